This is an optimization exercise on Yosys and OpenROAD, whose aim is small area, not a production implementation.
Where RTL was checked, it was by simulation tests only, not by an equivalence proof against the original.
Runs are listed by start time; runs that overlapped did not see each other's results, and the first one shown may already differ from the original design.
Some runs may be left out. An edit can pass the tests and still lose a function that they never use.
No functional check of the RTL was part of run 6.
No activity file was given, so power comes from the tool's default toggle rates. The clock port is modelled as an ideal driver; clocking choices that lean on that would not hold on a real chip.

File: design/flow/run.sh
#!/bin/bash
# synth_recipe.tcl (not shown) runs the flow's synth.tcl, then flattens the netlist and writes it again
# the make line also repeats each setting of config.mk as NAME=value (left out here)
make -C /OpenROAD-flow-scripts/flow DESIGN_CONFIG=/design/flow/config.mk WORK_HOME=/design/flow/orfs CLKGATE_MAP_FILE= SYNTH_SCRIPT=/design/flow/synth_recipe.tcl finish
File: design/flow/config.mk
export PLATFORM = sky130hd
export DESIGN_NAME = cpuCore
export DESIGN_NICKNAME = cpuCore
export VERILOG_FILES = /design/flow/design.v
export SDC_FILE = /design/flow/constraint.sdc
export NUM_CORES = 4
export LEC_CHECK = 0
export CAP_MARGIN = 20
export CORE_MARGIN = 2
export CORE_UTILIZATION = 40
export SLEW_MARGIN = 20
File: design/flow/constraint.sdc
create_clock -name core_clock -period 10.5 [get_ports {clk}]
set_input_delay 2.1000 -clock core_clock [delete_from_list [all_inputs] [get_ports {clk}]]
set_output_delay 2.1000 -clock core_clock [all_outputs]
set_load 0.01 [all_outputs]
File: design/flow/design.v
package isaPkg;
	localparam int WordWidth = 32;
	localparam int IAddrWidth = 8;
	localparam int DAddrWidth = 8;
	localparam int RegIdxWidth = 5;
	typedef logic [WordWidth-1:0] word_t;
	typedef logic [IAddrWidth-1:0] iaddr_t;
	typedef logic [DAddrWidth-1:0] daddr_t;
	typedef logic [RegIdxWidth-1:0] regIdx_t;
	localparam logic [5:0] OpRType = 6'b000000;
	localparam logic [5:0] OpAddi = 6'b001000;
	localparam logic [5:0] OpSubi = 6'b001001;
	localparam logic [5:0] OpAndi = 6'b001100;
	localparam logic [5:0] OpOri = 6'b001101;
	localparam logic [5:0] OpLw = 6'b100011;
	localparam logic [5:0] OpSw = 6'b101011;
	localparam logic [5:0] OpJpc = 6'b000010;
	localparam logic [5:0] OpBrfl = 6'b000100;
	localparam logic [5:0] OpCall = 6'b000011;
	localparam logic [5:0] OpRet = 6'b000001;
	localparam logic [5:0] OpHalt = 6'b111111;
	localparam logic [5:0] FnAdd = 6'b100000;
	localparam logic [5:0] FnSub = 6'b100010;
	localparam logic [5:0] FnAnd = 6'b100100;
	localparam logic [5:0] FnOr = 6'b100101;
	localparam logic [5:0] FnSlt = 6'b101010;
	localparam logic [5:0] FnMul = 6'b011000;
	localparam int OpcodeMsb = 31;
	localparam int OpcodeLsb = 26;
	localparam int RsMsb = 25;
	localparam int RsLsb = 21;
	localparam int RtMsb = 20;
	localparam int RtLsb = 16;
	localparam int RdMsb = 15;
	localparam int RdLsb = 11;
	localparam int FunctMsb = 5;
	localparam int FunctLsb = 0;
	localparam int ImmMsb = 15;
	localparam int ImmLsb = 0;
	localparam int TargetMsb = 7;
	localparam int TargetLsb = 0;
endpackage
package ctrlPkg;
	typedef enum logic [2:0] {
		AluAdd = 3'd0,
		AluSub = 3'd1,
		AluAnd = 3'd2,
		AluOr = 3'd3,
		AluSlt = 3'd4,
		AluMul = 3'd5,
		AluFunct = 3'd6
	} aluOp_t;
	typedef enum logic [1:0] {
		PcNext = 2'd0,
		PcBranch = 2'd1,
		PcJump = 2'd2,
		PcReturn = 2'd3
	} pcSrc_t;
	typedef enum logic {
		OpbReg = 1'b0,
		OpbImm = 1'b1
	} opbSel_t;
	typedef enum logic [2:0] {
		StFetch = 3'd0,
		StDecode = 3'd1,
		StExecute = 3'd2,
		StMemory = 3'd3,
		StWriteback = 3'd4
	} stage_t;
	localparam int StackDepth = 8;
endpackage
module aluUnit (
	input ctrlPkg::aluOp_t op,
	input logic [5:0] funct,
	input isaPkg::word_t a,
	input isaPkg::word_t b,
	output isaPkg::word_t result,
	output logic zero
);
	ctrlPkg::aluOp_t effOp;
	always_comb
	begin
		effOp = op;
		if (op == ctrlPkg::AluFunct)
		begin
			case (funct)
				isaPkg::FnSub: effOp = ctrlPkg::AluSub;
				isaPkg::FnAnd: effOp = ctrlPkg::AluAnd;
				isaPkg::FnOr: effOp = ctrlPkg::AluOr;
				isaPkg::FnSlt: effOp = ctrlPkg::AluSlt;
				isaPkg::FnMul: effOp = ctrlPkg::AluMul;
				default: effOp = ctrlPkg::AluAdd;
			endcase
		end
	end
	always_comb
	begin
		case (effOp)
			ctrlPkg::AluSub:
				result = a - b;
			ctrlPkg::AluAnd:
				result = a & b;
			ctrlPkg::AluOr:
				result = a | b;
			ctrlPkg::AluSlt:
				result = ($signed(a) < $signed(b)) ? isaPkg::word_t'(1) : '0;
			ctrlPkg::AluMul:
				result = a * b;
			default:
				result = a + b;
		endcase
	end
	assign zero = result == '0;
endmodule
module registerFile (
	input logic clk,
	input logic reset,
	input isaPkg::regIdx_t readIdxA,
	input isaPkg::regIdx_t readIdxB,
	output isaPkg::word_t readDataA,
	output isaPkg::word_t readDataB,
	input logic writeEn,
	input isaPkg::regIdx_t writeIdx,
	input isaPkg::word_t writeData
);
	localparam int NumRegs = 2 ** isaPkg::RegIdxWidth;
	isaPkg::word_t regs [NumRegs];
	always_ff @(posedge clk)
	begin
		if (reset)
		begin
			for (int i = 0; i < NumRegs; i++)
				regs[i] <= '0;
		end
		else if (writeEn && writeIdx != '0)
			regs[writeIdx] <= writeData;
	end
	assign readDataA = (readIdxA == '0) ? '0 : regs[readIdxA];
	assign readDataB = (readIdxB == '0) ? '0 : regs[readIdxB];
endmodule
module returnStack #(
	parameter int Depth = ctrlPkg::StackDepth
) (
	input logic clk,
	input logic reset,
	input logic push,
	input logic pop,
	input isaPkg::iaddr_t pushAddr,
	output isaPkg::iaddr_t topAddr
);
	localparam int PtrWidth = (Depth > 1) ? $clog2(Depth) : 1;
	isaPkg::iaddr_t entries [Depth];
	logic [PtrWidth-1:0] ptr;
	logic [PtrWidth-1:0] topPtr;
	logic [PtrWidth:0] count;
	assign topPtr = (ptr == '0) ? PtrWidth'(Depth - 1) : ptr - 1'b1;
	assign topAddr = (count == '0) ? '0 : entries[topPtr];
	always_ff @(posedge clk)
	begin
		if (reset)
		begin
			ptr <= '0;
			count <= '0;
		end
		else if (push)
		begin
			ptr <= (ptr == PtrWidth'(Depth - 1)) ? '0 : ptr + 1'b1;
			if (count != (PtrWidth + 1)'(Depth))
				count <= count + 1'b1;
		end
		else if (pop && count != '0)
		begin
			ptr <= topPtr;
			count <= count - 1'b1;
		end
	end
	always_ff @(posedge clk)
	begin
		if (push)
			entries[ptr] <= pushAddr;
	end
endmodule
module controlUnit (
	input logic clk,
	input logic reset,
	input logic [5:0] opcode,
	input logic [5:0] funct,
	input logic aluZero,
	output ctrlPkg::stage_t stage,
	output ctrlPkg::aluOp_t aluOp,
	output ctrlPkg::opbSel_t opbSel,
	output logic regDst,
	output logic memToReg,
	output logic memRead,
	output logic memWrite,
	output logic regWrite,
	output logic push,
	output logic pop,
	output logic pcWrite,
	output ctrlPkg::pcSrc_t pcSrc,
	output logic halted
);
	logic isLoad;
	logic isStore;
	logic writesReg;
	logic pushesRet;
	logic popsRet;
	logic isHalt;
	logic functValid;
	logic atMemory;
	logic atWriteback;
	logic active;
	always_ff @(posedge clk)
	begin
		if (reset)
		begin
			stage <= ctrlPkg::StFetch;
			halted <= 1'b0;
		end
		else
		begin
			if (stage == ctrlPkg::StWriteback)
				stage <= ctrlPkg::StFetch;
			else
				stage <= ctrlPkg::stage_t'(stage + 3'd1);
			if (atWriteback && isHalt)
				halted <= 1'b1;
		end
	end
	assign functValid = (funct == isaPkg::FnAdd) || (funct == isaPkg::FnSub) ||
		(funct == isaPkg::FnAnd) || (funct == isaPkg::FnOr) ||
		(funct == isaPkg::FnSlt) || (funct == isaPkg::FnMul);
	always_comb
	begin
		aluOp = ctrlPkg::AluAdd;
		opbSel = ctrlPkg::OpbReg;
		pcSrc = ctrlPkg::PcNext;
		regDst = 1'b0;
		memToReg = 1'b0;
		isLoad = 1'b0;
		isStore = 1'b0;
		writesReg = 1'b0;
		pushesRet = 1'b0;
		popsRet = 1'b0;
		isHalt = 1'b0;
		case (opcode)
			isaPkg::OpRType:
			begin
				aluOp = ctrlPkg::AluFunct;
				regDst = 1'b1;
				writesReg = functValid;
			end
			isaPkg::OpAddi, isaPkg::OpSubi, isaPkg::OpAndi, isaPkg::OpOri:
			begin
				opbSel = ctrlPkg::OpbImm;
				writesReg = 1'b1;
				case (opcode)
					isaPkg::OpSubi: aluOp = ctrlPkg::AluSub;
					isaPkg::OpAndi: aluOp = ctrlPkg::AluAnd;
					isaPkg::OpOri: aluOp = ctrlPkg::AluOr;
					default: aluOp = ctrlPkg::AluAdd;
				endcase
			end
			isaPkg::OpLw:
			begin
				opbSel = ctrlPkg::OpbImm;
				memToReg = 1'b1;
				isLoad = 1'b1;
				writesReg = 1'b1;
			end
			isaPkg::OpSw:
			begin
				opbSel = ctrlPkg::OpbImm;
				isStore = 1'b1;
			end
			isaPkg::OpJpc:
				pcSrc = ctrlPkg::PcJump;
			isaPkg::OpBrfl:
			begin
				aluOp = ctrlPkg::AluSub;
				pcSrc = aluZero ? ctrlPkg::PcBranch : ctrlPkg::PcNext;
			end
			isaPkg::OpCall:
			begin
				pushesRet = 1'b1;
				pcSrc = ctrlPkg::PcJump;
			end
			isaPkg::OpRet:
			begin
				popsRet = 1'b1;
				pcSrc = ctrlPkg::PcReturn;
			end
			isaPkg::OpHalt:
				isHalt = 1'b1;
			default:
				pcSrc = ctrlPkg::PcNext;
		endcase
	end
	assign atMemory = stage == ctrlPkg::StMemory;
	assign atWriteback = stage == ctrlPkg::StWriteback;
	assign active = !halted;
	assign memRead = isLoad && atMemory && active;
	assign memWrite = isStore && atMemory && active;
	assign regWrite = writesReg && atWriteback && active;
	assign push = pushesRet && atWriteback && active;
	assign pop = popsRet && atWriteback && active;
	assign pcWrite = !isHalt && atWriteback && active;
endmodule
module cpuCore (
	input logic clk,
	input logic reset,
	output isaPkg::iaddr_t instrAddr,
	input isaPkg::word_t instrData,
	output isaPkg::daddr_t memAddr,
	output isaPkg::word_t memWriteData,
	input isaPkg::word_t memReadData,
	output logic memRead,
	output logic memWrite,
	output logic halted
);
	isaPkg::iaddr_t pc;
	isaPkg::iaddr_t pcPlusOne;
	isaPkg::iaddr_t branchTarget;
	isaPkg::iaddr_t jumpTarget;
	isaPkg::iaddr_t nextPc;
	isaPkg::iaddr_t topAddr;
	isaPkg::word_t instr;
	isaPkg::word_t regA;
	isaPkg::word_t regB;
	isaPkg::word_t readDataA;
	isaPkg::word_t readDataB;
	isaPkg::word_t immExt;
	isaPkg::word_t opB;
	isaPkg::word_t aluOut;
	isaPkg::word_t aluResult;
	isaPkg::word_t memData;
	isaPkg::word_t writeData;
	isaPkg::regIdx_t rsIdx;
	isaPkg::regIdx_t rtIdx;
	isaPkg::regIdx_t rdIdx;
	isaPkg::regIdx_t writeIdx;
	logic [5:0] opcode;
	logic [5:0] funct;
	ctrlPkg::stage_t stage;
	ctrlPkg::aluOp_t aluOp;
	ctrlPkg::opbSel_t opbSel;
	ctrlPkg::pcSrc_t pcSrc;
	logic regDst;
	logic memToReg;
	logic regWrite;
	logic push;
	logic pop;
	logic pcWrite;
	logic aluZero;
	assign opcode = instr[isaPkg::OpcodeMsb:isaPkg::OpcodeLsb];
	assign rsIdx = instr[isaPkg::RsMsb:isaPkg::RsLsb];
	assign rtIdx = instr[isaPkg::RtMsb:isaPkg::RtLsb];
	assign rdIdx = instr[isaPkg::RdMsb:isaPkg::RdLsb];
	assign funct = instr[isaPkg::FunctMsb:isaPkg::FunctLsb];
	assign immExt = {{(isaPkg::WordWidth - isaPkg::ImmMsb - 1){instr[isaPkg::ImmMsb]}},
		instr[isaPkg::ImmMsb:isaPkg::ImmLsb]};
	assign jumpTarget = instr[isaPkg::TargetMsb:isaPkg::TargetLsb];
	assign pcPlusOne = pc + 1'b1;
	assign branchTarget = pcPlusOne + immExt[isaPkg::IAddrWidth-1:0];
	always_comb
	begin
		case (pcSrc)
			ctrlPkg::PcBranch: nextPc = branchTarget;
			ctrlPkg::PcJump: nextPc = jumpTarget;
			ctrlPkg::PcReturn: nextPc = topAddr;
			default: nextPc = pcPlusOne;
		endcase
	end
	always_ff @(posedge clk)
	begin
		if (reset)
			pc <= '0;
		else if (pcWrite)
			pc <= nextPc;
	end
	assign instrAddr = pc;
	always_ff @(posedge clk)
	begin
		case (stage)
			ctrlPkg::StFetch:
				instr <= instrData;
			ctrlPkg::StDecode:
			begin
				regA <= readDataA;
				regB <= readDataB;
			end
			ctrlPkg::StExecute:
				aluResult <= aluOut;
			ctrlPkg::StMemory:
				memData <= memReadData;
			default:
				instr <= instr;
		endcase
	end
	assign opB = (opbSel == ctrlPkg::OpbImm) ? immExt : regB;
	assign writeIdx = regDst ? rdIdx : rtIdx;
	assign writeData = memToReg ? memData : aluResult;
	assign memAddr = aluResult[isaPkg::DAddrWidth-1:0];
	assign memWriteData = regB;
	controlUnit ctrl (
		.clk(clk),
		.reset(reset),
		.opcode(opcode),
		.funct(funct),
		.aluZero(aluZero),
		.stage(stage),
		.aluOp(aluOp),
		.opbSel(opbSel),
		.regDst(regDst),
		.memToReg(memToReg),
		.memRead(memRead),
		.memWrite(memWrite),
		.regWrite(regWrite),
		.push(push),
		.pop(pop),
		.pcWrite(pcWrite),
		.pcSrc(pcSrc),
		.halted(halted)
	);
	aluUnit alu (
		.op(aluOp),
		.funct(funct),
		.a(regA),
		.b(opB),
		.result(aluOut),
		.zero(aluZero)
	);
	registerFile regs (
		.clk(clk),
		.reset(reset),
		.readIdxA(rsIdx),
		.readIdxB(rtIdx),
		.readDataA(readDataA),
		.readDataB(readDataB),
		.writeEn(regWrite),
		.writeIdx(writeIdx),
		.writeData(writeData)
	);
	returnStack stack (
		.clk(clk),
		.reset(reset),
		.push(push),
		.pop(pop),
		.pushAddr(pcPlusOne),
		.topAddr(topAddr)
	);
endmodule
==> impl_results.md, run 1 <==
- Mean post-synth cell area: between 10 and 15 µm²
- PortBufs: ~120
- Distinct cells, synth: between 100 and 150
- Footprint of the multi-input gates: slightly above 40000 µm²
- Initial Utilization: just over 40%
- Overall die width: between 400 and 500 µm
- # setup viols final: 0
- Max-cap violations: 0
- Hold Crit Depth: 1
- Die area: between 200000 and 250000 µm²
- Clock transition at path regs: about 60 ps
- Slowest-stage cell, CP: o41ai_1
- Total Routing Usage GR: 28.7%
- Routed Antenna Nets: 0
- Area growth, synth to finish: 12.2%
- CTS hold repair buffers: 0
- Share of cells above drive strength 1: roughly a fifth
- Cts repair resizes: 0
- R2r setup slk: about 270 ps
- Max Slew Vio Count: 0
- Fillers: approximately 18000
- DR vias: 57600
- Critical Path RT: between 10000 and 15000 ps
- Rows: ~170
- Area after DPL: around 87000 µm²
- Clk buf depth: 3
- Skew-Pair Late Insertion Delay: around 800 ps
- Global-route wire length before repair: between 400000 and 500000 µm
- TritonCTS clock tree: built
- Number of synthesized register bits: around 1300
- Final Critical Period: just over 10000 ps
- WL per Instance: approximately 33 µm
- Placer congestion estimate: 1.03
- Worst hold endpoint: ctrl.stage[0]
- HP Class: reg -> reg
- Status: finished clean
- Most frequent cells in the layout: nor2_1 (1344), edfxtp_1 (1248), mux4_2 (648)
- Initial antenna violation count: 4
- Worst r2r path cells: 34
- Fmax: ~98 MHz
- Final Hold Fails: 0
- Fin area: roughly 90000 µm²
- Clock sink total: 1267
- CTS Buf Count: between 100 and 150
- Area fraction of the dominant cell type after synthesis: about 46%
- Dominant cell type by area after synthesis: edfxtp_1
- Post-CTS Setup Repair Bufs: 0
- Most frequent CP cell: fa_1
- Worst-path maximum fanout: 19
- Setup crit start kind: flip-flop
- DRT Wirelength: 302000 µm
- Most common cell after layout, fill and taps aside: nor2_1
- Height of the die: 456 µm
- EDFF count, synth: 1248
- Number of warning messages in the yosys log: 5
- Main synth FF type: edfxtp_1
- Worst Setup Path Type: reg -> reg
- Core ar.: between 200000 and 250000 µm²
- Nets@finish: just over 7000
- Ports: about 120
- Post-Syn Area: 81800 µm²
- FF+latch area: roughly 38000 µm²
- Critical Path AT: ~11000 ps
- DR DRC count: 0
- CP Capture Type: flip-flop
- DR pass1 iterations: 5
- Vias per std cell: ~6.2
- Slew Limit Headroom: about a quarter
- DRT iter0 DRCs: roughly 8000
- Worst Max-Slew Pin Slew: between 1000 and 1500 ps
- RSZ-0062 raised after global routing: false
- Reg2Reg Capture Point: pc[4]
- Ranking of synthesized cells by area: edfxtp_1 (46%), mux4_2 (18%), fa_1 (10%), nor2_1 (6.2%), ha_1 (3.7%)
- Largest net degree at the start of global routing: 139
- Mapped Cells: between 6000 and 7000
- Vias in the first global route: 58800
- Fin crit share: 97.4%
- Post-synthesis sequential area ratio: between 40% and 50%
- CTS Root Cell: clkbuf_16
- Dpl hpwl: between 200000 and 250000 µm
- H-Tree Depth: 4
- Asr flop ratio synth: 0%
- GR Overflow Total: 0
- Slowest stage delay, CP: 700 ps
- Final TNS setup: 0 ps
- Critical R2R Launch: instr[31]
- Worst Clk Skew: 42.7 ps
- Hold path startpoint: ctrl.stage[0]
==> cells by family (layout without fill, tap and decap cells) <==
family / Yosys count / after routing / share of synthesized area [%]
AOI/OAI and AO/OA: 546 / 547 / 4.70
and+or+nand+nor: 2187 / 2187 / 11.0
muxes: 725 / 725 / 18.8
DFF: 1267 / 1267 / 46.3
xor gates and xnor gates: 104 / 104 / 1.11
buffers and inverters: 922 / 1048 / 4.37
adders and majority gates: 651 / 651 / 13.7
other: 1 / 38 / 0.00459
==> routing by layer <==
layer  routed length (µm)  track usage, %  vias to the layer above
li1                     -               -                    23200
met2               143000            46.7                     3795
met3                32200            6.54                      917
met1               106000            35.6                    29700
met5                   13               0                        -
met4                20000            15.9                        2
==> critical path, delay by kind of cell, from the launching register on <==
kind | cells | cell delay, ps
DFF | 1 | 430
adders and majority gates | 9 | 4320
and+or+nand+nor | 9 | 1550
buffers and inverters | 8 | 1170
AOI/OAI and AO/OA | 8 | 2660
==> worst max-delay path by stage <==
stage                     startpoint     to  slack, ps
final                      instr[31]  pc[4]        270
after global placement     instr[31]  pc[4]        250
after CTS                  instr[27]  pc[4]        120
after floorplan            instr[27]  pc[4]        450
after global routing       instr[31]  pc[5]         40
after detailed placement   instr[27]  pc[4]        160
==> Yosys cell counts (all sizes together) (10+ instances only) <==
| cell type | n |
|---|---|
| ha | 239 |
| o211ai | 24 |
| dfxtp | 19 |
| nand2b | 48 |
| a211oi | 33 |
| a21oi | 138 |
| nor4 | 17 |
| a21o | 35 |
| a22oi | 10 |
| xor2 | 28 |
| mux2i | 76 |
| and2 | 17 |
| mux4 | 648 |
| o21ai | 83 |
| a31oi | 15 |
| o31ai | 10 |
| edfxtp | 1248 |
| nor2 | 1345 |
| a2111oi | 12 |
| xnor2 | 76 |
| buf | 100 |
| clkbuf | 405 |
| clkinv | 17 |
| a221oi | 30 |
| o221ai | 13 |
| o21bai | 12 |
| o21a | 25 |
| or2 | 10 |
| nor3 | 61 |
| nand2 | 556 |
| inv | 400 |
| nor2b | 21 |
| fa | 412 |
| nand3 | 30 |
| and3 | 13 |
| or3 | 12 |
==> metrics by stage <==
stage          worst slack (ps)  hold slack (ps)  utilization, %  std cells
4_1_cts                     117              502            45.1       9227
2_1_floorplan               446              433               -       6434
3_5_place_dp                160              489            43.0       8970
5_1_grt                    43.5              543            45.2       9233
3_3_place_gp                249              452            42.9       8964
6_report                    275              496            45.2       9239
==> sequential cells by signal, indices dropped and copies added, names as in the netlist <==
name           flops
regB              32
memData           32
stack.entries     64
aluResult         32
instr             32
ctrl.halted        1
pc                 8
regA              32
ctrl.stage         3
stack.count        4
regs.regs       1024
stack.ptr          3
==> cell type report <==
type                    count  share of cell area [%]
multi-input cells        4246                    44.9
flip-flops and latches   1267                    41.3
clock buffers             182                    4.08
repair buffers            374                    3.68
well taps                2672                    3.64
inverters                 417                    1.72
clock inverters            75                   0.664
diodes                      6                  0.0164
Power of run 1 is not shown: default switching activity piles up to over one toggle a cycle in this logic, so the estimate is an artifact.
==> inputs of run 2 (changes only) <==
==> design/flow/design.v (replaced) <==
package isaPkg;
	localparam logic [5:0] OpRType = 6'b000000;
	localparam logic [5:0] OpAddi = 6'b001000;
	localparam logic [5:0] OpSubi = 6'b001001;
	localparam logic [5:0] OpAndi = 6'b001100;
	localparam logic [5:0] OpOri = 6'b001101;
	localparam logic [5:0] OpLw = 6'b100011;
	localparam logic [5:0] OpSw = 6'b101011;
	localparam logic [5:0] OpJpc = 6'b000010;
	localparam logic [5:0] OpBrfl = 6'b000100;
	localparam logic [5:0] OpCall = 6'b000011;
	localparam logic [5:0] OpRet = 6'b000001;
	localparam logic [5:0] OpHalt = 6'b111111;
	localparam logic [5:0] FnAdd = 6'b100000;
	localparam logic [5:0] FnSub = 6'b100010;
	localparam logic [5:0] FnAnd = 6'b100100;
	localparam logic [5:0] FnOr = 6'b100101;
	localparam logic [5:0] FnSlt = 6'b101010;
	localparam logic [5:0] FnMul = 6'b011000;
endpackage
package ctrlPkg;
	localparam int StackDepth = 8;
endpackage
module aluUnit (
	input logic clk,
	input logic first,
	input logic subtract,
	input logic isAnd,
	input logic isOr,
	input logic isCmp,
	input logic sltEnd,
	input logic a,
	input logic b,
	output logic sum,
	output logic result,
	output logic carry
);
	logic bx;
	logic ci;
	logic co;
	assign bx = b ^ subtract;
	assign ci = first ? subtract : carry;
	assign sum = a ^ bx ^ ci;
	assign co = (a & bx) | (ci & (a ^ bx));
	always_comb
	begin
		if (isAnd)
			result = a & b;
		else if (isOr)
			result = a | b;
		else
			result = sum;
	end
	always_ff @(posedge clk)
	begin
		if (isCmp)
			carry <= (ci & !first) | (a ^ b);
		else if (sltEnd)
			carry <= sum ^ co ^ ci;
		else
			carry <= co;
	end
endmodule
module mulUnit (
	input logic clk,
	input logic a,
	input logic [31:0] b,
	output logic p
);
	logic [30:0] s;
	logic [30:0] c;
	logic [31:0] pp;
	assign pp = a ? b : '0;
	assign p = s[0] ^ c[0] ^ pp[0];
	always_ff @(posedge clk)
	begin
		for (int j = 0; j < 31; j++)
		begin
			c[j] <= (s[j] & c[j]) | (s[j] & pp[j]) | (c[j] & pp[j]);
			if (j < 30)
				s[j] <= s[j + 1] ^ c[j + 1] ^ pp[j + 1];
			else
				s[j] <= pp[j + 1];
		end
	end
endmodule
module registerFile (
	input logic clk,
	input logic clr,
	input logic [4:0] readIdxA,
	input logic [4:0] readIdxB,
	output logic readBitA,
	output logic readBitB,
	input logic writeEn,
	input logic [4:0] writeIdx,
	input logic writeBit
);
	logic [31:0] regs [1:31];
	logic [31:0] head;
	logic [7:0] hiSel;
	logic [3:0] loSel;
	always_comb
	begin
		for (int k = 0; k < 8; k++)
			hiSel[k] = clr | (writeEn && writeIdx[4:2] == 3'(k));
		for (int j = 0; j < 4; j++)
			loSel[j] = clr | (writeIdx[1:0] == 2'(j));
	end
	assign head[0] = 1'b0;
	for (genvar r = 1; r < 32; r++)
	begin : g_reg
		assign head[r] = regs[r][0];
		always_ff @(posedge clk)
			regs[r] <= {(hiSel[r / 4] && loSel[r % 4]) ? writeBit : regs[r][0], regs[r][31:1]};
	end
	assign readBitA = head[readIdxA];
	assign readBitB = head[readIdxB];
endmodule
module returnStack (
	input logic clk,
	input logic reset,
	input logic writeEn,
	input logic pushBit,
	input logic push,
	input logic pop,
	output logic topBit
);
	localparam int Depth = ctrlPkg::StackDepth;
	logic [7:0] entries [Depth];
	logic [2:0] ptr;
	logic [3:0] count;
	logic [7:0] heads;
	logic [7:0] topHeads;
	logic nonEmpty;
	assign nonEmpty = count != 4'd0;
	for (genvar e = 0; e < Depth; e++)
	begin : g_ent
		assign heads[e] = entries[e][0];
		assign topHeads[(e + 1) % Depth] = entries[e][0];
		always_ff @(posedge clk)
			entries[e] <= {(writeEn && ptr == 3'(e)) ? pushBit : entries[e][0], entries[e][7:1]};
	end
	assign topBit = nonEmpty && topHeads[ptr];
	always_ff @(posedge clk)
	begin
		if (reset)
			count <= '0;
		else if (push)
		begin
			if (count != 4'd8)
				count <= count + 4'd1;
		end
		else if (pop && nonEmpty)
			count <= count - 4'd1;
	end
	always_ff @(posedge clk)
	begin
		if (push)
			ptr <= ptr + 3'd1;
		else if (pop && nonEmpty)
			ptr <= ptr - 3'd1;
	end
endmodule
module controlUnit (
	input logic [5:0] opcode,
	input logic [5:0] funct,
	output logic isRType,
	output logic aluWrite,
	output logic isSlt,
	output logic isMul,
	output logic isLw,
	output logic isSw,
	output logic isJump,
	output logic isBr,
	output logic isCall,
	output logic isRet,
	output logic isHalt,
	output logic useImm,
	output logic subtract,
	output logic isAnd,
	output logic isOr,
	output logic twoFrames
);
	logic fnAdd;
	logic fnSub;
	logic fnAnd;
	logic fnOr;
	logic opAddi;
	logic opSubi;
	logic opAndi;
	logic opOri;
	assign isRType = opcode == isaPkg::OpRType;
	assign fnAdd = funct == isaPkg::FnAdd;
	assign fnSub = funct == isaPkg::FnSub;
	assign fnAnd = funct == isaPkg::FnAnd;
	assign fnOr = funct == isaPkg::FnOr;
	assign opAddi = opcode == isaPkg::OpAddi;
	assign opSubi = opcode == isaPkg::OpSubi;
	assign opAndi = opcode == isaPkg::OpAndi;
	assign opOri = opcode == isaPkg::OpOri;
	assign isSlt = isRType && funct == isaPkg::FnSlt;
	assign isMul = isRType && funct == isaPkg::FnMul;
	assign isLw = opcode == isaPkg::OpLw;
	assign isSw = opcode == isaPkg::OpSw;
	assign isBr = opcode == isaPkg::OpBrfl;
	assign isCall = opcode == isaPkg::OpCall;
	assign isJump = isCall || opcode == isaPkg::OpJpc;
	assign isRet = opcode == isaPkg::OpRet;
	assign isHalt = opcode == isaPkg::OpHalt;
	assign aluWrite = (isRType && (fnAdd || fnSub || fnAnd || fnOr)) ||
		opAddi || opSubi || opAndi || opOri;
	assign useImm = opAddi || opSubi || opAndi || opOri || isLw || isSw;
	assign subtract = isRType ? (fnSub || funct == isaPkg::FnSlt) : opSubi;
	assign isAnd = isRType ? fnAnd : opAndi;
	assign isOr = isRType ? fnOr : opOri;
	assign twoFrames = isLw || isSw || isSlt || isMul || isBr;
endmodule
module cpuCore (
	input logic clk,
	input logic reset,
	output logic [7:0] instrAddr,
	input logic [31:0] instrData,
	output logic [7:0] memAddr,
	output logic [31:0] memWriteData,
	input logic [31:0] memReadData,
	output logic memRead,
	output logic memWrite,
	output logic halted
);
	logic [4:0] cnt;
	logic ph;
	logic clr;
	logic run;
	logic [7:0] pc;
	logic [7:0] ma;
	logic [31:0] mwd;
	logic isRType;
	logic aluWrite;
	logic isSlt;
	logic isMul;
	logic isLw;
	logic isSw;
	logic isJump;
	logic isBr;
	logic isCall;
	logic isRet;
	logic isHalt;
	logic useImm;
	logic subtract;
	logic isAnd;
	logic isOr;
	logic twoFrames;
	logic last;
	logic first;
	logic frameEnd;
	logic addrWin;
	logic pcWin;
	logic immBit;
	logic [3:0] immSel;
	logic rsBit;
	logic rtBit;
	logic bBit;
	logic sum;
	logic aluBit;
	logic carry;
	logic prodBit;
	logic loadBit;
	logic writeEn;
	logic writeBit;
	logic [4:0] writeIdx;
	logic pcBit;
	logic pcAdd;
	logic pcCi;
	logic pcSum;
	logic pcCarry;
	logic nextPcBit;
	logic topBit;
	controlUnit ctrl (
		.opcode(instrData[31:26]),
		.funct(instrData[5:0]),
		.isRType(isRType),
		.aluWrite(aluWrite),
		.isSlt(isSlt),
		.isMul(isMul),
		.isLw(isLw),
		.isSw(isSw),
		.isJump(isJump),
		.isBr(isBr),
		.isCall(isCall),
		.isRet(isRet),
		.isHalt(isHalt),
		.useImm(useImm),
		.subtract(subtract),
		.isAnd(isAnd),
		.isOr(isOr),
		.twoFrames(twoFrames)
	);
	assign run = !clr && !halted;
	assign last = !twoFrames || ph;
	assign first = cnt == 5'd0 && !ph;
	assign frameEnd = cnt == 5'd31;
	always_ff @(posedge clk)
	begin
		if (reset)
		begin
			cnt <= '0;
			ph <= 1'b0;
			clr <= 1'b1;
			halted <= 1'b0;
		end
		else
		begin
			cnt <= cnt + 5'd1;
			if (frameEnd)
			begin
				clr <= 1'b0;
				if (run)
					ph <= !last;
			end
			if (run && isHalt)
				halted <= 1'b1;
		end
	end
	assign immSel = {cnt[3] && !(isJump || isBr), cnt[2:0]};
	assign immBit = cnt[4] ? instrData[15] : instrData[immSel];
	assign bBit = useImm ? immBit : rtBit;
	aluUnit alu (
		.clk(clk),
		.first(first),
		.subtract(subtract),
		.isAnd(isAnd),
		.isOr(isOr),
		.isCmp(isBr),
		.sltEnd(frameEnd && !ph),
		.a(rsBit),
		.b(bBit),
		.sum(sum),
		.result(aluBit),
		.carry(carry)
	);
	always_ff @(posedge clk)
	begin
		if (!ph)
			mwd <= {rtBit, mwd[31:1]};
	end
	mulUnit mul (
		.clk(clk),
		.a(rsBit && isMul && ph),
		.b(mwd),
		.p(prodBit)
	);
	assign loadBit = memReadData[cnt];
	always_comb
	begin
		if (isLw)
			writeBit = loadBit;
		else if (isMul)
			writeBit = prodBit;
		else if (isSlt)
			writeBit = cnt == 5'd0 && carry;
		else
			writeBit = aluBit;
	end
	assign writeIdx = isRType ? instrData[15:11] : instrData[20:16];
	assign writeEn = run && ((aluWrite && !ph) || ((isSlt || isMul) && ph) ||
		(isLw && (ph ^ (cnt[4] || cnt[3]))));
	registerFile regs (
		.clk(clk),
		.clr(clr),
		.readIdxA(instrData[25:21]),
		.readIdxB(instrData[20:16]),
		.readBitA(rsBit),
		.readBitB(rtBit),
		.writeEn(writeEn),
		.writeIdx(writeIdx),
		.writeBit(writeBit && !clr)
	);
	assign pcBit = pc[cnt[2:0]];
	assign pcAdd = isBr && !carry && immBit;
	assign pcCi = cnt[2:0] == 3'd0 || pcCarry;
	assign pcSum = pcBit ^ pcAdd ^ pcCi;
	always_ff @(posedge clk)
		pcCarry <= (pcBit & pcAdd) | (pcCi & (pcBit ^ pcAdd));
	always_comb
	begin
		if (isRet)
			nextPcBit = topBit;
		else if (isJump)
			nextPcBit = immBit;
		else
			nextPcBit = pcSum;
	end
	assign addrWin = !ph && cnt[4:3] == 2'd0 && (isLw || isSw);
	assign pcWin = last && cnt[4:3] == 2'd1;
	always_ff @(posedge clk)
	begin
		if (run && (addrWin || pcWin))
			ma <= {addrWin ? sum : nextPcBit, ma[7:1]};
	end
	always_ff @(posedge clk)
	begin
		if (reset)
			pc <= '0;
		else if (run && frameEnd && last)
			pc <= ma;
	end
	returnStack stack (
		.clk(clk),
		.reset(reset),
		.writeEn(run && pcWin && isCall),
		.pushBit(pcSum),
		.push(run && frameEnd && isCall),
		.pop(run && frameEnd && isRet),
		.topBit(topBit)
	);
	always_ff @(posedge clk)
	begin
		memRead <= !reset && run && isLw;
		memWrite <= !reset && run && isSw && !ph && frameEnd;
	end
	assign instrAddr = pc;
	assign memAddr = ma;
	assign memWriteData = mwd;
endmodule
==> run 2 against run 1 <==
Register-to-register slack gained 5600 ps; still clean on timing, DRC and antenna; design area shrank 62%; cell count shrank 67%; largest cell class is now sequential cells; global-route usage shrank 16 points; critical endpoint is now regs.regs[30][31]; first-iteration DRC count shrank 92%.
==> impl_results.md, run 2 <==
- Fin crit share: about 57%
- DR DRC count: 0
- Initial Utilization: between 40% and 50%
- Placer congestion estimate: 0.866
- Worst hold endpoint: regs.regs[3][0]
- Max reg flops: between 900 and 1000
- Reg2Reg Capture Point: regs.regs[30][31]
- GR Util met2: about 18%
- Clock sink total: roughly 1200
- Max Slew Vio Count: 0
- Status: finished clean
- Share of cells above drive strength 1: 10.9%
- Count leader, synth: dfxtp_1
- Overall die width: 272 µm
- Core ar.: 71400 µm²
- Number of warning messages in the yosys log: 7
- Critical Path AT: about 6500 ps
- Ranking of synthesized cells by area: dfxtp_1 (80%), edfxtp_1 (4.5%), fa_1 (2.4%), mux4_2 (2.3%), inv_1 (1.9%)
- Worst-path maximum fanout: 31
- Skew-Pair Late Insertion Delay: roughly 650 ps
- WL per Instance: 14.7 µm
- Rows: 98
- Mapped Cells: approximately 1800
- Vias per std cell: 4.23
- GR Overflow Total: 0
- Routed Antenna Nets: 0
- CP Capture Type: flip-flop
- Slew Limit Headroom: roughly 28%
- Initial antenna violation count: 2
- Placed cell count: roughly 2900
- Main synth FF type: dfxtp_1
- Nets@finish: 2139
- CTS Root Cell: clkbuf_16
- Area growth, synth to finish: 20.4%
- Critical R2R Launch: cnt[0]
- Post-synthesis sequential area ratio: between 80% and 90%
- Distinct cells, synth: 70
- Fmax: approximately 170 MHz
- CP Launch Point: instrData[17]
- Power Density: approximately 240 nW/µm²
- RSZ-0062 raised after global routing: false
- Vias in the first global route: ~13000
- Top cells by count, synth: dfxtp_1 (1142), inv_1 (148), nor2_1 (67)
- Internal Power: ~0.007 W
- Hold Crit Depth: 0
- Biggest regs: regs.regs: 992 flops, stack.entries: 64 flops, mwd: 32 flops
- Biggest register: regs.regs
- Setup crit start kind: input pin
- Routing usage on met1: about 18%
- HP Class: reg -> reg
- Number of synthesized register bits: 1185
- H-Tree Depth: 3
- Total Routing Usage GR: roughly 12%
- Clk buf depth: 3
- Final TNS setup: 0 ps
- PortBufs: between 100 and 150
- # setup viols final: 0
- P_leak: around 14 nW
- EDFF count, synth: 43
- DR pass1 iterations: 4
- Most common cell after layout, fill and taps aside: dfxtp_1
- Reg power frac: between 50 and 60%
- Mean post-synth cell area: between 15 and 20 µm²
- Worst Clk Skew: between 20 and 30 ps
- Sw Share: between 10% and 20%
- GR Layer Usage met3: 2.94%
- Comb power frac: 1.5%
- Critical Path RT: roughly 11000 ps
- Die area: approximately 74000 µm²
- Worst r2r path cells: 13
- Most frequent cells in the layout: dfxtp_1 (1142), inv_1 (148), clkdlybuf4s50_1 (116)
- Hold path startpoint: regs.regs[3][1]
- Worst Setup Path Type: in -> reg
- Dpl hpwl: approximately 29000 µm
- Area fraction of the dominant cell type after synthesis: between 70% and 80%
- Asr flop ratio synth: 0%
- Post-CTS Setup Repair Bufs: 0
- Worst Max-Slew Pin Slew: 1070 ps
- Height of the die: around 270 µm
- Switching power: about 0.0016 W
- Clock Power Share: 45.0%
- Clock transition at path regs: about 60 ps
- Final Critical Period: between 5000 and 6000 ps
- Ports: between 100 and 150
- CTS Buf Count: roughly 110
- R2r setup slk: 5880 ps
- Post-Syn Area: ~29000 µm²
- CTS hold repair buffers: 0
- DRT iter0 DRCs: 644
- DRT Wirelength: roughly 45000 µm
- Non-filler instance count after layout: ~3000
- TritonCTS clock tree: built
- Final Hold Fails: 0
- Max-cap violations: 0
- Cts repair resizes: 0
- DR vias: about 13000
- Dominant cell type by area after synthesis: dfxtp_1
- Peak supply drop: 0.163 mV
- Gr busiest metal: met2
- Largest net degree at the start of global routing: 43
- Global-route wire length before repair: slightly above 70000 µm
- Fillers: 6059
[run 2: cell count changes after synthesis, sizes merged, moves of 73 or more]
cell	delta
nor2	-1278
edfxtp	-1205
dfxtp	+1123
mux4	-618
nand2	-492
clkbuf	-386
fa	-377
inv	-252
ha	-224
a21oi	-126
buf	-85
o21ai	-73
[run 2: worst max-delay path by stage]
stage,endpoint,slack [ps]
after floorplan,regs.regs[10][31],5140
after global placement,regs.regs[25][31],3880
after detailed placement,regs.regs[9][31],3840
after CTS,regs.regs[9][31],4520
after global routing,regs.regs[21][31],4240
final,regs.regs[30][31],4520
[run 2: power groups by stage]
| stage | combinational (W) | clock, W | sequential (W) |
|---|---|---|---|
| finish | 0.000126 | 0.00382 | 0.00454 |
| global route | 0.000134 | 0.00412 | 0.00454 |
| CTS | 0.000127 | 0.00393 | 0.00454 |
| detailed placement | 0.000126 | 0 | 0.00464 |
| global placement | 0.000127 | 0 | 0.00464 |
| floorplan | 0.0000546 | 0 | 0.00464 |
[run 2: routing by layer]
layer	wire length, µm	vias to the layer above
li1	-	6293
met1	22200	6261
met2	18900	323
met3	2520	88
met4	1210	2
met5	10	-
[run 2: critical path, stage by stage]
cell and delay [ps]:
clkdlybuf4s50_1 850, mux4_2 590, mux4_2 460, o22ai_1 300
mux2i_1 220, xnor2_1 240, fa_1 610, o311ai_0 150
a32o_1 280, a21oi_2 150, buf_4 350, a211oi_1 150
[run 2: kinds of logic (layout without fill, tap and decap cells)]
family | count (synthesis) | in the layout | share of synthesized area, %
AND/OR/NAND/NOR | 238 | 238 | 4.08
adder cells (fa/ha/maj) | 50 | 50 | 3.09
XOR/XNOR | 9 | 9 | 0.274
other | 0 | 3 | 0
multiplexers | 59 | 59 | 3.36
buffers and inverters | 182 | 467 | 2.48
AO/OA/AOI/OAI | 102 | 102 | 2.73
flip-flops | 1185 | 1185 | 84.0
[run 2: final cells by class]
type / count / area (µm²) / area share, %
antenna: 3 / 7.51 / 0.0217
clock buffer: 147 / 3060 / 8.83
clock inverter: 48 / 551 / 1.59
inverter: 148 / 556 / 1.60
multi-input combinational: 458 / 3900 / 11.3
sequential: 1185 / 24200 / 69.7
tap: 950 / 1190 / 3.43
timing repair buffer: 124 / 1220 / 3.53
[run 2: per-stage QoR]
stage | power [W] | util [%] | cell area, µm² | hold WS [ps] | setup slack, ps
floorplan | 0.00469 | - | 28800 | 310 | 5140
finish | 0.00848 | 48.5 | 34600 | 312 | 4520
global placement | 0.00477 | 43.5 | 31000 | 310 | 3880
CTS | 0.00859 | 48.5 | 34600 | 308 | 4520
detailed placement | 0.00477 | 43.5 | 31000 | 312 | 3840
global route | 0.00879 | 48.5 | 34600 | 303 | 4240
==> inputs of run 3 (changes only) <==
--- a/design/flow/design.v
+++ b/design/flow/design.v
@@ -71,17 +71,18 @@
 	logic [30:0] c;
 	logic [31:0] pp;
 	assign pp = a ? b : '0;
-	assign p = s[0] ^ c[0] ^ pp[0];
+	assign p = sm[0];
+	logic [30:0] cn;
+	logic [31:0] sm;
+	for (genvar j = 0; j < 31; j++)
+	begin : g_fa
+		assign {cn[j], sm[j]} = 2'(s[j]) + 2'(c[j]) + 2'(pp[j]);
+	end
+	assign sm[31] = pp[31];
 	always_ff @(posedge clk)
 	begin
-		for (int j = 0; j < 31; j++)
-		begin
-			c[j] <= (s[j] & c[j]) | (s[j] & pp[j]) | (c[j] & pp[j]);
-			if (j < 30)
-				s[j] <= s[j + 1] ^ c[j + 1] ^ pp[j + 1];
-			else
-				s[j] <= pp[j + 1];
-		end
+		c <= cn;
+		s <= sm[31:1];
 	end
 endmodule
 module registerFile (
--- a/design/flow/config.mk
+++ b/design/flow/config.mk
@@ -8,4 +8,5 @@
 export CAP_MARGIN = 20
 export CORE_MARGIN = 2
 export CORE_UTILIZATION = 40
+export CTS_BUF_LIST = sky130_fd_sc_hd__clkbuf_4
 export SLEW_MARGIN = 20
==> run 3 against run 2 <==
Global-route usage up 1.0 points; routed wire length up 4.7%; clock power down 9.7%; hold slack worse by 51 ps; total power down 4.1%; critical path depth up 2; synthesized cell count down 6.7%; sequential cell count unchanged; die area down 0.93%.
==> impl_results.md, run 3 <==
- Status: finished clean
- Nets@finish: roughly 2200
- Number of warning messages in the yosys log: 7
- Mapped Cells: ~1700
- Mean post-synth cell area: approximately 17 µm²
- Post-Syn Area: ~28000 µm²
- DRT iter0 DRCs: a little under 700
- Count leader, synth: dfxtp_1
- DR pass1 iterations: 4
- DR DRC count: 0
- Worst Setup Path Type: in -> reg
- Reg power frac: 55.9%
- WL per Instance: approximately 15 µm
- Final core occ: about 50%
- Placer congestion estimate: approximately 0.8
- GR Overflow Total: 0
- Most frequent cells in the layout: dfxtp_1 (1142), clkbuf_4 (415), clkdlybuf4s50_1 (116)
- CTS Root Cell: clkbuf_4
- Total Routing Usage GR: 13.3%
- Clock sink total: about 1200
- Fmax: between 150 and 200 MHz
- Area growth, synth to finish: 19.9%
- Rows: just under 100
- Clk buf depth: 4
- Final TNS setup: 0 ps
- Top cells by count, synth: dfxtp_1 (1142), edfxtp_1 (43), nand2_1 (39)
- PortBufs: between 100 and 150
- Height of the die: ~270 µm
- DRT Wirelength: between 40000 and 50000 µm
- Power Density: around 240 nW/µm²
- CTS Buf Count: between 200 and 300
- Dpl hpwl: just under 30000 µm
- Global-route wire length before repair: ~76000 µm
- RSZ-0062 raised after global routing: false
- Initial Utilization: around two fifths
- # setup viols final: 0
- P_leak: between 10 and 15 nW
- Main synth FF type: dfxtp_1
- Max Slew Vio Count: 0
- Max reg flops: slightly below 1000
- Distinct cells, synth: 72
- Biggest register: regs.regs
- Sw Share: approximately 20%
- Ports: around 120
- Internal Power: approximately 0.0065 W
- Comb power frac: 1.6%
- Critical Path RT: 11390 ps
- Overall die width: about 270 µm
- Hold path startpoint: regs.regs[30][29]
- Vias per std cell: between 4 and 5
- Worst-path maximum fanout: 31
- Final Critical Period: 5530 ps
- Post-CTS Setup Repair Bufs: 0
- Final Hold Fails: 0
- Critical Path AT: about 6400 ps
- Initial antenna violation count: 6
- Biggest regs: regs.regs: 992 flops, stack.entries: 64 flops, mwd: 32 flops
- Die area: 73400 µm²
- Worst Clk Skew: just under 100 ps
- Routed Antenna Nets: 0
- CP Capture Type: flip-flop
- Share of cells above drive strength 1: between 20 and 25%
- Critical R2R Launch: cnt[0]
- Asr flop ratio synth: 0%
- HP Class: reg -> reg
- Vias in the first global route: between 10000 and 15000
- Footprint of the multi-input gates: between 4000 and 5000 µm²
- Ranking of synthesized cells by area: dfxtp_1 (80%), edfxtp_1 (4.5%), mux4_2 (2.7%), fa_1 (2.5%), mux2i_1 (1.1%)
- Slew Limit Headroom: 35.7%
- Clock Power Share: 42.5%
- Skew-Pair Late Insertion Delay: 1020 ps
- Peak supply drop: about 0.15 mV
- Largest net degree at the start of global routing: between 40 and 50
- FF+latch area: 24200 µm²
- Number of synthesized register bits: 1185
- Reg2Reg Capture Point: regs.regs[23][31]
- Core ar.: 70300 µm²
- Most common cell after layout, fill and taps aside: dfxtp_1
- Post-synthesis sequential area ratio: a little over four fifths
- Dominant cell type by area after synthesis: dfxtp_1
- Worst r2r path cells: 14
- Fin area: 34200 µm²
- TritonCTS clock tree: built
- Clock transition at path regs: about 60 ps
- Max-cap violations: 0
- Worst hold endpoint: regs.regs[30][28]
- Fin crit share: between 50% and 60%
- Fillers: 6027
- Hold Crit Depth: 0
- EDFF count, synth: 43
- Worst Max-Slew Pin Slew: 962 ps
- Setup crit start kind: input pin
- Area fraction of the dominant cell type after synthesis: 80.3%
- Switching power: between 0.0015 and 0.002 W
- H-Tree Depth: 5
- Cts repair resizes: 0
- Area after DPL: between 30000 and 40000 µm²
- CTS hold repair buffers: 0
- DR vias: around 14000
- R2r setup slk: 5930 ps
-- run 3: metal layers --
layer  track usage, %  share of wire, %  vias up
met5                0             0.047        -
met4             6.64               2.1        4
met3             5.11               6.4       83
met2             19.1                44      405
met1             17.5                48     6550
li1                 -                 -     6608
-- run 3: stage by stage --
step / hold slack [ps] / std cells / setup WS [ps] / power, W
after global routing: 254 / 3206 / 4850 / 0.00856
after detailed placement: 312 / 2731 / 4020 / 0.00478
after global placement: 310 / 2731 / 4090 / 0.00478
after floorplan: 310 / 1702 / 5070 / 0.00470
final: 262 / 3206 / 4970 / 0.00814
after CTS: 239 / 3202 / 5120 / 0.00830
-- run 3: kinds of logic after synthesis --
| kind of cell | synth area share (%) |
|---|---|
| adders and majority gates | 3.12 |
| and+or+nand+nor | 3.69 |
| DFF | 84.8 |
| xor gates and xnor gates | 0.246 |
| AOI/OAI and AO/OA | 3.25 |
| muxes | 3.82 |
| buffers and inverters | 1.09 |
-- run 3: final cells by class --
cell class | count | area share (%)
flip-flops and latches | 1185 | 70.7
multi-input cells | 444 | 11.8
clock buffers | 415 | 9.12
repair buffers | 124 | 3.58
well taps | 940 | 3.44
clock inverters | 56 | 0.879
inverters | 38 | 0.418
diodes | 4 | 0.0293
-- run 3: worst max-delay path: stages --
cell,delay [ps]
clkdlybuf4s50_1,620
mux4_2,550
mux2_2,280
or3_1,370
a31oi_1,290
mux2i_1,200
xor2_1,340
fa_1,500
o31ai_1,90
mux2i_1,130
o311ai_2,250
a21oi_2,90
buf_4,250
o32ai_1,340
-- run 3: power groups by stage --
stage                     Clock [W]  Sequential, W  Combinational [W]
after floorplan                   0        0.00465          0.0000556
after global placement            0        0.00465           0.000134
after detailed placement          0        0.00465           0.000133
after CTS                   0.00362        0.00455           0.000134
after global routing        0.00387        0.00455           0.000142
final                       0.00345        0.00455           0.000133
-- run 3: how the worst max path moves through the flow --
stage             startpoint                 to  slack (ps)  cells after the start
2_1_floorplan  instrData[15]  regs.regs[22][31]        5070                     14
6_report       instrData[15]  regs.regs[23][31]        4970                     14
3_3_place_gp   instrData[15]  regs.regs[23][31]        4090                     14
3_5_place_dp   instrData[15]  regs.regs[23][31]        4020                     14
5_1_grt        instrData[15]  regs.regs[23][31]        4850                     14
4_1_cts        instrData[15]  regs.regs[23][31]        5120                     14
==> inputs of run 4 (changes only) <==
--- a/design/flow/config.mk
+++ b/design/flow/config.mk
@@ -8,5 +8,5 @@
 export CAP_MARGIN = 20
 export CORE_MARGIN = 2
 export CORE_UTILIZATION = 40
-export CTS_BUF_LIST = sky130_fd_sc_hd__clkbuf_4
+export CTS_BUF_LIST = sky130_fd_sc_hd__clkbuf_8
 export SLEW_MARGIN = 20
==> run 4 against run 3 <==
Critical path depth is the same; core utilization is essentially flat; sequential power is essentially flat; hold slack gained 34 ps; combinational power is essentially flat; first-iteration DRC count grew 4.8%; design area is essentially flat; count of clock-buffer cells in the layout shrank 217.
==> impl_results.md, run 4 <==
- Status: finished clean
- Final core occ: between 40% and 50%
- Placer congestion estimate: between 0.8 and 0.9
- Ports: 117
- Most common cell after layout, fill and taps aside: dfxtp_1
- Max reg flops: between 900 and 1000
- TritonCTS clock tree: built
- Worst Setup Path Type: in -> reg
- Asr flop ratio synth: 0%
- H-Tree Depth: 4
- CTS Root Cell: clkbuf_8
- Post-Syn Area: around 28000 µm²
- Most frequent cells in the layout: dfxtp_1 (1142), clkbuf_8 (198), clkdlybuf4s50_1 (116)
- Die area: approximately 73000 µm²
- Biggest register: regs.regs
- Worst-path cell chain: clkdlybuf4s50_1, mux4_2, mux2_2, or3_1, a31oi_1, mux2i_1, xor2_1, fa_1, o31ai_1, mux2i_1, o311ai_2, a21oi_2, buf_4, o32ai_1
- Initial antenna violation count: 5
- Core ar.: between 70000 and 80000 µm²
- Rows: 97
- Fin crit share: a little over half
- DR pass1 iterations: 5
- Peak supply drop: between 0.15 and 0.2 mV
- Slew Limit Headroom: 34.5%
- Worst Max-Slew Pin Slew: between 900 and 1000 ps
- Post-synthesis sequential area ratio: a little over four fifths
- Worst-path maximum fanout: 31
- Main synth FF type: dfxtp_1
- WL per Instance: around 15 µm
- Share of cells above drive strength 1: between 10 and 15%
- Slowest-stage cell, CP: clkdlybuf4s50_1
- Routed Antenna Nets: 0
- Clock sink total: ~1200
- Critical Path AT: between 6000 and 7000 ps
- Max Slew Vio Count: 0
- Final Critical Period: roughly 5800 ps
- Critical Path RT: 11170 ps
- Worst Clk Skew: roughly 32 ps
- Mapped Cells: between 1500 and 2000
- DR vias: ~13000
- Fillers: ~6000
- Largest net degree at the start of global routing: 41
- Placed cell count: between 2000 and 3000
- Number of synthesized register bits: between 1000 and 1500
- Count leader, synth: dfxtp_1
- FF+latch area: between 20000 and 25000 µm²
- P_leak: around 14 nW
- GR Overflow Total: 0
- Buffers plus inverters on the worst setup path: 2
- RSZ-0062 raised after global routing: false
- # setup viols final: 0
- PortBufs: 116
- CP Capture Type: flip-flop
- Post-CTS Setup Repair Bufs: 0
- Total Routing Usage GR: 13.0%
- CTS Buf Count: 168
- Final TNS setup: 0 ps
- Vias per std cell: 4.29
- Clock transition at path regs: roughly 60 ps
- Max-cap violations: 0
- Dominant cell type by area after synthesis: dfxtp_1
- Height of the die: about 270 µm
- Setup crit start kind: input pin
- Top Family by Delay on Critical Path: multiplexers
- Footprint of the multi-input gates: roughly 4000 µm²
- DRT iter0 DRCs: slightly above 700
- Nets@finish: around 2100
- Vias in the first global route: approximately 14000
- DR DRC count: 0
- Power Density: around 240 nW/µm²
- Mean post-synth cell area: around 17 µm²
- Clk buf depth: 3
- Hold slack final: just under 300 ps
- Area growth, synth to finish: 19.9%
- Final Hold Fails: 0
- Top cells by count, synth: dfxtp_1 (1142), edfxtp_1 (43), nand2_1 (39)
- Skew-Pair Late Insertion Delay: around 800 ps
- Most frequent CP cell: mux2i_1
- Global-route wire length before repair: 74300 µm
- Ranking of synthesized cells by area: dfxtp_1 (80%), edfxtp_1 (4.5%), mux4_2 (2.7%), fa_1 (2.5%), mux2i_1 (1.1%)
- HP Class: reg -> reg
- R2r setup slk: 5950 ps
- Non-filler instance count after layout: a little over 3000
- Initial Utilization: 40.5%
- EDFF count, synth: 43
- Overall die width: 271 µm
- Area fraction of the dominant cell type after synthesis: between 80% and 90%
- DRT Wirelength: 46300 µm
- Distinct cells, synth: 72
- Slowest stage delay, CP: 630 ps
- Number of warning messages in the yosys log: 7
- PnR Total Power: between 0.008 and 0.009 W
- CTS hold repair buffers: 0
- Dpl hpwl: between 20000 and 30000 µm
- Cts repair resizes: 0
- Biggest regs: regs.regs: 992 flops, stack.entries: 64 flops, mwd: 32 flops
- Fmax: 173 MHz
-- run 4: cell counts after synthesis --
No cell type changed its count.
-- run 4: worst paths after layout --
path,startpoint,to,cells after the start
setup / recovery,instrData[15],regs.regs[23][31],14
hold / removal,regs.regs[29][20],regs.regs[29][19],0
setup reg to reg,cnt[0],regs.regs[23][31],14
hold reg to reg,regs.regs[29][20],regs.regs[29][19],0
-- run 4: where the power goes --
group	switching (W)	internal [W]
registers	0.0000148	0.00454
logic	0.0000637	0.0000693
clock network	0.00157	0.00192
total	0.00165	0.00652
-- run 4: cells by family (layout without fill, tap and decap cells) --
| group | after synthesis | in the layout | share of synthesized area, % |
|---|---|---|---|
| DFF | 1185 | 1185 | 84.8 |
| and+or+nand+nor | 188 | 188 | 3.69 |
| other | 0 | 4 | 0 |
| buffers and inverters | 73 | 456 | 1.09 |
| xor gates and xnor gates | 8 | 8 | 0.246 |
| AOI/OAI and AO/OA | 132 | 132 | 3.25 |
| muxes | 66 | 66 | 3.82 |
| adders and majority gates | 50 | 50 | 3.12 |
-- run 4: worst register-to-register path, delay by kind of cell (launching register included) --
kind / cells / cell delay (ps)
mux: 4 / 1150
fa+ha+maj: 1 / 500
buf+inv: 2 / 590
flops: 1 / 440
xor+xnor: 1 / 340
simple gates: 1 / 370
compound gates: 5 / 1080
-- run 4: stage by stage --
stage	instance area [µm²]	setup WS, ps
2_1_floorplan	28500	5070
3_3_place_gp	30700	4090
3_5_place_dp	30700	4020
4_1_cts	34100	4860
5_1_grt	34100	4540
6_report	34100	4740
-- run 4: metal layers --
| layer | global-route usage [%] | share of wire, % | wire length, µm |
|---|---|---|---|
| met1 | 17.5 | 48 | 22100 |
| met2 | 19.0 | 43 | 20000 |
| met3 | 4.30 | 6.9 | 3170 |
| met4 | 6.25 | 2.2 | 1000 |
| met5 | 0 | 0.035 | 16 |
-- run 4: layout make-up --
class,count,share of cell area (%)
inverter,38,0.418
sequential,1185,70.7
antenna,4,0.0293
tap,940,3.44
multi-input combinational,444,11.8
clock inverter,96,1.99
timing repair buffer,124,3.58
clock buffer,198,7.98
==> inputs of run 5 (changes only) <==
==> design/flow/flow/run.sh (new file) <==
#!/bin/bash
# Standard layout with smaller port buffers and a clock tree without dummy loads.
set -euo pipefail
export BUFFER_PORTS_ARGS="-buffer_cell sky130_fd_sc_hd__buf_1"
export CTS_ARGS="-sink_clustering_enable -repair_clock_nets -dont_use_dummy_load -buf_list sky130_fd_sc_hd__clkbuf_16 -sink_clustering_size 30 -sink_clustering_max_diameter 100"
bash standard.sh > standard.log 2>&1
==> design/flow/standard.sh (new file) <==
#!/bin/bash
# synth_recipe.tcl (not shown) runs the flow's synth.tcl, then flattens the netlist and writes it again
# the make line also repeats each setting of config.mk as NAME=value (left out here)
make -C /OpenROAD-flow-scripts/flow DESIGN_CONFIG=/design/flow/config.mk WORK_HOME=/design/flow/orfs CLKGATE_MAP_FILE= SYNTH_SCRIPT=/design/flow/synth_recipe.tcl "${@:-finish}"
==> design/flow/config.mk (replaced) <==
export PLATFORM = sky130hd
export DESIGN_NAME = cpuCore
export DESIGN_NICKNAME = cpuCore
export VERILOG_FILES = /design/flow/design.v
export SDC_FILE = /design/flow/constraint.sdc
export NUM_CORES = 4
export LEC_CHECK = 0
export ABC_AREA = 1
export CAP_MARGIN = 20
export CORE_MARGIN = 2
export CORE_UTILIZATION = 65
export SLEW_MARGIN = 20
removed: design/flow/run.sh
==> run 5 against run 4 <==
Still clean; register-to-register slack improved by 460 ps; via count decreased by 0.65%; worst setup slack improved by 600 ps; clock power decreased by 43%; sequential cell count unchanged; critical path depth increased by 6; core utilization increased by 22 points; total power decreased by 18%; sequential share of layout area increased by 8.4 points; non-clock buffer count decreased by 7; routed wire length decreased by 0.21%; largest cell class unchanged; highest routed layer unchanged.
==> impl_results.md, run 5 <==
- Status: finished clean
- CTS hold repair buffers: 0
- Final Hold Fails: 0
- PnR worst setup slack: 5330 ps
- Setup crit start kind: input pin
- Slowest stage delay, CP: 560 ps
- DRT iter0 DRCs: about 940
- Asr flop ratio synth: 0%
- Rows: 76
- Slowest-stage cell, CP: buf_1
- Worst-path maximum fanout: 31
- Max Slew Vio Count: 0
- WL per Instance: ~17 µm
- Routed Antenna Nets: 0
- Share of cells above drive strength 1: 3.82%
- H-Tree Depth: 2
- Placer congestion estimate: 0.853
- DR vias: approximately 13000
- HP Class: reg -> reg
- Dpl hpwl: around 28000 µm
- Fin area: 30500 µm²
- Slew Limit Headroom: about 39%
- Worst Clk Skew: 53.7 ps
- TritonCTS clock tree: built
- Main synth FF type: dfxtp_1
- Count leader, synth: dfxtp_1
- RSZ-0062 raised after global routing: false
- Global-route wire length before repair: between 70000 and 80000 µm
- P_leak: around 13 nW
- Peak supply drop: roughly 0.25 mV
- Placed cell count: around 2600
- Hold path startpoint: stack.entries[1][4]
- Top cells by count, synth: dfxtp_1 (1142), nand2_1 (197), nor2_1 (122)
- Initial antenna violation count: 3
- Ranking of synthesized cells by area: dfxtp_1 (81%), edfxtp_1 (4.6%), nand2_1 (2.6%), fa_1 (2.5%), nor2_1 (1.6%)
- # setup viols final: 0
- PortBufs: roughly 120
- Distinct cells, synth: 38
- EDFF count, synth: 43
- Critical Path RT: 10940 ps
- Mapped Cells: roughly 2000
- Cts repair resizes: 0
- Largest net degree at the start of global routing: 39
- Area after DPL: between 20000 and 30000 µm²
- Routing usage on met1: about 29%
- Gr busiest metal: met2
- Height of the die: roughly 210 µm
- Area growth, synth to finish: 7.57%
- Number of warning messages in the yosys log: 7
- DR DRC count: 0
- Core ar.: around 43000 µm²
- Ports: between 100 and 150
- Overall die width: 213 µm
- Max-cap violations: 0
- Fin crit share: 49.2%
- Nets@finish: 2213
- Dominant cell type by area after synthesis: dfxtp_1
- Skew-Pair Late Insertion Delay: ~600 ps
- Biggest regs: regs.regs: 992 flops, stack.entries: 64 flops, mwd: 32 flops
- Critical R2R Launch: cnt[1]
- Worst Max-Slew Pin Slew: around 920 ps
- Post-synthesis sequential area ratio: 85.2%
- Non-filler instance count after layout: roughly 2700
- Clock transition at path regs: about 110 ps
- Total Routing Usage GR: around a fifth
- Post-CTS Setup Repair Bufs: 0
- CP Capture Type: flip-flop
- DR pass1 iterations: 5
- DRT Wirelength: about 46000 µm
- Fmax: roughly 190 MHz
- CTS Root Cell: clkbuf_16
- Die area: 45300 µm²
- Vias in the first global route: ~13000
- Max reg flops: about 990
- Final Critical Period: around 5200 ps
- Post-Syn Area: ~28000 µm²
- Area fraction of the dominant cell type after synthesis: between 80% and 90%
- Most frequent cells in the layout: dfxtp_1 (1141), nand2_1 (196), nor2_1 (122)
- Vias per std cell: 4.81
- GR Overflow Total: 0
- Mean post-synth cell area: about 14 µm²
- Worst-path cell chain: buf_1, inv_2, nor2_1, nor2_1, o31ai_1, nand3_1, nand3_1, nand2_1, nand2_1, nand2_1, fa_1, inv_1, nand2_1, nand3_1, nand2_1, nand2_1, nand2_1, nand2_1, nand2_2, o21ai_1
- GR Util met2: between 30 and 40%
- Initial Utilization: 65.8%
- Most common cell after layout, fill and taps aside: dfxtp_1
- CTS Buf Count: 45
- Antenna diodes: 0
- Hold slack final: ~300 ps
- Critical Path AT: around 5600 ps
- Biggest register: regs.regs
- Worst Setup Path Type: in -> reg
- CP Launch Point: instrData[16]
- Pre-CTS setup slack: 4470 ps
- Clock sink total: between 1000 and 1500
- Number of synthesized register bits: 1185
- Power Density: approximately 220 nW/µm²
- Final TNS setup: 0 ps
- Most frequent CP cell: nand2_1
- GR Layer Usage met3: 3.27%
- Clk buf depth: 3
-- run 5: area by class of cell --
| cell class | instances | area [µm²] |
|---|---|---|
| clock buffers | 45 | 1130 |
| inverters | 112 | 420 |
| well taps | 585 | 732 |
| flip-flops and latches | 1185 | 24200 |
| fillers | 2761 | 12600 |
| multi-input cells | 636 | 3630 |
| repair buffers | 117 | 443 |
-- run 5: logic make-up (layout without fill, tap and decap cells) --
family          after synthesis  in the layout  share of synthesized area, %
fa+ha+maj                    50             50                          3.13
flops                      1185           1185                          85.2
simple gates                427            427                          6.34
buf+inv                     140            274                          2.04
xor+xnor                      4              4                         0.124
compound gates              155            155                          3.20
-- run 5: per-stage QoR --
step | power [W] | util (%)
2_1_floorplan | 0.00473 | -
3_3_place_gp | 0.00478 | 68.2
3_5_place_dp | 0.00478 | 68.2
4_1_cts | 0.00672 | 70.8
5_1_grt | 0.00688 | 70.8
6_report | 0.00667 | 70.8
-- run 5: critical path: cells and delay by family --
| family | cells | cell delay (ps) |
|---|---|---|
| simple gates | 14 | 1590 |
| buf+inv | 3 | 900 |
| fa+ha+maj | 1 | 510 |
| compound gates | 2 | 450 |
-- run 5: report_power, final --
| group | internal [W] | leakage [nW] | total, W | switching [W] |
|---|---|---|---|---|
| Clock | 0.000776 | 0.555 | 0.00199 | 0.00121 |
| Sequential | 0.00454 | 9.64 | 0.00456 | 0.0000188 |
| Combinational | 0.0000413 | 2.39 | 0.000124 | 0.0000832 |
-- run 5: worst paths after layout --
kind                                            end  slack [ps]  depth (start not counted)
worst max-delay path              regs.regs[16][31]        5330                         20
worst min-delay path            stack.entries[1][3]         300                          0
worst max register to register    regs.regs[16][31]        6410                         21
worst min register to register  stack.entries[1][3]         300                          0
-- run 5: per-layer routing --
| layer | share of wire [%] | wire length [µm] |
|---|---|---|
| met4 | 2.2 | 1020 |
| met2 | 46 | 21200 |
| met5 | 0.030 | 14 |
| met3 | 4.6 | 2120 |
| met1 | 47 | 21800 |
==> inputs of run 6 (changes only) <==
--- a/design/flow/design.v
+++ b/design/flow/design.v
@@ -120,28 +120,25 @@
 module returnStack (
 	input logic clk,
 	input logic reset,
-	input logic writeEn,
+	input logic [2:0] slot,
 	input logic pushBit,
+	input logic pushing,
 	input logic push,
 	input logic pop,
+	output logic popWin,
 	output logic topBit
 );
-	localparam int Depth = ctrlPkg::StackDepth;
-	logic [7:0] entries [Depth];
+	logic [63:0] ring;
 	logic [2:0] ptr;
 	logic [3:0] count;
-	logic [7:0] heads;
-	logic [7:0] topHeads;
 	logic nonEmpty;
+	logic pushWin;
 	assign nonEmpty = count != 4'd0;
-	for (genvar e = 0; e < Depth; e++)
-	begin : g_ent
-		assign heads[e] = entries[e][0];
-		assign topHeads[(e + 1) % Depth] = entries[e][0];
-		always_ff @(posedge clk)
-			entries[e] <= {(writeEn && ptr == 3'(e)) ? pushBit : entries[e][0], entries[e][7:1]};
-	end
-	assign topBit = nonEmpty && topHeads[ptr];
+	assign pushWin = slot == ptr;
+	assign popWin = slot + 3'd1 == ptr;
+	assign topBit = nonEmpty && ring[0];
+	always_ff @(posedge clk)
+		ring <= {(pushing && pushWin) ? pushBit : ring[0], ring[63:1]};
 	always_ff @(posedge clk)
 	begin
 		if (reset)
@@ -214,7 +211,7 @@
 	assign subtract = isRType ? (fnSub || funct == isaPkg::FnSlt) : opSubi;
 	assign isAnd = isRType ? fnAnd : opAndi;
 	assign isOr = isRType ? fnOr : opOri;
-	assign twoFrames = isLw || isSw || isSlt || isMul || isBr;
+	assign twoFrames = isLw || isSw || isSlt || isMul || isBr || isCall || isRet;
 endmodule
 module cpuCore (
 	input logic clk,
@@ -229,6 +226,8 @@
 	output logic halted
 );
 	logic [4:0] cnt;
+	logic slotHi;
+	logic popWin;
 	logic ph;
 	logic clr;
 	logic run;
@@ -256,6 +255,7 @@
 	logic frameEnd;
 	logic addrWin;
 	logic pcWin;
+	logic maIn;
 	logic immBit;
 	logic [3:0] immSel;
 	logic rsBit;
@@ -313,6 +313,8 @@
 		begin
 			cnt <= cnt + 5'd1;
 			if (frameEnd)
+				slotHi <= !slotHi;
+			if (frameEnd)
 			begin
 				clr <= 1'b0;
 				if (run)
@@ -323,7 +325,7 @@
 		end
 	end
 	assign immSel = {cnt[3] && !(isJump || isBr), cnt[2:0]};
-	assign immBit = cnt[4] ? instrData[15] : instrData[immSel];
+	assign immBit = (cnt[4] && !(isJump || isBr)) ? instrData[15] : instrData[immSel];
 	assign bBit = useImm ? immBit : rtBit;
 	aluUnit alu (
 		.clk(clk),
@@ -384,34 +386,43 @@
 		pcCarry <= (pcBit & pcAdd) | (pcCi & (pcBit ^ pcAdd));
 	always_comb
 	begin
-		if (isRet)
-			nextPcBit = topBit;
-		else if (isJump)
+		if (isJump)
 			nextPcBit = immBit;
 		else
 			nextPcBit = pcSum;
 	end
 	assign addrWin = !ph && cnt[4:3] == 2'd0 && (isLw || isSw);
-	assign pcWin = last && cnt[4:3] == 2'd1;
+	assign pcWin = last && cnt[4:3] == 2'd3;
+	always_comb
+	begin
+		if (addrWin)
+			maIn = sum;
+		else if (isRet)
+			maIn = popWin ? topBit : ma[0];
+		else
+			maIn = nextPcBit;
+	end
 	always_ff @(posedge clk)
 	begin
-		if (run && (addrWin || pcWin))
-			ma <= {addrWin ? sum : nextPcBit, ma[7:1]};
+		if (run && (addrWin || pcWin || isRet))
+			ma <= {maIn, ma[7:1]};
 	end
 	always_ff @(posedge clk)
 	begin
 		if (reset)
 			pc <= '0;
 		else if (run && frameEnd && last)
-			pc <= ma;
+			pc <= {maIn, ma[7:1]};
 	end
 	returnStack stack (
 		.clk(clk),
 		.reset(reset),
-		.writeEn(run && pcWin && isCall),
+		.slot({slotHi, cnt[4:3]}),
 		.pushBit(pcSum),
-		.push(run && frameEnd && isCall),
-		.pop(run && frameEnd && isRet),
+		.pushing(run && isCall),
+		.push(run && frameEnd && last && isCall),
+		.pop(run && frameEnd && last && isRet),
+		.popWin(popWin),
 		.topBit(topBit)
 	);
 	always_ff @(posedge clk)
==> design/flow/flow/run.sh (replaced) <==
#!/bin/bash
# The standard layout, with two changes:
#  - after the standard synthesis, the combinational logic is mapped again
#    by ABC for area (registers, full adders and their names are kept);
#  - ports are buffered with buf_1 and the clock tree has no dummy loads.
set -euo pipefail
here=$(pwd)
export BUFFER_PORTS_ARGS="-buffer_cell sky130_fd_sc_hd__buf_1"
export CTS_ARGS="-sink_clustering_enable -repair_clock_nets -dont_use_dummy_load -buf_list sky130_fd_sc_hd__clkbuf_16 -sink_clustering_size 30 -sink_clustering_max_diameter 100"
bash standard.sh synth > synth.log 2>&1
res=$here/orfs/results/sky130hd/cpuCore/base
cp "$res/1_2_yosys.v" "$here/std_1_2_yosys.v"
bash "$here/flow/remap.sh" "$here/std_1_2_yosys.v" "$res/1_2_yosys.v" > remap.log 2>&1
bash standard.sh > standard.log 2>&1
==> design/flow/flow/remap.sh (new file) <==
#!/bin/bash
# usage: remap.sh IN.v OUT.v -- maps the combinational cells of a mapped
# netlist again with ABC for area. Flip-flops, full adders and tie cells stay
# as they are, with their names.
set -euo pipefail
in=$1; out=$2
flow=${FLOW_HOME:-/OpenROAD-flow-scripts/flow}
lib=$flow/platforms/sky130hd/lib/sky130_fd_sc_hd__tt_025C_1v80.lib
yosys_bin=$(command -v yosys || echo /OpenROAD-flow-scripts/tools/install/yosys/bin/yosys)
work=$(mktemp -d)
printf 'strash\ndch -f\namap\n' > $work/area.abc
dont=""
for c in $(sed -n '/^export DONT_USE_CELLS/,/^$/p' $flow/platforms/sky130hd/config.mk | grep -o 'sky130_fd_sc_hd__[a-z0-9_]*'); do dont="$dont -dont_use $c"; done
# Logic models of the combinational cells, to take the netlist apart.
$yosys_bin -q -p "read_liberty -ignore_miss_func $lib; delete sky130_fd_sc_hd__*df* sky130_fd_sc_hd__*dl* sky130_fd_sc_hd__fa_* sky130_fd_sc_hd__conb_1; write_verilog -noattr $work/cells.v"
cat > $work/remap.ys <<EOS
read_liberty -lib $lib
read_verilog $in
hierarchy -top cpuCore
techmap -map $work/cells.v
techmap
opt -purge
rename -hide w:* o:* i:* %u %d
abc -liberty $lib $dont -script $work/area.abc
splitnets
opt_clean -purge
hilomap -singleton -hicell sky130_fd_sc_hd__conb_1 HI -locell sky130_fd_sc_hd__conb_1 LO
insbuf -buf sky130_fd_sc_hd__buf_1 A X
opt_clean -purge
check -assert -mapped
stat -liberty $lib
write_verilog -noattr -nohex -nodec $out
EOS
$yosys_bin -s $work/remap.ys
rm -rf $work
--- a/design/flow/config.mk
+++ b/design/flow/config.mk
@@ -5,8 +5,7 @@
 export SDC_FILE = /design/flow/constraint.sdc
 export NUM_CORES = 4
 export LEC_CHECK = 0
-export ABC_AREA = 1
 export CAP_MARGIN = 20
 export CORE_MARGIN = 2
-export CORE_UTILIZATION = 65
+export CORE_UTILIZATION = 40
 export SLEW_MARGIN = 20
==> run 6 against run 5 <==
Clock skew about the same; design area is 0.70% lower; synthesized cell count decreased by 13%; sequential share of layout area grew 0.65 points; sequential cell count up 1; synthesized area decreased by 2.8%; via count decreased by 5.5%; register-to-register slack got worse by 1900 ps; die area up 57%; total power barely moved.
==> impl_results.md, run 6 <==
- Most frequent CP cell: clkinv_1
- PortBufs: 116
- Vias in the first global route: ~12000
- Placed cell count: 2715
- Max Slew Vio Count: 0
- Power Density: 220 nW/µm²
- Rows: 96
- Fmax: ~130 MHz
- Clock sink total: ~1200
- CTS hold repair buffers: 0
- Worst Setup Path Type: in -> reg
- Worst-path maximum fanout: 32
- CTS Root Cell: clkbuf_16
- Cts repair resizes: 0
- Core ar.: just under 70000 µm²
- Slew Limit Headroom: roughly 43%
- Overall die width: roughly 270 µm
- Largest net degree at the start of global routing: 37
- Biggest register: regs.regs
- Clock transition at path regs: 100 ps
- Slowest-stage cell, CP: or4_2
- Biggest regs: regs.regs: 992 flops, stack.ring: 64 flops, mwd: 32 flops
- Initial Utilization: a little over 40%
- CTS Buf Count: 46
- TritonCTS clock tree: built
- Fin crit share: 71.6%
- Most frequent cells in the layout: dfxtp_1 (1142), buf_1 (116), nor2_1 (92)
- Mapped Cells: 1714
- CP Capture Type: flip-flop
- Post-Syn Area: ~28000 µm²
- Setup crit start kind: input pin
- Max-cap violations: 0
- Critical Path RT: around 11000 ps
- Final Hold Fails: 0
- RSZ-0062 raised after global routing: false
- Dpl hpwl: around 28000 µm
- P_leak: between 10 and 15 nW
- WL per Instance: roughly 15 µm
- Number of warning messages in the yosys log: 6
- GR Overflow Total: 0
- Global-route wire length before repair: ~66000 µm
- H-Tree Depth: 2
- Slowest stage delay, CP: about 940 ps
- Clk buf depth: 3
- Mean post-synth cell area: ~16 µm²
- Vias per std cell: between 4 and 5
- Buffers plus inverters on the worst setup path: 3
- Worst Max-Slew Pin Slew: between 800 and 900 ps
- DRT iter0 DRCs: 797
- Status: finished clean
- Hold slack final: roughly 270 ps
- Worst Clk Skew: between 50 and 60 ps
- DR DRC count: 0
- DRT Wirelength: 42000 µm
- Non-filler instance count after layout: ~2800
- Total Routing Usage GR: around an eighth
- Fillers: between 6000 and 7000
- DR pass1 iterations: 5
- Area growth, synth to finish: 9.86%
- Nets@finish: between 1500 and 2000
- Skew-Pair Late Insertion Delay: 620 ps
- HP Class: reg -> reg
- Routed Antenna Nets: 0
- Final TNS setup: 0 ps
- # setup viols final: 0
- Peak supply drop: between 0.15 and 0.2 mV
- Ports: 117
- Share of cells above drive strength 1: between 2 and 3%
- Placer congestion estimate: 0.846
- Max reg flops: 992
- Top Family by Delay on Critical Path: compound AO/OA/AOI/OAI gates
- Height of the die: between 200 and 300 µm
- Most common cell after layout, fill and taps aside: dfxtp_1
- Die area: 71100 µm²
- Post-CTS Setup Repair Bufs: 0
- R2r setup slk: 4560 ps
- Critical Path AT: approximately 8000 ps
- Worst-path cell chain: buf_1, clkinv_1, a221oi_1, nor3_1, a311oi_1, a31oi_1, a21oi_1, clkinv_1, or4_2, nand2b_1, fa_1, nor2_1, a41oi_1, o21a_1, a21o_1, or2_0, o32ai_1
- Final Critical Period: approximately 7500 ps
- DR vias: roughly 12000
- Initial antenna violation count: 6
run 6: per-stage QoR:
stage	instance area (µm²)	worst slack (ps)	total power (W)	utilization, %
2_1_floorplan	27600	4290	0.00472	-
3_3_place_gp	29100	2460	0.00477	42.6
3_5_place_dp	29100	2290	0.00478	42.6
4_1_cts	30300	2950	0.00675	44.2
5_1_grt	30300	2490	0.00692	44.2
6_report	30300	2980	0.00666	44.2
run 6: area by class of cell:
cell class | instances | area, µm² | area share [%]
multi-input combinational | 456 | 3120 | 10.3
antenna | 2 | 5.00 | 0.0165
inverter | 72 | 270 | 0.892
sequential | 1186 | 24200 | 79.8
tap | 882 | 1100 | 3.64
clock buffer | 46 | 1150 | 3.80
timing repair buffer | 119 | 458 | 1.51
run 6: power breakdown:
part           total, W  internal (W)  switching (W)
Combinational  0.000122     0.0000392      0.0000827
Clock           0.00199      0.000791        0.00120
Sequential      0.00455       0.00454      0.0000141
Total           0.00666       0.00537        0.00129
run 6: worst paths after layout:
kind	from	end	cells after the start
max	instrData[21]	regs.regs[27][31]	17
min	regs.regs[20][20]	regs.regs[20][19]	0
max reg2reg	cnt[0]	stack.ptr[2]	17
min reg2reg	regs.regs[20][20]	regs.regs[20][19]	0
run 6: routing by layer:
| layer | global-route usage [%] | share of wire [%] |
|---|---|---|
| met1 | 17.8 | 51 |
| met2 | 16.8 | 40 |
| met3 | 2.69 | 6.7 |
| met4 | 3.77 | 2.4 |
| met5 | 0 | 0.098 |
==> inputs of run 7 (changes only) <==
--- a/design/flow/design.v
+++ b/design/flow/design.v
@@ -162,7 +162,7 @@
 module controlUnit (
 	input logic [5:0] opcode,
 	input logic [5:0] funct,
-	output logic isRType,
+	output logic iType,
 	output logic aluWrite,
 	output logic isSlt,
 	output logic isMul,
@@ -173,29 +173,17 @@
 	output logic isCall,
 	output logic isRet,
 	output logic isHalt,
-	output logic useImm,
 	output logic subtract,
 	output logic isAnd,
-	output logic isOr,
-	output logic twoFrames
+	output logic isOr
 );
-	logic fnAdd;
-	logic fnSub;
-	logic fnAnd;
-	logic fnOr;
-	logic opAddi;
-	logic opSubi;
-	logic opAndi;
-	logic opOri;
+	logic isRType;
+	logic fnAlu;
+	logic opAlu;
 	assign isRType = opcode == isaPkg::OpRType;
-	assign fnAdd = funct == isaPkg::FnAdd;
-	assign fnSub = funct == isaPkg::FnSub;
-	assign fnAnd = funct == isaPkg::FnAnd;
-	assign fnOr = funct == isaPkg::FnOr;
-	assign opAddi = opcode == isaPkg::OpAddi;
-	assign opSubi = opcode == isaPkg::OpSubi;
-	assign opAndi = opcode == isaPkg::OpAndi;
-	assign opOri = opcode == isaPkg::OpOri;
+	assign fnAlu = funct == isaPkg::FnAdd || funct == isaPkg::FnSub ||
+		funct == isaPkg::FnAnd || funct == isaPkg::FnOr;
+	assign opAlu = opcode[5:4] == 2'b00 && opcode[3] && !opcode[1];
 	assign isSlt = isRType && funct == isaPkg::FnSlt;
 	assign isMul = isRType && funct == isaPkg::FnMul;
 	assign isLw = opcode == isaPkg::OpLw;
@@ -205,13 +193,11 @@
 	assign isJump = isCall || opcode == isaPkg::OpJpc;
 	assign isRet = opcode == isaPkg::OpRet;
 	assign isHalt = opcode == isaPkg::OpHalt;
-	assign aluWrite = (isRType && (fnAdd || fnSub || fnAnd || fnOr)) ||
-		opAddi || opSubi || opAndi || opOri;
-	assign useImm = opAddi || opSubi || opAndi || opOri || isLw || isSw;
-	assign subtract = isRType ? (fnSub || funct == isaPkg::FnSlt) : opSubi;
-	assign isAnd = isRType ? fnAnd : opAndi;
-	assign isOr = isRType ? fnOr : opOri;
-	assign twoFrames = isLw || isSw || isSlt || isMul || isBr || isCall || isRet;
+	assign aluWrite = (isRType && fnAlu) || opAlu;
+	assign iType = opcode[5] || opcode[3];
+	assign subtract = iType ? opcode[0] && !opcode[5] : funct[1];
+	assign isAnd = iType ? opcode[2] && !opcode[0] : funct[2] && !funct[0];
+	assign isOr = iType ? opcode[2] && opcode[0] : funct[2] && funct[0];
 endmodule
 module cpuCore (
 	input logic clk,
@@ -225,16 +211,15 @@
 	output logic memWrite,
 	output logic halted
 );
-	logic [4:0] cnt;
-	logic slotHi;
-	logic popWin;
+	logic [5:0] cnt;
+	logic [4:0] c;
 	logic ph;
 	logic clr;
 	logic run;
 	logic [7:0] pc;
 	logic [7:0] ma;
 	logic [31:0] mwd;
-	logic isRType;
+	logic iType;
 	logic aluWrite;
 	logic isSlt;
 	logic isMul;
@@ -245,17 +230,15 @@
 	logic isCall;
 	logic isRet;
 	logic isHalt;
-	logic useImm;
 	logic subtract;
 	logic isAnd;
 	logic isOr;
-	logic twoFrames;
-	logic last;
 	logic first;
 	logic frameEnd;
+	logic instrEnd;
 	logic addrWin;
 	logic pcWin;
-	logic maIn;
+	logic target;
 	logic immBit;
 	logic [3:0] immSel;
 	logic rsBit;
@@ -275,11 +258,13 @@
 	logic pcSum;
 	logic pcCarry;
 	logic nextPcBit;
+	logic maIn;
+	logic popWin;
 	logic topBit;
 	controlUnit ctrl (
 		.opcode(instrData[31:26]),
 		.funct(instrData[5:0]),
-		.isRType(isRType),
+		.iType(iType),
 		.aluWrite(aluWrite),
 		.isSlt(isSlt),
 		.isMul(isMul),
@@ -290,43 +275,37 @@
 		.isCall(isCall),
 		.isRet(isRet),
 		.isHalt(isHalt),
-		.useImm(useImm),
 		.subtract(subtract),
 		.isAnd(isAnd),
-		.isOr(isOr),
-		.twoFrames(twoFrames)
+		.isOr(isOr)
 	);
+	assign c = cnt[4:0];
+	assign ph = cnt[5];
 	assign run = !clr && !halted;
-	assign last = !twoFrames || ph;
-	assign first = cnt == 5'd0 && !ph;
-	assign frameEnd = cnt == 5'd31;
+	assign first = cnt == 6'd0;
+	assign frameEnd = c == 5'd31;
+	assign instrEnd = cnt == 6'd63;
 	always_ff @(posedge clk)
 	begin
 		if (reset)
 		begin
 			cnt <= '0;
-			ph <= 1'b0;
 			clr <= 1'b1;
 			halted <= 1'b0;
 		end
 		else
 		begin
-			cnt <= cnt + 5'd1;
-			if (frameEnd)
-				slotHi <= !slotHi;
-			if (frameEnd)
-			begin
+			cnt <= cnt + 6'd1;
+			if (instrEnd)
 				clr <= 1'b0;
-				if (run)
-					ph <= !last;
-			end
 			if (run && isHalt)
 				halted <= 1'b1;
 		end
 	end
-	assign immSel = {cnt[3] && !(isJump || isBr), cnt[2:0]};
-	assign immBit = (cnt[4] && !(isJump || isBr)) ? instrData[15] : instrData[immSel];
-	assign bBit = useImm ? immBit : rtBit;
+	assign target = isJump || isBr;
+	assign immSel = {c[3] && !target, c[2:0]};
+	assign immBit = (c[4] && !target) ? instrData[15] : instrData[immSel];
+	assign bBit = iType ? immBit : rtBit;
 	aluUnit alu (
 		.clk(clk),
 		.first(first),
@@ -352,21 +331,19 @@
 		.b(mwd),
 		.p(prodBit)
 	);
-	assign loadBit = memReadData[cnt];
+	assign loadBit = memReadData[c];
 	always_comb
 	begin
-		if (isLw)
+		if (instrData[31])
 			writeBit = loadBit;
-		else if (isMul)
-			writeBit = prodBit;
-		else if (isSlt)
-			writeBit = cnt == 5'd0 && carry;
+		else if (instrData[29] || instrData[5])
+			writeBit = isSlt ? c == 5'd0 && carry : aluBit;
 		else
-			writeBit = aluBit;
+			writeBit = prodBit;
 	end
-	assign writeIdx = isRType ? instrData[15:11] : instrData[20:16];
+	assign writeIdx = iType ? instrData[20:16] : instrData[15:11];
 	assign writeEn = run && ((aluWrite && !ph) || ((isSlt || isMul) && ph) ||
-		(isLw && (ph ^ (cnt[4] || cnt[3]))));
+		(isLw && (ph ^ (c[4] || c[3]))));
 	registerFile regs (
 		.clk(clk),
 		.clr(clr),
@@ -378,21 +355,15 @@
 		.writeIdx(writeIdx),
 		.writeBit(writeBit && !clr)
 	);
-	assign pcBit = pc[cnt[2:0]];
+	assign pcBit = pc[c[2:0]];
 	assign pcAdd = isBr && !carry && immBit;
-	assign pcCi = cnt[2:0] == 3'd0 || pcCarry;
+	assign pcCi = c[2:0] == 3'd0 || pcCarry;
 	assign pcSum = pcBit ^ pcAdd ^ pcCi;
 	always_ff @(posedge clk)
 		pcCarry <= (pcBit & pcAdd) | (pcCi & (pcBit ^ pcAdd));
-	always_comb
-	begin
-		if (isJump)
-			nextPcBit = immBit;
-		else
-			nextPcBit = pcSum;
-	end
-	assign addrWin = !ph && cnt[4:3] == 2'd0 && (isLw || isSw);
-	assign pcWin = last && cnt[4:3] == 2'd3;
+	assign nextPcBit = isJump ? immBit : pcSum;
+	assign addrWin = !ph && c[4:3] == 2'd0 && instrData[31];
+	assign pcWin = ph && c[4:3] == 2'd3;
 	always_comb
 	begin
 		if (addrWin)
@@ -411,23 +382,23 @@
 	begin
 		if (reset)
 			pc <= '0;
-		else if (run && frameEnd && last)
+		else if (run && instrEnd)
 			pc <= {maIn, ma[7:1]};
 	end
 	returnStack stack (
 		.clk(clk),
 		.reset(reset),
-		.slot({slotHi, cnt[4:3]}),
+		.slot(cnt[5:3]),
 		.pushBit(pcSum),
 		.pushing(run && isCall),
-		.push(run && frameEnd && last && isCall),
-		.pop(run && frameEnd && last && isRet),
+		.push(run && instrEnd && isCall),
+		.pop(run && instrEnd && isRet),
 		.popWin(popWin),
 		.topBit(topBit)
 	);
 	always_ff @(posedge clk)
 	begin
-		memRead <= !reset && run && isLw;
+		memRead <= !reset && run && instrData[31] && !instrData[29];
 		memWrite <= !reset && run && isSw && !ph && frameEnd;
 	end
 	assign instrAddr = pc;
==> design/flow/flow/remap.sh (replaced) <==
#!/bin/bash
# usage: remap.sh IN.v OUT.v -- maps the combinational cells of a mapped
# netlist again with ABC for area, trying a few ABC scripts and keeping the
# smallest result. Flip-flops, full adders and tie cells stay as they are,
# with their names.
set -euo pipefail
in=$1; out=$2
flow=${FLOW_HOME:-/OpenROAD-flow-scripts/flow}
lib=$flow/platforms/sky130hd/lib/sky130_fd_sc_hd__tt_025C_1v80.lib
yosys_bin=$(command -v yosys || echo /OpenROAD-flow-scripts/tools/install/yosys/bin/yosys)
work=$(mktemp -d)
printf 'strash\ndch -f\namap\n' > $work/s1.abc
printf 'strash\ndch -f\nmap -a\n' > $work/s2.abc
printf 'strash\n&get -n\n&dch -f\n&nf -R 1000\n&put\n' > $work/s3.abc
printf 'strash\ndch -f\namap\nstrash\ndch -f\namap\n' > $work/s4.abc
dont=""
for c in $(sed -n '/^export DONT_USE_CELLS/,/^$/p' $flow/platforms/sky130hd/config.mk | grep -o 'sky130_fd_sc_hd__[a-z0-9_]*'); do dont="$dont -dont_use $c"; done
# Logic models of the combinational cells, to take the netlist apart.
$yosys_bin -q -p "read_liberty -ignore_miss_func $lib; delete sky130_fd_sc_hd__*df* sky130_fd_sc_hd__*dl* sky130_fd_sc_hd__fa_* sky130_fd_sc_hd__conb_1; write_verilog -noattr $work/cells.v"
best=""
bestArea=""
for s in s1 s2 s3 s4; do
cat > $work/$s.ys <<EOS
read_liberty -lib $lib
read_verilog $in
hierarchy -top cpuCore
techmap -map $work/cells.v
techmap
opt -purge
rename -hide w:* o:* i:* %u %d
abc -liberty $lib $dont -script $work/$s.abc
splitnets
opt_clean -purge
hilomap -singleton -hicell sky130_fd_sc_hd__conb_1 HI -locell sky130_fd_sc_hd__conb_1 LO
insbuf -buf sky130_fd_sc_hd__buf_1 A X
opt_clean -purge
check -assert -mapped
tee -o $work/$s.stat stat -liberty $lib
write_verilog -noattr -nohex -nodec $work/$s.v
EOS
	$yosys_bin -s $work/$s.ys > $work/$s.log 2>&1 || { echo "$s failed"; continue; }
	area=$(grep "Chip area" $work/$s.stat | head -1 | awk '{print $NF}')
	echo "$s: $area"
	if [[ -z "$bestArea" ]] || awk "BEGIN{exit !($area < $bestArea)}"; then best=$s; bestArea=$area; fi
done
echo "best: $best $bestArea"
cat $work/$best.log
cp $work/$best.v $out
rm -rf $work
--- a/design/flow/config.mk
+++ b/design/flow/config.mk
@@ -5,7 +5,8 @@
 export SDC_FILE = /design/flow/constraint.sdc
 export NUM_CORES = 4
 export LEC_CHECK = 0
+export ABC_AREA = 1
 export CAP_MARGIN = 20
 export CORE_MARGIN = 2
-export CORE_UTILIZATION = 40
+export CORE_UTILIZATION = 65
 export SLEW_MARGIN = 20
==> run 7 against run 6 <==
Still clean; clock power barely moved; sequential power about the same; register-to-register slack better by 710 ps; largest cell class unchanged; largest power group unchanged.
==> impl_results.md, run 7 <==
- Status: finished clean
- GR Overflow Total: 0
- Worst Setup Path Type: in -> reg
- Critical Path AT: just over 7000 ps
- DR pass1 iterations: 7
- Largest net degree at the start of global routing: 33
- DRT Wirelength: between 40000 and 50000 µm
- HP Class: reg -> reg
- TritonCTS clock tree: built
- Share of cells above drive strength 1: under 10%
- Final Hold Fails: 0
- Most frequent cells in the layout: dfxtp_1 (1142), nor2_1 (143), buf_1 (116)
- # setup viols final: 0
- Placer congestion estimate: around 0.9
- WL per Instance: ~19 µm
- Area growth, synth to finish: 8.26%
- Peak supply drop: 0.201 mV
- Worst Clk Skew: 72.7 ps
- Max Slew Vio Count: 0
- Most common cell after layout, fill and taps aside: dfxtp_1
- Critical Path RT: 11000 ps
- Sw Share: about a fifth
- Height of the die: 209 µm
- Vias in the first global route: 12300
- Post-CTS Setup Repair Bufs: 0
- Clk buf depth: 3
- Worst-path maximum fanout: 31
- Setup crit start kind: input pin
- Biggest regs: regs.regs: 992 flops, stack.ring: 64 flops, mwd: 32 flops
- Die area: about 44000 µm²
- Hold slack final: between 200 and 300 ps
- Routed Antenna Nets: 0
- Reg power frac: 68.3%
- Internal Power: approximately 0.0053 W
- Global-route wire length before repair: between 70000 and 80000 µm
- Max-cap violations: 0
- Ports: about 120
- Initial antenna violation count: 1
- Biggest register: regs.regs
- Rows: 75
- DRT iter0 DRCs: 1027
- Worst Max-Slew Pin Slew: between 1000 and 1500 ps
- Nets@finish: just under 2000
- P_leak: ~12 nW
- Clock sink total: 1185
- CTS Root Cell: clkbuf_16
- DR DRC count: 0
- Mean post-synth cell area: roughly 16 µm²
- Final Critical Period: about 6600 ps
- Skew-Pair Late Insertion Delay: roughly 640 ps
- Number of warning messages in the yosys log: 6
- Max reg flops: 992
- CTS hold repair buffers: 0
- Final TNS setup: 0 ps
- Vias per std cell: between 5 and 6
- H-Tree Depth: 2
- Fin crit share: a little over three fifths
- Dpl hpwl: around 27000 µm
- Fillers: roughly 2600
- Overall die width: approximately 210 µm
- Comb power frac: roughly 1.6%
- Core ar.: 41800 µm²
- Cts repair resizes: 0
- Initial Utilization: between 60 and 70%
- Fmax: around 150 MHz
- Clock transition at path regs: 110 ps
- Area after DPL: ~29000 µm²
- Post-Syn Area: 27400 µm²
- DR vias: 12100
- Clock Power Share: between 30 and 40%
- Power Density: around 220 nW/µm²
- RSZ-0062 raised after global routing: false
- Fin area: a little under 30000 µm²
- CTS Buf Count: between 40 and 50
- Switching power: roughly 0.0013 W
- CP Capture Type: flip-flop
- Slew Limit Headroom: ~28%
- PortBufs: approximately 120
- Total Routing Usage GR: around a fifth
- Mapped Cells: 1711
run 7: through the flow:
step                util, %  worst slack (ps)  cells  total power, W
floorplan                 -              4580   1711         0.00471
global placement       68.3              3460   2369         0.00476
detailed placement     68.3              3250   2369         0.00476
CTS                    71.0              3880   2414         0.00670
global route           71.0              3510   2414         0.00685
finish                 71.0              3950   2415         0.00666
run 7: cell type report:
type                            instances  area, µm²  share of cell area, %
Sequential cell                      1185      24200                   81.5
Antenna cell                            1       2.50                0.00844
Inverter                               67        251                  0.848
Timing Repair Buffer                  119        458                   1.54
Tap cell                              539        674                   2.27
Multi-Input combinational cell        459       2990                   10.1
Clock buffer                           45       1130                   3.80
run 7: critical path, cell delays in order:
cell and delay (ps):
buf_1 520, clkinv_1 600, o221ai_1 340, o311ai_0 160, and3_1 190, o32a_1 360
o22ai_1 270, clkinv_1 170, a22oi_1 330, fa_1 510, nand3_1 90, o2111ai_1 110
o31a_1 120, nor2_1 90, nor3_1 50, or3_2 760, a21oi_1 270
run 7: power groups by stage:
| stage | Combinational [W] | Clock [W] | Sequential [W] |
|---|---|---|---|
| after floorplan | 0.0000539 | 0 | 0.00466 |
| after global placement | 0.000107 | 0 | 0.00465 |
| after detailed placement | 0.000107 | 0 | 0.00465 |
| after CTS | 0.000107 | 0.00204 | 0.00455 |
| after global routing | 0.000118 | 0.00218 | 0.00455 |
| final | 0.000108 | 0.00200 | 0.00455 |
run 7: worst paths after layout:
kind	from	endpoint	slack (ps)	depth (start not counted)
max	instrData[16]	regs.regs[29][31]	3950	17
min	regs.regs[24][29]	regs.regs[24][28]	270	0
max reg2reg	cnt[0]	regs.regs[29][31]	5270	17
min reg2reg	regs.regs[24][29]	regs.regs[24][28]	270	0
run 7: per-layer routing:
layer  part of all wire (%)  GRT usage (%)
met2                     48           35.3
met5                  0.020              0
met3                    4.3           3.13
met1                     46           29.5
met4                    2.1           6.23
==> inputs of run 8 (changes only) <==
--- a/design/flow/flow/run.sh
+++ b/design/flow/flow/run.sh
@@ -6,7 +6,7 @@
 set -euo pipefail
 here=$(pwd)
 export BUFFER_PORTS_ARGS="-buffer_cell sky130_fd_sc_hd__buf_1"
-export CTS_ARGS="-sink_clustering_enable -repair_clock_nets -dont_use_dummy_load -buf_list sky130_fd_sc_hd__clkbuf_16 -sink_clustering_size 30 -sink_clustering_max_diameter 100"
+export CTS_ARGS="-sink_clustering_enable -repair_clock_nets -dont_use_dummy_load -buf_list sky130_fd_sc_hd__clkbuf_8 -sink_clustering_size 17 -sink_clustering_max_diameter 70"
 bash standard.sh synth > synth.log 2>&1
 res=$here/orfs/results/sky130hd/cpuCore/base
 cp "$res/1_2_yosys.v" "$here/std_1_2_yosys.v"
==> run 8 against run 7 <==
Clock skew increased by 8.5 ps; sequential share of layout area barely moved; cell count increased by 1.5%; via count decreased by 0.51%; core utilization hardly changed; hold slack got worse by 3.9 ps; count of clock-buffer cells in the layout increased by 36; sequential cell count unchanged; die area did not move; critical path depth unchanged; critical endpoint is now regs.regs[3][31].
==> impl_results.md, run 8 <==
- R2r setup slk: approximately 5300 ps
- Worst Setup Path Type: in -> reg
- Worst-path maximum fanout: 31
- H-Tree Depth: 3
- GR Util met2: between 20 and 30%
- Gr busiest metal: met2
- Initial Utilization: 65.6%
- Core ar.: 41800 µm²
- Vias in the first global route: 12000
- Power Density: 221 nW/µm²
- Clock sink total: between 1000 and 1500
- Fmax: 154 MHz
- FF+latch area: around 24000 µm²
- Most frequent cells in the layout: dfxtp_1 (1142), nor2_1 (143), buf_1 (116)
- Final Critical Period: 6500 ps
- Final core occ: between 70% and 80%
- Mapped Cells: 1711
- Total Routing Usage GR: between 10% and 20%
- Max Slew Vio Count: 0
- Peak supply drop: 0.160 mV
- Critical Path AT: between 7000 and 8000 ps
- Nets@finish: 2015
- PnR worst setup slack: 4000 ps
- Clk buf depth: 3
- Routing usage on met1: between 20% and 30%
- DRT Wirelength: around 41000 µm
- Reg2Reg Capture Point: regs.regs[3][31]
- Dpl hpwl: between 20000 and 30000 µm
- DR DRC count: 0
- Footprint of the multi-input gates: between 2000 and 3000 µm²
- Area growth, synth to finish: 8.23%
- CP Launch Point: instrData[16]
- WL per Instance: between 15 and 20 µm
- Initial antenna violation count: 3
- Worst Max-Slew Pin Slew: between 1000 and 1500 ps
- CP Capture Type: flip-flop
- CTS hold repair buffers: 0
- CTS Root Cell: clkbuf_8
- Height of the die: between 200 and 250 µm
- Worst Clk Skew: 81.2 ps
- Skew-Pair Late Insertion Delay: ~660 ps
- Worst r2r path cells: 17
- Rows: 75
- GR Overflow Total: 0
- PortBufs: about 120
- Overall die width: ~210 µm
- CTS Buf Count: 81
- Placer congestion estimate: between 0.8 and 0.9
- # setup viols final: 0
- Largest net degree at the start of global routing: 33
- Vias per std cell: a little under 5
- Post-Syn Area: 27400 µm²
- GR Layer Usage met3: 4.28%
- Slew Limit Headroom: roughly 28%
- Ports: around 120
- Max-cap violations: 0
- Biggest regs: regs.regs: 992 flops, stack.ring: 64 flops, mwd: 32 flops
- Fillers: around 2600
- Share of cells above drive strength 1: roughly 4.4%
- Number of warning messages in the yosys log: 6
- Global-route wire length before repair: 64200 µm
- Final TNS setup: 0 ps
- DRT iter0 DRCs: about 940
- Status: finished clean
- Biggest register: regs.regs
- P_leak: 11.6 nW
- PnR Total Power: about 0.0066 W
- Most common cell after layout, fill and taps aside: dfxtp_1
- Die area: around 44000 µm²
- Clock transition at path regs: 90 ps
- RSZ-0062 raised after global routing: false
- Mean post-synth cell area: 16.0 µm²
- TritonCTS clock tree: built
- Post-CTS Setup Repair Bufs: 0
- HP Class: reg -> reg
- Crit path capture: regs.regs[3][31]
- Fin crit share: 61.9%
- Critical Path RT: ~11000 ps
- Routed Antenna Nets: 0
- Critical R2R Launch: cnt[0]
- Max reg flops: about 990
- Cts repair resizes: 0
- Setup crit start kind: input pin
- DR pass1 iterations: 5
- DR vias: approximately 12000
- Pre-CTS setup slack: about 3300 ps
- Final Hold Fails: 0
run 8: worst min path at each step:
stage                            startpoint                to  slack [ps]  cells after the start
after floorplan            regs.regs[10][1]  regs.regs[10][0]         310                      0
after global placement    regs.regs[14][10]  regs.regs[14][9]         310                      0
after detailed placement   regs.regs[20][1]  regs.regs[20][0]         310                      0
after CTS                  regs.regs[3][25]  regs.regs[3][24]         270                      0
after global routing       regs.regs[3][31]  regs.regs[3][30]         270                      0
final                      regs.regs[3][25]  regs.regs[3][24]         270                      0
run 8: power breakdown:
| part | internal (W) | switching, W |
|---|---|---|
| Clock | 0.000695 | 0.00120 |
| Sequential | 0.00453 | 0.0000134 |
| Combinational | 0.0000376 | 0.0000699 |
| Total | 0.00527 | 0.00128 |
run 8: layout make-up:
class                   count  area share (%)
flip-flops and latches   1185            81.5
multi-input cells         459            10.1
clock buffers              81            3.76
well taps                 539            2.28
repair buffers            119            1.54
inverters                  67           0.848
diodes                      2          0.0169
run 8: worst max-delay path, stage by stage:
cell       delay [ps]
buf_1             540
clkinv_1          610
o221ai_1          340
o311ai_0          160
and3_1            190
o32a_1            370
o22ai_1           270
clkinv_1          160
a22oi_1           320
fa_1              510
nand3_1            90
o2111ai_1         100
o31a_1            120
nor2_1             90
nor3_1             50
or3_2             760
a21oi_1           220
run 8: metal layers:
layer  wire length [µm]  up-vias
met4               1110        2
met1              19500     5681
met3               2220       81
met5                 11        -
li1                   -     5924
met2              17800      338
run 8: per-stage QoR:
stage,instance area (µm²),cells,hold WS [ps]
CTS,29600,2450,269
global route,29600,2451,269
detailed placement,28500,2369,312
finish,29600,2452,266
global placement,28500,2369,310
floorplan,27400,1711,310
==> inputs of run 9 (changes only) <==
--- a/design/flow/design.v
+++ b/design/flow/design.v
@@ -139,25 +139,28 @@
 	assign topBit = nonEmpty && ring[0];
 	always_ff @(posedge clk)
 		ring <= {(pushing && pushWin) ? pushBit : ring[0], ring[63:1]};
+	logic up;
+	logic down;
+	logic [3:0] flip;
+	assign up = push && !count[3];
+	assign down = !push && pop && nonEmpty;
+	assign flip[0] = up || down;
+	assign flip[1] = (up && count[0]) || (down && !count[0]);
+	assign flip[2] = (up && count[1:0] == 2'b11) || (down && count[1:0] == 2'b00);
+	assign flip[3] = (up && count[2:0] == 3'b111) || (down && count[2:0] == 3'b000);
 	always_ff @(posedge clk)
 	begin
 		if (reset)
 			count <= '0;
-		else if (push)
-		begin
-			if (count != 4'd8)
-				count <= count + 4'd1;
-		end
-		else if (pop && nonEmpty)
-			count <= count - 4'd1;
+		else
+			count <= count ^ flip;
 	end
+	logic [2:0] ptrFlip;
+	assign ptrFlip[0] = push || down;
+	assign ptrFlip[1] = (push && ptr[0]) || (down && !ptr[0]);
+	assign ptrFlip[2] = (push && ptr[1:0] == 2'b11) || (down && ptr[1:0] == 2'b00);
 	always_ff @(posedge clk)
-	begin
-		if (push)
-			ptr <= ptr + 3'd1;
-		else if (pop && nonEmpty)
-			ptr <= ptr - 3'd1;
-	end
+		ptr <= ptr ^ ptrFlip;
 endmodule
 module controlUnit (
 	input logic [5:0] opcode,
--- a/design/flow/flow/run.sh
+++ b/design/flow/flow/run.sh
@@ -6,7 +6,7 @@
 set -euo pipefail
 here=$(pwd)
 export BUFFER_PORTS_ARGS="-buffer_cell sky130_fd_sc_hd__buf_1"
-export CTS_ARGS="-sink_clustering_enable -repair_clock_nets -dont_use_dummy_load -buf_list sky130_fd_sc_hd__clkbuf_8 -sink_clustering_size 17 -sink_clustering_max_diameter 70"
+export CTS_ARGS="-sink_clustering_enable -repair_clock_nets -dont_use_dummy_load -buf_list sky130_fd_sc_hd__clkbuf_8 -sink_clustering_size 19 -sink_clustering_max_diameter 75"
 bash standard.sh synth > synth.log 2>&1
 res=$here/orfs/results/sky130hd/cpuCore/base
 cp "$res/1_2_yosys.v" "$here/std_1_2_yosys.v"
--- a/design/flow/flow/remap.sh
+++ b/design/flow/flow/remap.sh
@@ -13,13 +13,14 @@
 printf 'strash\ndch -f\nmap -a\n' > $work/s2.abc
 printf 'strash\n&get -n\n&dch -f\n&nf -R 1000\n&put\n' > $work/s3.abc
 printf 'strash\ndch -f\namap\nstrash\ndch -f\namap\n' > $work/s4.abc
+printf 'strash\ndc2\ndch -f\namap\n' > $work/s5.abc
 dont=""
 for c in $(sed -n '/^export DONT_USE_CELLS/,/^$/p' $flow/platforms/sky130hd/config.mk | grep -o 'sky130_fd_sc_hd__[a-z0-9_]*'); do dont="$dont -dont_use $c"; done
 # Logic models of the combinational cells, to take the netlist apart.
 $yosys_bin -q -p "read_liberty -ignore_miss_func $lib; delete sky130_fd_sc_hd__*df* sky130_fd_sc_hd__*dl* sky130_fd_sc_hd__fa_* sky130_fd_sc_hd__conb_1; write_verilog -noattr $work/cells.v"
 best=""
 bestArea=""
-for s in s1 s2 s3 s4; do
+for s in s1 s2 s3 s4 s5; do
 cat > $work/$s.ys <<EOS
 read_liberty -lib $lib
 read_verilog $in
==> run 9 against run 8 <==
Still clean; clock skew shrank 3.7 ps; routed wire length grew 3.1%; worst setup slack gained 56 ps; die area shrank 0.30%; via count shrank 0.37%; core utilization shrank 0.30 points; clock power shrank 4%; total power shrank 1.3%; non-clock buffer count is the same; largest power group unchanged; highest routed layer is now met4.
==> impl_results.md, run 9 <==
- Status: finished clean
- Height of the die: about 210 µm
- DR pass1 iterations: 5
- # setup viols final: 0
- Global-route wire length before repair: 66000 µm
- Peak supply drop: 0.167 mV
- Post-CTS Setup Repair Bufs: 0
- Total Routing Usage GR: 19.8%
- Die area: between 40000 and 50000 µm²
- Placer congestion estimate: 0.863
- P_leak: 11.5 nW
- Worst Clk Skew: slightly below 80 ps
- DRT Wirelength: about 42000 µm
- TritonCTS clock tree: built
- Hold slack final: 257 ps
- Most common cell after layout, fill and taps aside: dfxtp_1
- Comb power frac: 1.7%
- Hold Crit Depth: 0
- WL per Instance: about 17 µm
- Worst Setup Path Type: in -> reg
- Vias in the first global route: between 10000 and 15000
- Fin crit share: between 60 and 70%
- CP Capture Type: flip-flop
- Final Hold Fails: 0
- Clock sink total: approximately 1200
- Cts repair resizes: 0
- Most frequent cells in the layout: dfxtp_1 (1145), nor2_1 (140), buf_1 (116)
- Overall die width: 209 µm
- RSZ-0062 raised after global routing: false
- Vias per std cell: slightly below 5
- Ports: 117
- Post-Syn Area: about 27000 µm²
- DR vias: around 12000
- FF+latch area: ~24000 µm²
- Initial antenna violation count: 3
- Largest net degree at the start of global routing: 38
- Clock transition at path regs: between 100 and 150 ps
- Reg power frac: between 70% and 80%
- Number of warning messages in the yosys log: 6
- Max reg flops: 992
- GR Overflow Total: 0
- Slew Limit Headroom: about two fifths
- Metal2 WL: between 15000 and 20000 µm
- Dpl hpwl: about 28000 µm
- Core ar.: 41700 µm²
- Fmax: roughly 160 MHz
- Fillers: 2600
- WL met1: 19900 µm
- Footprint of the multi-input gates: 2940 µm²
- Top Layer Used: met4
- Worst r2r path cells: 19
- PortBufs: about 120
- CTS Root Cell: clkbuf_8
- Mean post-synth cell area: around 16 µm²
- H-Tree Depth: 3
- Max-cap violations: 0
- Critical Path RT: between 10000 and 15000 ps
- PnR worst setup slack: 4060 ps
- DRT iter0 DRCs: roughly 760
- Internal Power: about 0.0052 W
- Switching power: approximately 0.0013 W
- CTS Buf Count: 72
- Area growth, synth to finish: 7.86%
- Final TNS setup: 0 ps
- Rows: 75
- Power Density: roughly 220 nW/µm²
- Clock Power Share: between 20 and 30%
- Routed Antenna Nets: 0
- Max Slew Vio Count: 0
- HP Class: reg -> reg
- Clk buf depth: 3
- Skew-Pair Late Insertion Delay: 650 ps
- Nets@finish: ~2000
- Biggest register: regs.regs
- Met3 routed wirelength: 1840 µm
- Worst-path maximum fanout: 31
- Critical Path AT: approximately 6900 ps
- CTS hold repair buffers: 0
- Setup crit start kind: input pin
- Pre-CTS setup slack: about 3500 ps
- Biggest regs: regs.regs: 992 flops, stack.ring: 64 flops, mwd: 32 flops
- Worst Max-Slew Pin Slew: 910 ps
- Final core occ: around 70%
- Final Critical Period: 6440 ps
- Mapped Cells: about 1700
- Sw Share: 19.7%
- DR DRC count: 0
- Initial Utilization: about two thirds
- Share of cells above drive strength 1: under 10%
==> run 9: changes by cell type in the layout (fill, tap and decap cells not counted), moves of 7 or more <==
cell	delta
o22ai_1	+7
o21ai_0	+14
nand3_1	-9
nor3_1	-13
clkbuf_8	-9
==> run 9: metal layers <==
metal / up-vias / track usage [%]
li1: 5901 / -
met1: 5725 / 27.8
met2: 266 / 30.7
met3: 90 / 3.97
met4: 0 / 7.73
met5: - / 0
==> run 9: metrics by stage <==
step | power [W] | cell area (µm²) | cells
6_report | 0.00647 | 29500 | 2440
4_1_cts | 0.00653 | 29400 | 2434
3_5_place_dp | 0.00476 | 28400 | 2362
5_1_grt | 0.00668 | 29400 | 2437
3_3_place_gp | 0.00476 | 28400 | 2362
2_1_floorplan | 0.00471 | 27300 | 1704
==> run 9: power groups by stage <==
stage / clock, W / combinational, W / sequential (W)
2_1_floorplan: 0 / 0.0000540 / 0.00466
3_3_place_gp: 0 / 0.000108 / 0.00465
3_5_place_dp: 0 / 0.000107 / 0.00465
4_1_cts: 0.00187 / 0.000108 / 0.00455
5_1_grt: 0.00200 / 0.000119 / 0.00455
6_report: 0.00181 / 0.000108 / 0.00455
==> run 9: path summary, 6_finish.rpt <==
path	slack, ps	endpoint	startpoint
worst max-delay path	4060	regs.regs[24][31]	instrData[31]
worst min-delay path	260	regs.regs[6][1]	regs.regs[6][2]
worst max register to register	5950	regs.regs[24][31]	cnt[1]
worst min register to register	260	regs.regs[6][1]	regs.regs[6][2]
==> run 9: final cells by class <==
class                           instances  area share, %
Timing Repair Buffer                  119           1.55
Inverter                               67          0.854
Antenna cell                            6         0.0510
Sequential cell                      1185           81.9
Multi-Input combinational cell        452           9.98
Tap cell                              539           2.29
Clock buffer                           72           3.36
==> run 9: worst max-delay path, cell delays in order <==
cell	delay [ps]
buf_1	140
nor2_1	440
clkinv_1	440
nor4_1	540
clkinv_1	210
nand2_1	170
nor2_1	60
nor3_1	220
nor3_1	80
a21oi_1	240
a21oi_1	190
nor2_1	130
a21oi_1	90
fa_1	590
o221ai_1	130
a311oi_1	270
a2111oi_0	100
a31oi_2	260
buf_4	370
a21oi_1	120
==> inputs of run 10 (changes only) <==
--- a/design/flow/flow/run.sh
+++ b/design/flow/flow/run.sh
@@ -6,7 +6,7 @@
 set -euo pipefail
 here=$(pwd)
 export BUFFER_PORTS_ARGS="-buffer_cell sky130_fd_sc_hd__buf_1"
-export CTS_ARGS="-sink_clustering_enable -repair_clock_nets -dont_use_dummy_load -buf_list sky130_fd_sc_hd__clkbuf_8 -sink_clustering_size 19 -sink_clustering_max_diameter 75"
+export CTS_ARGS="-sink_clustering_enable -repair_clock_nets -dont_use_dummy_load -buf_list sky130_fd_sc_hd__clkbuf_8 -sink_clustering_size 22 -sink_clustering_max_diameter 60"
 bash standard.sh synth > synth.log 2>&1
 res=$here/orfs/results/sky130hd/cpuCore/base
 cp "$res/1_2_yosys.v" "$here/std_1_2_yosys.v"
==> run 10 against run 9 <==
Still clean; largest cell class unchanged; count of clock-buffer cells in the layout fell by 6; sequential cell count did not move; hold slack improved by 16 ps; critical path depth did not move; clock skew rose by 40 ps; highest routed layer unchanged; critical path type unchanged; clock power fell by 3%; synthesized area did not move; sequential power barely moved; total power fell by 0.85%; synthesized cell count did not move.
==> impl_results.md, run 10 <==
- Status: finished clean
- H-Tree Depth: 3
- RSZ-0062 raised after global routing: false
- Comb power frac: under 10%
- # setup viols final: 0
- Mean post-synth cell area: 16.0 µm²
- Sw Share: between 10% and 20%
- Slew Limit Headroom: 40.8%
- GR Overflow Total: 0
- Nets@finish: 1991
- Worst Setup Path Type: in -> reg
- Core ar.: 41700 µm²
- Post-Syn Area: ~27000 µm²
- TritonCTS clock tree: built
- Global-route wire length before repair: around 66000 µm
- Clk buf depth: 3
- Largest net degree at the start of global routing: 38
- Overall die width: 209 µm
- Biggest register: regs.regs
- Number of warning messages in the yosys log: 6
- Max reg flops: roughly 1000
- Clock Power Share: between 20% and 30%
- Final TNS setup: 0 ps
- Max-cap violations: 0
- Clock transition at path regs: 110 ps
- DRT Wirelength: between 40000 and 50000 µm
- Rows: 75
- Final Hold Fails: 0
- Switching power: 0.00126 W
- Mapped Cells: around 1700
- Peak supply drop: about 0.22 mV
- Placer congestion estimate: between 0.8 and 0.9
- Max Slew Vio Count: 0
- CP Capture Type: flip-flop
- DR vias: ~12000
- Dpl hpwl: approximately 28000 µm
- DRT iter0 DRCs: 810
- Fmax: about 150 MHz
- Post-CTS Setup Repair Bufs: 0
- Internal Power: approximately 0.0051 W
- HP Class: reg -> reg
- Total Routing Usage GR: about a fifth
- Die area: around 44000 µm²
- DR pass1 iterations: 5
- Initial Utilization: between 60% and 70%
- Setup crit start kind: input pin
- CTS Root Cell: clkbuf_8
- Skew-Pair Late Insertion Delay: around 660 ps
- Vias per std cell: approximately 4.9
- Ports: 117
- Final Critical Period: 6500 ps
- Fin crit share: around 62%
- Cts repair resizes: 0
- Height of the die: around 210 µm
- Worst Clk Skew: approximately 120 ps
- CTS Buf Count: between 60 and 70
- CTS hold repair buffers: 0
- Worst Max-Slew Pin Slew: approximately 890 ps
- Most common cell after layout, fill and taps aside: dfxtp_1
- Worst r2r path cells: 19
- Routed Antenna Nets: 0
- Critical Path AT: about 6900 ps
- Worst-path maximum fanout: 31
- Vias in the first global route: approximately 12000
- Power Density: roughly 220 nW/µm²
- Hold Crit Depth: 0
- DR DRC count: 0
- Reg power frac: a little under three quarters
- Share of cells above drive strength 1: under 10%
- Most frequent cells in the layout: dfxtp_1 (1145), nor2_1 (140), buf_1 (116)
- PortBufs: roughly 120
- WL per Instance: 17.1 µm
- Biggest regs: regs.regs: 992 flops, stack.ring: 64 flops, mwd: 32 flops
- Critical Path RT: approximately 11000 ps
- Area growth, synth to finish: 7.56%
- Initial antenna violation count: 4
- P_leak: between 10 and 15 nW
- Hold slack final: 272 ps
- Clock sink total: approximately 1200
==> run 10: cell count changes in the layout (fill, tap and decap cells not counted), sizes merged <==
cell | before | now
clkbuf | 72 | 66
==> run 10: metrics by stage <==
step | total power (W) | area, µm² | cells | util, % | setup WS [ps]
3_5_place_dp | 0.00476 | 28400 | 2362 | 68.3 | 3490
4_1_cts | 0.00646 | 29400 | 2428 | 70.5 | 4120
2_1_floorplan | 0.00471 | 27300 | 1704 | - | 3800
3_3_place_gp | 0.00476 | 28400 | 2362 | 68.3 | 3660
6_report | 0.00641 | 29400 | 2434 | 70.5 | 4000
5_1_grt | 0.00662 | 29400 | 2431 | 70.5 | 3450
==> run 10: worst paths after layout <==
check / startpoint / endpoint / slack (ps)
worst max-delay path: instrData[31] / regs.regs[10][31] / 4000
worst min-delay path: regs.regs[18][6] / regs.regs[18][5] / 270
worst max register to register: cnt[1] / regs.regs[10][31] / 5960
worst min register to register: regs.regs[18][6] / regs.regs[18][5] / 270
==> run 10: final cells by class <==
cell class	count	area, µm²
Fill cell	2637	12300
Timing Repair Buffer	119	458
Tap cell	539	674
Multi-Input combinational cell	452	2940
Antenna cell	6	15.0
Sequential cell	1185	24100
Clock buffer	66	908
Inverter	67	251
==> run 10: metal layers <==
metal  track usage [%]  up-vias  share of wire, %
met5                 0        -                 0
met2              30.3      273                45
met3              3.83       83               4.2
li1                  -     5885                 -
met4              7.54        0               3.0
met1              28.0     5674                48
==> run 10: power groups by stage <==
stage	Combinational, W	Sequential, W	Clock (W)
finish	0.000108	0.00455	0.00175
global route	0.000119	0.00456	0.00194
CTS	0.000108	0.00455	0.00180
detailed placement	0.000107	0.00465	0
global placement	0.000108	0.00465	0
floorplan	0.0000540	0.00466	0
==> run 10: critical path, stage by stage <==
cell,delay (ps)
buf_1,140
nor2_1,440
clkinv_1,440
nor4_1,540
clkinv_1,210
nand2_1,170
nor2_1,60
nor3_1,220
nor3_1,80
a21oi_1,250
a21oi_1,200
nor2_1,130
a21oi_1,80
fa_1,590
o221ai_1,130
a311oi_1,270
a2111oi_0,100
a31oi_2,260
buf_4,370
a21oi_1,110
==> inputs of run 11 (changes only) <==
--- a/design/flow/flow/run.sh
+++ b/design/flow/flow/run.sh
@@ -6,7 +6,7 @@
 set -euo pipefail
 here=$(pwd)
 export BUFFER_PORTS_ARGS="-buffer_cell sky130_fd_sc_hd__buf_1"
-export CTS_ARGS="-sink_clustering_enable -repair_clock_nets -dont_use_dummy_load -buf_list sky130_fd_sc_hd__clkbuf_8 -sink_clustering_size 22 -sink_clustering_max_diameter 60"
+export CTS_ARGS="-sink_clustering_enable -repair_clock_nets -dont_use_dummy_load -buf_list sky130_fd_sc_hd__clkbuf_8 -sink_clustering_size 20 -sink_clustering_max_diameter 75"
 bash standard.sh synth > synth.log 2>&1
 res=$here/orfs/results/sky130hd/cpuCore/base
 cp "$res/1_2_yosys.v" "$here/std_1_2_yosys.v"
==> run 11 against run 10 <==
Sequential share of layout area is 0.12 points lower; combinational power barely moved; sequential power hardly changed; core utilization is 0.099 points higher; total power grew 0.28%; hold slack better by 12 ps; register-to-register slack worse by 30 ps; global-route usage is 0.27 points lower; synthesized area unchanged; critical endpoint is now regs.regs[28][31].
==> impl_results.md, run 11 <==
- Status: finished clean
- Most common cell after layout, fill and taps aside: dfxtp_1
- DR pass1 iterations: 4
- Worst-path maximum fanout: 31
- FF+latch area: ~24000 µm²
- Critical Path AT: approximately 7000 ps
- Cts repair resizes: 0
- Largest net degree at the start of global routing: 38
- Biggest register: regs.regs
- DRT Wirelength: about 40000 µm
- GR Overflow Total: 0
- HP Class: reg -> reg
- Skew-Pair Late Insertion Delay: 670 ps
- Internal Power: 0.00517 W
- Switching power: between 0.001 and 0.0015 W
- TritonCTS clock tree: built
- P_leak: roughly 11 nW
- Final Hold Fails: 0
- Vias per std cell: about 5
- Core ar.: around 42000 µm²
- Routed Antenna Nets: 0
- Fillers: between 2000 and 3000
- DR DRC count: 0
- Area growth, synth to finish: 7.71%
- # setup viols final: 0
- Critical Path RT: around 11000 ps
- Mapped Cells: between 1500 and 2000
- Ports: 117
- Share of cells above drive strength 1: between 3 and 4%
- Comb power frac: 1.7%
- PnR Total Power: roughly 0.0064 W
- RSZ-0062 raised after global routing: false
- Hold slack final: between 200 and 300 ps
- Clock sink total: roughly 1200
- Reg power frac: 70.8%
- PnR worst setup slack: between 4000 and 5000 ps
- Clk buf depth: 3
- DR vias: around 12000
- Number of warning messages in the yosys log: 6
- Power Density: roughly 220 nW/µm²
- Overall die width: around 210 µm
- Peak supply drop: 0.173 mV
- CTS Buf Count: 69
- Die area: ~44000 µm²
- Slew Limit Headroom: roughly 38%
- Max Slew Vio Count: 0
- Rows: 75
- Initial antenna violation count: 4
- Most frequent cells in the layout: dfxtp_1 (1145), nor2_1 (140), buf_1 (116)
- Clock Power Share: between 20 and 30%
- Post-Syn Area: 27300 µm²
- Area after DPL: roughly 28000 µm²
- Worst Setup Path Type: in -> reg
- Placer congestion estimate: 0.863
- Mean post-synth cell area: ~16 µm²
- Sw Share: 19.6%
- Nets@finish: 1994
- Pre-CTS setup slack: approximately 3500 ps
- Global-route wire length before repair: 65000 µm
- Biggest regs: regs.regs: 992 flops, stack.ring: 64 flops, mwd: 32 flops
- Height of the die: 209 µm
- H-Tree Depth: 3
- WL per Instance: roughly 17 µm
- CTS Root Cell: clkbuf_8
- Clock transition at path regs: ~120 ps
- CTS hold repair buffers: 0
- Worst Clk Skew: 88.5 ps
- Max-cap violations: 0
- DRT iter0 DRCs: 734
- Initial Utilization: between 60 and 70%
- Total Routing Usage GR: 19.4%
- Dpl hpwl: between 20000 and 30000 µm
- CP Capture Type: flip-flop
- Fmax: between 150 and 200 MHz
- Post-CTS Setup Repair Bufs: 0
- Final TNS setup: 0 ps
- Max reg flops: between 900 and 1000
- Fin crit share: about three fifths
- PortBufs: 116
- Fin area: between 20000 and 30000 µm²
- Final Critical Period: around 6500 ps
- Vias in the first global route: 12100
- Worst Max-Slew Pin Slew: slightly above 900 ps
- Setup crit start kind: input pin
- Footprint of the multi-input gates: around 2900 µm²
-- run 11: changes by cell type in the layout (fill, tap and decap cells not counted) --
cell / previous run / this run
clkbuf_8: 66 / 69
-- run 11: power groups by stage --
stage	registers (W)	clock network, W	logic (W)
4_1_cts	0.00455	0.00183	0.000108
2_1_floorplan	0.00466	0	0.0000540
5_1_grt	0.00455	0.00197	0.000119
3_3_place_gp	0.00465	0	0.000108
3_5_place_dp	0.00465	0	0.000107
6_report	0.00455	0.00177	0.000108
-- run 11: final timing paths --
check                        from                end  slack (ps)  depth (start not counted)
setup / recovery    instrData[31]  regs.regs[28][31]        4040                         20
hold / removal    regs.regs[4][2]    regs.regs[4][1]         280                          0
setup reg to reg           cnt[1]  regs.regs[28][31]        5930                         19
hold reg to reg   regs.regs[4][2]    regs.regs[4][1]         280                          0
-- run 11: area by class of cell --
cell class | count | share of cell area [%]
clock buffers | 69 | 3.23
diodes | 6 | 0.0510
multi-input cells | 452 | 10.0
flip-flops and latches | 1185 | 82.0
inverters | 67 | 0.855
repair buffers | 119 | 1.56
well taps | 539 | 2.29
-- run 11: critical path, cell delays in order --
cell,delay (ps)
buf_1,140
nor2_1,450
clkinv_1,440
nor4_1,550
clkinv_1,220
nand2_1,170
nor2_1,60
nor3_1,220
nor3_1,80
a21oi_1,240
a21oi_1,200
nor2_1,130
a21oi_1,80
fa_1,590
o221ai_1,130
a311oi_1,280
a2111oi_0,110
a31oi_2,260
buf_4,370
a21oi_1,120
-- run 11: per-layer routing --
layer / share of wire, % / track usage [%] / up-vias
met5: 0 / 0 / -
met4: 3.3 / 8.20 / 0
met3: 4.5 / 3.83 / 97
met2: 45 / 29.8 / 270
met1: 47 / 27.4 / 5686
li1: - / - / 5886
-- run 11: metrics by stage --
step | instances | util [%]
final | 2437 | 70.6
after global routing | 2434 | 70.6
after floorplan | 1704 | -
after CTS | 2431 | 70.5
after detailed placement | 2362 | 68.3
after global placement | 2362 | 68.3
==> inputs of run 12 (changes only) <==
--- a/design/flow/design.v
+++ b/design/flow/design.v
@@ -400,10 +400,8 @@
 		.topBit(topBit)
 	);
 	always_ff @(posedge clk)
-	begin
-		memRead <= !reset && run && instrData[31] && !instrData[29];
 		memWrite <= !reset && run && isSw && !ph && frameEnd;
-	end
+	assign memRead = !memWrite;
 	assign instrAddr = pc;
 	assign memAddr = ma;
 	assign memWriteData = mwd;
--- a/design/flow/flow/remap.sh
+++ b/design/flow/flow/remap.sh
@@ -14,13 +14,16 @@
 printf 'strash\n&get -n\n&dch -f\n&nf -R 1000\n&put\n' > $work/s3.abc
 printf 'strash\ndch -f\namap\nstrash\ndch -f\namap\n' > $work/s4.abc
 printf 'strash\ndc2\ndch -f\namap\n' > $work/s5.abc
+printf 'strash\nbalance\ndch -f\namap\n' > $work/s6.abc
+printf 'strash\ndch\namap\n' > $work/s7.abc
+printf 'strash\ndc2\ndc2\ndch -f\namap\n' > $work/s8.abc
 dont=""
 for c in $(sed -n '/^export DONT_USE_CELLS/,/^$/p' $flow/platforms/sky130hd/config.mk | grep -o 'sky130_fd_sc_hd__[a-z0-9_]*'); do dont="$dont -dont_use $c"; done
 # Logic models of the combinational cells, to take the netlist apart.
 $yosys_bin -q -p "read_liberty -ignore_miss_func $lib; delete sky130_fd_sc_hd__*df* sky130_fd_sc_hd__*dl* sky130_fd_sc_hd__fa_* sky130_fd_sc_hd__conb_1; write_verilog -noattr $work/cells.v"
 best=""
 bestArea=""
-for s in s1 s2 s3 s4 s5; do
+for s in s1 s2 s3 s4 s5 s6 s7 s8; do
 cat > $work/$s.ys <<EOS
 read_liberty -lib $lib
 read_verilog $in
==> run 12 against run 11 <==
Combinational power fell by 4%; sequential power hardly changed; critical endpoint is now regs.regs[16][31]; maximum frequency increased by 4.0%; cell count down 1.1%.
==> impl_results.md, run 12 <==
- DRT Wirelength: slightly above 40000 µm
- Placer congestion estimate: roughly 0.87
- Status: finished clean
- # setup viols final: 0
- Final Hold Fails: 0
- DRT iter0 DRCs: about 680
- Metal2 WL: about 18000 µm
- Fin crit share: 59.2%
- Critical Path AT: between 6000 and 7000 ps
- Clk buf depth: 3
- Worst Clk Skew: approximately 56 ps
- Power Density: about 220 nW/µm²
- Initial antenna violation count: 1
- DR vias: around 12000
- Hold Crit Depth: 0
- Peak supply drop: between 0.15 and 0.2 mV
- Area after DPL: 28400 µm²
- CP Capture Type: flip-flop
- Overall die width: about 210 µm
- Top Layer Used: met4
- Reg2Reg Capture Point: regs.regs[16][31]
- Critical R2R Launch: cnt[0]
- DR pass1 iterations: 5
- Worst Max-Slew Pin Slew: 921 ps
- Mapped Cells: 1684
- Mean post-synth cell area: 16.2 µm²
- Number of warning messages in the yosys log: 6
- Hold slack final: 263 ps
- Dpl hpwl: around 27000 µm
- GR Overflow Total: 0
- Most common cell after layout, fill and taps aside: dfxtp_1
- Routed Antenna Nets: 0
- Fin area: 29300 µm²
- Non-filler instance count after layout: approximately 2400
- R2r setup slk: a little under 6000 ps
- Fmax: ~160 MHz
- CTS Buf Count: a little under 70
- Global-route wire length before repair: ~63000 µm
- Max Slew Vio Count: 0
- Critical Path RT: between 10000 and 15000 ps
- Worst-path maximum fanout: 31
- Cts repair resizes: 0
- Core ar.: about 42000 µm²
- Share of cells above drive strength 1: 3.90%
- Worst hold endpoint: regs.regs[15][26]
- Max reg flops: 992
- PortBufs: about 120
- Total Routing Usage GR: a little under a fifth
- P_leak: about 11 nW
- Clock sink total: roughly 1200
- WL met1: 19000 µm
- WL per Instance: 16.7 µm
- Setup crit start kind: input pin
- Ports: ~120
- Post-CTS Setup Repair Bufs: 0
- HP Class: reg -> reg
- RSZ-0062 raised after global routing: false
- Slew Limit Headroom: between 30% and 40%
- Skew-Pair Late Insertion Delay: 640 ps
- Worst Setup Path Type: in -> reg
- Met3 routed wirelength: 2120 µm
- Fillers: around 2600
- Vias per std cell: between 4 and 5
- H-Tree Depth: 3
- Die area: ~44000 µm²
- Nets@finish: 1974
- CTS hold repair buffers: 0
- CP Launch Point: instrData[16]
- Antenna diodes: 0
- Post-Syn Area: 27300 µm²
- Final TNS setup: 0 ps
- Final Critical Period: 6210 ps
- CTS Root Cell: clkbuf_8
- Biggest regs: regs.regs: 992 flops, stack.ring: 64 flops, mwd: 32 flops
- Placed cell count: approximately 2300
- Height of the die: between 200 and 250 µm
- DR DRC count: 0
- Biggest register: regs.regs
- Hold path startpoint: regs.regs[15][27]
- Clock transition at path regs: between 100 and 150 ps
- TritonCTS clock tree: built
- Max-cap violations: 0
- Vias in the first global route: 11700
- Largest net degree at the start of global routing: 39
- Worst r2r path cells: 18
- Initial Utilization: approximately 65%
- Rows: 75
- Area growth, synth to finish: 7.67%
- Most frequent cells in the layout: dfxtp_1 (1144), nor2_1 (123), buf_1 (116)
run 12: cell type report:
class	count	area, µm²	area share (%)
inverters	60	225	0.767
repair buffers	119	458	1.56
well taps	539	674	2.30
flip-flops and latches	1184	24100	82.1
multi-input cells	440	2940	10.0
clock buffers	69	950	3.24
run 12: worst max-delay path: stages:
cell,delay (ps)
buf_1,530
clkinv_1,620
a221oi_1,430
o21ai_0,110
and3_1,200
o32ai_1,460
o22ai_1,200
a22oi_1,360
fa_1,510
nand3_1,90
o21ai_0,80
a21oi_1,130
nor2_1,50
o221ai_1,210
o311ai_2,160
buf_4,270
a21oi_1,210
run 12: worst max-delay path by stage:
stage                                    to  slack (ps)  depth (start not counted)
after floorplan           regs.regs[31][31]        4180                         11
after global placement    regs.regs[31][31]        3890                         17
after detailed placement  regs.regs[16][31]        3720                         17
after CTS                 regs.regs[16][31]        4390                         17
after global routing      regs.regs[16][31]        3920                         17
final                     regs.regs[16][31]        4290                         17
run 12: power breakdown:
part | leakage [nW] | total (W) | switching (W) | internal, W
clock network | 0.496 | 0.00177 | 0.00117 | 0.000597
logic | 1.33 | 0.000104 | 0.0000672 | 0.0000367
registers | 9.63 | 0.00454 | 0.0000133 | 0.00453
total | 11.5 | 0.00642 | 0.00125 | 0.00517
run 12: metal layers:
| metal | vias to the layer above | global-route usage (%) |
|---|---|---|
| met3 | 81 | 3.61 |
| met5 | - | 0 |
| li1 | 5840 | - |
| met4 | 0 | 7.49 |
| met1 | 5630 | 27.0 |
| met2 | 343 | 29.0 |
run 12: stage by stage:
stage	utilization, %	total power (W)	worst slack [ps]
after floorplan	-	0.00470	4180
after global placement	68.2	0.00475	3890
after detailed placement	68.2	0.00475	3720
after CTS	70.4	0.00648	4390
after global routing	70.4	0.00663	3920
final	70.4	0.00642	4290
==> inputs of run 13 (changes only) <==
--- a/design/flow/flow/run.sh
+++ b/design/flow/flow/run.sh
@@ -6,7 +6,7 @@
 set -euo pipefail
 here=$(pwd)
 export BUFFER_PORTS_ARGS="-buffer_cell sky130_fd_sc_hd__buf_1"
-export CTS_ARGS="-sink_clustering_enable -repair_clock_nets -dont_use_dummy_load -buf_list sky130_fd_sc_hd__clkbuf_8 -sink_clustering_size 20 -sink_clustering_max_diameter 75"
+export CTS_ARGS="-sink_clustering_enable -repair_clock_nets -dont_use_dummy_load -buf_list {sky130_fd_sc_hd__clkbuf_4 sky130_fd_sc_hd__clkbuf_8 sky130_fd_sc_hd__clkbuf_16} -sink_clustering_size 20 -sink_clustering_max_diameter 75"
 bash standard.sh synth > synth.log 2>&1
 res=$here/orfs/results/sky130hd/cpuCore/base
 cp "$res/1_2_yosys.v" "$here/std_1_2_yosys.v"
==> run 13 against run 12 <==
Routed wire length up 20%; worst setup slack worse by 160 ps; via count up 4.2%; design area up 2.7%; non-clock buffer count unchanged; clock power up 42%; sequential share of layout area down 2.1 points; hold slack better by 28 ps; cell count about the same; die area unchanged; combinational power about the same; largest cell class unchanged; largest power group unchanged; highest routed layer unchanged.
==> impl_results.md, run 13 <==
- Peak supply drop: 0.188 mV
- DR pass1 iterations: 6
- Sw Share: 20.0%
- DR DRC count: 0
- Share of cells above drive strength 1: roughly 4%
- Dpl hpwl: 26800 µm
- CTS Buf Count: just under 70
- Post-CTS Setup Repair Bufs: 0
- Clock sink total: approximately 1200
- Clock Power Share: between 30% and 40%
- Slew Limit Headroom: roughly two fifths
- Clk buf depth: 3
- Reg power frac: about 63%
- Buffers plus inverters on the worst setup path: 3
- Clock transition at path regs: ~90 ps
- Slowest stage delay, CP: slightly above 600 ps
- CP Capture Type: flip-flop
- Mean post-synth cell area: between 15 and 20 µm²
- Initial Utilization: 65.4%
- Most common cell after layout, fill and taps aside: dfxtp_1
- Status: finished clean
- Worst-path maximum fanout: 31
- Core ar.: between 40000 and 50000 µm²
- Worst-path cell chain: buf_1, clkinv_1, a221oi_1, o21ai_0, and3_1, o32ai_1, o22ai_1, a22oi_1, fa_1, nand3_1, o21ai_0, a21oi_1, nor2_1, o221ai_1, o311ai_2, buf_4, a21oi_1
- Switching power: between 0.001 and 0.0015 W
- Nets@finish: slightly below 2000
- HP Class: reg -> reg
- Fin crit share: 60.6%
- Biggest register: regs.regs
- Die area: 43600 µm²
- Initial antenna violation count: 6
- GR Overflow Total: 0
- P_leak: 11.8 nW
- WL per Instance: between 20 and 25 µm
- Post-Syn Area: 27300 µm²
- DRT Wirelength: roughly 48000 µm
- Comb power frac: under 10%
- Skew-Pair Late Insertion Delay: around 600 ps
- Placed cell count: 2342
- Setup crit start kind: input pin
- PortBufs: ~120
- Rows: 75
- Largest net degree at the start of global routing: 39
- CTS hold repair buffers: 0
- Placer congestion estimate: roughly 0.87
- RSZ-0062 raised after global routing: false
- Cts repair resizes: 0
- Max-cap violations: 0
- Vias per std cell: slightly above 5
- Final Critical Period: 6370 ps
- Final Hold Fails: 0
- Height of the die: about 210 µm
- Critical Path RT: 10990 ps
- Biggest regs: regs.regs: 992 flops, stack.ring: 64 flops, mwd: 32 flops
- FF+latch area: roughly 24000 µm²
- # setup viols final: 0
- Overall die width: 209 µm
- CTS Root Cell: clkbuf_16
- Area after DPL: approximately 28000 µm²
- Most frequent cells in the layout: dfxtp_1 (1144), nor2_1 (123), buf_1 (116)
- Fin area: around 30000 µm²
- Fmax: approximately 160 MHz
- Pre-CTS setup slack: 3720 ps
- Routed Antenna Nets: 0
- Vias in the first global route: 12900
- Top Family by Delay on Critical Path: compound AO/OA/AOI/OAI gates
- Total Routing Usage GR: 22.8%
- Non-filler instance count after layout: 2413
- Final TNS setup: 0 ps
- Max reg flops: 992
- Max Slew Vio Count: 0
- Worst Max-Slew Pin Slew: roughly 900 ps
- PnR worst setup slack: 4130 ps
- Slowest-stage cell, CP: clkinv_1
- Ports: about 120
- Number of warning messages in the yosys log: 6
- Critical Path AT: slightly below 7000 ps
- H-Tree Depth: 3
- Area growth, synth to finish: 10.5%
- Mapped Cells: 1684
- Worst Clk Skew: 53.8 ps
- TritonCTS clock tree: built
- DRT iter0 DRCs: approximately 900
- DR vias: between 10000 and 15000
- Worst Setup Path Type: in -> reg
- Power Density: between 200 and 250 nW/µm²
- Footprint of the multi-input gates: a little under 3000 µm²
- Global-route wire length before repair: ~75000 µm
- Internal Power: approximately 0.0057 W
- Fillers: between 2000 and 2500
run 13: power groups by stage:
stage	logic [W]	registers, W	clock network (W)
after floorplan	0.0000511	0.00465	0
after global placement	0.000101	0.00465	0
after CTS	0.000103	0.00454	0.00257
after global routing	0.000114	0.00455	0.00271
final	0.000105	0.00454	0.00252
after detailed placement	0.000102	0.00465	0
run 13: final timing paths:
kind              cells after the start  slack [ps]              from           endpoint
setup reg to reg                     18        5750            cnt[0]  regs.regs[12][31]
hold reg to reg                       0         290  regs.regs[20][1]   regs.regs[20][0]
setup / recovery                     17        4130     instrData[16]  regs.regs[12][31]
hold / removal                        0         290  regs.regs[20][1]   regs.regs[20][0]
run 13: cell type report:
type	count	share of cell area (%)
Sequential cell	1184	80.0
Multi-Input combinational cell	440	9.75
Clock buffer	69	5.73
Tap cell	539	2.24
Timing Repair Buffer	119	1.52
Inverter	60	0.747
Antenna cell	2	0.0166
run 13: worst register-to-register path, cell delays in order (launching register included):
cell	delay, ps
dfxtp_1	370
nor2_1	540
clkinv_1	500
o22ai_1	230
a2111oi_0	90
nor4_1	270
nor3_1	90
a21oi_1	270
o22ai_1	170
a22oi_1	350
fa_1	510
nand3_1	90
o21ai_0	80
a21oi_1	130
nor2_1	50
o221ai_1	220
o311ai_2	160
buf_4	280
a21oi_1	290
run 13: metal layers:
| metal | global-route usage (%) | vias to the layer above | share of wire, % |
|---|---|---|---|
| met3 | 4.49 | 117 | 5.2 |
| met4 | 8.50 | 0 | 3.2 |
| met2 | 37.3 | 404 | 48 |
| met1 | 30.7 | 6013 | 44 |
| met5 | 0 | - | 0 |
| li1 | - | 5860 | - |
run 13: per-stage QoR:
step	utilization (%)	hold slack, ps	total power (W)
floorplan	-	310	0.00470
global placement	68.2	310	0.00475
detailed placement	68.2	312	0.00475
CTS	72.3	292	0.00721
global route	72.3	297	0.00737
finish	72.3	291	0.00717
==> inputs of run 14 (changes only) <==
--- a/design/flow/flow/run.sh
+++ b/design/flow/flow/run.sh
@@ -6,7 +6,7 @@
 set -euo pipefail
 here=$(pwd)
 export BUFFER_PORTS_ARGS="-buffer_cell sky130_fd_sc_hd__buf_1"
-export CTS_ARGS="-sink_clustering_enable -repair_clock_nets -dont_use_dummy_load -buf_list {sky130_fd_sc_hd__clkbuf_4 sky130_fd_sc_hd__clkbuf_8 sky130_fd_sc_hd__clkbuf_16} -sink_clustering_size 20 -sink_clustering_max_diameter 75"
+export CTS_ARGS="-sink_clustering_enable -repair_clock_nets -dont_use_dummy_load -buf_list sky130_fd_sc_hd__clkbuf_4 -sink_clustering_size 11 -sink_clustering_max_diameter 50"
 bash standard.sh synth > synth.log 2>&1
 res=$here/orfs/results/sky130hd/cpuCore/base
 cp "$res/1_2_yosys.v" "$here/std_1_2_yosys.v"
==> run 14 against run 13 <==
Still clean on timing, DRC and antenna; cell count grew 2.1%; sequential power about the same; synthesized cell count is the same; routed wire length shrank 16%; combinational power hardly changed; sequential cell count unchanged; core utilization decreased by 2.0 points; clock skew rose by 64 ps.
==> impl_results.md, run 14 <==
- P_leak: about 12 nW
- Reg power frac: a little under three quarters
- Area growth, synth to finish: 7.48%
- Post-Syn Area: around 27000 µm²
- H-Tree Depth: 3
- Cts repair resizes: 0
- Height of the die: between 200 and 250 µm
- Vias in the first global route: 12200
- Peak supply drop: between 0.15 and 0.2 mV
- Number of warning messages in the yosys log: 6
- Worst Max-Slew Pin Slew: between 900 and 1000 ps
- Final TNS setup: 0 ps
- Rows: 75
- DR pass1 iterations: 5
- Fin crit share: ~58%
- Max Slew Vio Count: 0
- GR Overflow Total: 0
- Ports: approximately 120
- Status: finished clean
- Initial Utilization: approximately 65%
- TritonCTS clock tree: built
- Gr busiest metal: met2
- DRT Wirelength: 40800 µm
- Clock Power Share: between 20% and 30%
- HP Class: reg -> reg
- Top Family by Delay on Critical Path: compound AO/OA/AOI/OAI gates
- Mapped Cells: approximately 1700
- Placed cell count: roughly 2300
- Switching power: 0.00127 W
- Internal Power: roughly 0.0051 W
- Setup crit start kind: input pin
- Slowest-stage cell, CP: clkinv_1
- Nets@finish: 2024
- # setup viols final: 0
- PnR Total Power: 0.00636 W
- Worst Setup Path Type: in -> reg
- Dpl hpwl: about 27000 µm
- Clock sink total: about 1200
- Critical Path RT: between 10000 and 15000 ps
- Worst-path maximum fanout: 31
- Area after DPL: 28400 µm²
- Slowest stage delay, CP: roughly 620 ps
- Overall die width: ~210 µm
- CP Capture Type: flip-flop
- RSZ-0062 raised after global routing: false
- Share of cells above drive strength 1: under 10%
- Non-filler instance count after layout: roughly 2500
- DR DRC count: 0
- Clk buf depth: 3
- Clock transition at path regs: 100 ps
- Total Routing Usage GR: roughly 19%
- Global-route wire length before repair: roughly 65000 µm
- Largest net degree at the start of global routing: 39
- Slew Limit Headroom: 38.2%
- Fin area: about 29000 µm²
- Mean post-synth cell area: 16.2 µm²
- DRT iter0 DRCs: approximately 630
- PortBufs: about 120
- Biggest regs: regs.regs: 992 flops, stack.ring: 64 flops, mwd: 32 flops
- Worst Clk Skew: 118 ps
- DR vias: about 12000
- Final Hold Fails: 0
- Final core occ: between 70% and 80%
- Final Critical Period: between 6000 and 7000 ps
- Fillers: roughly 2600
- Power Density: between 200 and 250 nW/µm²
- Comb power frac: roughly 1.6%
- Critical Path AT: 6750 ps
- Placer congestion estimate: a little under 0.9
- CTS Root Cell: clkbuf_4
- Biggest register: regs.regs
- Max reg flops: between 900 and 1000
- Buffers plus inverters on the worst setup path: 3
- Die area: ~44000 µm²
- Post-CTS Setup Repair Bufs: 0
- Sw Share: about 20%
- Routing usage on met1: 26.9%
- Routed Antenna Nets: 0
- Initial antenna violation count: 2
- R2r setup slk: slightly below 6000 ps
- CTS Buf Count: between 100 and 150
- CTS hold repair buffers: 0
- Most frequent cells in the layout: dfxtp_1 (1144), nor2_1 (123), clkbuf_4 (119)
- Vias per std cell: between 4 and 5
- GR Util met2: about 30%
- Skew-Pair Late Insertion Delay: between 800 and 900 ps
- Most common cell after layout, fill and taps aside: dfxtp_1
- GR Layer Usage met3: 4.34%
- Worst-path cell chain: buf_1, clkinv_1, a221oi_1, o21ai_0, and3_1, o32ai_1, o22ai_1, a22oi_1, fa_1, nand3_1, o21ai_0, a21oi_1, nor2_1, o221ai_1, o311ai_2, buf_4, a21oi_1
- Max-cap violations: 0
- Fmax: 165 MHz
- Core ar.: between 40000 and 50000 µm²
- WL per Instance: 16.6 µm
==> run 14: worst paths after layout <==
path                    from                to  cells after the start
max            instrData[16]  regs.regs[8][31]                     17
min          regs.regs[1][7]   regs.regs[1][6]                      0
max reg2reg           cnt[0]  regs.regs[8][31]                     18
min reg2reg  regs.regs[1][7]   regs.regs[1][6]                      0
==> run 14: cell type report <==
class                   count  area [µm²]  area share, %
diodes                      2        5.00         0.0171
clock buffers             119         893           3.05
inverters                  60         225          0.769
multi-input cells         440        2940           10.0
flip-flops and latches   1184       24100           82.3
well taps                 539         674           2.30
repair buffers            119         458           1.56
==> run 14: stage by stage <==
| stage | worst slack (ps) | hold WS [ps] |
|---|---|---|
| after floorplan | 4180 | 310 |
| after global placement | 3890 | 310 |
| after detailed placement | 3720 | 312 |
| after CTS | 4650 | 239 |
| after global routing | 4110 | 242 |
| final | 4420 | 252 |
==> run 14: per-layer routing <==
metal | part of all wire (%) | vias up
li1 | - | 6005
met4 | 2.7 | 0
met5 | 0 | -
met1 | 46 | 5738
met2 | 45 | 361
met3 | 6.0 | 83
==> run 14: power groups by stage <==
stage / sequential, W / clock [W] / combinational, W
after floorplan: 0.00465 / 0 / 0.0000511
after detailed placement: 0.00465 / 0 / 0.000102
after global placement: 0.00465 / 0 / 0.000101
final: 0.00454 / 0.00171 / 0.000104
after global routing: 0.00455 / 0.00195 / 0.000114
after CTS: 0.00455 / 0.00178 / 0.000103
==> inputs of run 15 (changes only) <==
--- a/design/flow/flow/run.sh
+++ b/design/flow/flow/run.sh
@@ -2,7 +2,8 @@
 # The standard layout, with two changes:
 #  - after the standard synthesis, the combinational logic is mapped again
 #    by ABC for area (registers, full adders and their names are kept);
-#  - ports are buffered with buf_1 and the clock tree has no dummy loads.
+#  - ports are buffered with buf_1 and the clock tree uses clkbuf_4 in
+#    clusters of up to 11 flip-flops, without dummy loads.
 set -euo pipefail
 here=$(pwd)
 export BUFFER_PORTS_ARGS="-buffer_cell sky130_fd_sc_hd__buf_1"
==> run 15 against run 14 <==
Still clean on timing, DRC and antenna; critical path depth is the same; maximum frequency is the same; sequential power is essentially flat; total power is the same; via count is the same; critical path type unchanged.
==> impl_results.md, run 15 <==
- Status: finished clean
- Overall die width: ~210 µm
- Biggest register: regs.regs
- Routed Antenna Nets: 0
- Post-Syn Area: around 27000 µm²
- Routing usage on met1: a little over a quarter
- Ports: about 120
- Worst Clk Skew: roughly 120 ps
- Dpl hpwl: 26800 µm
- Worst-path cell chain: buf_1, clkinv_1, a221oi_1, o21ai_0, and3_1, o32ai_1, o22ai_1, a22oi_1, fa_1, nand3_1, o21ai_0, a21oi_1, nor2_1, o221ai_1, o311ai_2, buf_4, a21oi_1
- Max reg flops: roughly 990
- Fillers: about 2600
- Vias per std cell: slightly below 5
- GR Overflow Total: 0
- Fin crit share: between 50% and 60%
- Vias in the first global route: ~12000
- Total Routing Usage GR: about a fifth
- Core ar.: approximately 42000 µm²
- CP Capture Type: flip-flop
- Worst Max-Slew Pin Slew: 926 ps
- Post-CTS Setup Repair Bufs: 0
- Max Slew Vio Count: 0
- Placer congestion estimate: just under 0.9
- Slew Limit Headroom: 38.2%
- Setup crit start kind: input pin
- Height of the die: 209 µm
- Mean post-synth cell area: 16.2 µm²
- Final TNS setup: 0 ps
- HP Class: reg -> reg
- Initial Utilization: around 65%
- WL per Instance: approximately 17 µm
- Nets@finish: 2024
- Mapped Cells: between 1500 and 2000
- Final Hold Fails: 0
- Slowest stage delay, CP: 620 ps
- TritonCTS clock tree: built
- Most frequent cells in the layout: dfxtp_1 (1144), nor2_1 (123), clkbuf_4 (119)
- DR DRC count: 0
- Max-cap violations: 0
- CTS Root Cell: clkbuf_4
- Most common cell after layout, fill and taps aside: dfxtp_1
- Worst-path maximum fanout: 31
- Biggest regs: regs.regs: 992 flops, stack.ring: 64 flops, mwd: 32 flops
- # setup viols final: 0
- Top Family by Delay on Critical Path: compound AO/OA/AOI/OAI gates
- Clk buf depth: 3
- Peak supply drop: about 0.17 mV
- Die area: about 44000 µm²
- Share of cells above drive strength 1: 6.40%
- DRT iter0 DRCs: between 600 and 700
- Buffers plus inverters on the worst setup path: 3
- Largest net degree at the start of global routing: 39
- Slowest-stage cell, CP: clkinv_1
- Global-route wire length before repair: around 65000 µm
- GR Layer Usage met3: approximately 4.3%
- PnR worst setup slack: 4420 ps
- Critical Path RT: ~11000 ps
- Number of warning messages in the yosys log: 6
- Clock transition at path regs: roughly 100 ps
- DR pass1 iterations: 5
- Pre-CTS setup slack: approximately 3700 ps
- Cts repair resizes: 0
- H-Tree Depth: 3
- CTS Buf Count: 119
- Skew-Pair Late Insertion Delay: approximately 860 ps
- Area growth, synth to finish: 7.48%
- GR Util met2: just under 30%
- Clock sink total: ~1200
- PortBufs: about 120
- Worst Setup Path Type: in -> reg
- Power Density: 217 nW/µm²
- Fmax: about 160 MHz
- P_leak: about 12 nW
- Rows: 75
- Gr busiest metal: met2
- DRT Wirelength: slightly above 40000 µm
- CTS hold repair buffers: 0
- DR vias: between 10000 and 15000
- Critical Path AT: 6750 ps
- Initial antenna violation count: 2
- RSZ-0062 raised after global routing: false
- Final Critical Period: slightly above 6000 ps
## run 15: power breakdown
group	leakage, nW	switching, W	internal, W
combinational	1.33	0.0000673	0.0000368
clock	0.548	0.00119	0.000520
sequential	9.63	0.0000134	0.00453
total	11.5	0.00127	0.00509
## run 15: final cells by class
class	count	area (µm²)	area share, %
Tap cell	539	674	2.30
Inverter	60	225	0.769
Timing Repair Buffer	119	458	1.56
Antenna cell	2	5.00	0.0171
Multi-Input combinational cell	440	2940	10.0
Clock buffer	119	893	3.05
Sequential cell	1184	24100	82.3
## run 15: worst paths after layout
kind	from	to	slack, ps	depth (start not counted)
max reg2reg	cnt[0]	regs.regs[8][31]	5830	18
max	instrData[16]	regs.regs[8][31]	4420	17
min reg2reg	regs.regs[1][7]	regs.regs[1][6]	250	0
min	regs.regs[1][7]	regs.regs[1][6]	250	0
## run 15: metrics by stage
stage	utilization [%]	cell area [µm²]	std cells	hold slack, ps	power (W)
6_report	70.3	29300	2463	252	0.00636
2_1_floorplan	-	27300	1684	310	0.00470
5_1_grt	70.3	29300	2463	242	0.00661
4_1_cts	70.3	29300	2461	239	0.00643
3_5_place_dp	68.2	28400	2342	312	0.00475
3_3_place_gp	68.2	28400	2342	310	0.00475
## run 15: per-layer routing
metal / share of wire [%] / wire (µm)
met4: 2.7 / 1100
met5: 0 / 0
met3: 6.0 / 2430
met2: 45 / 18400
met1: 46 / 18900
==> inputs of run 16 (changes only) <==
--- a/design/flow/flow/run.sh
+++ b/design/flow/flow/run.sh
@@ -7,7 +7,7 @@
 set -euo pipefail
 here=$(pwd)
 export BUFFER_PORTS_ARGS="-buffer_cell sky130_fd_sc_hd__buf_1"
-export CTS_ARGS="-sink_clustering_enable -repair_clock_nets -dont_use_dummy_load -buf_list sky130_fd_sc_hd__clkbuf_4 -sink_clustering_size 11 -sink_clustering_max_diameter 50"
+export CTS_ARGS="-sink_clustering_enable -repair_clock_nets -dont_use_dummy_load -buf_list sky130_fd_sc_hd__clkbuf_4 -sink_clustering_size 12 -sink_clustering_max_diameter 45"
 bash standard.sh synth > synth.log 2>&1
 res=$here/orfs/results/sky130hd/cpuCore/base
 cp "$res/1_2_yosys.v" "$here/std_1_2_yosys.v"
==> run 16 against run 15 <==
Sequential share of layout area is 0.17 points higher; critical endpoint is now regs.regs[2][31]; sequential cell count stayed put; largest cell class unchanged; synthesized cell count stayed put; global-route usage is 0.21 points lower; largest power group unchanged.
==> impl_results.md, run 16 <==
- Most common cell after layout, fill and taps aside: dfxtp_1
- Worst Max-Slew Pin Slew: approximately 900 ps
- DR pass1 iterations: 5
- Final Hold Fails: 0
- Peak supply drop: approximately 0.18 mV
- Cts repair resizes: 0
- Fmax: about 160 MHz
- Dpl hpwl: roughly 27000 µm
- Setup crit start kind: input pin
- Total Routing Usage GR: a little under a fifth
- H-Tree Depth: 3
- Area growth, synth to finish: 7.26%
- DRT iter0 DRCs: 701
- Fin crit share: between 50% and 60%
- RSZ-0062 raised after global routing: false
- Rows: 75
- Placer congestion estimate: 0.869
- Mapped Cells: roughly 1700
- Number of warning messages in the yosys log: 6
- Biggest regs: regs.regs: 992 flops, stack.ring: 64 flops, mwd: 32 flops
- Biggest register: regs.regs
- # setup viols final: 0
- Core ar.: between 40000 and 50000 µm²
- Worst Setup Path Type: in -> reg
- Initial Utilization: around 65%
- Critical Path RT: 11140 ps
- Overall die width: ~210 µm
- Clock Power Share: between 20% and 30%
- Skew-Pair Late Insertion Delay: around 840 ps
- CTS Buf Count: 111
- Status: finished clean
- Worst Clk Skew: 135 ps
- Max-cap violations: 0
- CTS Root Cell: clkbuf_4
- Sw Share: roughly a fifth
- P_leak: approximately 11 nW
- DR DRC count: 0
- PnR Total Power: ~0.0063 W
- Final TNS setup: 0 ps
- Max reg flops: roughly 1000
- Power Density: 216 nW/µm²
- CP Capture Type: flip-flop
- Final Critical Period: between 6000 and 7000 ps
- Reg power frac: between 70% and 80%
- Height of the die: between 200 and 250 µm
- Clock transition at path regs: approximately 100 ps
- Initial antenna violation count: 2
- Ports: ~120
- Max Slew Vio Count: 0
- PortBufs: 116
- Global-route wire length before repair: 64200 µm
- GR Overflow Total: 0
- CTS hold repair buffers: 0
- Clk buf depth: 3
- Vias in the first global route: about 12000
- TritonCTS clock tree: built
- Worst-path maximum fanout: 31
- Nets@finish: roughly 2000
- Most frequent cells in the layout: dfxtp_1 (1144), nor2_1 (123), buf_1 (116)
- Share of cells above drive strength 1: roughly 6.0%
- Post-CTS Setup Repair Bufs: 0
- HP Class: reg -> reg
- WL per Instance: around 17 µm
- Switching power: 0.00126 W
- Mean post-synth cell area: 16.2 µm²
- Largest net degree at the start of global routing: 39
- Critical Path AT: a little under 7000 ps
- Die area: roughly 44000 µm²
- Routed Antenna Nets: 0
- Post-Syn Area: ~27000 µm²
- Comb power frac: 1.6%
- DR vias: ~12000
- Clock sink total: roughly 1200
- Slew Limit Headroom: about two fifths
- Internal Power: about 0.005 W
- DRT Wirelength: about 40000 µm
- Vias per std cell: 4.93
## run 16: path summary, 6_finish.rpt
check                           depth (start not counted)              from  slack (ps)               end
worst max-delay path                                   17     instrData[16]        4400  regs.regs[2][31]
worst max register to register                         18            cnt[0]        5860  regs.regs[2][31]
worst min register to register                          0  regs.regs[8][28]         260  regs.regs[8][27]
worst min-delay path                                    0  regs.regs[8][28]         260  regs.regs[8][27]
## run 16: metrics by stage
| step | setup slack, ps | std cells | util (%) | area, µm² | hold WS (ps) |
|---|---|---|---|---|---|
| after floorplan | 4180 | 1684 | - | 27300 | 310 |
| after global placement | 3890 | 2342 | 68.2 | 28400 | 310 |
| after detailed placement | 3720 | 2342 | 68.2 | 28400 | 312 |
| after CTS | 4630 | 2453 | 70.2 | 29200 | 257 |
| after global routing | 4080 | 2455 | 70.2 | 29200 | 252 |
| final | 4400 | 2455 | 70.2 | 29200 | 256 |
## run 16: power groups by stage
stage,Clock (W),Combinational (W),Sequential [W]
2_1_floorplan,0,0.0000511,0.00465
3_3_place_gp,0,0.000101,0.00465
3_5_place_dp,0,0.000102,0.00465
4_1_cts,0.00174,0.000103,0.00455
5_1_grt,0.00189,0.000114,0.00455
6_report,0.00166,0.000104,0.00455
## run 16: worst max-delay path, stage by stage
cell and delay, ps:
buf_1 530, clkinv_1 640, a221oi_1 430, o21ai_0 110, and3_1 210, o32ai_1 480
o22ai_1 210, a22oi_1 360, fa_1 510, nand3_1 90, o21ai_0 80, a21oi_1 130
nor2_1 50, o221ai_1 210, o311ai_2 160, buf_4 270, a21oi_1 150
## run 16: area by class of cell
type | count | area (µm²)
clock buffer | 111 | 833
tap | 539 | 674
inverter | 60 | 225
sequential | 1184 | 24100
antenna | 2 | 5.00
fill | 2632 | 12400
multi-input combinational | 440 | 2940
timing repair buffer | 119 | 458
## run 16: routing by layer
metal	share of wire [%]	GRT usage (%)	routed length [µm]
met5	0	0	0
met4	2.1	8.13	859
met3	5.5	4.28	2250
met2	45	29.5	18500
met1	47	26.7	19000
==> inputs of run 17 (changes only) <==
--- a/design/flow/flow/run.sh
+++ b/design/flow/flow/run.sh
@@ -3,7 +3,7 @@
 #  - after the standard synthesis, the combinational logic is mapped again
 #    by ABC for area (registers, full adders and their names are kept);
 #  - ports are buffered with buf_1 and the clock tree uses clkbuf_4 in
-#    clusters of up to 11 flip-flops, without dummy loads.
+#    clusters of up to 12 flip-flops, without dummy loads.
 set -euo pipefail
 here=$(pwd)
 export BUFFER_PORTS_ARGS="-buffer_cell sky130_fd_sc_hd__buf_1"
==> run 17 against run 16 <==
Critical endpoint unchanged; critical path type unchanged; sequential cell count unchanged; sequential share of layout area unchanged; core utilization unchanged; critical path depth unchanged; die area unchanged; highest routed layer unchanged.
==> impl_results.md, run 17 <==
- PortBufs: between 100 and 150
- Worst-path maximum fanout: 31
- Clock sink total: 1184
- CTS hold repair buffers: 0
- RSZ-0062 raised after global routing: false
- Initial antenna violation count: 2
- Mapped Cells: ~1700
- Final Critical Period: between 6000 and 7000 ps
- Max-cap violations: 0
- Critical Path AT: slightly below 7000 ps
- Dpl hpwl: ~27000 µm
- Post-CTS Setup Repair Bufs: 0
- Worst Setup Path Type: in -> reg
- Routed Antenna Nets: 0
- Most frequent cells in the layout: dfxtp_1 (1144), nor2_1 (123), buf_1 (116)
- Global-route wire length before repair: roughly 64000 µm
- Power Density: about 220 nW/µm²
- Clk buf depth: 3
- P_leak: around 11 nW
- Max Slew Vio Count: 0
- CTS Root Cell: clkbuf_4
- HP Class: reg -> reg
- Setup crit start kind: input pin
- Share of cells above drive strength 1: 6.01%
- Placed cell count: 2342
- Overall die width: between 200 and 250 µm
- CTS Buf Count: ~110
- Core ar.: roughly 42000 µm²
- Slew Limit Headroom: 40.1%
- Switching power: about 0.0013 W
- Clock Power Share: about a quarter
- Peak supply drop: between 0.15 and 0.2 mV
- Sw Share: 19.9%
- Mean post-synth cell area: roughly 16 µm²
- Largest net degree at the start of global routing: 39
- Die area: 43600 µm²
- Final TNS setup: 0 ps
- Cts repair resizes: 0
- DR pass1 iterations: 5
- Biggest register: regs.regs
- CP Capture Type: flip-flop
- Fin crit share: between 50% and 60%
- Fmax: around 160 MHz
- DRT iter0 DRCs: approximately 700
- Vias per std cell: just under 5
- Post-Syn Area: 27300 µm²
- TritonCTS clock tree: built
- DR vias: about 12000
- DR DRC count: 0
- DRT Wirelength: 40600 µm
- GR Overflow Total: 0
- Most common cell after layout, fill and taps aside: dfxtp_1
- Reg power frac: between 70% and 80%
- Comb power frac: 1.6%
- CP Launch Point: instrData[16]
- Status: finished clean
- Critical Path RT: 11140 ps
- Final Hold Fails: 0
- Internal Power: around 0.0051 W
- Total Routing Usage GR: a little under a fifth
- Nets@finish: 2016
- Skew-Pair Late Insertion Delay: approximately 840 ps
- Worst Clk Skew: 135 ps
- Number of warning messages in the yosys log: 6
- Initial Utilization: between 60 and 70%
- WL per Instance: about 17 µm
- Worst Max-Slew Pin Slew: approximately 900 ps
- Clock transition at path regs: around 100 ps
- Vias in the first global route: 12100
- Placer congestion estimate: around 0.87
- Height of the die: 209 µm
- Critical R2R Launch: cnt[0]
- Max reg flops: about 990
- Biggest regs: regs.regs: 992 flops, stack.ring: 64 flops, mwd: 32 flops
- Rows: 75
- Area growth, synth to finish: 7.26%
- Hold path startpoint: regs.regs[8][28]
- Ports: between 100 and 150
- H-Tree Depth: 3
- Non-filler instance count after layout: around 2500
- # setup viols final: 0
-- run 17: cell counts in the layout (fill, tap and decap cells not counted) --
Identical to the previous run, type by type.
-- run 17: final timing paths --
kind	endpoint	slack, ps	cells after the start
min reg2reg	regs.regs[8][27]	260	0
min	regs.regs[8][27]	260	0
max	regs.regs[2][31]	4400	17
max reg2reg	regs.regs[2][31]	5860	18
-- run 17: power by group through the flow --
stage	clock network [W]	registers [W]	logic, W
finish	0.00166	0.00455	0.000104
global route	0.00189	0.00455	0.000114
CTS	0.00174	0.00455	0.000103
detailed placement	0	0.00465	0.000102
global placement	0	0.00465	0.000101
floorplan	0	0.00465	0.0000511
-- run 17: layer usage --
| metal | part of all wire [%] | vias up | global-route usage, % |
|---|---|---|---|
| met1 | 47 | 5742 | 26.7 |
| met5 | 0 | - | 0 |
| li1 | - | 5979 | - |
| met2 | 45 | 332 | 29.5 |
| met3 | 5.5 | 60 | 4.28 |
| met4 | 2.1 | 0 | 8.13 |
-- run 17: metrics by stage --
stage	area [µm²]	hold WS [ps]	power, W	utilization, %	setup slack, ps
floorplan	27300	310	0.00470	-	4180
global placement	28400	310	0.00475	68.2	3890
detailed placement	28400	312	0.00475	68.2	3720
CTS	29200	257	0.00639	70.2	4630
global route	29200	252	0.00656	70.2	4080
finish	29200	256	0.00631	70.2	4400
-- run 17: worst max-delay path: stages --
cell and delay (ps):
buf_1 530, clkinv_1 640, a221oi_1 430, o21ai_0 110
and3_1 210, o32ai_1 480, o22ai_1 210, a22oi_1 360
fa_1 510, nand3_1 90, o21ai_0 80, a21oi_1 130
nor2_1 50, o221ai_1 210, o311ai_2 160, buf_4 270
a21oi_1 150
-- run 17: cell type report --
cell class / count / area [µm²]
diodes: 2 / 5.00
clock buffers: 111 / 833
fillers: 2632 / 12400
inverters: 60 / 225
multi-input cells: 440 / 2940
flip-flops and latches: 1184 / 24100
well taps: 539 / 674
repair buffers: 119 / 458

==> separate check: timing with driven ports <==
How much do the figures lean on ideal ports? The routed layouts below were timed once more, with nothing changed but the port constraints. Step 1, drivers: a clkbuf_16 drives clk and a buf_2 each remaining input, both assumed. Step 2 moves the port delays by t, midway between the first and last clock arrival at a register: inputs arrive t later, outputs are due t later. That takes back most of the time a late clock gives input paths. Three values: no drivers, after step 1, after step 2; two values: the first two.
run	shift t [ns]	slack for setup (ns)	hold WS [ns]	cell pins on the clock port's net
run 1	0.863	0.275 / 0.275 / 0.275	0.496 / 0.496 / 0.496	1
run 2	0.699	4.519 / 4.505 / 3.807	0.312 / 0.312 / 0.312	1
run 3	1.024	4.968 / 4.984 / 3.959	0.262 / 0.262 / 0.262	1
run 4	0.817	4.735 / 4.756 / 3.939	0.296 / 0.296 / 0.296	1
run 5	0.631	5.333 / 5.302 / 4.671	0.302 / 0.302 / 0.302	1
run 6	0.627	2.977 / 2.935 / 2.307	0.267 / 0.267 / 0.267	1
run 7	0.659	3.947 / 3.926 / 3.266	0.269 / 0.269 / 0.269	1
run 8	0.671	4.001 / 3.980 / 3.309	0.266 / 0.266 / 0.266	1
run 9	0.665	4.058 / 4.070 / 3.405	0.257 / 0.257 / 0.257	1
run 10	0.658	4.002 / 4.024 / 3.366	0.272 / 0.272 / 0.272	1
run 11	0.671	4.041 / 4.061 / 3.390	0.284 / 0.284 / 0.284	1
run 12	0.675	4.289 / 4.261 / 3.586	0.263 / 0.263 / 0.263	1
run 13	0.647	4.134 / 4.110 / 3.463	0.291 / 0.291 / 0.291	1
run 14	0.869	4.425 / 4.398 / 3.530	0.252 / 0.252 / 0.252	1
run 15	0.869	4.425 / 4.398 / 3.530	0.252 / 0.252 / 0.252	1
run 16	0.826	4.403 / 4.372 / 3.546	0.256 / 0.256 / 0.256	1
run 17	0.826	4.403 / 4.372 / 3.546	0.256 / 0.256 / 0.256	1
After both steps every run listed still meets setup and hold. The setup slack of run 3, which loses most, moves by +0.016 ns with the drivers and by -1.009 ns with both steps.
